This design comes from an exercise in tuning for small area, a short achievable clock period and few clock cycles per item on the open sky130 flow, not from production work.
At most, simulation tests tie the RTL to the original design; equivalence was not proved.
Order is by start time. A run may have started before the one above it ended, and the first run may already hold edits.
Not every run is shown, and edits may drop behaviour that the tests do not exercise.
No functional check of the RTL was part of runs 3 to 6, 9 and 11.
Power is estimated from default activity; no workload was simulated.

[design/flow/run.sh]
#!/bin/bash
# synth_recipe.tcl (not shown) runs the flow's synth.tcl, then flattens the netlist and writes it again
# the make line also repeats each setting of config.mk as NAME=value (left out here)
make -C /OpenROAD-flow-scripts/flow DESIGN_CONFIG=/design/flow/config.mk WORK_HOME=/design/flow/orfs CLKGATE_MAP_FILE= SYNTH_SCRIPT=/design/flow/synth_recipe.tcl finish
[design/flow/config.mk]
export PLATFORM = sky130hd
export DESIGN_NAME = exec_unit
export DESIGN_NICKNAME = exec_unit
export VERILOG_FILES = /design/flow/design.v
export SDC_FILE = /design/flow/constraint.sdc
export NUM_CORES = 4
export LEC_CHECK = 0
export CAP_MARGIN = 20
export CORE_MARGIN = 2
export CORE_UTILIZATION = 40
export SLEW_MARGIN = 20
[design/flow/constraint.sdc]
create_clock -name core_clock -period 7.0 [get_ports {clk}]
set_input_delay 1.4000 -clock core_clock [delete_from_list [all_inputs] [get_ports {clk}]]
set_output_delay 1.4000 -clock core_clock [all_outputs]
set_load 0.01 [all_outputs]
[design/flow/design.v]
package exec_pkg;
    localparam int unsigned WORD_W = 32;               
    typedef logic [WORD_W-1:0] word_t;
    typedef logic [4:0]        opcode_t;               
    typedef logic [4:0]        alu_op_t;               
    typedef logic [4:0]        shamt_t;                
    typedef logic [2:0]        exc_id_t;               
    typedef logic [2:0]        reg_addr_t;             
    localparam int unsigned OPC_MSB   = 31;
    localparam int unsigned OPC_LSB   = 27;
    localparam int unsigned ALU_MSB   = 6;
    localparam int unsigned ALU_LSB   = 2;
    localparam int unsigned SHAMT_MSB = 11;
    localparam int unsigned SHAMT_LSB = 7;
    localparam int unsigned IMM_MSB   = 16;            
    localparam opcode_t OPC_RTYPE = 5'd0;
    localparam opcode_t OPC_ADDI  = 5'd5;              
    localparam alu_op_t ALU_ADD = 5'd0;
    localparam alu_op_t ALU_SUB = 5'd1;
    localparam alu_op_t ALU_AND = 5'd2;
    localparam alu_op_t ALU_OR  = 5'd3;
    localparam alu_op_t ALU_SLL = 5'd4;
    localparam alu_op_t ALU_SRA = 5'd5;
    localparam alu_op_t ALU_MUL = 5'd6;
    localparam alu_op_t ALU_DIV = 5'd7;
    localparam exc_id_t EXC_ADD  = 3'd1;
    localparam exc_id_t EXC_ADDI = 3'd2;
    localparam exc_id_t EXC_SUB  = 3'd3;
    localparam exc_id_t EXC_MUL  = 3'd4;
    localparam exc_id_t EXC_DIV  = 3'd5;
    localparam reg_addr_t ADR_OP_A   = 3'd0;
    localparam reg_addr_t ADR_OP_B   = 3'd1;
    localparam reg_addr_t ADR_INSTR  = 3'd2;           
    localparam reg_addr_t ADR_RESULT = 3'd3;
    localparam reg_addr_t ADR_STATUS = 3'd4;
    localparam int unsigned ST_EXC        = 0;
    localparam int unsigned ST_NEQ        = 1;
    localparam int unsigned ST_LT         = 2;
    localparam int unsigned ST_EXC_ID_LSB = 3;         
    localparam int unsigned MULDIV_STEPS = 32;         
endpackage
`timescale 1ns/1ps
module wb_exec_regs (
    input  logic                clk,
    input  logic                rst_n,
    input  logic                cyc,
    input  logic                stb,
    input  logic                we,
    input  exec_pkg::reg_addr_t adr,
    input  exec_pkg::word_t     dat_w,
    output exec_pkg::word_t     dat_r,
    output logic                ack,
    output exec_pkg::word_t     op_a,
    output exec_pkg::word_t     op_b_eff,
    output exec_pkg::alu_op_t   alu_op,
    output exec_pkg::shamt_t    shamt,
    output logic                is_addi,
    output logic                is_muldiv,
    output logic                start,
    input  logic                result_valid,
    input  exec_pkg::word_t     result,
    input  exec_pkg::word_t     status
);
    localparam int unsigned W = exec_pkg::WORD_W;
    logic [W-1:0]       reg_a;                         
    logic [W-1:0]       reg_b;
    logic [W-1:0]       reg_instr;
    logic [W-1:0]       imm_ext;
    exec_pkg::opcode_t  opcode;
    exec_pkg::alu_op_t  alu_code;
    logic               access;
    logic               rd_result;
    logic               wr_instr;
    logic               hold;
    logic               take;
    logic               launch;
    assign access    = cyc & stb & ~ack;               
    assign rd_result = ~we & ((adr == exec_pkg::ADR_RESULT) | (adr == exec_pkg::ADR_STATUS));
    assign wr_instr  = we & (adr == exec_pkg::ADR_INSTR);
    assign hold      = ~result_valid & (rd_result | wr_instr);     
    assign take      = access & ~hold;
    assign launch    = take & wr_instr;
    assign opcode   = dat_w[exec_pkg::OPC_MSB:exec_pkg::OPC_LSB];
    assign alu_code = dat_w[exec_pkg::ALU_MSB:exec_pkg::ALU_LSB];
    assign imm_ext  = {{(W-exec_pkg::IMM_MSB-1){dat_w[exec_pkg::IMM_MSB]}}, dat_w[exec_pkg::IMM_MSB:0]};
    always_ff @(posedge clk) begin
        if (!rst_n) begin
            ack   <= 1'b0;
            start <= 1'b0;
        end else begin
            ack   <= take;                             
            start <= launch;                           
        end
    end
    always_ff @(posedge clk) begin
        if (take && we) begin
            case (adr)
                exec_pkg::ADR_OP_A:  reg_a     <= dat_w;
                exec_pkg::ADR_OP_B:  reg_b     <= dat_w;
                exec_pkg::ADR_INSTR: reg_instr <= dat_w;
                default:             ;
            endcase
        end
    end
    always_ff @(posedge clk) begin
        if (take && !we) begin
            case (adr)
                exec_pkg::ADR_OP_A:   dat_r <= reg_a;
                exec_pkg::ADR_OP_B:   dat_r <= reg_b;
                exec_pkg::ADR_INSTR:  dat_r <= reg_instr;
                exec_pkg::ADR_RESULT: dat_r <= result;
                exec_pkg::ADR_STATUS: dat_r <= status;
                default:              dat_r <= '0;     
            endcase
        end
    end
    always_ff @(posedge clk) begin
        if (launch) begin
            op_a      <= reg_a;
            op_b_eff  <= (opcode == exec_pkg::OPC_ADDI) ? imm_ext : reg_b;
            alu_op    <= alu_code;
            shamt     <= dat_w[exec_pkg::SHAMT_MSB:exec_pkg::SHAMT_LSB];
            is_addi   <= (opcode == exec_pkg::OPC_ADDI);
            is_muldiv <= (opcode != exec_pkg::OPC_ADDI) &
                         ((alu_code == exec_pkg::ALU_MUL) | (alu_code == exec_pkg::ALU_DIV));
        end
    end
endmodule
`timescale 1ns/1ps
module alu (
    input  exec_pkg::word_t   op_a,
    input  exec_pkg::word_t   op_b_eff,
    input  exec_pkg::alu_op_t alu_op,
    input  exec_pkg::shamt_t  shamt,
    input  logic              is_addi,
    output exec_pkg::word_t   alu_result,
    output logic              neq,
    output logic              lt
);
    exec_pkg::word_t sum;
    exec_pkg::word_t diff;
    exec_pkg::word_t sll_res;
    exec_pkg::word_t sra_res;
    assign sum     = op_a + op_b_eff;
    assign diff    = op_a - op_b_eff;
    assign sll_res = op_a << shamt;                    
    assign sra_res = $signed(op_a) >>> shamt;
    always_comb begin
        if (is_addi) begin
            alu_result = sum;                          
        end else begin
            case (alu_op)
                exec_pkg::ALU_ADD: alu_result = sum;
                exec_pkg::ALU_SUB: alu_result = diff;
                exec_pkg::ALU_AND: alu_result = op_a & op_b_eff;
                exec_pkg::ALU_OR:  alu_result = op_a | op_b_eff;
                exec_pkg::ALU_SLL: alu_result = sll_res;
                exec_pkg::ALU_SRA: alu_result = sra_res;
                default:           alu_result = '0;    
            endcase
        end
    end
    assign neq = (op_a != op_b_eff);
    assign lt  = ($signed(op_a) < $signed(op_b_eff));
endmodule
`timescale 1ns/1ps
module multdiv (
    input  logic              clk,
    input  logic              rst_n,
    input  exec_pkg::word_t   op_a,
    input  exec_pkg::word_t   op_b_eff,
    input  exec_pkg::alu_op_t alu_op,
    input  logic              is_muldiv,
    input  logic              start,
    output exec_pkg::word_t   md_result,
    output logic              md_done,
    output logic              md_exc
);
    localparam int unsigned W     = exec_pkg::WORD_W;
    localparam int unsigned STEPS = exec_pkg::MULDIV_STEPS;
    localparam int unsigned CNT_W = $clog2(STEPS);
    logic               busy;
    logic               fin;                           
    logic               is_div;
    logic               res_neg;                       
    logic               div_zero;
    logic [CNT_W-1:0]   cnt;
    logic [W-1:0]       mcand;                         
    logic [2*W-1:0]     p;                             
    logic [2*W-1:0]     prod_s;
    logic [W:0]         add_sum;
    logic [W:0]         rem_sh;
    logic [W:0]         trial;
    logic [W-1:0]       quo_s;
    logic [W-1:0]       mag_a;
    logic [W-1:0]       mag_b;
    logic               go;
    assign mag_a = op_a[W-1] ? -op_a : op_a;
    assign mag_b = op_b_eff[W-1] ? -op_b_eff : op_b_eff;
    assign go = start & is_muldiv;
    assign add_sum = {1'b0, p[2*W-1:W]} + (p[0] ? {1'b0, mcand} : {(W+1){1'b0}});
    assign rem_sh  = {p[2*W-1:W], p[W-1]};
    assign trial   = rem_sh - {1'b0, mcand};
    always_ff @(posedge clk) begin
        if (!rst_n) begin
            busy <= 1'b0;
            fin  <= 1'b0;
            cnt  <= '0;
        end else begin
            fin <= 1'b0;
            if (go) begin
                busy <= 1'b1;
                cnt  <= '0;
            end else if (busy) begin
                cnt <= cnt + 1'b1;
                if (cnt == CNT_W'(STEPS - 1)) begin
                    busy <= 1'b0;
                    fin  <= 1'b1;
                end
            end
        end
    end
    always_ff @(posedge clk) begin
        if (go) begin
            is_div   <= (alu_op == exec_pkg::ALU_DIV);
            res_neg  <= op_a[W-1] ^ op_b_eff[W-1];
            div_zero <= (op_b_eff == '0);              
            mcand    <= mag_b;
            p        <= {{W{1'b0}}, mag_a};
        end else if (busy) begin
            if (is_div) begin
                if (trial[W])
                    p <= {rem_sh[W-1:0], p[W-2:0], 1'b0};    
                else
                    p <= {trial[W-1:0], p[W-2:0], 1'b1};
            end else begin
                p <= {add_sum, p[W-1:1]};
            end
        end
    end
    assign prod_s = res_neg ? -p : p;
    assign quo_s  = res_neg ? -p[W-1:0] : p[W-1:0];    
    assign md_result = is_div ? quo_s : prod_s[W-1:0];
    assign md_exc    = is_div ? div_zero
                              : (prod_s[2*W-1:W] != {W{prod_s[W-1]}});
    assign md_done   = fin;
endmodule
`timescale 1ns/1ps
module result_merge (
    input  logic              clk,
    input  logic              rst_n,
    input  exec_pkg::word_t   op_a,
    input  exec_pkg::word_t   op_b_eff,
    input  exec_pkg::alu_op_t alu_op,
    input  logic              is_addi,
    input  logic              is_muldiv,
    input  logic              start,
    input  exec_pkg::word_t   alu_result,
    input  logic              neq,
    input  logic              lt,
    input  exec_pkg::word_t   md_result,
    input  logic              md_done,
    input  logic              md_exc,
    output logic              result_valid,
    output exec_pkg::word_t   result,
    output exec_pkg::word_t   status
);
    localparam int unsigned W = exec_pkg::WORD_W;
    logic               is_add;
    logic               is_sub;
    logic               add_ovf;
    logic               sub_ovf;
    logic               alu_exc;
    exec_pkg::exc_id_t  alu_id;
    exec_pkg::exc_id_t  md_id;
    logic [W-1:0]       st_alu;
    logic [W-1:0]       st_md;
    logic [W-1:0]       st_start;
    assign is_add  = is_addi | (alu_op == exec_pkg::ALU_ADD);
    assign is_sub  = ~is_addi & (alu_op == exec_pkg::ALU_SUB);
    assign add_ovf = (op_a[W-1] == op_b_eff[W-1]) &
                     (alu_result[W-1] != op_a[W-1]);
    assign sub_ovf = (op_a[W-1] != op_b_eff[W-1]) &
                     (alu_result[W-1] != op_a[W-1]);
    assign alu_exc = (is_add & add_ovf) | (is_sub & sub_ovf);
    assign alu_id  = is_addi ? exec_pkg::EXC_ADDI : (is_sub ? exec_pkg::EXC_SUB : exec_pkg::EXC_ADD);
    assign md_id   = (alu_op == exec_pkg::ALU_DIV) ? exec_pkg::EXC_DIV : exec_pkg::EXC_MUL;    
    always_comb begin
        st_alu = '0;
        st_alu[exec_pkg::ST_EXC] = alu_exc;
        st_alu[exec_pkg::ST_NEQ] = neq;
        st_alu[exec_pkg::ST_LT]  = lt;
        st_alu[exec_pkg::ST_EXC_ID_LSB +: 3] = alu_exc ? alu_id : 3'd0;
        st_start = '0;
        st_start[exec_pkg::ST_NEQ] = neq;
        st_start[exec_pkg::ST_LT]  = lt;
        st_md = '0;
        st_md[exec_pkg::ST_EXC] = md_exc;
        st_md[exec_pkg::ST_NEQ] = status[exec_pkg::ST_NEQ];
        st_md[exec_pkg::ST_LT]  = status[exec_pkg::ST_LT];
        st_md[exec_pkg::ST_EXC_ID_LSB +: 3] = md_exc ? md_id : 3'd0;
    end
    always_ff @(posedge clk) begin
        if (!rst_n) begin
            result_valid <= 1'b1;                      
            result       <= '0;
            status       <= '0;
        end else if (start) begin
            if (is_muldiv) begin
                result_valid <= 1'b0;                  
                status       <= st_start;
            end else begin
                result_valid <= 1'b1;
                result       <= alu_exc ? {{(W-3){1'b0}}, alu_id} : alu_result;
                status       <= st_alu;
            end
        end else if (md_done) begin
            result_valid <= 1'b1;
            result       <= md_exc ? {{(W-3){1'b0}}, md_id} : md_result;
            status       <= st_md;
        end
    end
endmodule
`timescale 1ns/1ps
module exec_unit (
    input  logic                clk,
    input  logic                rst_n,
    input  logic                cyc,
    input  logic                stb,
    input  logic                we,
    input  exec_pkg::reg_addr_t adr,
    input  exec_pkg::word_t     dat_w,
    output exec_pkg::word_t     dat_r,
    output logic                ack
);
    exec_pkg::word_t   alu_result;
    exec_pkg::word_t   md_result;
    exec_pkg::word_t   result;
    exec_pkg::word_t   status;
    logic              neq;
    logic              lt;
    logic              md_done;
    logic              md_exc;
    logic              result_valid;                   
    exec_pkg::word_t   op_a;
    exec_pkg::word_t   op_b_eff;
    exec_pkg::alu_op_t alu_op;
    exec_pkg::shamt_t  shamt;
    logic              is_addi;
    logic              is_muldiv;
    logic              start;
    wb_exec_regs u_regs (
        .clk(clk), .rst_n(rst_n),
        .cyc(cyc), .stb(stb), .we(we), .adr(adr), .dat_w(dat_w),
        .dat_r(dat_r), .ack(ack),
        .op_a(op_a), .op_b_eff(op_b_eff), .alu_op(alu_op), .shamt(shamt),
        .is_addi(is_addi), .is_muldiv(is_muldiv), .start(start),
        .result_valid(result_valid), .result(result), .status(status)
    );
    alu u_alu (
        .op_a(op_a), .op_b_eff(op_b_eff), .alu_op(alu_op), .shamt(shamt),
        .is_addi(is_addi),
        .alu_result(alu_result), .neq(neq), .lt(lt)
    );
    multdiv u_multdiv (
        .clk(clk), .rst_n(rst_n),
        .op_a(op_a), .op_b_eff(op_b_eff), .alu_op(alu_op),
        .is_muldiv(is_muldiv), .start(start),
        .md_result(md_result), .md_done(md_done), .md_exc(md_exc)
    );
    result_merge u_merge (
        .clk(clk), .rst_n(rst_n),
        .op_a(op_a), .op_b_eff(op_b_eff), .alu_op(alu_op),
        .is_addi(is_addi), .is_muldiv(is_muldiv), .start(start),
        .alu_result(alu_result), .neq(neq), .lt(lt),
        .md_result(md_result), .md_done(md_done), .md_exc(md_exc),
        .result_valid(result_valid), .result(result), .status(status)
    );
endmodule
==> results.py, run 1 <==
metrics = {
    "global_route": {
        "antenna_found_initial": 0,
        "overflow": 0,
        "track_usage_pct": 30.1,
        "grt_pass1_vias": 24823,
        "grt_pass1_wl_mm": 168,
        "grt_max_degree": 86,
    },
    "critical_path": {
        "cp_max_fo": 30,
        "worstSetupPathType": "register to register",
        "r2r_start": "u_multdiv.p[10]",
        "cp.required_ns": 7.54,
        "worst_path_max_delay_cell": "nor4_1",
        "crit_family": "simple AND/OR/NAND/NOR gates",
        "cp_slowest_stage_delay_ns": 0.85,
        "timing.critical_path.buf_inv": 0,
        "path_cells": "nor4_1 > nand4_1 > or3_1 > o41ai_1 > xor2_1 > a221o_1 > nor4_1 > nand4_1 > o31a_2 > or3_1 > a31oi_1",
        "worstSetupPathDepth": 11,
        "cp-start-kind": "register",
        "r2r-end": "u_merge.result[30]",
        "r2r.worst_path.cells": 11,
        "end_kind": "register",
        "endpoint": "u_merge.result[30]",
        "reg2reg_slack_ns": 1.39,
        "cp.arrival_ns": 6.15,
        "crit_start": "u_multdiv.p[10]",
    },
    "timing": {
        "fin_crit_ns": 5.61,
        "fin_setup_tns_ns": 0,
        "skew_ns": 0.0323,
        "fin_crit_sh_pct": 80.1,
        "max_slew_margin_pct": 27.9,
        "rsz0062_at_grt": "false",
        "finalSetupViolCount": 0,
        "worst_pin_slew_ns": 1.08,
        "fmax_ghz": 0.178,
        "hold_violations": 0,
        "drv_slew": 0,
    },
    "worst_hold_path": {
        "hold_path_class": "register to register",
        "holdPathStages": 0,
    },
    "clocking": {
        "clock-sinks": 351,
        "post_cts_buffers": 0,
        "cts_tree": "built",
        "cts_buffer_depth": 3,
        "cts_buffers": 42,
        "cts_root_buffer": "clkbuf_16",
        "clock_latency_ns": 0.62,
        "htree_levels": 2,
        "cts.hold.buffers_added": 0,
        "cts_resized": 0,
        "clkTransAtPathRegs_ns": 0.06,
    },
    "logic_synthesis": {
        "synth-seq-cells": 351,
        "syn_nets": 3474,
        "postSynthAreaPerCell_um2": 8.82,
        "synthCells": 3265,
        "synth_flop_cell": "edfxtp_1",
        "synth.most_common_cell": "nand2_1",
        "synthArstFlopShare_pct": 0,
        "yosysTopAreaCell": "edfxtp_1",
        "synth_top_area_share_pct": 28.3,
        "yosys-top-cells-area": "edfxtp_1 28%, ha_1 7.2%, dfxtp_1 5.6%",
        "synth.distinct_cells": 78,
        "synth_common_cells": "303 x nand2_1, 290 x nor2_1, 271 x edfxtp_1",
        "synthesis.area_mm2": 0.0288,
        "synth-edff-count": 271,
        "synth_warnings": 4,
        "ys_seq_area_share_pct": 33.8,
    },
    "detailed_routing": {
        "vias_per_cell": 6.32,
        "route.vias.total": 26525,
        "drt-pass1-iter-count": 5,
        "ant_nets": 0,
        "drc": 0,
        "drt_iter0_drc": 2705,
        "wirelength_mm": 114,
        "routedWlPerCell_um": 27.2,
    },
    "cells_and_area": {
        "multiInputGateArea_mm2": 0.0177,
        "top_register": "u_multdiv.p",
        "largest_register_ffs": 64,
        "syn_to_final_growth_pct": 10.5,
        "seq_area_mm2": 0.00974,
        "fillers": 7089,
        "drive_gt1_share_pct": 8.31,
        "layout.nets": 3425,
    },
    "floorplanning": {
        "fp.dieH_um": 272,
        "num_rows": 98,
        "die_area_mm2": 0.0741,
        "die_w_um": 272,
        "start_util_pct": 40.3,
        "core_area_mm2": 0.0714,
        "pin_count": 73,
    },
    "power": {
        "power.leakage_nw": 12.0,
        "ir_drop_uv": 188,
        "finalPower_mw": 6.24,
        "power_density_mw_per_mm2": 196,
    },
    "placement": {
        "dp_hpwl_mm": 87.1,
        "numPortBuffers": 72,
        "gp_congestion": 1.04,
    },
    "outcome": {
        "status": "finished clean",
    },
    "flow_run": {
        "drv_cap": 0,
    },
}
worst min-delay path by stage:
stage | startpoint | endpoint | slack (ns)
4_1_cts | u_regs.reg_a[15] | u_regs.op_a[15] | 0.45
3_5_place_dp | u_regs.reg_a[20] | u_regs.op_a[20] | 0.43
3_3_place_gp | u_regs.reg_a[21] | u_regs.op_a[21] | 0.43
5_1_grt | u_regs.reg_a[18] | u_regs.op_a[18] | 0.46
2_1_floorplan | u_regs.reg_a[10] | u_regs.op_a[10] | 0.43
6_report | u_regs.reg_a[15] | u_regs.op_a[15] | 0.45
cell type report:
cell class,instances,share of cell area (%)
sequential,351,30.6
tap,950,3.74
inverter,171,2.02
timing repair buffer,128,3.59
clock buffer,48,3.44
clock inverter,29,1.10
multi-input combinational,2522,55.5
antenna,1,0.00786
cell usage in the layout, fill, tap and decap left out, types with 27 or more instances in the layout:
cell and instances:
a21oi_1 192, o21ai_0 267, a22oi_1 69, edfxtp_1 271, xor2_1 70, nand2_1 303, ha_1 165, nor4_1 27
a21o_1 55, clkbuf_16 42, o31ai_1 48, buf_4 56, mux4_2 53, xnor2_1 143, or3_1 45, nand2b_1 41
o211ai_1 32, nand3_1 49, nor3_1 65, nand4_1 38, clkdlybuf4s50_1 72, inv_1 164, o41ai_1 29, mux2i_1 93
a211oi_1 31, nor2_1 285, dfxtp_1 80
power breakdown:
part	switching [mW]	internal (mW)	leakage (nW)
registers	0.180	2.31	3.08
clock network	0.974	1.36	0.710
logic	0.808	0.609	8.25
total	1.96	4.28	12.0
metrics by stage:
stage	std cells	instance area (um^2)	util, %	hold slack (ns)	setup slack, ns
2_1_floorplan	3265	28800	-	0.427	0.779
3_3_place_gp	4122	30400	42.6	0.431	1.52
3_5_place_dp	4122	30400	42.6	0.435	1.43
4_1_cts	4199	31800	44.6	0.448	1.40
5_1_grt	4199	31800	44.6	0.458	0.966
6_report	4200	31800	44.6	0.445	1.39
worst reg2reg max path, stage by stage, from the launching register on:
cell	delay [ns]
edfxtp_1	0.47
nor4_1	0.85
nand4_1	0.65
or3_1	0.82
o41ai_1	0.50
xor2_1	0.16
a221o_1	0.34
nor4_1	0.28
nand4_1	0.20
o31a_2	0.65
or3_1	0.45
a31oi_1	0.17
kinds of logic after synthesis:
family	synth area share [%]
and+or+nand+nor	16.1
buffers and inverters	5.12
xor gates and xnor gates	6.51
DFF	33.8
adders and majority gates	7.45
AOI/OAI and AO/OA	22.9
muxes	8.16
layer usage:
| metal | routed length (um) | track usage (%) | vias up |
|---|---|---|---|
| li1 | - | - | 12072 |
| met1 | 47200 | 40.1 | 12856 |
| met2 | 51300 | 47.6 | 1334 |
| met3 | 9660 | 5.25 | 263 |
| met4 | 6190 | 14.0 | 0 |
| met5 | 0 | 0 | - |
Testbench counts, summed over its fixed seeds: cycles 61,500, ops 2,400.
==> run 2, diff against run 1 <==
==> design/flow/design.v (replaced) <==
package exec_pkg;
    localparam int unsigned WORD_W = 32;               
    typedef logic [WORD_W-1:0] word_t;
    typedef logic [4:0]        opcode_t;               
    typedef logic [4:0]        alu_op_t;               
    typedef logic [4:0]        shamt_t;                
    typedef logic [2:0]        exc_id_t;               
    typedef logic [2:0]        reg_addr_t;             
    localparam int unsigned OPC_MSB   = 31;
    localparam int unsigned OPC_LSB   = 27;
    localparam int unsigned ALU_MSB   = 6;
    localparam int unsigned ALU_LSB   = 2;
    localparam int unsigned SHAMT_MSB = 11;
    localparam int unsigned SHAMT_LSB = 7;
    localparam int unsigned IMM_MSB   = 16;            
    localparam opcode_t OPC_RTYPE = 5'd0;
    localparam opcode_t OPC_ADDI  = 5'd5;              
    localparam alu_op_t ALU_ADD = 5'd0;
    localparam alu_op_t ALU_SUB = 5'd1;
    localparam alu_op_t ALU_AND = 5'd2;
    localparam alu_op_t ALU_OR  = 5'd3;
    localparam alu_op_t ALU_SLL = 5'd4;
    localparam alu_op_t ALU_SRA = 5'd5;
    localparam alu_op_t ALU_MUL = 5'd6;
    localparam alu_op_t ALU_DIV = 5'd7;
    localparam exc_id_t EXC_ADD  = 3'd1;
    localparam exc_id_t EXC_ADDI = 3'd2;
    localparam exc_id_t EXC_SUB  = 3'd3;
    localparam exc_id_t EXC_MUL  = 3'd4;
    localparam exc_id_t EXC_DIV  = 3'd5;
    localparam reg_addr_t ADR_OP_A   = 3'd0;
    localparam reg_addr_t ADR_OP_B   = 3'd1;
    localparam reg_addr_t ADR_INSTR  = 3'd2;           
    localparam reg_addr_t ADR_RESULT = 3'd3;
    localparam reg_addr_t ADR_STATUS = 3'd4;
    localparam int unsigned ST_EXC        = 0;
    localparam int unsigned ST_NEQ        = 1;
    localparam int unsigned ST_LT         = 2;
    localparam int unsigned ST_EXC_ID_LSB = 3;         
    localparam int unsigned MULDIV_STEPS = 32;         
endpackage
`timescale 1ns/1ps
module exec_unit (
    input  logic        clk,
    input  logic        rst_n,
    input  logic        cyc,
    input  logic        stb,
    input  logic        we,
    input  logic [2:0]  adr,
    input  logic [31:0] dat_w,
    output logic [31:0] dat_r,
    output logic        ack
);
    function automatic logic [5:0] clz32(input logic [31:0] v);
        logic [15:0] v1; logic [15:0] c1;
        logic [7:0]  v2; logic [15:0] c2;
        logic [3:0]  v3; logic [11:0] c3;
        logic [1:0]  v4; logic [7:0]  c4;
        logic        v5; logic [4:0]  c5;
        for (int i = 0; i < 16; i++) begin
            v1[i] = v[2*i+1] | v[2*i];
            c1[i] = ~v[2*i+1];
        end
        for (int i = 0; i < 8; i++) begin
            v2[i] = v1[2*i+1] | v1[2*i];
            c2[2*i +: 2] = v1[2*i+1] ? {1'b0, c1[2*i+1]} : {1'b1, c1[2*i]};
        end
        for (int i = 0; i < 4; i++) begin
            v3[i] = v2[2*i+1] | v2[2*i];
            c3[3*i +: 3] = v2[2*i+1] ? {1'b0, c2[2*(2*i+1) +: 2]} : {1'b1, c2[2*(2*i) +: 2]};
        end
        for (int i = 0; i < 2; i++) begin
            v4[i] = v3[2*i+1] | v3[2*i];
            c4[4*i +: 4] = v3[2*i+1] ? {1'b0, c3[3*(2*i+1) +: 3]} : {1'b1, c3[3*(2*i) +: 3]};
        end
        v5 = v4[1] | v4[0];
        c5 = v4[1] ? {1'b0, c4[7:4]} : {1'b1, c4[3:0]};
        clz32 = v5 ? {1'b0, c5} : 6'd32;
    endfunction
    logic [31:0] reg_a, reg_b, reg_i;
    logic        busy;
    logic [1:0]  st;                  
    localparam logic [1:0] ST_S0 = 2'd0, ST_ADD = 2'd1, ST_IT = 2'd2, ST_FIX = 2'd3;
    logic [31:0] x, y, z;
    logic [5:0]  amt;                 
    logic        op_add, op_addi, op_sub, op_and, op_or, op_sll, op_sra, op_mul, op_div;
    logic        sa, sb, rneg, imm_ovf, dz;
    logic [2:0]  st_id;               
    logic        st_neq, st_lt;
    logic sel, hold, launch, wr;
    assign sel    = cyc & stb;
    assign hold   = busy & ((we & (adr == 3'd2)) | (~we & ((adr == 3'd3) | (adr == 3'd4))));
    assign ack    = sel & ~hold;
    assign wr     = sel & we & ~hold;
    assign launch = wr & (adr == 3'd2);
    always_comb begin
        case (adr)
            3'd0:    dat_r = reg_a;
            3'd1:    dat_r = reg_b;
            3'd2:    dat_r = reg_i;
            3'd3:    dat_r = x;
            3'd4:    dat_r = {26'd0, st_id, st_lt, st_neq, |st_id};
            default: dat_r = 32'd0;
        endcase
    end
    always_ff @(posedge clk) begin
        if (wr && adr == 3'd0) reg_a <= dat_w;
        if (wr && adr == 3'd1) reg_b <= dat_w;
        if (wr && adr == 3'd2) reg_i <= dat_w;
    end
    logic [4:0]  d_opc, d_code, d_sh;
    logic        d_addi, d_mul, d_div, d_md, d_sll, d_sra;
    logic [31:0] d_beff;
    assign d_opc  = dat_w[31:27];
    assign d_code = dat_w[6:2];
    assign d_sh   = dat_w[11:7];
    assign d_addi = (d_opc == 5'd5);
    assign d_mul  = ~d_addi & (d_code == 5'd6);
    assign d_div  = ~d_addi & (d_code == 5'd7);
    assign d_md   = d_mul | d_div;
    assign d_sll  = ~d_addi & (d_code == 5'd4);
    assign d_sra  = ~d_addi & (d_code == 5'd5);
    assign d_beff = d_addi ? {{15{dat_w[16]}}, dat_w[16:0]} : reg_b;
    logic [5:0] clza, clzb;
    logic [6:0] la_ub, dsteps, clzsum;
    logic [5:0] div_amt, mul_amt, amt_n;
    assign clza    = clz32(reg_a ^ {32{reg_a[31]}});
    assign clzb    = clz32(reg_b ^ {32{reg_b[31]}});
    assign la_ub   = 7'd32 - {1'b0, clza} + {6'd0, reg_a[31]};
    assign dsteps  = {1'b0, clzb} - {1'b0, clza} + {6'd0, reg_a[31]} + 7'd1;
    assign clzsum  = {1'b0, clza} + {1'b0, clzb};
    assign mul_amt = la_ub[5:0];
    assign div_amt = dsteps[6] ? 6'd0 : ((dsteps[5:0] > 6'd32) ? 6'd32 : dsteps[5:0]);
    always_comb begin
        if (d_mul)      amt_n = mul_amt;
        else if (d_div) amt_n = div_amt;
        else if (d_sll) amt_n = 6'd32 - {1'b0, d_sh};
        else            amt_n = {1'b0, d_sh};
    end
    logic [31:0] neg_in, neg_out;
    logic        neg_en;
    assign neg_in  = (busy && st == ST_FIX) ? y : reg_a;
    assign neg_en  = (busy && st == ST_FIX) ? rneg : (d_md & reg_a[31]);
    assign neg_out = neg_en ? (32'd0 - neg_in) : neg_in;
    logic        it;
    logic        a_top, add_sub;
    logic [31:0] a32;
    logic [32:0] a33, b33, r33;
    logic        op_md;
    assign op_md  = op_mul | op_div;
    assign it     = (st == ST_IT);
    assign a32    = it ? {x[30:0], op_div & y[31]} : x;
    assign a_top  = it ? (op_mul & x[30]) : (~op_md & x[31]);
    assign a33    = {a_top, a32};
    assign b33    = {z[31], z};
    always_comb begin
        case (st)
            ST_S0:   add_sub = ~(op_md & sa);
            ST_ADD:  add_sub = 1'b0;
            default: add_sub = op_mul ? sa : ~sb;
        endcase
    end
    assign r33 = a33 + (b33 ^ {33{add_sub}}) + {32'd0, add_sub};
    logic r_nz, r_ovf;
    assign r_nz  = |r33;
    assign r_ovf = r33[32] ^ r33[31];
    logic [31:0] rot, msk;
    always_comb begin
        logic [31:0] t;
        t = x;
        if (amt[0]) t = {t[0],    t[31:1]};
        if (amt[1]) t = {t[1:0],  t[31:2]};
        if (amt[2]) t = {t[3:0],  t[31:4]};
        if (amt[3]) t = {t[7:0],  t[31:8]};
        if (amt[4]) t = {t[15:0], t[31:16]};
        rot = t;
    end
    assign msk = ~(32'hffff_ffff >> amt);    
    logic [31:0] s0_val;
    always_comb begin
        s0_val = 32'd0;
        if (op_and) s0_val = s0_val | (x & z);
        if (op_or)  s0_val = s0_val | (x | z);
        if (op_sll) s0_val = s0_val | (rot & msk);
        if (op_sra) s0_val = s0_val | (rot & ~msk) | ({32{x[31]}} & msk);
        if (op_md)  s0_val = s0_val | (rot & ~msk);
        if (op_sub) s0_val = s0_val | r33[31:0];
    end
    logic step_bit, mul_ovf, qbit, last;
    assign step_bit = y[31];
    assign mul_ovf  = (x[31] ^ x[30]) | (step_bit & r_ovf);
    assign qbit     = ~r33[32];
    assign last     = (amt == 6'd1);
    always_ff @(posedge clk) begin
        if (!rst_n) begin
            busy   <= 1'b0;
            st     <= ST_S0;
            x      <= 32'd0;
            st_id  <= 3'd0;
            st_neq <= 1'b0;
            st_lt  <= 1'b0;
        end else if (launch) begin
            busy    <= 1'b1;
            st      <= ST_S0;
            x       <= neg_out;
            st_id   <= 3'd0;
        end else if (busy) begin
            case (st)
                ST_S0: begin
                    st_neq <= r_nz;
                    st_lt  <= (op_md & sa) ? (~r33[32] & r_nz) : r33[32];
                    if (op_add) begin
                        st <= ST_ADD;
                    end else if (op_sub && r_ovf) begin
                        x     <= 32'd3;
                        st_id <= 3'd3;
                        busy  <= 1'b0;
                    end else if (op_mul && imm_ovf) begin
                        x     <= 32'd4;
                        st_id <= 3'd4;
                        busy  <= 1'b0;
                    end else if (op_div && dz) begin
                        x     <= 32'd5;
                        st_id <= 3'd5;
                        busy  <= 1'b0;
                    end else begin
                        x <= s0_val;
                        if (op_md) begin
                            if (amt != 6'd0)  st <= ST_IT;
                            else if (op_div)  st <= ST_FIX;
                            else              busy <= 1'b0;
                        end else begin
                            busy <= 1'b0;
                        end
                    end
                end
                ST_ADD: begin
                    busy <= 1'b0;
                    if (r_ovf) begin
                        x     <= op_addi ? 32'd2 : 32'd1;
                        st_id <= op_addi ? 3'd2 : 3'd1;
                    end else begin
                        x <= r33[31:0];
                    end
                end
                ST_IT: begin
                    if (op_mul) begin
                        if (mul_ovf) begin
                            x     <= 32'd4;
                            st_id <= 3'd4;
                            busy  <= 1'b0;
                        end else begin
                            x <= step_bit ? r33[31:0] : a32;
                            if (last) busy <= 1'b0;
                        end
                    end else begin
                        x <= qbit ? r33[31:0] : a32;
                        if (last) st <= ST_FIX;
                    end
                end
                default: begin    
                    x    <= neg_out;
                    busy <= 1'b0;
                end
            endcase
        end
    end
    always_ff @(posedge clk) begin
        if (launch) begin
            z       <= d_beff;
            amt     <= amt_n;
            op_addi <= d_addi;
            op_add  <= d_addi | (d_code == 5'd0);
            op_sub  <= ~d_addi & (d_code == 5'd1);
            op_and  <= ~d_addi & (d_code == 5'd2);
            op_or   <= ~d_addi & (d_code == 5'd3);
            op_sll  <= d_sll;
            op_sra  <= d_sra;
            op_mul  <= d_mul;
            op_div  <= d_div;
            sa      <= reg_a[31];
            sb      <= reg_b[31];
            rneg    <= reg_a[31] ^ reg_b[31];
            imm_ovf <= (clzsum <= 7'd30);
            dz      <= (reg_b == 32'd0);
        end else if (busy && st == ST_IT) begin
            amt <= amt - 6'd1;
        end
    end
    always_ff @(posedge clk) begin
        if (busy && st == ST_S0 && op_md)
            y <= rot & msk;
        else if (busy && st == ST_IT)
            y <= {y[30:0], qbit};
    end
endmodule
==> run 2 against run 1 <==
  * Still clean on timing, DRC and antenna
  * Register-to-register slack worse by 0.83 ns
  * Worst hold slack better by 0.085 ns
  * Clock power decreased by 34%
  * Worst setup slack got worse by 0.83 ns
  * Wire length is 22% lower
  * Synthesized area down 30%
  * Final cell count decreased by 27%
  * First-iteration DRC count up 1.1%
  * Die area down 30%
  * Utilization up 0.45 points
  * Sequential share of layout area is 3.0 points lower
  * Largest power group is now the clock network
==> results.py, run 2 <==
metrics = {
    "outcome": {
        "status": "finished clean",
    },
    "clocking": {
        "cts_root_buffer": "clkbuf_16",
        "cts.hold.buffers_added": 0,
        "cts_tree": "built",
        "clock_latency_ns": 0.58,
        "htree_levels": 1,
        "cts_resized": 0,
        "cts_buffer_depth": 3,
        "clkTransAtPathRegs_ns": 0.06,
        "post_cts_buffers": 0,
        "cts_buffers": 27,
        "clock-sinks": 220,
    },
    "placement": {
        "dp_cells": 3016,
        "numPortBuffers": 72,
        "gp_congestion": 1.01,
        "dp_hpwl_mm": 67.3,
    },
    "logic_synthesis": {
        "synthesis.area_mm2": 0.0201,
        "synth-seq-cells": 220,
        "synth_warnings": 1,
        "synthCells": 2391,
        "syn_nets": 2498,
        "synth-edff-count": 180,
        "synth_common_cells": "344 x nand2_1, 186 x a21oi_1, 180 x edfxtp_1",
        "yosysTopAreaCell": "edfxtp_1",
        "synth.most_common_cell": "nand2_1",
        "synthArstFlopShare_pct": 0,
        "yosys-top-cells-area": "edfxtp_1 27%, nand2_1 6.4%, a21oi_1 4.6%",
        "synth_flop_cell": "edfxtp_1",
        "synth.distinct_cells": 82,
        "postSynthAreaPerCell_um2": 8.42,
        "ys_seq_area_share_pct": 30.8,
        "synth_top_area_share_pct": 26.8,
    },
    "flow_run": {
        "drv_cap": 0,
    },
    "timing": {
        "skew_ns": 0.0206,
        "worst_pin_slew_ns": 1.06,
        "finalSetupViolCount": 0,
        "max_slew_margin_pct": 28.5,
        "hold_violations": 0,
        "fin_crit_ns": 6.43,
        "rsz0062_at_grt": "false",
        "fmax_ghz": 0.155,
        "fin_crit_sh_pct": 91.9,
        "fin_setup_tns_ns": 0,
        "drv_slew": 0,
    },
    "floorplanning": {
        "core_area_mm2": 0.0500,
        "start_util_pct": 40.3,
        "fp.dieH_um": 228,
        "die_w_um": 228,
        "die_area_mm2": 0.0522,
        "pin_count": 73,
        "num_rows": 82,
    },
    "power": {
        "finalPower_mw": 3.23,
        "power_density_mw_per_mm2": 143,
        "ir_drop_uv": 168,
        "power.leakage_nw": 8.32,
    },
    "detailed_routing": {
        "drt_iter0_drc": 2734,
        "route.vias.total": 20649,
        "drt-pass1-iter-count": 6,
        "wirelength_mm": 88.8,
        "vias_per_cell": 6.74,
        "drc": 0,
        "ant_nets": 0,
        "routedWlPerCell_um": 29.0,
    },
    "critical_path": {
        "path_cells": "inv_1 > ha_2 > nor3b_1 > nor4_4 > buf_12 > xnor2_1 > ha_1 > nand4_1 > or3_1 > a21oi_1 > o311ai_0 > buf_4 > a21oi_1 > o211ai_1 > ha_1 > nand2_1 > and3_1 > a21oi_1 > buf_4 > o21ai_0 > a221oi_1 > o311ai_0 > a22oi_1 > nor2b_1",
        "cp_slowest_stage_delay_ns": 0.55,
        "r2r.worst_path.cells": 24,
        "r2r_start": "st[0]",
        "cp.arrival_ns": 6.91,
        "critPathMostFrequentCell": "a21oi_1",
        "crit_start": "st[0]",
        "end_kind": "register",
        "cp-start-kind": "register",
        "cp_max_fo": 28,
        "worstSetupPathType": "register to register",
        "worst_path_max_delay_cell": "ha_1",
        "cp.required_ns": 7.47,
    },
    "cells_and_area": {
        "drive_gt1_share_pct": 9.28,
        "fin_cells": 3063,
        "final_cell_mix": "343 x nand2_1, 186 x a21oi_1, 180 x edfxtp_1",
        "n_antenna_cell": 0,
        "final_common_cell": "nand2_1",
        "layout.nets": 2480,
        "syn_to_final_growth_pct": 11.7,
        "utilization_pct": 45.0,
    },
    "worst_hold_path": {
        "holdPathStages": 2,
        "hold_path_class": "register to register",
        "worstHoldStart": "st_lt",
    },
    "global_route": {
        "overflow": 0,
        "grt_max_degree": 65,
        "grt_pass1_wl_mm": 130,
        "track_usage_pct": 33.0,
        "grt_pass1_vias": 19234,
        "antenna_found_initial": 2,
    },
}
-- run 2: area by class of cell --
cell class                 instances  area [um^2]
clock inverter                    19          258
fill                            4934        27500
inverter                          81          305
sequential                       220         6210
tap                              672          841
timing repair buffer             132         1180
multi-input combinational       1911        13000
clock buffer                      28          679
-- run 2: final timing paths --
check	to	slack (ns)
setup / recovery	x[23]	0.57
hold / removal	st_lt	0.53
setup reg to reg	x[23]	0.57
hold reg to reg	st_lt	0.53
-- run 2: kinds of logic after synthesis --
kind of cell,share of synthesized area (%)
AO/OA/AOI/OAI,26.3
adder cells (fa/ha/maj),4.31
buffers and inverters,4.89
AND/OR/NAND/NOR,17.3
XOR/XNOR,5.04
flip-flops,30.8
multiplexers,11.3
-- run 2: stage by stage --
| step | instance area, um^2 | worst slack [ns] | hold WS, ns |
|---|---|---|---|
| detailed placement | 21500 | 0.447 | 0.524 |
| floorplan | 20100 | 0.607 | 0.437 |
| CTS | 22500 | 0.428 | 0.535 |
| global route | 22500 | 0.0342 | 0.585 |
| global placement | 21500 | 0.570 | 0.513 |
| finish | 22500 | 0.567 | 0.531 |
-- run 2: report_power, final --
part,switching (mW),internal [mW]
sequential,0.0168,1.42
clock,0.615,0.922
combinational,0.154,0.103
-- run 2: critical path, delay by kind of cell (launching register included) --
kind	cells	cell delay, ns
fa+ha+maj	3	1.29
simple gates	7	1.95
xor+xnor	1	0.11
buf+inv	4	0.79
flops	1	0.40
compound gates	9	1.77
-- run 2: layer usage --
metal	part of all wire (%)	vias to the layer above	track usage [%]	routed length (um)
li1	-	9000	-	-
met1	40	10050	44.3	35200
met2	44	1344	51.2	39000
met3	11	251	6.34	9710
met4	5.5	4	15.4	4850
met5	0.032	-	0	28
Testbench counts for the RTL of run 2, summed over its fixed seeds: cycles 20,819, ops 2,400.
==> run 3, diff against run 2 <==
--- a/design/flow/design.v
+++ b/design/flow/design.v
@@ -81,4 +81,2 @@
     logic        busy;
-    logic [1:0]  st;                  
-    localparam logic [1:0] ST_S0 = 2'd0, ST_ADD = 2'd1, ST_IT = 2'd2, ST_FIX = 2'd3;
     logic [31:0] x, y, z;
@@ -86,3 +84,3 @@
     logic        op_add, op_addi, op_sub, op_and, op_or, op_sll, op_sra, op_mul, op_div;
-    logic        sa, sb, rneg, imm_ovf, dz;
+    logic        sa, rneg, imm_ovf, dz;
     logic [2:0]  st_id;               
@@ -139,9 +137,10 @@
     end
+    logic s0, sadd, sit, sfix;
+    logic add_sub;                    
     logic [31:0] neg_in, neg_out;
     logic        neg_en;
-    assign neg_in  = (busy && st == ST_FIX) ? y : reg_a;
-    assign neg_en  = (busy && st == ST_FIX) ? rneg : (d_md & reg_a[31]);
+    assign neg_in  = sfix ? y : reg_a;
+    assign neg_en  = sfix ? rneg : (d_md & reg_a[31]);
     assign neg_out = neg_en ? (32'd0 - neg_in) : neg_in;
-    logic        it;
-    logic        a_top, add_sub;
+    logic        a_top;
     logic [31:0] a32;
@@ -150,15 +149,7 @@
     assign op_md  = op_mul | op_div;
-    assign it     = (st == ST_IT);
-    assign a32    = it ? {x[30:0], op_div & y[31]} : x;
-    assign a_top  = it ? (op_mul & x[30]) : (~op_md & x[31]);
+    assign a32    = sit ? {x[30:0], op_div & y[31]} : x;
+    assign a_top  = sit ? (op_mul & x[30]) : (~op_md & x[31]);
     assign a33    = {a_top, a32};
     assign b33    = {z[31], z};
-    always_comb begin
-        case (st)
-            ST_S0:   add_sub = ~(op_md & sa);
-            ST_ADD:  add_sub = 1'b0;
-            default: add_sub = op_mul ? sa : ~sb;
-        endcase
-    end
-    assign r33 = a33 + (b33 ^ {33{add_sub}}) + {32'd0, add_sub};
+    assign r33    = a33 + (b33 ^ {33{add_sub}}) + {32'd0, add_sub};
     logic r_nz, r_ovf;
@@ -178,2 +169,4 @@
     assign msk = ~(32'hffff_ffff >> amt);    
+    logic amt_z;
+    assign amt_z = (amt == 6'd0);
     logic [31:0] s0_val;
@@ -185,4 +178,3 @@
         if (op_sra) s0_val = s0_val | (rot & ~msk) | ({32{x[31]}} & msk);
-        if (op_md)  s0_val = s0_val | (rot & ~msk);
-        if (op_sub) s0_val = s0_val | r33[31:0];
+        if (op_mul || (op_div && !amt_z)) s0_val = s0_val | (rot & ~msk);
     end
@@ -193,2 +185,16 @@
     assign last     = (amt == 6'd1);
+    logic [2:0]  id_op;
+    logic        use_r, exc_l, exc_e, x_we;
+    logic [31:0] x_early, x_n;
+    assign id_op   = op_sub ? 3'd3 : op_addi ? 3'd2 : op_add ? 3'd1 : op_mul ? 3'd4 : 3'd5;
+    assign exc_e   = s0 & ((op_mul & imm_ovf) | (op_div & dz));
+    assign exc_l   = ((s0 & op_sub) | sadd) & r_ovf | (sit & op_mul & mul_ovf);
+    assign use_r   = (s0 & op_sub) | sadd | (sit & (op_mul ? step_bit : qbit));
+    assign x_early = (launch | sfix) ? neg_out : (sit ? a32 : s0_val);
+    assign x_n     = (exc_e | exc_l) ? {29'd0, id_op} : (use_r ? r33[31:0] : x_early);
+    assign x_we    = launch | (busy & ~(s0 & op_add));
+    logic done;                       
+    assign done = (s0 & ~op_add & ~(op_md & ~exc_e & (op_mul ? !amt_z : !amt_z)))
+                | sadd | sfix
+                | (sit & op_mul & (mul_ovf | last));
     always_ff @(posedge clk) begin
@@ -196,3 +202,6 @@
             busy   <= 1'b0;
-            st     <= ST_S0;
+            s0     <= 1'b0;
+            sadd   <= 1'b0;
+            sit    <= 1'b0;
+            sfix   <= 1'b0;
             x      <= 32'd0;
@@ -201,67 +210,27 @@
             st_lt  <= 1'b0;
-        end else if (launch) begin
-            busy    <= 1'b1;
-            st      <= ST_S0;
-            x       <= neg_out;
-            st_id   <= 3'd0;
-        end else if (busy) begin
-            case (st)
-                ST_S0: begin
-                    st_neq <= r_nz;
-                    st_lt  <= (op_md & sa) ? (~r33[32] & r_nz) : r33[32];
-                    if (op_add) begin
-                        st <= ST_ADD;
-                    end else if (op_sub && r_ovf) begin
-                        x     <= 32'd3;
-                        st_id <= 3'd3;
-                        busy  <= 1'b0;
-                    end else if (op_mul && imm_ovf) begin
-                        x     <= 32'd4;
-                        st_id <= 3'd4;
-                        busy  <= 1'b0;
-                    end else if (op_div && dz) begin
-                        x     <= 32'd5;
-                        st_id <= 3'd5;
-                        busy  <= 1'b0;
-                    end else begin
-                        x <= s0_val;
-                        if (op_md) begin
-                            if (amt != 6'd0)  st <= ST_IT;
-                            else if (op_div)  st <= ST_FIX;
-                            else              busy <= 1'b0;
-                        end else begin
-                            busy <= 1'b0;
-                        end
-                    end
-                end
-                ST_ADD: begin
-                    busy <= 1'b0;
-                    if (r_ovf) begin
-                        x     <= op_addi ? 32'd2 : 32'd1;
-                        st_id <= op_addi ? 3'd2 : 3'd1;
-                    end else begin
-                        x <= r33[31:0];
-                    end
-                end
-                ST_IT: begin
-                    if (op_mul) begin
-                        if (mul_ovf) begin
-                            x     <= 32'd4;
-                            st_id <= 3'd4;
-                            busy  <= 1'b0;
-                        end else begin
-                            x <= step_bit ? r33[31:0] : a32;
-                            if (last) busy <= 1'b0;
-                        end
-                    end else begin
-                        x <= qbit ? r33[31:0] : a32;
-                        if (last) st <= ST_FIX;
-                    end
-                end
-                default: begin    
-                    x    <= neg_out;
-                    busy <= 1'b0;
-                end
-            endcase
-        end
+        end else begin
+            if (x_we) x <= x_n;
+            if (launch) begin
+                busy  <= 1'b1;
+                s0    <= 1'b1;
+                st_id <= 3'd0;
+            end else begin
+                if (done) busy <= 1'b0;
+                s0   <= 1'b0;
+                sadd <= s0 & op_add;
+                sit  <= (s0 & op_md & ~exc_e & !amt_z) | (sit & ~done & ~last);
+                sfix <= sit & op_div & last;
+                if (exc_e | exc_l) st_id <= id_op;
+            end
+            if (s0) begin
+                st_neq <= r_nz;
+                st_lt  <= (op_md & sa) ? (~r33[32] & r_nz) : r33[32];
+            end
+        end
+    end
+    always_ff @(posedge clk) begin
+        if (launch)
+            add_sub <= ~(d_md & reg_a[31]);       
+        else if (s0)
+            add_sub <= op_add ? 1'b0 : (op_mul ? sa : ~z[31]);
     end
@@ -281,3 +250,2 @@
             sa      <= reg_a[31];
-            sb      <= reg_b[31];
             rneg    <= reg_a[31] ^ reg_b[31];
@@ -285,3 +253,3 @@
             dz      <= (reg_b == 32'd0);
-        end else if (busy && st == ST_IT) begin
+        end else if (sit) begin
             amt <= amt - 6'd1;
@@ -290,5 +258,5 @@
     always_ff @(posedge clk) begin
-        if (busy && st == ST_S0 && op_md)
+        if (s0 && op_md)
             y <= rot & msk;
-        else if (busy && st == ST_IT)
+        else if (sit)
             y <= {y[30:0], qbit};
--- a/design/flow/config.mk
+++ b/design/flow/config.mk
@@ -10,2 +10,3 @@
 export CORE_UTILIZATION = 40
+export SETUP_SLACK_MARGIN = 2.5
 export SLEW_MARGIN = 20
==> run 3 against run 2 <==
  * Still clean
  * Synthesized area down 4.3%
  * Wire length shrank 6.0%
  * Global-route usage decreased by 0.52 points
  * Worst hold slack worse by 0.011 ns
  * Fmax grew 45%
  * Final cell count shrank 6.8%
  * Sequential power hardly changed
  * Worst setup slack gained 2.0 ns
  * Combinational power is 23% higher
  * Register-to-register slack gained 2.1 ns
  * First-iteration DRC count decreased by 8.8%
  * Non-clock buffer count increased by 36
  * Largest cell class unchanged
==> results.py, run 3 <==
metrics = {
    "global_route": {
        "grt_max_degree": 64,
        "overflow": 0,
        "antenna_found_initial": 3,
        "grt_pass1_wl_mm": 121,
        "track_usage_pct": 32.4,
        "grt_pass1_vias": 18218,
    },
    "cells_and_area": {
        "multiInputGateArea_mm2": 0.0124,
        "fin_cells": 2854,
        "layout.nets": 2319,
        "final_cell_mix": "279 x nand2_1, 180 x edfxtp_1, 166 x o21ai_0",
        "seq_area_mm2": 0.00625,
        "final_common_cell": "nand2_1",
        "utilization_pct": 46.5,
        "drive_gt1_share_pct": 15.0,
        "fillers": 4615,
        "syn_to_final_growth_pct": 14.9,
    },
    "floorplanning": {
        "start_util_pct": 40.5,
        "core_area_mm2": 0.0476,
        "pin_count": 73,
        "die_area_mm2": 0.0500,
        "fp.dieH_um": 224,
        "num_rows": 80,
        "die_w_um": 224,
    },
    "timing": {
        "drv_slew": 0,
        "max_slew_margin_pct": 25.2,
        "rsz0062_at_grt": "true",
        "fin_crit_ns": 4.45,
        "worst_pin_slew_ns": 1.12,
        "holdWs_ns": 0.519,
        "hold_violations": 0,
        "finalSetupViolCount": 0,
        "skew_ns": 0.0210,
        "fin_crit_sh_pct": 63.6,
        "fmax_ghz": 0.225,
        "fin_setup_tns_ns": 0,
    },
    "logic_synthesis": {
        "yosys-top-cells-area": "edfxtp_1 28%, nand2_1 5.5%, o21ai_0 4.5%",
        "synthCells": 2211,
        "synth-seq-cells": 222,
        "postSynthAreaPerCell_um2": 8.72,
        "yosysTopAreaCell": "edfxtp_1",
        "synth_warnings": 1,
        "synth_common_cells": "281 x nand2_1, 180 x edfxtp_1, 174 x o21ai_0",
        "syn_nets": 2312,
        "ys_seq_area_share_pct": 32.4,
        "synth_top_area_share_pct": 28.0,
        "synth.distinct_cells": 99,
        "synth_flop_cell": "edfxtp_1",
        "synthesis.area_mm2": 0.0193,
        "synthArstFlopShare_pct": 0,
        "synth.most_common_cell": "nand2_1",
        "synth-edff-count": 180,
    },
    "outcome": {
        "status": "finished clean",
    },
    "critical_path": {
        "cp_max_fo": 14,
        "cp.required_ns": 5.60,
        "worstSetupPathType": "input pin to primary output",
        "cp.arrival_ns": 3.05,
        "r2r.worst_path.cells": 14,
        "end_kind": "primary output",
        "cp-start-kind": "input pin",
    },
    "power": {
        "finalPower_mw": 3.42,
        "power_density_mw_per_mm2": 154,
        "ir_drop_uv": 169,
        "power.leakage_nw": 8.06,
    },
    "clocking": {
        "cts_buffers": 27,
        "clkTransAtPathRegs_ns": 0.06,
        "htree_levels": 1,
        "cts_root_buffer": "clkbuf_16",
        "cts_tree": "built",
        "clock_latency_ns": 0.58,
        "clock-sinks": 222,
        "cts_buffer_depth": 3,
    },
    "detailed_routing": {
        "ant_nets": 0,
        "vias_per_cell": 6.75,
        "drc": 0,
        "drt_iter0_drc": 2494,
        "wirelength_mm": 83.5,
        "drt-pass1-iter-count": 7,
        "route.vias.total": 19257,
        "routedWlPerCell_um": 29.3,
    },
    "placement": {
        "dp_hpwl_mm": 59.5,
        "numPortBuffers": 72,
        "dp_cells": 2748,
        "gp_congestion": 0.956,
    },
    "flow_run": {
        "drv_cap": 0,
    },
    "worst_hold_path": {
        "holdPathStages": 2,
        "hold_path_class": "register to register",
    },
}
run 3: cell count changes in the layout (fill, tap and decap cells not counted), moves of 19 or more:
| cell | delta |
|---|---|
| a221oi_1 | -19 |
| a21oi_1 | -53 |
| inv_1 | -23 |
| buf_4 | +28 |
| nand2_1 | -64 |
| a21o_1 | -35 |
| a22oi_1 | -63 |
| a22o_1 | +28 |
| xor2_1 | +21 |
| a221o_1 | +20 |
| o21ai_1 | +33 |
| xnor2_1 | -25 |
run 3: power by group:
group          switching [mW]  internal [mW]  total (mW)  leakage (nW)
Sequential             0.0305           1.43        1.46          1.94
Clock                   0.629           1.01        1.64         0.487
Combinational           0.184          0.132       0.316          5.63
Total                   0.843           2.57        3.42          8.06
run 3: worst max-delay path, cell delays in order:
cell and delay [ns]:
buf_2 0.24, nor3_4 0.07, buf_4 0.16, buf_6 0.16
a22o_1 0.24, a221o_1 0.28, clkdlybuf4s50_1 0.48
run 3: cell families after synthesis:
family                   Yosys count  synth area share, %
buffers and inverters            253                 5.25
AND/OR/NAND/NOR                  661                 15.9
XOR/XNOR                         114                 5.35
AO/OA/AOI/OAI                    717                 24.7
flip-flops                       222                 32.4
adder cells (fa/ha/maj)           61                 4.11
multiplexers                     183                 12.3
run 3: what timing repair did:
| action | CTS | global route |
|---|---|---|
| hold endpoints to repair | 0 | 0 |
| hold buffers | 0 | 0 |
| setup endpoints to repair | 77 | 62 |
| pin swaps | 10 | 35 |
| gates resized for setup | 60 | 51 |
| setup buffers | 33 | 21 |
| gates cloned | 1 | 1 |
run 3: cell type report:
class	instances	share of cell area (%)
Antenna cell	1	0.0113
Clock buffer	35	3.36
Clock inverter	14	1.20
Inverter	63	1.10
Multi-Input combinational cell	1736	55.7
Sequential cell	222	28.2
Tap cell	615	3.47
Timing Repair Buffer	168	6.93
run 3: final timing paths:
path,endpoint,startpoint,slack [ns]
setup / recovery,dat_r[15],adr[0],2.55
hold / removal,st_lt,st_lt,0.52
setup reg to reg,st_lt,add_sub,2.62
hold reg to reg,st_lt,st_lt,0.52
run 3: metal layers:
layer	up-vias	global-route usage, %	share of wire [%]
met4	2	13.8	4.9
met1	9372	43.4	39
li1	8350	-	-
met3	244	7.28	12
met2	1289	50.5	44
met5	-	0	0.016
run 3: metrics by stage:
step                      cell area (um^2)  setup WS (ns)
after global placement               20400           1.62
after CTS                            21800           2.51
after global routing                 22200           2.37
after floorplan                      19300           2.61
after detailed placement             20400           1.57
final                                22200           2.55
==> run 4, diff against run 3 <==
--- a/design/flow/config.mk
+++ b/design/flow/config.mk
@@ -10,3 +10,2 @@
 export CORE_UTILIZATION = 40
-export SETUP_SLACK_MARGIN = 2.5
 export SLEW_MARGIN = 20
==> run 4 against run 3 <==
  * Synthesized area did not move
  * Synthesized cell count stayed put
  * Critical path type unchanged
  * Power is 5.7% lower
  * Worst setup slack worse by 0.98 ns
  * Cell area shrank 4.1%
  * Flip-flop and latch count is the same
  * Clock skew rose by 0.028 ns
==> results.py, run 4 <==
metrics = {
    "power": {
        "power_density_mw_per_mm2": 152,
        "ir_drop_uv": 168,
        "power.leakage_nw": 7.54,
        "finalPower_mw": 3.22,
    },
    "worst_hold_path": {
        "hold_path_class": "register to register",
        "worstHoldStart": "st_lt",
    },
    "logic_synthesis": {
        "synth-seq-cells": 222,
        "syn_nets": 2312,
        "synthCells": 2211,
        "ys_seq_area_share_pct": 32.4,
        "synthesis.area_mm2": 0.0193,
        "synth.distinct_cells": 99,
        "synth_flop_cell": "edfxtp_1",
        "synthArstFlopShare_pct": 0,
        "yosys-top-cells-area": "edfxtp_1 28%, nand2_1 5.5%, o21ai_0 4.5%",
        "synth_common_cells": "281 x nand2_1, 180 x edfxtp_1, 174 x o21ai_0",
        "synth-edff-count": 180,
        "synth.most_common_cell": "nand2_1",
        "synth_warnings": 1,
        "yosysTopAreaCell": "edfxtp_1",
        "postSynthAreaPerCell_um2": 8.72,
        "synth_top_area_share_pct": 28.0,
    },
    "timing": {
        "fin_setup_tns_ns": 0,
        "skew_ns": 0.0486,
        "fmax_ghz": 0.184,
        "fin_ws_ns": 1.57,
        "holdWs_ns": 0.516,
        "worst_pin_slew_ns": 1.16,
        "fin_crit_sh_pct": 77.6,
        "fin_crit_ns": 5.43,
        "rsz0062_at_grt": "false",
        "hold_violations": 0,
        "drv_slew": 0,
        "max_slew_margin_pct": 23.0,
        "finalSetupViolCount": 0,
    },
    "floorplanning": {
        "die_area_mm2": 0.0500,
        "start_util_pct": 40.5,
        "die_w_um": 224,
        "fp.dieH_um": 224,
        "pin_count": 73,
        "num_rows": 80,
        "core_area_mm2": 0.0476,
    },
    "clocking": {
        "cts_root_buffer": "clkbuf_16",
        "clkTransAtPathRegs_ns": 0.06,
        "cts_tree": "built",
        "clock_latency_ns": 0.61,
        "cts_resized": 0,
        "clock-sinks": 222,
        "cts_buffers": 27,
        "htree_levels": 1,
        "cts_buffer_depth": 3,
        "post_cts_buffers": 0,
        "cts.hold.buffers_added": 0,
    },
    "critical_path": {
        "cp.required_ns": 5.60,
        "cp_max_fo": 31,
        "r2r.worst_path.cells": 15,
        "worst_path_max_delay_cell": "clkdlybuf4s50_1",
        "cp-start-kind": "input pin",
        "end_kind": "primary output",
        "cp.arrival_ns": 4.03,
        "endpoint": "dat_r[13]",
        "r2r_start": "sit",
        "critPathMostFrequentCell": "clkdlybuf4s50_1",
        "reg2reg_slack_ns": 1.72,
        "worstSetupPathType": "input pin to primary output",
        "cp_slowest_stage_delay_ns": 0.90,
        "path_cells": "clkdlybuf4s50_1 > inv_1 > nor3_2 > buf_4 > a22o_1 > a221o_1 > clkdlybuf4s50_1",
        "crit_start": "adr[1]",
        "r2r-end": "x[30]",
    },
    "placement": {
        "dp_hpwl_mm": 58.9,
        "dp_cells": 2747,
        "gp_congestion": 1.03,
        "pre_cts_ws_ns": 1.43,
        "place_area_mm2": 0.0204,
        "numPortBuffers": 72,
    },
    "cells_and_area": {
        "final_common_cell": "nand2_1",
        "fillers": 4627,
        "utilization_pct": 44.6,
        "layout.nets": 2262,
        "n_antenna_cell": 0,
        "fin_cells": 2795,
        "final_area_mm2": 0.0212,
        "final_cell_mix": "280 x nand2_1, 180 x edfxtp_1, 174 x o21ai_0",
        "drive_gt1_share_pct": 10.1,
        "syn_to_final_growth_pct": 10.2,
    },
    "detailed_routing": {
        "drt-pass1-iter-count": 9,
        "ant_nets": 0,
        "vias_per_cell": 6.71,
        "route.vias.total": 18746,
        "drc": 0,
        "routedWlPerCell_um": 28.8,
        "wirelength_mm": 80.4,
        "drt_iter0_drc": 2616,
    },
    "global_route": {
        "antenna_found_initial": 2,
        "grt_pass1_vias": 17418,
        "grt_pass1_wl_mm": 117,
        "track_usage_pct": 31.3,
        "grt_max_degree": 64,
        "overflow": 0,
    },
    "outcome": {
        "status": "finished clean",
    },
    "flow_run": {
        "drv_cap": 0,
    },
}
-- run 4: cell counts after synthesis --
No cell type changed its count.
-- run 4: cell type report --
| cell class | instances | area [um^2] | area share, % |
|---|---|---|---|
| Inverter | 63 | 239 | 1.12 |
| Timing Repair Buffer | 111 | 1030 | 4.83 |
| Multi-Input combinational cell | 1736 | 12100 | 56.8 |
| Tap cell | 615 | 769 | 3.62 |
| Clock buffer | 32 | 704 | 3.32 |
| Sequential cell | 222 | 6250 | 29.4 |
| Clock inverter | 16 | 184 | 0.866 |
-- run 4: worst max-delay path, delay by kind of cell --
| kind | cells | cell delay [ns] |
|---|---|---|
| compound gates | 2 | 0.34 |
| buf+inv | 4 | 2.05 |
| simple gates | 1 | 0.20 |
-- run 4: kinds of logic after synthesis --
group / count (synthesis) / share of synthesized area [%]
compound gates: 717 / 24.7
simple gates: 661 / 15.9
buf+inv: 253 / 5.25
flops: 222 / 32.4
mux: 183 / 12.3
xor+xnor: 114 / 5.35
fa+ha+maj: 61 / 4.11
-- run 4: report_power, final --
group          internal, mW  leakage, nW  switching, mW
Sequential             1.43         1.94         0.0318
Clock                 0.833        0.426          0.630
Combinational         0.123         5.17          0.174
Total                  2.39         7.54          0.836
-- run 4: worst min-delay path by stage --
stage / end / slack (ns) / depth (start not counted)
final: st_lt / 0.52 / 2
after global routing: st_lt / 0.55 / 2
after CTS: st_lt / 0.51 / 2
after detailed placement: st_lt / 0.49 / 2
after global placement: st_lt / 0.48 / 2
after floorplan: st_lt / 0.45 / 2
-- run 4: per-layer routing --
layer	GRT usage (%)	part of all wire, %	up-vias
met5	0	0	-
met4	13.0	4.7	0
met3	6.53	12	217
met2	48.1	43	1292
met1	42.9	40	9012
li1	-	-	8225
==> run 5, diff against run 4 <==
--- a/design/flow/config.mk
+++ b/design/flow/config.mk
@@ -10,2 +10,3 @@
 export CORE_UTILIZATION = 40
+export SETUP_SLACK_MARGIN = 3.2
 export SLEW_MARGIN = 20
==> run 5 against run 4 <==
  * Cell area is 12% higher
  * Still clean
  * First-iteration DRC count is 19% higher
  * Critical path type is now register to register
  * Sequential share of layout area is 3.1 points lower
  * Combinational power is 27% higher
  * Die area stayed put
  * Flip-flop and latch count stayed put
  * Critical path depth is 10 higher
  * Largest power group unchanged
  * Fmax is 20% higher
  * Via count is 6.5% higher
==> results.py, run 5 <==
metrics = {
    "outcome": {
        "status": "finished clean",
    },
    "logic_synthesis": {
        "synthArstFlopShare_pct": 0,
        "postSynthAreaPerCell_um2": 8.72,
        "synth-edff-count": 180,
        "synthAdderAreaFrac_pct": 4.11,
        "ys_seq_area_share_pct": 32.4,
        "synthXorXnorAreaFrac_pct": 5.35,
        "synth_top_area_share_pct": 28.0,
        "synthCells": 2211,
        "synth.most_common_cell": "nand2_1",
        "synth_flop_cell": "edfxtp_1",
        "yosys-top-cells-area": "edfxtp_1 28%, nand2_1 5.5%, o21ai_0 4.5%",
        "synth_comb_area_leader": "compound AO/OA/AOI/OAI gates",
        "synth_warnings": 1,
        "yosysTopAreaCell": "edfxtp_1",
        "syn_nets": 2312,
        "synth_compound_area_share_pct": 24.7,
        "synth-simple-area-share_pct": 15.9,
        "synth-seq-cells": 222,
        "synth_common_cells": "281 x nand2_1, 180 x edfxtp_1, 174 x o21ai_0",
        "synth_mux_area_share_pct": 12.3,
        "synth.distinct_cells": 99,
        "synthesis.area_mm2": 0.0193,
    },
    "critical_path": {
        "cp-start-kind": "register",
        "end_kind": "register",
        "r2r-end": "amt[2]",
        "cp_max_fo": 6,
        "r2r_start": "reg_b[3]",
        "cp.arrival_ns": 4.82,
        "reg2reg_slack_ns": 2.48,
        "crit_start": "reg_b[3]",
        "cp.required_ns": 7.30,
        "r2r.worst_path.cells": 17,
        "worstSetupPathType": "register to register",
    },
    "clocking": {
        "clock_latency_ns": 0.57,
        "cts_buffer_depth": 3,
        "clock-sinks": 222,
        "cts_root_buffer": "clkbuf_16",
        "htree_levels": 1,
        "cts.hold.buffers_added": 0,
        "clkTransAtPathRegs_ns": 0.07,
        "cts_tree": "built",
        "cts_buffers": 26,
    },
    "power": {
        "p_comb_share_pct": 11.7,
        "power_density_mw_per_mm2": 136,
        "clkPwrFrac_pct": 43.1,
        "sw_frac_of_total_pct": 26.8,
        "seqPwrFrac_pct": 45.2,
        "power.internal_mw": 2.37,
        "ir_drop_uv": 178,
        "power.leakage_nw": 8.60,
        "power.switching_uw": 867,
    },
    "detailed_routing": {
        "wirelength_mm": 89.0,
        "routedWlPerCell_um": 30.4,
        "ant_nets": 0,
        "route.vias.total": 19964,
        "drt-pass1-iter-count": 6,
        "vias_per_cell": 6.83,
        "drt_iter0_drc": 3100,
        "drc": 0,
    },
    "timing": {
        "max_slew_margin_pct": 31.9,
        "drv_slew": 0,
        "fin_crit_sh_pct": 64.6,
        "fin_crit_ns": 4.52,
        "worst_pin_slew_ns": 1.02,
        "finalSetupViolCount": 0,
        "hold_violations": 0,
        "fmax_ghz": 0.221,
        "fin_setup_tns_ns": 0,
        "rsz0062_at_grt": "true",
        "skew_ns": 0.0139,
    },
    "worst_hold_path": {
        "hold_path_class": "register to register",
        "holdPathEnd": "st_lt",
        "worstHoldStart": "st_lt",
        "holdPathStages": 2,
    },
    "cells_and_area": {
        "final_cell_mix": "278 x nand2_1, 180 x edfxtp_1, 154 x o21ai_0",
        "final_area_mm2": 0.0238,
        "final_common_cell": "nand2_1",
        "fillers": 4423,
        "syn_to_final_growth_pct": 23.3,
        "fin_cells": 2925,
        "drive_gt1_share_pct": 24.2,
        "multiInputGateArea_mm2": 0.0133,
        "utilization_pct": 49.9,
        "seq_area_mm2": 0.00626,
        "layout.nets": 2391,
        "n_antenna_cell": 0,
    },
    "placement": {
        "dp_cells": 2747,
        "gp_congestion": 0.988,
        "place_area_mm2": 0.0205,
        "numPortBuffers": 72,
        "dp_hpwl_mm": 59.1,
    },
    "global_route": {
        "grt_max_degree": 64,
        "grt_pass1_vias": 18648,
        "grt_pass1_wl_mm": 127,
        "track_usage_pct": 34.2,
        "overflow": 0,
        "antenna_found_initial": 1,
    },
    "floorplanning": {
        "die_w_um": 224,
        "fp.dieH_um": 224,
        "die_area_mm2": 0.0500,
        "start_util_pct": 40.5,
        "num_rows": 80,
        "pin_count": 73,
        "core_area_mm2": 0.0476,
    },
    "flow_run": {
        "drv_cap": 0,
    },
}
## run 5: cell counts after synthesis
No cell type changed its count.
## run 5: cells by family (layout without fill, tap and decap cells)
| group | count (synthesis) | in the layout |
|---|---|---|
| compound gates | 717 | 717 |
| simple gates | 661 | 665 |
| buf+inv | 253 | 348 |
| flops | 222 | 222 |
| mux | 183 | 183 |
| xor+xnor | 114 | 114 |
| fa+ha+maj | 61 | 61 |
## run 5: power groups by stage
stage                     Sequential [mW]  Clock [mW]  Combinational [mW]
after floorplan                      1.47           0               0.185
after global placement               1.49           0               0.291
after detailed placement             1.49           0               0.294
after CTS                            1.46        1.40               0.341
after global routing                 1.46        1.46               0.396
final                                1.46        1.39               0.378
## run 5: per-layer routing
layer	GRT usage, %	up-vias	routed length [um]	share of wire, %
li1	-	8510	-	-
met1	45.2	9616	33400	38
met2	53.0	1531	38500	43
met3	8.47	305	11800	13
met4	15.4	2	5250	5.9
met5	0	-	9	0.010
## run 5: critical path, cell delays in order, from the launching register on
cell      delay [ns]
edfxtp_1        0.53
nor2_1          0.20
nand3_1         0.20
o22ai_1         0.50
nand4_1         0.19
nand2_1         0.17
inv_1           0.10
a32o_1          0.28
ha_2            0.40
ha_1            0.24
a21o_1          0.16
a21oi_2         0.16
o21bai_1        0.09
a21oi_2         0.16
xnor2_2         0.11
and3_4          0.21
a222oi_1        0.42
mux2i_1         0.13
## run 5: how the worst max path moves through the flow
stage | endpoint
floorplan | amt[0]
global placement | amt[4]
detailed placement | amt[4]
CTS | amt[2]
global route | amt[2]
finish | amt[2]
## run 5: repair_timing
item                                    CTS  global route
resized for setup                       328           120
gates cloned                             14             4
setup buffers                            71            41
endpoints found under the setup margin  174           114
pin swaps                                66            77
## run 5: final cells by class
class                   count  area share (%)
inverters                  63            1.04
multi-input cells        1740            55.8
clock inverters            16           0.584
flip-flops and latches    222            26.3
clock buffers              32            3.00
well taps                 615            3.24
repair buffers            237            9.98
## run 5: stage by stage
step           setup WS, ns  total power, mW  hold slack (ns)
3_5_place_dp           1.32             1.78            0.488
5_1_grt                2.36             3.31            0.540
2_1_floorplan          2.92             1.65            0.453
6_report               2.48             3.23            0.517
4_1_cts                2.53             3.20            0.503
3_3_place_gp           1.42             1.78            0.486
==> run 6, diff against run 5 <==
--- a/design/flow/config.mk
+++ b/design/flow/config.mk
@@ -10,3 +10,3 @@
 export CORE_UTILIZATION = 40
-export SETUP_SLACK_MARGIN = 3.2
+export SETUP_SLACK_MARGIN = 4.0
 export SLEW_MARGIN = 20
==> run 6 against run 5 <==
  * Combinational power is 2% higher
  * Synthesized cell count did not move
  * Critical endpoint unchanged
  * Sequential share of layout area down 0.80 points
  * Worst setup slack lost 0.080 ns
  * Still clean
==> results.py, run 6 <==
metrics = {
    "clocking": {
        "cts_root_buffer": "clkbuf_16",
        "clock-sinks": 222,
        "cts.hold.buffers_added": 0,
        "cts_buffer_depth": 3,
        "clkTransAtPathRegs_ns": 0.07,
        "cts_buffers": 26,
        "cts_tree": "built",
        "htree_levels": 1,
        "clock_latency_ns": 0.58,
    },
    "power": {
        "power_density_mw_per_mm2": 137,
        "power.internal_mw": 2.50,
        "ir_drop_uv": 201,
        "clkPwrFrac_pct": 45.1,
        "finalPower_mw": 3.36,
        "seqPwrFrac_pct": 43.5,
        "power.leakage_nw": 8.92,
        "sw_frac_of_total_pct": 25.6,
        "power.switching_uw": 860,
        "p_comb_share_pct": 11.5,
    },
    "timing": {
        "drv_slew": 0,
        "rsz0062_at_grt": "true",
        "max_slew_margin_pct": 25.5,
        "hold_violations": 0,
        "fin_ws_ns": 2.40,
        "fin_crit_ns": 4.60,
        "worst_pin_slew_ns": 1.12,
        "finalSetupViolCount": 0,
        "skew_ns": 0.0343,
        "fmax_ghz": 0.217,
        "fin_crit_sh_pct": 65.7,
        "fin_setup_tns_ns": 0,
    },
    "logic_synthesis": {
        "synth-edff-count": 180,
        "synthArstFlopShare_pct": 0,
        "synth.distinct_cells": 99,
        "synthesis.area_mm2": 0.0193,
        "synth_top_area_share_pct": 28.0,
        "synth-seq-cells": 222,
        "synth_flop_cell": "edfxtp_1",
        "ys_seq_area_share_pct": 32.4,
        "synth.most_common_cell": "nand2_1",
        "syn_nets": 2312,
        "synth_common_cells": "281 x nand2_1, 180 x edfxtp_1, 174 x o21ai_0",
        "yosysTopAreaCell": "edfxtp_1",
        "postSynthAreaPerCell_um2": 8.72,
        "synth_warnings": 1,
        "yosys-top-cells-area": "edfxtp_1 28%, nand2_1 5.5%, o21ai_0 4.5%",
        "synthCells": 2211,
    },
    "detailed_routing": {
        "drt-pass1-iter-count": 6,
        "route.vias.total": 20270,
        "drt_iter0_drc": 2649,
        "wirelength_mm": 90.3,
        "ant_nets": 0,
        "vias_per_cell": 6.83,
        "drc": 0,
        "wl_met2_mm": 39.3,
        "drt-met1-wl_mm": 33.4,
        "met3WireLength_mm": 11.7,
        "routedWlPerCell_um": 30.4,
        "highest_layer": "met4",
    },
    "floorplanning": {
        "die_area_mm2": 0.0500,
        "pin_count": 73,
        "start_util_pct": 40.5,
        "num_rows": 80,
        "fp.dieH_um": 224,
        "die_w_um": 224,
        "core_area_mm2": 0.0476,
    },
    "cells_and_area": {
        "layout.nets": 2432,
        "final_common_cell": "nand2_1",
        "final_cell_mix": "273 x nand2_1, 180 x edfxtp_1, 155 x o21ai_0",
        "drive_gt1_share_pct": 26.6,
        "syn_to_final_growth_pct": 27.2,
    },
    "critical_path": {
        "end_kind": "register",
        "cp_max_fo": 5,
        "cp.arrival_ns": 4.89,
        "cp-start-kind": "register",
        "worstSetupPathType": "register to register",
        "cp.required_ns": 7.29,
    },
    "outcome": {
        "status": "finished clean",
    },
    "global_route": {
        "antenna_found_initial": 1,
        "grt_pass1_wl_mm": 129,
        "grt_pass1_vias": 19046,
        "grt_max_degree": 60,
        "overflow": 0,
        "track_usage_pct": 34.9,
    },
    "placement": {
        "numPortBuffers": 72,
        "pre_cts_ws_ns": 1.66,
        "gp_congestion": 0.981,
        "dp_hpwl_mm": 59.2,
    },
    "flow_run": {
        "drv_cap": 0,
    },
    "worst_hold_path": {
        "hold_path_class": "register to register",
    },
}
[run 6: cell counts after synthesis]
Identical to the previous run, type by type.
[run 6: through the flow]
stage	cells	instance area, um^2	hold slack (ns)	utilization [%]
after floorplan	2211	19900	0.457	-
after global placement	2746	20700	0.513	43.4
after detailed placement	2746	20700	0.529	43.4
after CTS	2912	23700	0.535	49.7
after global routing	2967	24500	0.557	51.5
final	2968	24500	0.534	51.5
[run 6: layer usage]
metal  vias to the layer above  track usage [%]
li1                       8596                -
met1                      9848             44.8
met2                      1487             53.8
met3                       339             9.48
met4                         0             18.4
met5                         -                0
[run 6: path summary, 6_finish.rpt]
path,startpoint,endpoint,slack [ns],cells after the start
min reg2reg,sadd,sadd,0.53,2
max reg2reg,reg_b[4],amt[2],2.40,20
min,sadd,sadd,0.53,2
max,reg_b[4],amt[2],2.40,20
[run 6: kinds of logic (layout without fill, tap and decap cells)]
logic type	Yosys count	after routing	synth area share (%)
compound gates	717	717	24.7
xor+xnor	114	114	5.35
fa+ha+maj	61	61	4.11
buf+inv	253	389	5.25
flops	222	222	32.4
mux	183	183	12.3
other cells	0	2	0
simple gates	661	665	15.9
[run 6: worst max-delay path: stages, from the launching register on]
cell      delay, ns
edfxtp_1       0.45
or4_4          0.57
o22ai_4        0.24
nand2b_4       0.19
o21ai_2        0.05
nor2_2         0.11
o21ba_2        0.15
nor3_2         0.04
a31oi_1        0.26
o22a_1         0.22
fa_2           0.21
inv_2          0.04
ha_4           0.15
fa_2           0.37
a21oi_2        0.13
nor2_1         0.05
nor2_1         0.13
xor2_1         0.13
and3_4         0.21
a222oi_1       0.48
mux2i_1        0.13
[run 6: area by class of cell]
cell class	count	area [um^2]
Clock inverter	16	225
Timing Repair inverter	2	20.0
Clock buffer	32	704
Sequential cell	222	6260
Timing Repair Buffer	276	2840
Fill cell	4306	23100
Multi-Input combinational cell	1740	13400
Inverter	63	280
Antenna cell	2	5.00
Tap cell	615	769
[run 6: what timing repair did]
item | CTS | global route
gates cloned | 18 | 4
setup endpoints to repair | 262 | 152
setup buffers | 100 | 50
pin swaps | 64 | 51
hold endpoints to repair | 0 | 0
resized for setup | 361 | 89
[run 6: power groups by stage]
stage | clock network, mW | registers (mW) | logic (mW)
after floorplan | 0 | 1.47 | 0.196
after global placement | 0 | 1.49 | 0.299
after detailed placement | 0 | 1.49 | 0.302
after CTS | 1.52 | 1.46 | 0.357
after global routing | 1.57 | 1.46 | 0.405
final | 1.52 | 1.46 | 0.386
==> run 7, diff against run 6 <==
--- a/design/flow/design.v
+++ b/design/flow/design.v
@@ -103,5 +103,13 @@
     end
-    always_ff @(posedge clk) begin
-        if (wr && adr == 3'd0) reg_a <= dat_w;
-        if (wr && adr == 3'd1) reg_b <= dat_w;
+    logic [5:0] clza, clzb, clz_w;
+    assign clz_w = clz32(dat_w ^ {32{dat_w[31]}});
+    always_ff @(posedge clk) begin
+        if (wr && adr == 3'd0) begin
+            reg_a <= dat_w;
+            clza  <= clz_w;
+        end
+        if (wr && adr == 3'd1) begin
+            reg_b <= dat_w;
+            clzb  <= clz_w;
+        end
         if (wr && adr == 3'd2) reg_i <= dat_w;
@@ -121,7 +129,4 @@
     assign d_beff = d_addi ? {{15{dat_w[16]}}, dat_w[16:0]} : reg_b;
-    logic [5:0] clza, clzb;
     logic [6:0] la_ub, dsteps, clzsum;
     logic [5:0] div_amt, mul_amt, amt_n;
-    assign clza    = clz32(reg_a ^ {32{reg_a[31]}});
-    assign clzb    = clz32(reg_b ^ {32{reg_b[31]}});
     assign la_ub   = 7'd32 - {1'b0, clza} + {6'd0, reg_a[31]};
@@ -137,3 +142,3 @@
     end
-    logic s0, sadd, sit, sfix;
+    logic s0, sadd, sit, sfix, sexc;
     logic add_sub;                    
@@ -150,3 +155,3 @@
     assign a32    = sit ? {x[30:0], op_div & y[31]} : x;
-    assign a_top  = sit ? (op_mul & x[30]) : (~op_md & x[31]);
+    assign a_top  = sit ? (op_div ? x[31] : x[30]) : (~op_md & x[31]);
     assign a33    = {a_top, a32};
@@ -191,10 +196,17 @@
     assign exc_l   = ((s0 & op_sub) | sadd) & r_ovf | (sit & op_mul & mul_ovf);
-    assign use_r   = (s0 & op_sub) | sadd | (sit & (op_mul ? step_bit : qbit));
-    assign x_early = (launch | sfix) ? neg_out : (sit ? a32 : s0_val);
-    assign x_n     = (exc_e | exc_l) ? {29'd0, id_op} : (use_r ? r33[31:0] : x_early);
+    assign use_r   = (s0 & op_sub) | sadd | (sit & (op_div | step_bit));
+    always_comb begin
+        if (launch | sfix)   x_early = neg_out;
+        else if (sexc | exc_e) x_early = {29'd0, id_op};
+        else if (sit)        x_early = a32;
+        else                 x_early = s0_val;
+    end
+    assign x_n     = use_r ? r33[31:0] : x_early;
     assign x_we    = launch | (busy & ~(s0 & op_add));
     logic done;                       
-    assign done = (s0 & ~op_add & ~(op_md & ~exc_e & (op_mul ? !amt_z : !amt_z)))
-                | sadd | sfix
-                | (sit & op_mul & (mul_ovf | last));
+    assign done = (s0 & ~op_add & ~(op_sub & r_ovf) & ~(op_md & ~exc_e & !amt_z))
+                | (sadd & ~r_ovf) | sfix | sexc
+                | (sit & op_mul & ~mul_ovf & last);
+    logic neq_n;
+    assign neq_n = |((x ^ z) ^ ((op_md & sa) ? {x[30:0] | z[30:0], 1'b0} : 32'd0));
     always_ff @(posedge clk) begin
@@ -206,2 +218,3 @@
             sfix   <= 1'b0;
+            sexc   <= 1'b0;
             x      <= 32'd0;
@@ -220,4 +233,5 @@
                 sadd <= s0 & op_add;
-                sit  <= (s0 & op_md & ~exc_e & !amt_z) | (sit & ~done & ~last);
+                sit  <= (s0 & op_md & ~exc_e & !amt_z) | (sit & ~done & ~last & ~exc_l);
                 sfix <= sit & op_div & last;
+                sexc <= exc_l;
                 if (exc_e | exc_l) st_id <= id_op;
@@ -225,4 +239,4 @@
             if (s0) begin
-                st_neq <= r_nz;
-                st_lt  <= (op_md & sa) ? (~r33[32] & r_nz) : r33[32];
+                st_neq <= neq_n;
+                st_lt  <= (op_md & sa) ? (~r33[32] & neq_n) : r33[32];
             end
@@ -235,2 +249,4 @@
             add_sub <= op_add ? 1'b0 : (op_mul ? sa : ~z[31]);
+        else if (sit && op_div)
+            add_sub <= qbit ^ z[31];              
     end
--- a/design/flow/config.mk
+++ b/design/flow/config.mk
@@ -10,3 +10,3 @@
 export CORE_UTILIZATION = 40
-export SETUP_SLACK_MARGIN = 4.0
+export SETUP_SLACK_MARGIN = 2.5
 export SLEW_MARGIN = 20
==> run 7 against run 6 <==
  * Still clean on timing, DRC and antenna
  * Worst setup slack improved by 0.051 ns
  * Synthesized cell count increased by 3.3%
  * Critical path depth fell by 10
  * Sequential power rose by 8%
  * Sequential share of layout area up 3.5 points
  * Power is 6.5% higher
  * Critical path type unchanged
  * Largest cell class unchanged
  * Largest power group is now sequential cells
==> results.py, run 7 <==
metrics = {
    "critical_path": {
        "timing.critical_path.buf_inv": 0,
        "cp_slowest_stage_delay_ns": 0.78,
        "cp_max_fo": 31,
        "worstSetupPathType": "register to register",
        "end_kind": "register",
        "path_cells": "mux2i_1 > ha_1 > o21ai_0 > nor4_2 > nand4_1 > o31ai_2 > xnor2_1 > a221oi_1 > a21boi_0 > a2111oi_0",
        "r2r_start": "sfix",
        "cp.arrival_ns": 4.99,
        "cp.required_ns": 7.44,
        "worst_path_max_delay_cell": "dfxtp_2",
        "crit_start": "sfix",
        "cp-start-kind": "register",
        "crit_family": "compound AO/OA/AOI/OAI gates",
    },
    "power": {
        "power_density_mw_per_mm2": 157,
        "power.leakage_nw": 8.72,
        "ir_drop_uv": 178,
    },
    "timing": {
        "fin_ws_ns": 2.45,
        "hold_violations": 0,
        "drv_slew": 0,
        "fin_crit_ns": 4.55,
        "finalSetupViolCount": 0,
        "fin_crit_sh_pct": 65.0,
        "fmax_ghz": 0.220,
        "worst_pin_slew_ns": 1.03,
        "fin_setup_tns_ns": 0,
        "rsz0062_at_grt": "true",
        "skew_ns": 0.0343,
        "max_slew_margin_pct": 31.3,
    },
    "logic_synthesis": {
        "synth.most_common_cell": "nand2_1",
        "synthArstFlopShare_pct": 0,
        "synth_top_area_share_pct": 28.3,
        "postSynthAreaPerCell_um2": 8.92,
        "synthCells": 2285,
        "synth.distinct_cells": 86,
        "synthesis.area_mm2": 0.0204,
        "synth_warnings": 1,
        "syn_nets": 2449,
        "yosysTopAreaCell": "edfxtp_1",
        "synth-edff-count": 192,
        "synth_flop_cell": "edfxtp_1",
        "synth_common_cells": "226 x nand2_1, 192 x edfxtp_1, 181 x o21ai_0",
        "ys_seq_area_share_pct": 32.5,
        "synth-seq-cells": 235,
        "yosys-top-cells-area": "edfxtp_1 28%, ha_1 7.4%, o21ai_0 4.4%",
    },
    "detailed_routing": {
        "wirelength_mm": 87.7,
        "drt-pass1-iter-count": 6,
        "route.vias.total": 20035,
        "vias_per_cell": 6.74,
        "drc": 0,
        "ant_nets": 0,
        "routedWlPerCell_um": 29.5,
        "drt_iter0_drc": 2831,
    },
    "global_route": {
        "grt_pass1_wl_mm": 127,
        "antenna_found_initial": 2,
        "overflow": 0,
        "track_usage_pct": 32.2,
        "grt_max_degree": 65,
        "grt_pass1_vias": 18882,
    },
    "placement": {
        "gp_congestion": 1.05,
        "dp_hpwl_mm": 65.0,
        "place_area_mm2": 0.0217,
        "pre_cts_ws_ns": 1.36,
        "numPortBuffers": 72,
    },
    "cells_and_area": {
        "n_antenna_cell": 0,
        "multiInputGateArea_mm2": 0.0128,
        "final_common_cell": "nand2_1",
        "final_area_mm2": 0.0228,
        "drive_gt1_share_pct": 9.92,
        "syn_to_final_growth_pct": 12.0,
        "layout.nets": 2445,
        "final_cell_mix": "225 x nand2_1, 192 x edfxtp_1, 180 x o21ai_0",
        "seq_area_mm2": 0.00663,
        "fillers": 4906,
    },
    "clocking": {
        "clock_latency_ns": 0.58,
        "clkTransAtPathRegs_ns": 0.06,
        "cts_tree": "built",
        "htree_levels": 1,
        "cts_buffers": 26,
        "clock-sinks": 235,
        "cts_buffer_depth": 3,
        "cts_root_buffer": "clkbuf_16",
        "cts.hold.buffers_added": 0,
    },
    "flow_run": {
        "drv_cap": 0,
    },
    "outcome": {
        "status": "finished clean",
    },
    "worst_hold_path": {
        "worstHoldStart": "st_neq",
        "hold_path_class": "register to register",
    },
    "floorplanning": {
        "pin_count": 73,
        "fp.dieH_um": 230,
        "die_area_mm2": 0.0528,
        "core_area_mm2": 0.0503,
        "num_rows": 82,
        "die_w_um": 230,
        "start_util_pct": 40.6,
    },
}
## run 7: cell count changes after synthesis, moves of 11 or more
cell / change
ha_1: +63
a31oi_1: -28
o21ai_1: -29
a21o_1: +12
buf_2: -11
nor3_1: +15
edfxtp_1: +12
clkbuf_1: -25
inv_1: +67
a21oi_1: +16
nand2_1: -55
a221oi_1: +24
## run 7: final cells by class
class	instances	share of cell area, %
multi-input combinational	1767	56.0
sequential	235	29.0
timing repair buffer	123	5.21
tap	672	3.68
clock buffer	30	3.01
inverter	128	2.15
clock inverter	16	0.877
## run 7: what timing repair did
action | in CTS | in global routing
gates resized for setup | 54 | 17
setup buffers | 5 | 7
endpoints found under the setup margin | 59 | 38
pin swaps | 0 | 2
cloned | 2 | 0
## run 7: cells by family (layout without fill, tap and decap cells)
logic type | count (synthesis) | count (layout) | synth area share (%)
XOR/XNOR | 115 | 115 | 5.05
AND/OR/NAND/NOR | 623 | 623 | 14.2
AO/OA/AOI/OAI | 735 | 735 | 24.3
multiplexers | 170 | 170 | 10.8
adder cells (fa/ha/maj) | 124 | 124 | 7.76
buffers and inverters | 283 | 297 | 5.35
flip-flops | 235 | 235 | 32.5
## run 7: routing by layer
metal	GRT usage (%)	vias up	routed length, um	part of all wire (%)
met4	17.4	0	5780	6.6
li1	-	8613	-	-
met5	0	-	0	0
met1	42.8	9675	33900	39
met2	48.8	1480	37200	42
met3	7.09	267	10800	12
## run 7: worst paths after layout
kind | depth (start not counted) | endpoint | slack, ns
min | 2 | st_neq | 0.53
min reg2reg | 2 | st_neq | 0.53
max reg2reg | 10 | x[30] | 2.45
max | 10 | x[30] | 2.45
## run 7: tightest hold or removal path, delay by kind of cell, from the launching register on
family,cells,cell delay (ns)
flip-flops,1,0.33
AO/OA/AOI/OAI,1,0.06
AND/OR/NAND/NOR,1,0.09
## run 7: per-stage QoR
stage	instances	hold slack [ns]	power, mW	utilization, %
2_1_floorplan	2285	0.424	1.89	-
3_3_place_gp	2910	0.508	2.10	43.1
6_report	2971	0.528	3.58	45.4
4_1_cts	2963	0.528	3.57	45.2
5_1_grt	2971	0.559	3.67	45.4
3_5_place_dp	2910	0.510	2.10	43.1
## run 7: report_power, final
part           total [mW]  switching, mW  internal [mW]
Sequential           1.58         0.0544           1.52
Clock                1.48          0.598          0.879
Combinational       0.524          0.319          0.205
Testbench counts for the RTL of run 7, summed over its fixed seeds: cycles 20,703, ops 2,400.
==> run 8, diff against run 7 <==
--- a/design/flow/config.mk
+++ b/design/flow/config.mk
@@ -10,3 +10,3 @@
 export CORE_UTILIZATION = 40
-export SETUP_SLACK_MARGIN = 2.5
+export SETUP_SLACK_MARGIN = 3.0
 export SLEW_MARGIN = 20
==> run 8 against run 7 <==
  * Synthesized cell count stayed put
  * Utilization is 1.7 points higher
  * Sequential power hardly changed
  * Still clean
  * Global-route usage is 2.2 points higher
  * First-iteration DRC count is 7.2% lower
  * Power is 2.4% higher
  * Fmax is 12% higher
  * Wire length is 7.3% higher
  * Synthesized area stayed put
  * Register-to-register slack better by 0.60 ns
==> results.py, run 8 <==
metrics = {
    "detailed_routing": {
        "ant_nets": 0,
        "wirelength_mm": 94.1,
        "drt_iter0_drc": 2626,
        "routedWlPerCell_um": 31.0,
        "drt-pass1-iter-count": 6,
        "route.vias.total": 20094,
        "drc": 0,
        "vias_per_cell": 6.63,
    },
    "floorplanning": {
        "start_util_pct": 40.6,
        "fp.dieH_um": 230,
        "die_area_mm2": 0.0528,
        "num_rows": 82,
        "die_w_um": 230,
        "core_area_mm2": 0.0503,
        "pin_count": 73,
    },
    "clocking": {
        "cts.hold.buffers_added": 0,
        "htree_levels": 1,
        "cts_buffers": 29,
        "cts_tree": "built",
        "cts_buffer_depth": 3,
        "cts_root_buffer": "clkbuf_16",
        "clkTransAtPathRegs_ns": 0.06,
        "clock_latency_ns": 0.61,
        "clock-sinks": 235,
    },
    "timing": {
        "fmax_ghz": 0.247,
        "drv_slew": 0,
        "skew_ns": 0.0346,
        "finalSetupViolCount": 0,
        "hold_violations": 0,
        "fin_crit_ns": 4.05,
        "worst_pin_slew_ns": 1.13,
        "fin_crit_sh_pct": 57.9,
        "rsz0062_at_grt": "true",
        "fin_setup_tns_ns": 0,
        "max_slew_margin_pct": 24.4,
    },
    "critical_path": {
        "cp.required_ns": 5.60,
        "worstSetupPathType": "input pin to primary output",
        "r2r.worst_path.cells": 13,
        "end_kind": "primary output",
        "cp.arrival_ns": 2.65,
        "cp-start-kind": "input pin",
        "cp_max_fo": 7,
    },
    "logic_synthesis": {
        "yosysTopAreaCell": "edfxtp_1",
        "synth_common_cells": "226 x nand2_1, 192 x edfxtp_1, 181 x o21ai_0",
        "synth_top_area_share_pct": 28.3,
        "syn_nets": 2449,
        "ys_seq_area_share_pct": 32.5,
        "synthCells": 2285,
        "postSynthAreaPerCell_um2": 8.92,
        "synthesis.area_mm2": 0.0204,
        "synth-seq-cells": 235,
        "synth.most_common_cell": "nand2_1",
        "synth.distinct_cells": 86,
        "synth_flop_cell": "edfxtp_1",
        "synthArstFlopShare_pct": 0,
        "synth_warnings": 1,
        "yosys-top-cells-area": "edfxtp_1 28%, ha_1 7.4%, o21ai_0 4.4%",
        "synth-edff-count": 192,
    },
    "global_route": {
        "overflow": 0,
        "track_usage_pct": 34.4,
        "grt_max_degree": 65,
        "grt_pass1_vias": 18703,
        "grt_pass1_wl_mm": 133,
        "antenna_found_initial": 4,
    },
    "power": {
        "power.switching_mw": 1.07,
        "power.leakage_nw": 9.13,
        "p_comb_share_pct": 15.6,
        "clkPwrFrac_pct": 41.3,
        "power.internal_mw": 2.59,
        "ir_drop_uv": 202,
        "seqPwrFrac_pct": 43.1,
        "sw_frac_of_total_pct": 29.3,
        "power_density_mw_per_mm2": 155,
    },
    "cells_and_area": {
        "final_common_cell": "nand2_1",
        "multiInputGateArea_mm2": 0.0131,
        "utilization_pct": 47.2,
        "syn_to_final_growth_pct": 16.3,
        "seq_area_mm2": 0.00667,
        "drive_gt1_share_pct": 15.4,
        "final_cell_mix": "225 x nand2_1, 192 x edfxtp_1, 172 x o21ai_0",
        "fillers": 4848,
        "layout.nets": 2501,
    },
    "placement": {
        "dp_hpwl_mm": 68.5,
        "gp_congestion": 1.02,
        "numPortBuffers": 72,
    },
    "flow_run": {
        "drv_cap": 0,
    },
    "worst_hold_path": {
        "holdPathStages": 2,
        "hold_path_class": "register to register",
    },
    "outcome": {
        "status": "finished clean",
    },
}
[run 8: cell counts after synthesis]
Identical to the previous run, type by type.
[run 8: cell families after synthesis]
family | count (synthesis) | share of synthesized area [%]
simple gates | 623 | 14.2
buf+inv | 283 | 5.35
mux | 170 | 10.8
compound gates | 735 | 24.3
xor+xnor | 115 | 5.05
flops | 235 | 32.5
fa+ha+maj | 124 | 7.76
[run 8: what timing repair did]
| item | 4_1_cts | 5_1_grt |
|---|---|---|
| pin swaps | 11 | 34 |
| endpoints found under the hold margin | 0 | 0 |
| gates cloned | 4 | 4 |
| setup buffers | 23 | 30 |
| resized for setup | 199 | 75 |
| setup endpoints to repair | 154 | 63 |
[run 8: worst max-delay path, cell delays in order]
cell and delay, ns:
buf_12 0.12, nor3b_4 0.15, buf_12 0.16, buf_16 0.14, a22o_1 0.22, a221o_1 0.30
buf_2 0.16
[run 8: layout make-up]
type,instances,area share (%)
Timing Repair Buffer,175,7.29
Multi-Input combinational cell,1768,55.0
Tap cell,672,3.55
Inverter,128,2.07
Sequential cell,235,28.1
Clock inverter,22,0.786
Antenna cell,1,0.0106
Clock buffer,32,3.11
[run 8: final timing paths]
check	to	from	slack [ns]
max reg2reg	sit	y[31]	3.05
min reg2reg	sadd	sadd	0.53
min	sadd	sadd	0.53
max	dat_r[20]	adr[1]	2.95
[run 8: through the flow]
stage               setup slack (ns)  power [mW]  hold slack, ns  instance area [um^2]  std cells
floorplan                       2.98        1.89           0.424                 20500       2285
global placement                1.35        2.11           0.494                 21700       2917
detailed placement              1.27        2.12           0.509                 21700       2917
CTS                             2.91        3.62           0.524                 23100       2998
global route                    2.93        3.76           0.547                 23700       3032
finish                          2.95        3.66           0.533                 23700       3033
[run 8: power groups by stage]
stage / clock [mW] / combinational [mW] / sequential, mW
floorplan: 0 / 0.317 / 1.57
global placement: 0 / 0.507 / 1.61
detailed placement: 0 / 0.510 / 1.61
CTS: 1.51 / 0.531 / 1.58
global route: 1.58 / 0.605 / 1.58
finish: 1.51 / 0.572 / 1.58
[run 8: per-layer routing]
metal,global-route usage (%),routed length [um],vias up
li1,-,-,8748
met1,46.0,36900,9711
met2,52.8,40300,1380
met3,8.44,11600,253
met4,15.3,5310,2
met5,0,13,-
==> run 9, diff against run 8 <==
--- a/design/flow/design.v
+++ b/design/flow/design.v
@@ -158,3 +158,23 @@
     assign b33    = {z[31], z};
-    assign r33    = a33 + (b33 ^ {33{add_sub}}) + {32'd0, add_sub};
+    logic [32:0] bx;
+    assign bx = b33 ^ {33{add_sub}};
+    always_comb begin
+        logic [33:0] g, p, gn, pn;
+        g = {a33 & bx, add_sub};
+        p = {a33 ^ bx, 1'b0};
+        for (int l = 0; l < 6; l++) begin
+            for (int i = 0; i < 34; i++) begin
+                if (i >= (1 << l)) begin
+                    gn[i] = g[i] | (p[i] & g[i - (1 << l)]);
+                    pn[i] = p[i] & p[i - (1 << l)];
+                end else begin
+                    gn[i] = g[i];
+                    pn[i] = p[i];
+                end
+            end
+            g = gn;
+            p = pn;
+        end
+        r33 = (a33 ^ bx) ^ g[32:0];
+    end
     logic r_nz, r_ovf;
==> run 9 against run 8 <==
  * Count of clock-buffer cells in the layout up 4
  * Clock power is 4% lower
  * Worst setup slack lost 0.066 ns
  * Critical path depth is 2 higher
  * Flip-flop and latch count is the same
  * Largest cell class unchanged
==> results.py, run 9 <==
metrics = {
    "critical_path": {
        "cp_slowest_stage_delay_ns": 0.24,
        "timing.critical_path.buf_inv": 5,
        "end_kind": "primary output",
        "cp_max_fo": 5,
        "worstSetupPathType": "input pin to primary output",
        "crit_family": "buffers and inverters",
        "cp.required_ns": 5.60,
        "path_cells": "buf_16 > nor2b_4 > buf_6 > and2_4 > buf_16 > buf_6 > a22oi_2 > nand2_1 > buf_2",
        "worst_path_max_delay_cell": "a22oi_2",
        "cp-start-kind": "input pin",
        "cp.arrival_ns": 2.72,
    },
    "floorplanning": {
        "core_area_mm2": 0.0500,
        "fp.dieH_um": 229,
        "die_area_mm2": 0.0523,
        "start_util_pct": 40.4,
        "pin_count": 73,
        "num_rows": 82,
        "die_w_um": 229,
    },
    "logic_synthesis": {
        "synth.most_common_cell": "nand2_1",
        "synthArstFlopShare_pct": 0,
        "synthesis.area_mm2": 0.0202,
        "synth_flop_cell": "edfxtp_1",
        "synth_common_cells": "307 x nand2_1, 198 x o21ai_0, 192 x edfxtp_1",
        "synth-seq-cells": 235,
        "synth.distinct_cells": 81,
        "yosysTopAreaCell": "edfxtp_1",
        "postSynthAreaPerCell_um2": 8.92,
        "synth_warnings": 1,
        "synthCells": 2264,
        "syn_nets": 2429,
        "synth-edff-count": 192,
        "synth_top_area_share_pct": 28.6,
        "ys_seq_area_share_pct": 32.8,
        "yosys-top-cells-area": "edfxtp_1 29%, ha_1 7.5%, nand2_1 5.7%",
    },
    "clocking": {
        "cts_buffers": 27,
        "cts_root_buffer": "clkbuf_16",
        "cts_tree": "built",
        "cts.hold.buffers_added": 0,
        "clock-sinks": 235,
        "htree_levels": 1,
        "clock_latency_ns": 0.58,
        "cts_buffer_depth": 3,
        "clkTransAtPathRegs_ns": 0.06,
    },
    "timing": {
        "fin_ws_ns": 2.88,
        "skew_ns": 0.0171,
        "finalSetupViolCount": 0,
        "worst_pin_slew_ns": 1.08,
        "fin_crit_sh_pct": 58.8,
        "fin_crit_ns": 4.12,
        "max_slew_margin_pct": 28.1,
        "hold_violations": 0,
        "rsz0062_at_grt": "true",
        "fmax_ghz": 0.243,
        "fin_setup_tns_ns": 0,
        "drv_slew": 0,
    },
    "global_route": {
        "antenna_found_initial": 0,
        "overflow": 0,
        "grtUsageMet1_pct": 45.7,
        "grtUsageMet2_pct": 53.1,
        "grt_max_degree": 70,
        "grtUsageMet3_pct": 6.13,
        "grt_pass1_vias": 18368,
        "busiest_layer": "met2",
        "track_usage_pct": 33.6,
        "grt_pass1_wl_mm": 130,
    },
    "cells_and_area": {
        "final_common_cell": "nand2_1",
        "n_antenna_cell": 0,
        "fillers": 4813,
        "drive_gt1_share_pct": 13.3,
        "layout.nets": 2476,
        "final_cell_mix": "305 x nand2_1, 194 x o21ai_0, 192 x edfxtp_1",
        "syn_to_final_growth_pct": 14.8,
    },
    "placement": {
        "dp_hpwl_mm": 66.8,
        "numPortBuffers": 72,
        "pre_cts_ws_ns": 1.16,
        "gp_congestion": 1.00,
    },
    "detailed_routing": {
        "routedWlPerCell_um": 30.1,
        "wirelength_mm": 90.4,
        "vias_per_cell": 6.56,
        "drt_iter0_drc": 2923,
        "drt-pass1-iter-count": 7,
        "drc": 0,
        "ant_nets": 0,
        "route.vias.total": 19699,
    },
    "worst_hold_path": {
        "hold_path_class": "register to register",
    },
    "power": {
        "power.leakage_nw": 8.80,
        "ir_drop_uv": 185,
        "power_density_mw_per_mm2": 150,
    },
    "flow_run": {
        "drv_cap": 0,
    },
    "outcome": {
        "status": "finished clean",
    },
}
==> run 9: cell types whose count changed after synthesis, sizes merged, moves of 24 or more <==
cell    before  now
a221o       31    5
a22o        28    4
a22oi       15   62
clkbuf     121   96
mux2        52   19
nand2      226  307
==> run 9: power breakdown <==
group	leakage (nW)	switching [mW]	internal, mW
clock	0.426	0.637	0.816
combinational	6.31	0.277	0.178
sequential	2.06	0.0371	1.52
total	8.80	0.951	2.52
==> run 9: kinds of logic (layout without fill, tap and decap cells) <==
family | count (synthesis) | count (layout) | synth area share, %
DFF | 235 | 235 | 32.8
muxes | 138 | 138 | 10.5
buffers and inverters | 260 | 326 | 5.47
xor gates and xnor gates | 115 | 115 | 4.99
and+or+nand+nor | 678 | 679 | 15.3
adders and majority gates | 125 | 125 | 7.90
AOI/OAI and AO/OA | 713 | 713 | 23.0
==> run 9: through the flow <==
step / power, mW / utilization [%] / hold WS (ns) / instances / instance area, um^2
4_1_cts: 3.44 / 45.9 / 0.495 / 2992 / 22900
3_5_place_dp: 2.00 / 43.0 / 0.480 / 2905 / 21500
3_3_place_gp: 1.99 / 42.9 / 0.469 / 2905 / 21400
5_1_grt: 3.54 / 46.4 / 0.519 / 3003 / 23200
6_report: 3.47 / 46.4 / 0.507 / 3003 / 23200
2_1_floorplan: 1.81 / - / 0.447 / 2264 / 20200
==> run 9: layer usage <==
metal  vias to the layer above  wire (um)
li1                       8596          -
met1                      9653      36100
met2                      1270      40500
met3                       180       9860
met4                         0       3930
met5                         -          0
==> run 9: final timing paths <==
path / startpoint / depth (start not counted) / end / slack (ns)
min reg2reg: st_id[1] / 2 / st_id[1] / 0.51
min: st_id[1] / 2 / st_id[1] / 0.51
max reg2reg: add_sub / 13 / st_id[0] / 3.12
max: adr[0] / 9 / dat_r[27] / 2.88
==> run 9: area by class of cell <==
class,count,area (um^2),area share [%]
clock buffers,36,739,3.19
clock inverters,13,131,0.567
inverters,114,433,1.87
multi-input cells,1770,12800,55.3
flip-flops and latches,235,6650,28.7
well taps,672,841,3.63
repair buffers,163,1570,6.79
==> run 9: timing repair <==
action | in CTS | in global routing
setup buffers | 32 | 10
resized for setup | 208 | 49
cloned | 6 | 1
endpoints found under the setup margin | 206 | 42
endpoints found under the hold margin | 0 | 0
pin swaps | 31 | 32
==> run 9: worst reg2reg max path: cells and delay by family, from the launching register on <==
family          cells  cell delay (ns)
fa+ha+maj           1             0.40
simple gates        2             0.48
flops               1             0.41
xor+xnor            1             0.19
compound gates      5             1.34
mux                 2             0.56
buf+inv             2             0.44
==> run 10, diff against run 9 <==
--- a/design/flow/design.v
+++ b/design/flow/design.v
@@ -158,23 +158,3 @@
     assign b33    = {z[31], z};
-    logic [32:0] bx;
-    assign bx = b33 ^ {33{add_sub}};
-    always_comb begin
-        logic [33:0] g, p, gn, pn;
-        g = {a33 & bx, add_sub};
-        p = {a33 ^ bx, 1'b0};
-        for (int l = 0; l < 6; l++) begin
-            for (int i = 0; i < 34; i++) begin
-                if (i >= (1 << l)) begin
-                    gn[i] = g[i] | (p[i] & g[i - (1 << l)]);
-                    pn[i] = p[i] & p[i - (1 << l)];
-                end else begin
-                    gn[i] = g[i];
-                    pn[i] = p[i];
-                end
-            end
-            g = gn;
-            p = pn;
-        end
-        r33 = (a33 ^ bx) ^ g[32:0];
-    end
+    assign r33    = a33 + (b33 ^ {33{add_sub}}) + {32'd0, add_sub};
     logic r_nz, r_ovf;
--- a/design/flow/config.mk
+++ b/design/flow/config.mk
@@ -9,3 +9,3 @@
 export CORE_MARGIN = 2
-export CORE_UTILIZATION = 40
+export CORE_UTILIZATION = 60
 export SETUP_SLACK_MARGIN = 3.0
==> run 10 against run 9 <==
  * Worst hold slack gained 0.035 ns
  * Cell area grew 0.48%
  * Critical path type unchanged
  * Highest routed layer is now met5
  * Critical endpoint is now ack
  * Synthesized cell count is 0.93% higher
  * Non-clock buffer count up 2
  * Count of clock-buffer cells in the layout down 6
  * Via count rose by 5.6%
  * Register-to-register slack worse by 0.09 ns
  * Sequential share of layout area is 0.12 points lower
  * Power increased by 6.6%
  * Flip-flop and latch count stayed put
  * Global-route usage is 14 points higher
==> results.py, run 10 <==
metrics = {
    "outcome": {
        "status": "finished clean",
    },
    "detailed_routing": {
        "met3WireLength_mm": 13.4,
        "routedWlPerCell_um": 31.2,
        "wirelength_mm": 87.4,
        "drt_iter0_drc": 3528,
        "highest_layer": "met5",
        "drt-pass1-iter-count": 14,
        "ant_nets": 0,
        "vias_per_cell": 7.43,
        "route.vias.total": 20801,
        "drt-met1-wl_mm": 31.1,
        "drc": 0,
        "wl_met2_mm": 36.1,
    },
    "timing": {
        "drv_slew": 0,
        "hold_violations": 0,
        "rsz0062_at_grt": "true",
        "worst_pin_slew_ns": 1.11,
        "fin_setup_tns_ns": 0,
        "skew_ns": 0.0140,
        "fin_crit_sh_pct": 58.6,
        "finalSetupViolCount": 0,
        "holdWs_ns": 0.542,
        "fin_crit_ns": 4.10,
        "fmax_ghz": 0.244,
        "max_slew_margin_pct": 26.0,
    },
    "critical_path": {
        "r2r.worst_path.cells": 10,
        "cp_max_fo": 6,
        "end_kind": "primary output",
        "cp.required_ns": 5.60,
        "reg2reg_slack_ns": 3.03,
        "cp-start-kind": "input pin",
        "cp.arrival_ns": 2.70,
        "worstSetupPathType": "input pin to primary output",
    },
    "cells_and_area": {
        "final_area_mm2": 0.0233,
        "fin_cells": 2798,
        "drive_gt1_share_pct": 14.8,
        "syn_to_final_growth_pct": 14.2,
        "final_cell_mix": "225 x nand2_1, 192 x edfxtp_1, 176 x o21ai_0",
        "final_common_cell": "nand2_1",
        "layout.nets": 2491,
    },
    "logic_synthesis": {
        "synth_comb_area_leader": "compound AO/OA/AOI/OAI gates",
        "synthesis.area_mm2": 0.0204,
        "postSynthAreaPerCell_um2": 8.92,
        "yosys-top-cells-area": "edfxtp_1 28%, ha_1 7.4%, o21ai_0 4.4%",
        "synth_mux_area_share_pct": 10.8,
        "yosysTopAreaCell": "edfxtp_1",
        "synthCells": 2285,
        "synth_compound_area_share_pct": 24.3,
        "synth-simple-area-share_pct": 14.2,
        "synth_flop_cell": "edfxtp_1",
        "synth.most_common_cell": "nand2_1",
        "syn_nets": 2449,
        "synth_warnings": 1,
        "synth-seq-cells": 235,
        "synth.distinct_cells": 86,
        "synthXorXnorAreaFrac_pct": 5.05,
        "synthAdderAreaFrac_pct": 7.76,
        "synth_common_cells": "226 x nand2_1, 192 x edfxtp_1, 181 x o21ai_0",
        "ys_seq_area_share_pct": 32.5,
        "synth_top_area_share_pct": 28.3,
        "synth-edff-count": 192,
        "synthArstFlopShare_pct": 0,
    },
    "clocking": {
        "cts_buffer_depth": 3,
        "cts_tree": "built",
        "clock_latency_ns": 0.58,
        "htree_levels": 1,
        "clock-sinks": 235,
        "cts.hold.buffers_added": 0,
        "cts_root_buffer": "clkbuf_16",
        "clkTransAtPathRegs_ns": 0.07,
        "cts_buffers": 27,
    },
    "placement": {
        "place_area_mm2": 0.0214,
        "numPortBuffers": 72,
        "gp_congestion": 1.12,
        "dp_cells": 2686,
        "dp_hpwl_mm": 62.8,
    },
    "power": {
        "seqPwrFrac_pct": 42.8,
        "clkPwrFrac_pct": 42.1,
        "power.switching_mw": 1.04,
        "power.internal_mw": 2.65,
        "ir_drop_uv": 202,
        "power_density_mw_per_mm2": 159,
        "p_comb_share_pct": 15.2,
        "sw_frac_of_total_pct": 28.3,
        "power.leakage_nw": 9.03,
    },
    "global_route": {
        "overflow": 0,
        "grt_pass1_vias": 19122,
        "track_usage_pct": 47.9,
        "grt_pass1_wl_mm": 125,
        "grt_max_degree": 66,
        "antenna_found_initial": 4,
    },
    "floorplanning": {
        "fp.dieH_um": 188,
        "die_w_um": 188,
        "pin_count": 73,
        "num_rows": 67,
        "core_area_mm2": 0.0335,
        "die_area_mm2": 0.0355,
        "start_util_pct": 60.8,
    },
    "worst_hold_path": {
        "hold_path_class": "register to register",
        "holdPathStages": 2,
    },
    "flow_run": {
        "drv_cap": 0,
    },
}
## run 10: cell families after synthesis
| kind of cell | count (synthesis) |
|---|---|
| AND/OR/NAND/NOR | 623 |
| AO/OA/AOI/OAI | 735 |
| XOR/XNOR | 115 |
| multiplexers | 170 |
| buffers and inverters | 283 |
| adder cells (fa/ha/maj) | 124 |
| flip-flops | 235 |
## run 10: final cells by class
type                            count  area, um^2
Clock buffer                       30         687
Multi-Input combinational cell   1770       13000
Tap cell                          448         561
Inverter                          128         490
Clock inverter                     20         264
Antenna cell                        2        5.00
Timing Repair Buffer              165        1580
Fill cell                        2567       10200
Sequential cell                   235        6650
## run 10: repair_timing
action	CTS	global route
hold endpoints to repair	0	0
pin swaps	15	31
endpoints found under the setup margin	150	62
gates cloned	8	1
resized for setup	210	52
setup buffers	31	20
## run 10: path summary, 6_finish.rpt
kind | from | endpoint
max | adr[0] | ack
min | sadd | sadd
max reg2reg | amt[3] | x[21]
min reg2reg | sadd | sadd
## run 10: layer usage
layer	up-vias	global-route usage (%)
met5	-	0
met2	1780	70.5
li1	8735	-
met3	414	15.3
met4	8	28.8
met1	9864	61.7
## run 10: power groups by stage
stage | logic, mW | clock network (mW) | registers, mW
finish | 0.561 | 1.55 | 1.58
global route | 0.588 | 1.60 | 1.58
CTS | 0.525 | 1.55 | 1.57
detailed placement | 0.494 | 0 | 1.60
global placement | 0.486 | 0 | 1.60
floorplan | 0.317 | 0 | 1.57
## run 10: through the flow
stage	total power [mW]	setup slack [ns]	utilization [%]
2_1_floorplan	1.89	2.98	-
3_3_place_gp	2.09	1.31	63.8
3_5_place_dp	2.10	1.14	63.8
4_1_cts	3.65	2.89	68.4
5_1_grt	3.76	2.87	69.4
6_report	3.70	2.90	69.4
## run 10: critical path: stages
cell and delay [ns]:
buf_8 0.10, buf_12 0.12, nor2b_4 0.14, and2_4 0.21, buf_12 0.16, a21oi_4 0.17
o21ai_2 0.07, a21oi_2 0.17, buf_4 0.16
Testbench counts for the RTL of run 10, summed over its fixed seeds: cycles 20,703, ops 2,400.
==> run 11, diff against run 10 <==
--- a/design/flow/design.v
+++ b/design/flow/design.v
@@ -158,3 +158,23 @@
     assign b33    = {z[31], z};
-    assign r33    = a33 + (b33 ^ {33{add_sub}}) + {32'd0, add_sub};
+    logic [32:0] bx;
+    assign bx = b33 ^ {33{add_sub}};
+    always_comb begin
+        logic [33:0] g, p, gn, pn;
+        g = {a33 & bx, add_sub};
+        p = {a33 ^ bx, 1'b0};
+        for (int l = 0; l < 6; l++) begin
+            for (int i = 0; i < 34; i++) begin
+                if (i >= (1 << l)) begin
+                    gn[i] = g[i] | (p[i] & g[i - (1 << l)]);
+                    pn[i] = p[i] & p[i - (1 << l)];
+                end else begin
+                    gn[i] = g[i];
+                    pn[i] = p[i];
+                end
+            end
+            g = gn;
+            p = pn;
+        end
+        r33 = (a33 ^ bx) ^ g[32:0];
+    end
     logic r_nz, r_ovf;
==> run 11 against run 10 <==
  * Still clean
  * Combinational power down about 20%
  * Worst setup slack better by 0.10 ns
  * Flip-flop and latch count unchanged
  * Cell area down 2.9%
  * Utilization down 1.6 points
  * Die area down 0.94%
  * Critical path type unchanged
  * Largest cell class unchanged
==> results.py, run 11 <==
metrics = {
    "outcome": {
        "status": "finished clean",
    },
    "global_route": {
        "grt_pass1_vias": 18681,
        "antenna_found_initial": 7,
        "grt_max_degree": 62,
        "grt_pass1_wl_mm": 119,
        "overflow": 0,
        "track_usage_pct": 45.2,
    },
    "placement": {
        "place_area_mm2": 0.0211,
        "gp_congestion": 1.08,
        "pre_cts_ws_ns": 1.61,
        "dp_cells": 2677,
        "numPortBuffers": 72,
        "dp_hpwl_mm": 59.9,
    },
    "clocking": {
        "cts_buffer_depth": 3,
        "htree_levels": 1,
        "clkTransAtPathRegs_ns": 0.06,
        "cts_buffers": 26,
        "clock-sinks": 235,
        "cts_tree": "built",
        "cts.hold.buffers_added": 0,
        "cts_root_buffer": "clkbuf_16",
        "clock_latency_ns": 0.57,
    },
    "timing": {
        "drv_slew": 0,
        "fin_ws_ns": 3.00,
        "fin_crit_sh_pct": 57.1,
        "rsz0062_at_grt": "true",
        "fin_setup_tns_ns": 0,
        "worst_pin_slew_ns": 1.05,
        "fmax_ghz": 0.250,
        "max_slew_margin_pct": 29.2,
        "fin_crit_ns": 4.00,
        "skew_ns": 0.0221,
        "holdWs_ns": 0.550,
        "hold_violations": 0,
        "finalSetupViolCount": 0,
    },
    "cells_and_area": {
        "fin_cells": 2764,
        "final_common_cell": "nand2_1",
        "final_cell_mix": "305 x nand2_1, 195 x o21ai_0, 192 x edfxtp_1",
        "layout.nets": 2458,
        "syn_to_final_growth_pct": 12.1,
        "utilization_pct": 67.8,
        "fillers": 2753,
        "final_area_mm2": 0.0226,
        "drive_gt1_share_pct": 11.5,
    },
    "power": {
        "finalPower_mw": 3.45,
        "power.leakage_nw": 8.67,
        "power_density_mw_per_mm2": 152,
        "ir_drop_uv": 208,
    },
    "floorplanning": {
        "num_rows": 67,
        "pin_count": 73,
        "die_w_um": 187,
        "fp.dieH_um": 187,
        "start_util_pct": 60.5,
        "core_area_mm2": 0.0334,
        "die_area_mm2": 0.0351,
    },
    "logic_synthesis": {
        "yosys-top-cells-area": "edfxtp_1 29%, ha_1 7.5%, nand2_1 5.7%",
        "synth-simple-area-share_pct": 15.3,
        "postSynthAreaPerCell_um2": 8.92,
        "synthAdderAreaFrac_pct": 7.90,
        "synth_comb_area_leader": "compound AO/OA/AOI/OAI gates",
        "yosysTopAreaCell": "edfxtp_1",
        "synth-edff-count": 192,
        "synthCells": 2264,
        "synthArstFlopShare_pct": 0,
        "synth_compound_area_share_pct": 23.0,
        "synth_mux_area_share_pct": 10.5,
        "synth_top_area_share_pct": 28.6,
        "synth-seq-cells": 235,
        "synthXorXnorAreaFrac_pct": 4.99,
        "synth_flop_cell": "edfxtp_1",
        "synth_common_cells": "307 x nand2_1, 198 x o21ai_0, 192 x edfxtp_1",
        "synth_warnings": 1,
        "synth.most_common_cell": "nand2_1",
        "synthesis.area_mm2": 0.0202,
        "syn_nets": 2429,
        "ys_seq_area_share_pct": 32.8,
        "synth.distinct_cells": 81,
    },
    "detailed_routing": {
        "vias_per_cell": 7.23,
        "wirelength_mm": 82.0,
        "drc": 0,
        "routedWlPerCell_um": 29.7,
        "drt-pass1-iter-count": 9,
        "route.vias.total": 19975,
        "drt_iter0_drc": 3178,
        "ant_nets": 0,
    },
    "critical_path": {
        "cp-start-kind": "input pin",
        "end_kind": "primary output",
        "cp_max_fo": 11,
        "cp_slowest_stage_delay_ns": 0.22,
        "worstSetupPathType": "input pin to primary output",
        "reg2reg_slack_ns": 3.13,
        "cp.arrival_ns": 2.60,
        "worst_path_max_delay_cell": "clkdlybuf4s15_2",
        "crit_start": "adr[0]",
        "endpoint": "dat_r[17]",
        "path_cells": "buf_12 > nor2b_4 > nor2b_4 > buf_12 > clkbuf_16 > a22oi_1 > nand2_1 > clkdlybuf4s15_2",
        "r2r.worst_path.cells": 12,
        "r2r_start": "x[5]",
        "cp.required_ns": 5.60,
        "r2r-end": "st_id[1]",
    },
    "flow_run": {
        "drv_cap": 0,
    },
    "worst_hold_path": {
        "hold_path_class": "register to register",
    },
}
## run 11: what timing repair did
| item | in CTS | in global routing |
|---|---|---|
| endpoints found under the setup margin | 206 | 46 |
| cloned | 3 | 4 |
| gates resized for setup | 143 | 64 |
| setup buffers | 16 | 13 |
| pin swaps | 7 | 18 |
## run 11: cell families (layout without fill, tap and decap cells)
group | after synthesis | in the layout
simple gates | 678 | 678
xor+xnor | 115 | 115
flops | 235 | 235
compound gates | 713 | 713
fa+ha+maj | 125 | 125
other cells | 0 | 3
mux | 138 | 138
buf+inv | 260 | 309
## run 11: worst min-delay path by stage
stage / startpoint / endpoint / slack, ns / depth (start not counted)
2_1_floorplan: st_id[2] / st_id[2] / 0.45 / 2
3_3_place_gp: st_id[2] / st_id[2] / 0.50 / 2
3_5_place_dp: st_id[2] / st_id[2] / 0.50 / 2
4_1_cts: st_id[0] / st_id[0] / 0.53 / 2
5_1_grt: st_id[1] / st_id[1] / 0.56 / 2
6_report: st_id[0] / st_id[0] / 0.55 / 2
## run 11: layout make-up
cell class	count	area, um^2	area share (%)
Clock buffer	32	673	2.98
Clock inverter	16	201	0.890
Sequential cell	235	6650	29.4
Tap cell	448	561	2.48
Antenna cell	3	7.51	0.0332
Timing Repair Buffer	147	1430	6.30
Inverter	114	429	1.90
Multi-Input combinational cell	1769	12700	56.0
## run 11: power breakdown
part / total (mW) / internal [mW] / switching, mW
Clock: 1.44 / 0.835 / 0.602
Combinational: 0.449 / 0.174 / 0.275
Sequential: 1.56 / 1.52 / 0.0363
## run 11: layer usage
layer	global-route usage, %	routed length (um)	vias to the layer above	part of all wire, %
met5	0	46	-	0.056
met4	21.4	4940	6	6.0
met3	12.8	11900	318	15
met2	70.0	35800	1612	44
met1	58.6	29300	9470	36
li1	-	-	8569	-
## run 11: critical path, delay by kind of cell
family | cells | cell delay (ns)
buffers and inverters | 4 | 0.65
AND/OR/NAND/NOR | 3 | 0.48
AO/OA/AOI/OAI | 1 | 0.07
==> run 12, diff against run 11 <==
--- a/design/flow/design.v
+++ b/design/flow/design.v
@@ -160,6 +160,9 @@
     assign bx = b33 ^ {33{add_sub}};
+    logic [32:0] p0, g0;
+    assign p0 = a33 ^ bx;
+    assign g0 = a33 & bx;
     always_comb begin
         logic [33:0] g, p, gn, pn;
-        g = {a33 & bx, add_sub};
-        p = {a33 ^ bx, 1'b0};
+        g = {g0, add_sub};
+        p = {p0, 1'b0};
         for (int l = 0; l < 6; l++) begin
@@ -177,3 +180,3 @@
         end
-        r33 = (a33 ^ bx) ^ g[32:0];
+        r33 = p0 ^ g[32:0];
     end
@@ -230,3 +233,3 @@
     logic neq_n;
-    assign neq_n = |((x ^ z) ^ ((op_md & sa) ? {x[30:0] | z[30:0], 1'b0} : 32'd0));
+    assign neq_n = |(p0[31:0] ^ {p0[30:0] | g0[30:0], add_sub});
     always_ff @(posedge clk) begin
==> run 12 against run 11 <==
  * Still clean on timing, DRC and antenna
  * Register-to-register slack got worse by 0.08 ns
  * Cell area decreased by 2.7%
  * Clock power is 16% higher
  * Worst setup slack better by 0.020 ns
  * Clock skew down 0.0060 ns
  * Fmax rose by 0.50%
  * Critical path type unchanged
  * Largest power group is now the clock network
  * Highest routed layer is now met4
==> results.py, run 12 <==
metrics = {
    "outcome": {
        "status": "finished clean",
    },
    "placement": {
        "gp_congestion": 1.04,
        "numPortBuffers": 72,
        "dp_hpwl_mm": 55.8,
    },
    "timing": {
        "fin_crit_ns": 3.98,
        "skew_ns": 0.0161,
        "worst_pin_slew_ns": 1.30,
        "fin_setup_tns_ns": 0,
        "rsz0062_at_grt": "true",
        "max_slew_margin_pct": 13.1,
        "drv_slew": 0,
        "fin_crit_sh_pct": 56.8,
        "fmax_ghz": 0.251,
        "finalSetupViolCount": 0,
        "hold_violations": 0,
    },
    "cells_and_area": {
        "final_cell_mix": "225 x nand2_1, 192 x edfxtp_1, 145 x o21ai_0",
        "fillers": 2613,
        "utilization_pct": 67.5,
        "final_common_cell": "nand2_1",
        "syn_to_final_growth_pct": 10.4,
        "drive_gt1_share_pct": 12.0,
        "layout.nets": 2295,
    },
    "critical_path": {
        "cp_max_fo": 26,
        "critPathMostFrequentCell": "buf_12",
        "cp.arrival_ns": 2.58,
        "worst_path_max_delay_cell": "a221o_1",
        "worstSetupPathType": "input pin to primary output",
        "path_cells": "buf_12 > nand2b_4 > nor2_2 > buf_12 > a22o_1 > a221o_1 > buf_2",
        "cp.required_ns": 5.60,
        "timing.critical_path.buf_inv": 3,
        "crit_family": "compound AO/OA/AOI/OAI gates",
        "cp_slowest_stage_delay_ns": 0.29,
        "end_kind": "primary output",
        "cp-start-kind": "input pin",
    },
    "floorplanning": {
        "pin_count": 73,
        "core_area_mm2": 0.0326,
        "num_rows": 66,
        "start_util_pct": 61.1,
        "fp.dieH_um": 186,
        "die_w_um": 186,
        "die_area_mm2": 0.0347,
    },
    "power": {
        "power.leakage_nw": 8.44,
        "clkPwrFrac_pct": 45.9,
        "p_comb_share_pct": 11.2,
        "sw_frac_of_total_pct": 26.1,
        "power.switching_uw": 948,
        "power.internal_mw": 2.69,
        "finalPower_mw": 3.63,
        "ir_drop_uv": 235,
        "power_density_mw_per_mm2": 165,
        "seqPwrFrac_pct": 42.9,
    },
    "clocking": {
        "clock_latency_ns": 0.57,
        "cts_buffer_depth": 3,
        "cts_buffers": 27,
        "htree_levels": 1,
        "cts.hold.buffers_added": 0,
        "clock-sinks": 235,
        "clkTransAtPathRegs_ns": 0.06,
        "cts_root_buffer": "clkbuf_16",
        "cts_tree": "built",
    },
    "logic_synthesis": {
        "synth_mux_area_share_pct": 11.8,
        "synthXorXnorAreaFrac_pct": 6.76,
        "postSynthAreaPerCell_um2": 9.08,
        "synth_compound_area_share_pct": 22.1,
        "synthAdderAreaFrac_pct": 5.83,
        "synthesis.area_mm2": 0.0199,
        "ys_seq_area_share_pct": 33.3,
        "syn_nets": 2326,
        "synth-simple-area-share_pct": 13.9,
        "synthArstFlopShare_pct": 0,
        "synth_common_cells": "227 x nand2_1, 192 x edfxtp_1, 146 x o21ai_0",
        "synth-seq-cells": 235,
        "synth.distinct_cells": 92,
        "synth_warnings": 1,
        "synth-edff-count": 192,
        "yosysTopAreaCell": "edfxtp_1",
        "yosys-top-cells-area": "edfxtp_1 29%, mux4_2 6.0%, ha_1 5.5%",
        "synth.most_common_cell": "nand2_1",
        "synthCells": 2195,
        "synth_flop_cell": "edfxtp_1",
        "synth_comb_area_leader": "compound AO/OA/AOI/OAI gates",
        "synth_top_area_share_pct": 28.9,
    },
    "global_route": {
        "grt_max_degree": 92,
        "track_usage_pct": 44.7,
        "overflow": 0,
        "antenna_found_initial": 0,
        "grt_pass1_wl_mm": 114,
        "grt_pass1_vias": 17624,
    },
    "detailed_routing": {
        "ant_nets": 0,
        "drt-pass1-iter-count": 12,
        "wirelength_mm": 78.3,
        "drc": 0,
        "vias_per_cell": 7.32,
        "route.vias.total": 19211,
        "routedWlPerCell_um": 29.8,
        "drt_iter0_drc": 3092,
    },
    "worst_hold_path": {
        "hold_path_class": "register to register",
    },
    "flow_run": {
        "drv_cap": 0,
    },
}
[run 12: cell types whose count changed in the layout (fill, tap and decap cells not counted), moves of 23 or more]
cell / before / now
xnor2_1: 49 / 86
a22oi_1: 56 / 6
a22o_1: 4 / 27
nand3_1: 30 / 61
nand2_1: 305 / 225
a21oi_1: 143 / 119
o21ai_0: 195 / 145
mux2i_1: 67 / 94
a221o_1: 5 / 30
ha_1: 119 / 87
[run 12: repair_timing]
item                                    in CTS  in global routing
pin swaps                                    7                  2
cloned                                       2                  0
endpoints found under the setup margin     172                 61
setup buffers                                8                  5
resized for setup                          140                 43
[run 12: path summary, 6_finish.rpt]
kind	from	end	slack (ns)	cells after the start
hold reg to reg	sadd	sadd	0.48	2
setup / recovery	adr[2]	dat_r[12]	3.02	7
hold / removal	sadd	sadd	0.48	2
setup reg to reg	sfix	x[27]	3.05	10
[run 12: worst min-delay path: cells and delay by family, from the launching register on]
family | cells | cell delay (ns)
flops | 1 | 0.33
compound gates | 1 | 0.05
simple gates | 1 | 0.06
[run 12: cell families (layout without fill, tap and decap cells)]
kind of cell	count (synthesis)	count (layout)
xor+xnor	151	151
buf+inv	307	295
other cells	0	1
flops	235	235
compound gates	653	653
mux	167	167
fa+ha+maj	91	91
simple gates	591	591
[run 12: power groups by stage]
stage | clock network, mW | registers, mW | logic (mW)
final | 1.67 | 1.56 | 0.408
after global routing | 1.71 | 1.56 | 0.432
after CTS | 1.65 | 1.55 | 0.393
after detailed placement | 0 | 1.58 | 0.385
after global placement | 0 | 1.59 | 0.380
after floorplan | 0 | 1.56 | 0.254
[run 12: stage by stage]
| stage | worst slack, ns | std cells | hold slack, ns | cell area, um^2 |
|---|---|---|---|---|
| floorplan | 2.96 | 2195 | 0.445 | 19900 |
| global placement | 1.83 | 2562 | 0.463 | 20700 |
| detailed placement | 1.79 | 2562 | 0.464 | 20700 |
| CTS | 2.90 | 2620 | 0.474 | 21900 |
| global route | 2.96 | 2625 | 0.482 | 22000 |
| finish | 3.02 | 2626 | 0.478 | 22000 |
[run 12: layout make-up]
| class | count | area [um^2] | area share [%] |
|---|---|---|---|
| Antenna cell | 1 | 2.50 | 0.0114 |
| Clock buffer | 27 | 676 | 3.07 |
| Clock inverter | 21 | 334 | 1.52 |
| Inverter | 125 | 470 | 2.14 |
| Multi-Input combinational cell | 1653 | 12200 | 55.6 |
| Sequential cell | 235 | 6640 | 30.2 |
| Tap cell | 442 | 553 | 2.51 |
| Timing Repair Buffer | 122 | 1100 | 4.99 |
[run 12: metal layers]
metal	track usage [%]	vias up	share of wire, %
li1	-	8151	-
met1	60.0	9005	37
met2	65.1	1716	41
met3	14.1	339	16
met4	22.6	0	6.3
met5	0.286	-	0
Testbench counts for the RTL of run 12, summed over its fixed seeds: cycles 20,703, ops 2,400.
==> run 13, diff against run 12 <==
--- a/design/flow/config.mk
+++ b/design/flow/config.mk
@@ -9,4 +9,4 @@
 export CORE_MARGIN = 2
-export CORE_UTILIZATION = 60
-export SETUP_SLACK_MARGIN = 3.0
+export CORE_UTILIZATION = 40
+export SETUP_SLACK_MARGIN = 3.3
 export SLEW_MARGIN = 20
==> run 13 against run 12 <==
  * Critical path depth up 2
  * Combinational power is 19% higher
  * Still clean
  * Via count rose by 0.64%
  * Critical path type unchanged
  * Highest routed layer unchanged
  * Utilization down 18 points
  * Flip-flop and latch count unchanged
==> results.py, run 13 <==
metrics = {
    "outcome": {
        "status": "finished clean",
    },
    "floorplanning": {
        "fp.dieH_um": 227,
        "die_area_mm2": 0.0516,
        "die_w_um": 227,
        "start_util_pct": 40.6,
        "num_rows": 81,
        "pin_count": 73,
        "core_area_mm2": 0.0491,
    },
    "cells_and_area": {
        "n_antenna_cell": 0,
        "final_area_mm2": 0.0241,
        "fin_cells": 2926,
        "syn_to_final_growth_pct": 20.8,
        "final_common_cell": "nand2_1",
        "drive_gt1_share_pct": 21.1,
        "layout.nets": 2375,
        "final_cell_mix": "219 x nand2_1, 192 x edfxtp_1, 135 x o21ai_0",
    },
    "logic_synthesis": {
        "ys_seq_area_share_pct": 33.3,
        "synthArstFlopShare_pct": 0,
        "synth-seq-cells": 235,
        "synth_common_cells": "227 x nand2_1, 192 x edfxtp_1, 146 x o21ai_0",
        "synth-edff-count": 192,
        "synth_flop_cell": "edfxtp_1",
        "yosys-top-cells-area": "edfxtp_1 29%, mux4_2 6.0%, ha_1 5.5%",
        "postSynthAreaPerCell_um2": 9.08,
        "synth.most_common_cell": "nand2_1",
        "synth_warnings": 1,
        "syn_nets": 2326,
        "synth_top_area_share_pct": 28.9,
        "synthesis.area_mm2": 0.0199,
        "yosysTopAreaCell": "edfxtp_1",
        "synthCells": 2195,
        "synth.distinct_cells": 92,
    },
    "clocking": {
        "cts_buffer_depth": 3,
        "clock_latency_ns": 0.57,
        "cts_buffers": 25,
        "clkTransAtPathRegs_ns": 0.06,
        "clock-sinks": 235,
        "htree_levels": 1,
        "cts_root_buffer": "clkbuf_16",
        "cts_tree": "built",
    },
    "global_route": {
        "antenna_found_initial": 0,
        "grt_pass1_wl_mm": 118,
        "overflow": 0,
        "grt_pass1_vias": 17493,
        "grt_max_degree": 59,
        "track_usage_pct": 31.1,
    },
    "critical_path": {
        "r2r_start": "add_sub",
        "crit_start": "adr[2]",
        "worst_path_max_delay_cell": "a221o_1",
        "end_kind": "primary output",
        "path_cells": "buf_12 > nand2b_4 > buf_12 > nor2_4 > buf_6 > buf_16 > a22o_1 > a221o_1 > buf_2",
        "worstSetupPathType": "input pin to primary output",
        "cp_slowest_stage_delay_ns": 0.27,
        "critPathMostFrequentCell": "buf_12",
        "cp-start-kind": "input pin",
        "cp.required_ns": 5.60,
        "cp_max_fo": 6,
        "cp.arrival_ns": 2.69,
    },
    "detailed_routing": {
        "drt_iter0_drc": 3007,
        "ant_nets": 0,
        "route.vias.total": 19334,
        "drt-pass1-iter-count": 8,
        "wirelength_mm": 85.5,
        "routedWlPerCell_um": 29.2,
        "vias_per_cell": 6.61,
        "drc": 0,
    },
    "worst_hold_path": {
        "worstHoldStart": "sadd",
        "hold_path_class": "register to register",
    },
    "timing": {
        "fin_setup_tns_ns": 0,
        "rsz0062_at_grt": "true",
        "fin_crit_ns": 4.09,
        "drv_slew": 0,
        "fmax_ghz": 0.244,
        "worst_pin_slew_ns": 1.36,
        "max_slew_margin_pct": 9.16,
        "hold_violations": 0,
        "holdWs_ns": 0.481,
        "finalSetupViolCount": 0,
        "skew_ns": 0.0174,
        "fin_crit_sh_pct": 58.5,
    },
    "placement": {
        "gp_congestion": 1.01,
        "dp_hpwl_mm": 57.8,
        "dp_cells": 2787,
        "place_area_mm2": 0.0211,
        "numPortBuffers": 72,
    },
    "power": {
        "power.leakage_nw": 9.03,
        "ir_drop_uv": 202,
        "power_density_mw_per_mm2": 141,
    },
    "flow_run": {
        "drv_cap": 0,
    },
}
-- run 13: changes by cell type in the layout (fill, tap and decap cells not counted), moves of 14 or more --
cell	change
ha_4	+20
xor2_1	-15
buf_12	+14
mux2i_1	-15
buf_4	+40
buf_2	+20
ha_1	-32
dfxtp_2	+19
dfxtp_1	-20
-- run 13: cell type report --
cell class                      count  area [um^2]
Fill cell                        4551        25000
Multi-Input combinational cell   1655        13200
Sequential cell                   235         6660
Timing Repair Buffer              202         2130
Tap cell                          664          831
Clock buffer                       29          641
Inverter                          125          478
Clock inverter                     16          145
-- run 13: kinds of logic after synthesis --
family	Yosys count	synth area share, %
AOI/OAI and AO/OA	653	22.1
xor gates and xnor gates	151	6.76
adders and majority gates	91	5.83
buffers and inverters	307	6.34
DFF	235	33.3
muxes	167	11.8
and+or+nand+nor	591	13.9
-- run 13: what timing repair did --
item,4_1_cts,5_1_grt
hold buffers,0,0
setup buffers,36,41
endpoints found under the setup margin,215,69
pin swaps,16,50
cloned,5,11
gates resized for setup,267,193
-- run 13: stage by stage --
step	utilization (%)	total power [mW]	setup WS (ns)
3_5_place_dp	42.9	1.98	1.53
2_1_floorplan	-	1.82	3.15
6_report	49.1	3.40	2.91
5_1_grt	49.1	3.48	2.89
3_3_place_gp	42.9	1.97	1.56
4_1_cts	45.9	3.34	2.97
-- run 13: path summary, 6_finish.rpt --
check / end / slack (ns) / cells past startpoint
worst min-delay path: sadd / 0.48 / 2
worst max-delay path: dat_r[8] / 2.91 / 9
worst max register to register: sit / 3.24 / 13
worst min register to register: sadd / 0.48 / 2
-- run 13: routing by layer --
metal / vias to the layer above / wire length, um / part of all wire (%) / GRT usage [%]
li1: 8314 / - / - / -
met1: 9274 / 31500 / 37 / 41.5
met2: 1482 / 38800 / 45 / 49.6
met3: 264 / 10200 / 12 / 5.74
met4: 0 / 5030 / 5.9 / 12.8
met5: - / 0 / 0 / 0
-- run 13: report_power, final --
group          switching [mW]  internal [mW]
registers              0.0392           1.52
logic                   0.278          0.208
clock network           0.619          0.733
total                   0.937           2.46
-- run 13: critical path, delay by kind of cell --
kind            cells  cell delay (ns)
compound gates      2             0.47
buf+inv             5             0.61
simple gates        2             0.20
==> run 14, diff against run 13 <==
--- a/design/flow/config.mk
+++ b/design/flow/config.mk
@@ -10,3 +10,3 @@
 export CORE_UTILIZATION = 40
-export SETUP_SLACK_MARGIN = 3.3
+export SETUP_SLACK_MARGIN = 3.0
 export SLEW_MARGIN = 20
==> run 14 against run 13 <==
  * Largest power group unchanged
  * Global-route usage down 1.2 points
  * Still clean on timing, DRC and antenna
  * Register-to-register slack worse by 0.22 ns
  * Clock skew up 0.0049 ns
==> results.py, run 14 <==
metrics = {
    "floorplanning": {
        "core_area_mm2": 0.0491,
        "pin_count": 73,
        "start_util_pct": 40.6,
        "num_rows": 81,
        "fp.dieH_um": 227,
        "die_area_mm2": 0.0516,
        "die_w_um": 227,
    },
    "logic_synthesis": {
        "synth-edff-count": 192,
        "synth_flop_cell": "edfxtp_1",
        "yosys-top-cells-area": "edfxtp_1 29%, mux4_2 6.0%, ha_1 5.5%",
        "synthCells": 2195,
        "yosysTopAreaCell": "edfxtp_1",
        "synth.distinct_cells": 92,
        "synth-seq-cells": 235,
        "postSynthAreaPerCell_um2": 9.08,
        "synthesis.area_mm2": 0.0199,
        "synth.most_common_cell": "nand2_1",
        "synthArstFlopShare_pct": 0,
        "syn_nets": 2326,
        "ys_seq_area_share_pct": 33.3,
        "synth_common_cells": "227 x nand2_1, 192 x edfxtp_1, 146 x o21ai_0",
        "synth_warnings": 1,
        "synth_top_area_share_pct": 28.9,
    },
    "worst_hold_path": {
        "worstHoldStart": "sadd",
        "hold_path_class": "register to register",
    },
    "critical_path": {
        "end_kind": "register",
        "r2r_start": "x[19]",
        "worstSetupPathType": "input pin to register",
        "reg2reg_slack_ns": 3.02,
        "cp.required_ns": 7.45,
        "cp.arrival_ns": 4.48,
        "crit_start": "dat_w[4]",
        "r2r.worst_path.cells": 11,
        "cp_max_fo": 12,
        "cp-start-kind": "input pin",
        "r2r-end": "st_id[1]",
        "endpoint": "x[28]",
    },
    "detailed_routing": {
        "drt-pass1-iter-count": 6,
        "vias_per_cell": 6.44,
        "route.vias.total": 18403,
        "drt_iter0_drc": 2420,
        "wirelength_mm": 78.1,
        "ant_nets": 0,
        "routedWlPerCell_um": 27.3,
        "drc": 0,
    },
    "cells_and_area": {
        "layout.nets": 2303,
        "seq_area_mm2": 0.00664,
        "final_common_cell": "nand2_1",
        "syn_to_final_growth_pct": 11.1,
        "fin_cells": 2857,
        "multiInputGateArea_mm2": 0.0122,
        "fillers": 4736,
        "utilization_pct": 45.1,
        "drive_gt1_share_pct": 12.4,
        "final_cell_mix": "226 x nand2_1, 192 x edfxtp_1, 145 x o21ai_0",
    },
    "timing": {
        "drv_slew": 0,
        "skew_ns": 0.0223,
        "fin_crit_sh_pct": 57.6,
        "fin_ws_ns": 2.97,
        "hold_violations": 0,
        "finalSetupViolCount": 0,
        "fmax_ghz": 0.248,
        "worst_pin_slew_ns": 1.09,
        "fin_setup_tns_ns": 0,
        "max_slew_margin_pct": 27.5,
        "rsz0062_at_grt": "true",
        "fin_crit_ns": 4.03,
    },
    "flow_run": {
        "drv_cap": 0,
    },
    "outcome": {
        "status": "finished clean",
    },
    "global_route": {
        "grt_pass1_vias": 17222,
        "track_usage_pct": 29.9,
        "overflow": 0,
        "antenna_found_initial": 1,
        "grt_max_degree": 56,
        "grt_pass1_wl_mm": 114,
    },
    "clocking": {
        "cts_root_buffer": "clkbuf_16",
        "cts_buffers": 26,
        "clock-sinks": 235,
        "cts_tree": "built",
        "clkTransAtPathRegs_ns": 0.07,
        "cts_buffer_depth": 3,
        "clock_latency_ns": 0.57,
        "htree_levels": 1,
        "cts.hold.buffers_added": 0,
    },
    "power": {
        "power_density_mw_per_mm2": 153,
        "ir_drop_uv": 193,
        "finalPower_mw": 3.39,
        "power.leakage_nw": 8.37,
    },
    "placement": {
        "dp_cells": 2792,
        "pre_cts_ws_ns": 1.30,
        "dp_hpwl_mm": 58.0,
        "numPortBuffers": 72,
        "gp_congestion": 0.965,
    },
}
[run 14: final cells by class]
class,instances,share of cell area (%)
repair buffers,131,5.05
flip-flops and latches,235,30.0
multi-input cells,1653,55.1
well taps,664,3.75
diodes,1,0.0113
inverters,125,2.16
clock inverters,20,0.961
clock buffers,28,2.97
[run 14: worst min-delay path by stage]
stage | to | slack [ns] | cells after the start
final | sadd | 0.48 | 2
after global routing | sadd | 0.51 | 2
after CTS | sadd | 0.48 | 2
after detailed placement | sadd | 0.47 | 2
after global placement | sadd | 0.47 | 2
after floorplan | sadd | 0.45 | 2
[run 14: logic make-up after synthesis]
kind of cell | synth area share (%)
fa+ha+maj | 5.83
mux | 11.8
xor+xnor | 6.76
flops | 33.3
compound gates | 22.1
simple gates | 13.9
buf+inv | 6.34
[run 14: worst max-delay path, cell delays in order]
cell and delay [ns]:
clkdlybuf4s50_1 0.73, nor3b_1 0.46, o21ai_4 0.20, o31a_4 0.46
a41oi_1 0.30, xnor2_1 0.16, nor2_1 0.05, a31oi_1 0.40
mux2_2 0.24, a31oi_1 0.06
[run 14: per-layer routing]
metal / up-vias / track usage, % / share of wire [%]
met2: 1185 / 47.2 / 45
met4: 2 / 12.3 / 4.6
met5: - / 0 / 0.017
li1: 8164 / - / -
met3: 182 / 5.19 / 11
met1: 8870 / 40.5 / 40
[run 14: through the flow]
step / area, um^2 / hold slack (ns)
6_report: 22100 / 0.483
5_1_grt: 22100 / 0.511
4_1_cts: 22000 / 0.483
3_5_place_dp: 21100 / 0.473
3_3_place_gp: 21100 / 0.467
2_1_floorplan: 19900 / 0.445
[run 14: timing repair]
item,4_1_cts,5_1_grt
endpoints found under the hold margin,0,0
pin swaps,2,5
setup buffers,11,5
resized for setup,158,32
endpoints found under the setup margin,166,34
[run 14: power by group]
part	internal, mW	leakage, nW	switching [mW]	total (mW)
Clock	0.828	0.418	0.605	1.43
Combinational	0.160	5.90	0.243	0.403
Sequential	1.52	2.06	0.0366	1.56
==> run 15, diff against run 14 <==
--- a/design/flow/config.mk
+++ b/design/flow/config.mk
@@ -10,3 +10,3 @@
 export CORE_UTILIZATION = 40
-export SETUP_SLACK_MARGIN = 3.0
+export SETUP_SLACK_MARGIN = 2.8
 export SLEW_MARGIN = 20
==> run 15 against run 14 <==
  * Worst setup slack lost 0.13 ns
  * Power grew 0.69%
  * Sequential power is essentially flat
  * Clock skew grew 0.012 ns
  * Register-to-register slack got worse by 0.11 ns
  * Critical path depth down 4
  * Cell area decreased by 0.27%
  * Flip-flop and latch count unchanged
  * Sequential share of layout area increased by 0.057 points
  * Count of clock-buffer cells in the layout rose by 1
  * Still clean
==> results.py, run 15 <==
metrics = {
    "critical_path": {
        "cp.required_ns": 5.60,
        "path_cells": "clkdlybuf4s50_1 > or3b_1 > a21oi_2 > a21o_1 > a21oi_1 > buf_2",
        "cp_slowest_stage_delay_ns": 0.46,
        "worst_path_max_delay_cell": "clkdlybuf4s50_1",
        "worstSetupPathType": "input pin to primary output",
        "end_kind": "primary output",
        "cp-start-kind": "input pin",
        "cp_max_fo": 3,
        "cp.arrival_ns": 2.77,
    },
    "detailed_routing": {
        "ant_nets": 0,
        "wirelength_mm": 79.3,
        "drc": 0,
        "drt_iter0_drc": 2314,
        "route.vias.total": 18557,
        "routedWlPerCell_um": 27.9,
        "vias_per_cell": 6.52,
        "drt-pass1-iter-count": 6,
    },
    "global_route": {
        "grtUsageMet1_pct": 41.7,
        "grtUsageMet3_pct": 5.41,
        "grt_pass1_wl_mm": 116,
        "grt_max_degree": 59,
        "grt_pass1_vias": 17309,
        "overflow": 0,
        "antenna_found_initial": 1,
        "grtUsageMet2_pct": 47.5,
        "busiest_layer": "met2",
        "track_usage_pct": 30.3,
    },
    "timing": {
        "rsz0062_at_grt": "true",
        "fin_crit_sh_pct": 59.5,
        "fin_crit_ns": 4.17,
        "drv_slew": 0,
        "fin_ws_ns": 2.83,
        "fin_setup_tns_ns": 0,
        "holdWs_ns": 0.480,
        "fmax_ghz": 0.240,
        "worst_pin_slew_ns": 1.20,
        "skew_ns": 0.0342,
        "finalSetupViolCount": 0,
        "max_slew_margin_pct": 20.0,
        "hold_violations": 0,
    },
    "logic_synthesis": {
        "synth_top_area_share_pct": 28.9,
        "synth_flop_cell": "edfxtp_1",
        "synthCells": 2195,
        "synth_common_cells": "227 x nand2_1, 192 x edfxtp_1, 146 x o21ai_0",
        "synth.distinct_cells": 92,
        "syn_nets": 2326,
        "synth_warnings": 1,
        "yosysTopAreaCell": "edfxtp_1",
        "synthArstFlopShare_pct": 0,
        "synth.most_common_cell": "nand2_1",
        "synthesis.area_mm2": 0.0199,
        "ys_seq_area_share_pct": 33.3,
        "synth-seq-cells": 235,
        "yosys-top-cells-area": "edfxtp_1 29%, mux4_2 6.0%, ha_1 5.5%",
        "postSynthAreaPerCell_um2": 9.08,
        "synth-edff-count": 192,
    },
    "placement": {
        "dp_cells": 2792,
        "dp_hpwl_mm": 58.6,
        "place_area_mm2": 0.0211,
        "pre_cts_ws_ns": 1.73,
        "gp_congestion": 1.00,
        "numPortBuffers": 72,
    },
    "clocking": {
        "cts_buffer_depth": 3,
        "cts_buffers": 26,
        "htree_levels": 1,
        "cts_root_buffer": "clkbuf_16",
        "cts_tree": "built",
        "clock-sinks": 235,
        "clock_latency_ns": 0.58,
        "clkTransAtPathRegs_ns": 0.06,
        "cts.hold.buffers_added": 0,
    },
    "power": {
        "ir_drop_uv": 210,
        "power_density_mw_per_mm2": 155,
        "power.leakage_nw": 8.39,
        "finalPower_mw": 3.42,
    },
    "cells_and_area": {
        "utilization_pct": 45.0,
        "multiInputGateArea_mm2": 0.0122,
        "seq_area_mm2": 0.00664,
        "fin_cells": 2845,
        "final_common_cell": "nand2_1",
        "syn_to_final_growth_pct": 10.8,
        "fillers": 4780,
        "n_antenna_cell": 0,
        "final_cell_mix": "226 x nand2_1, 192 x edfxtp_1, 144 x o21ai_0",
        "final_area_mm2": 0.0221,
        "layout.nets": 2293,
        "drive_gt1_share_pct": 9.90,
    },
    "floorplanning": {
        "pin_count": 73,
        "num_rows": 81,
        "die_area_mm2": 0.0516,
        "core_area_mm2": 0.0491,
        "fp.dieH_um": 227,
        "die_w_um": 227,
        "start_util_pct": 40.6,
    },
    "outcome": {
        "status": "finished clean",
    },
    "flow_run": {
        "drv_cap": 0,
    },
    "worst_hold_path": {
        "hold_path_class": "register to register",
    },
}
## run 15: logic make-up (layout without fill, tap and decap cells)
logic type | after synthesis | after routing | share of synthesized area [%]
AO/OA/AOI/OAI | 653 | 653 | 22.1
XOR/XNOR | 151 | 151 | 6.76
adder cells (fa/ha/maj) | 91 | 91 | 5.83
buffers and inverters | 307 | 293 | 6.34
flip-flops | 235 | 235 | 33.3
multiplexers | 167 | 167 | 11.8
AND/OR/NAND/NOR | 591 | 591 | 13.9
## run 15: final cells by class
type	count	share of cell area (%)
clock buffers	29	3.00
inverters	125	2.13
multi-input cells	1653	55.1
flip-flops and latches	235	30.1
clock inverters	18	0.941
repair buffers	121	5.05
well taps	664	3.76
## run 15: path summary, 6_finish.rpt
kind | start | to | slack [ns] | cells past startpoint
hold reg to reg | sadd | sadd | 0.48 | 2
setup reg to reg | x[3] | st_id[1] | 2.91 | 12
hold / removal | sadd | sadd | 0.48 | 2
setup / recovery | we | ack | 2.83 | 6
## run 15: critical path: cells and delay by family
family / cells / cell delay (ns)
buf+inv: 2 / 0.62
compound gates: 3 / 0.34
simple gates: 1 / 0.41
## run 15: per-layer routing
metal / vias up / wire length [um]
li1: 8127 / -
met1: 9051 / 32100
met4: 2 / 3520
met3: 194 / 8500
met5: - / 13
met2: 1183 / 35200
## run 15: repair_timing
action / CTS / global route
setup buffers: 5 / 0
gates cloned: 1 / 0
endpoints found under the setup margin: 57 / 43
pin swaps: 3 / 0
gates resized for setup: 73 / 19
## run 15: where the power goes
group	total [mW]	switching [mW]	leakage, nW	internal [mW]
Combinational	0.402	0.243	5.91	0.159
Sequential	1.56	0.0373	2.05	1.52
Clock	1.46	0.627	0.420	0.831
==> run 16, diff against run 15 <==
--- a/design/flow/config.mk
+++ b/design/flow/config.mk
@@ -9,4 +9,4 @@
 export CORE_MARGIN = 2
-export CORE_UTILIZATION = 40
-export SETUP_SLACK_MARGIN = 2.8
+export CORE_UTILIZATION = 50
+export SETUP_SLACK_MARGIN = 3.0
 export SLEW_MARGIN = 20
==> run 16 against run 15 <==
  * Still clean on timing, DRC and antenna
  * Die area fell by 20%
  * First-iteration DRC count rose by 0.91%
  * Sequential power barely moved
  * Combinational power rose by 4%
  * Power rose by 4.4%
  * Worst setup slack improved by 0.21 ns
  * Critical path type unchanged
  * Critical endpoint is now dat_r[12]
  * Largest power group is now the clock network
==> results.py, run 16 <==
metrics = {
    "critical_path": {
        "cp.arrival_ns": 2.56,
        "worstSetupPathType": "input pin to primary output",
        "worst_path_max_delay_cell": "a221o_1",
        "cp_slowest_stage_delay_ns": 0.28,
        "cp_max_fo": 7,
        "cp-start-kind": "input pin",
        "path_cells": "buf_12 > nand2b_4 > nor2_4 > clkbuf_16 > a22o_1 > a221o_1 > buf_2",
        "timing.critical_path.buf_inv": 3,
        "cp.required_ns": 5.60,
        "end_kind": "primary output",
        "crit_family": "compound AO/OA/AOI/OAI gates",
    },
    "detailed_routing": {
        "drt_iter0_drc": 2335,
        "drc": 0,
        "wirelength_mm": 78.8,
        "drt-pass1-iter-count": 8,
        "route.vias.total": 18482,
        "routedWlPerCell_um": 28.9,
        "ant_nets": 0,
        "vias_per_cell": 6.77,
    },
    "power": {
        "ir_drop_uv": 186,
        "power.switching_uw": 934,
        "p_comb_share_pct": 11.7,
        "power_density_mw_per_mm2": 160,
        "clkPwrFrac_pct": 44.8,
        "power.internal_mw": 2.63,
        "seqPwrFrac_pct": 43.5,
        "power.leakage_nw": 8.52,
        "sw_frac_of_total_pct": 26.2,
    },
    "clocking": {
        "clkTransAtPathRegs_ns": 0.06,
        "clock-sinks": 235,
        "htree_levels": 1,
        "cts.hold.buffers_added": 0,
        "cts_buffers": 28,
        "clock_latency_ns": 0.58,
        "cts_root_buffer": "clkbuf_16",
        "cts_tree": "built",
        "cts_buffer_depth": 3,
    },
    "floorplanning": {
        "start_util_pct": 50.4,
        "core_area_mm2": 0.0395,
        "num_rows": 73,
        "pin_count": 73,
        "fp.dieH_um": 204,
        "die_area_mm2": 0.0415,
        "die_w_um": 204,
    },
    "placement": {
        "pre_cts_ws_ns": 1.33,
        "dp_cells": 2659,
        "gp_congestion": 1.00,
        "dp_hpwl_mm": 57.8,
        "numPortBuffers": 72,
    },
    "logic_synthesis": {
        "synth_warnings": 1,
        "synthXorXnorAreaFrac_pct": 6.76,
        "synthArstFlopShare_pct": 0,
        "synth.most_common_cell": "nand2_1",
        "synthAdderAreaFrac_pct": 5.83,
        "synthesis.area_mm2": 0.0199,
        "synth-seq-cells": 235,
        "synth-simple-area-share_pct": 13.9,
        "synth-edff-count": 192,
        "yosysTopAreaCell": "edfxtp_1",
        "synth_comb_area_leader": "compound AO/OA/AOI/OAI gates",
        "postSynthAreaPerCell_um2": 9.08,
        "synth.distinct_cells": 92,
        "synth_top_area_share_pct": 28.9,
        "syn_nets": 2326,
        "yosys-top-cells-area": "edfxtp_1 29%, mux4_2 6.0%, ha_1 5.5%",
        "synthCells": 2195,
        "synth_compound_area_share_pct": 22.1,
        "synth_flop_cell": "edfxtp_1",
        "ys_seq_area_share_pct": 33.3,
        "synth_mux_area_share_pct": 11.8,
        "synth_common_cells": "227 x nand2_1, 192 x edfxtp_1, 146 x o21ai_0",
    },
    "timing": {
        "rsz0062_at_grt": "true",
        "finalSetupViolCount": 0,
        "skew_ns": 0.0257,
        "fin_ws_ns": 3.04,
        "worst_pin_slew_ns": 0.998,
        "fin_crit_ns": 3.96,
        "fin_setup_tns_ns": 0,
        "max_slew_margin_pct": 31.8,
        "fin_crit_sh_pct": 56.5,
        "drv_slew": 0,
        "hold_violations": 0,
        "fmax_ghz": 0.253,
    },
    "cells_and_area": {
        "layout.nets": 2315,
        "final_cell_mix": "225 x nand2_1, 192 x edfxtp_1, 142 x o21ai_0",
        "final_common_cell": "nand2_1",
        "fin_cells": 2731,
        "drive_gt1_share_pct": 13.2,
        "fillers": 3588,
        "syn_to_final_growth_pct": 11.6,
        "n_antenna_cell": 0,
    },
    "flow_run": {
        "drv_cap": 0,
    },
    "global_route": {
        "grt_pass1_vias": 17295,
        "grt_max_degree": 58,
        "track_usage_pct": 37.3,
        "antenna_found_initial": 1,
        "grt_pass1_wl_mm": 115,
        "overflow": 0,
    },
    "worst_hold_path": {
        "hold_path_class": "register to register",
    },
    "outcome": {
        "status": "finished clean",
    },
}
run 16: cell count changes in the layout (fill, tap and decap cells not counted), moves of 4 or more:
| cell | before | now |
|---|---|---|
| buf_2 | 1 | 27 |
| buf_4 | 42 | 55 |
| clkbuf_16 | 26 | 31 |
| clkinvlp_4 | 2 | 6 |
| nor2_4 | 0 | 4 |
| dlygate4sd2_1 | 27 | 6 |
| dfxtp_2 | 4 | 11 |
| dfxtp_1 | 38 | 31 |
| clkdlybuf4s50_1 | 37 | 33 |
run 16: worst paths after layout:
kind                            depth (start not counted)        end  startpoint  slack (ns)
worst max-delay path                                    7  dat_r[12]      adr[2]        3.04
worst max register to register                          9      x[31]        sfix        3.12
worst min register to register                          2       sadd        sadd        0.49
worst min-delay path                                    2       sadd        sadd        0.49
run 16: area by class of cell:
class / instances / area, um^2 / area share (%)
Inverter: 125 / 478 / 2.15
Multi-Input combinational cell: 1653 / 12200 / 55.0
Clock buffer: 32 / 737 / 3.31
Tap cell: 525 / 657 / 2.95
Clock inverter: 20 / 258 / 1.16
Sequential cell: 235 / 6640 / 29.9
Timing Repair Buffer: 141 / 1220 / 5.50
run 16: cells by family after synthesis:
| group | after synthesis |
|---|---|
| xor gates and xnor gates | 151 |
| buffers and inverters | 307 |
| adders and majority gates | 91 |
| DFF | 235 |
| AOI/OAI and AO/OA | 653 |
| muxes | 167 |
| and+or+nand+nor | 591 |
run 16: metrics by stage:
step           power, mW  util [%]  hold slack (ns)  instance area, um^2
6_report            3.57      56.2            0.489                22200
3_5_place_dp        1.98      52.9            0.476                20900
5_1_grt             3.65      56.2            0.500                22200
4_1_cts             3.55      55.7            0.487                22000
2_1_floorplan       1.81         -            0.445                19900
3_3_place_gp        1.98      52.9            0.467                20900
run 16: per-layer routing:
| layer | up-vias | wire length, um | global-route usage [%] |
|---|---|---|---|
| li1 | 8199 | - | - |
| met1 | 8978 | 31600 | 51.6 |
| met2 | 1133 | 34700 | 57.2 |
| met3 | 168 | 8930 | 7.56 |
| met4 | 4 | 3500 | 15.3 |
| met5 | - | 30 | 0 |
run 16: worst min-delay path, delay by kind of cell (launching register included):
family / cells / cell delay, ns
AO/OA/AOI/OAI: 1 / 0.05
AND/OR/NAND/NOR: 1 / 0.06
flip-flops: 1 / 0.33
run 16: power groups by stage:
stage	clock, mW	combinational, mW	sequential, mW
floorplan	0	0.254	1.56
global placement	0	0.396	1.58
detailed placement	0	0.399	1.58
CTS	1.60	0.401	1.55
global route	1.65	0.445	1.55
finish	1.60	0.417	1.55
run 16: repair_timing:
item                       CTS  global route
gates resized for setup    174            36
cloned                       1             2
setup endpoints to repair  167            35
pin swaps                    6             3
setup buffers               12             5
==> run 17, diff against run 16 <==
--- a/design/flow/config.mk
+++ b/design/flow/config.mk
@@ -10,3 +10,3 @@
 export CORE_UTILIZATION = 50
-export SETUP_SLACK_MARGIN = 3.0
+export SETUP_SLACK_MARGIN = 3.2
 export SLEW_MARGIN = 20
==> run 17 against run 16 <==
  * Flip-flop and latch count did not move
  * Still clean
  * Highest routed layer is now met4
  * First-iteration DRC count rose by 0.13%
  * Combinational power rose by 3%
  * Die area did not move
  * Non-clock buffer count rose by 9
  * Critical path type unchanged
  * Register-to-register slack improved by 0.13 ns
  * Clock power fell by 3%
==> results.py, run 17 <==
metrics = {
    "floorplanning": {
        "die_w_um": 204,
        "pin_count": 73,
        "core_area_mm2": 0.0395,
        "start_util_pct": 50.4,
        "fp.dieH_um": 204,
        "num_rows": 73,
        "die_area_mm2": 0.0415,
    },
    "logic_synthesis": {
        "synth.most_common_cell": "nand2_1",
        "synth-edff-count": 192,
        "synth_warnings": 1,
        "synth_top_area_share_pct": 28.9,
        "synthesis.area_mm2": 0.0199,
        "yosys-top-cells-area": "edfxtp_1 29%, mux4_2 6.0%, ha_1 5.5%",
        "ys_seq_area_share_pct": 33.3,
        "synth.distinct_cells": 92,
        "synth_common_cells": "227 x nand2_1, 192 x edfxtp_1, 146 x o21ai_0",
        "postSynthAreaPerCell_um2": 9.08,
        "synthCells": 2195,
        "yosysTopAreaCell": "edfxtp_1",
        "synth_flop_cell": "edfxtp_1",
        "synth-seq-cells": 235,
        "synthArstFlopShare_pct": 0,
        "syn_nets": 2326,
    },
    "timing": {
        "fin_crit_sh_pct": 58.0,
        "worst_pin_slew_ns": 1.26,
        "max_slew_margin_pct": 16.1,
        "fin_crit_ns": 4.06,
        "rsz0062_at_grt": "true",
        "skew_ns": 0.0265,
        "fin_setup_tns_ns": 0,
        "drv_slew": 0,
        "finalSetupViolCount": 0,
        "fin_ws_ns": 2.94,
        "fmax_ghz": 0.246,
        "hold_violations": 0,
    },
    "detailed_routing": {
        "drt_iter0_drc": 2338,
        "ant_nets": 0,
        "wirelength_mm": 79.1,
        "routedWlPerCell_um": 28.9,
        "drc": 0,
        "route.vias.total": 18794,
        "vias_per_cell": 6.86,
        "drt-pass1-iter-count": 8,
    },
    "flow_run": {
        "drv_cap": 0,
    },
    "clocking": {
        "cts_root_buffer": "clkbuf_16",
        "cts.hold.buffers_added": 0,
        "clkTransAtPathRegs_ns": 0.06,
        "cts_buffers": 27,
        "clock_latency_ns": 0.57,
        "cts_buffer_depth": 3,
        "cts_tree": "built",
        "htree_levels": 1,
        "clock-sinks": 235,
    },
    "placement": {
        "gp_congestion": 0.959,
        "numPortBuffers": 72,
        "dp_hpwl_mm": 57.0,
        "pre_cts_ws_ns": 1.43,
    },
    "worst_hold_path": {
        "holdPathStages": 2,
        "worstHoldStart": "sadd",
        "holdPathEnd": "sadd",
        "hold_path_class": "register to register",
    },
    "critical_path": {
        "cp.required_ns": 5.60,
        "reg2reg_slack_ns": 3.25,
        "worstSetupPathType": "input pin to primary output",
        "r2r-end": "x[25]",
        "path_cells": "buf_12 > nand2b_4 > buf_6 > buf_4 > nor2_4 > buf_12 > a22o_1 > a221o_1 > buf_2",
        "end_kind": "primary output",
        "critPathMostFrequentCell": "buf_12",
        "timing.critical_path.buf_inv": 5,
        "cp_max_fo": 13,
        "cp-start-kind": "input pin",
        "r2r_start": "amt[1]",
        "cp.arrival_ns": 2.66,
        "worst_path_max_delay_cell": "a221o_1",
        "r2r.worst_path.cells": 7,
        "worstSetupPathDepth": 9,
        "cp_slowest_stage_delay_ns": 0.29,
        "crit_family": "buffers and inverters",
    },
    "power": {
        "power_density_mw_per_mm2": 157,
        "ir_drop_uv": 173,
        "power.leakage_nw": 8.57,
    },
    "global_route": {
        "grt_max_degree": 71,
        "grt_pass1_wl_mm": 115,
        "track_usage_pct": 37.4,
        "overflow": 0,
        "grt_pass1_vias": 17428,
        "antenna_found_initial": 1,
    },
    "cells_and_area": {
        "final_cell_mix": "225 x nand2_1, 192 x edfxtp_1, 138 x o21ai_0",
        "fillers": 3574,
        "multiInputGateArea_mm2": 0.0125,
        "layout.nets": 2325,
        "final_common_cell": "nand2_1",
        "syn_to_final_growth_pct": 13.4,
        "drive_gt1_share_pct": 15.9,
        "seq_area_mm2": 0.00664,
    },
    "outcome": {
        "status": "finished clean",
    },
}
run 17: area by class of cell:
type                            count  share of cell area, %
Inverter                          125                   2.12
Antenna cell                        2                 0.0222
Clock buffer                       29                   3.02
Clock inverter                     20                   1.18
Multi-Input combinational cell   1655                   55.4
Timing Repair Buffer              150                   5.97
Sequential cell                   235                   29.4
Tap cell                          525                   2.91
run 17: what timing repair did:
| action | 4_1_cts | 5_1_grt |
|---|---|---|
| gates cloned | 5 | 0 |
| gates resized for setup | 216 | 87 |
| pin swaps | 12 | 7 |
| setup endpoints to repair | 180 | 61 |
| hold endpoints to repair | 0 | 0 |
| setup buffers | 21 | 3 |
run 17: worst max path at each step:
stage	start	endpoint	slack, ns
after global placement	adr[0]	dat_r[29]	1.43
final	adr[2]	dat_r[14]	2.94
after floorplan	adr[0]	clzb[0]	3.12
after detailed placement	adr[0]	dat_r[27]	1.43
after CTS	adr[0]	dat_r[17]	2.98
after global routing	adr[2]	dat_r[14]	2.92
run 17: cells by family (layout without fill, tap and decap cells):
family                   after synthesis  in the layout  share of synthesized area, %
multiplexers                         167            167                          11.8
AND/OR/NAND/NOR                      591            593                          13.9
AO/OA/AOI/OAI                        653            653                          22.1
adder cells (fa/ha/maj)               91             91                          5.83
other                                  0              2                             0
flip-flops                           235            235                          33.3
XOR/XNOR                             151            151                          6.76
buffers and inverters                307            324                          6.34
run 17: where the power goes:
group | total, mW | switching (mW) | internal (mW)
clock | 1.56 | 0.627 | 0.929
combinational | 0.431 | 0.256 | 0.175
sequential | 1.56 | 0.0354 | 1.52
total | 3.54 | 0.918 | 2.62
run 17: layer usage:
metal | GRT usage [%] | part of all wire, %
met2 | 57.2 | 44
met1 | 51.0 | 39
met4 | 16.3 | 5.0
met5 | 0 | 0
met3 | 7.97 | 12
run 17: worst reg2reg max path: cells and delay by family (launching register included):
kind,cells,cell delay [ns]
AOI/OAI and AO/OA,3,0.83
DFF,1,0.88
muxes,3,1.42
buffers and inverters,1,0.47
run 17: through the flow:
stage | std cells | hold slack [ns] | power, mW | area (um^2) | util, %
after detailed placement | 2661 | 0.477 | 1.98 | 20900 | 53.0
after global routing | 2739 | 0.505 | 3.62 | 22600 | 57.1
after floorplan | 2195 | 0.445 | 1.81 | 20000 | -
after global placement | 2661 | 0.468 | 1.97 | 20900 | 53.0
after CTS | 2736 | 0.486 | 3.53 | 22300 | 56.3
final | 2741 | 0.486 | 3.54 | 22600 | 57.1

==> what the ideal ports hide <==
The flow's constraints put no driver on any port. The routed layouts listed below were extracted and timed again, unchanged, in two steps.
Step 1 (the two cells are an assumption about what drives the block):
set clk [get_ports {clk}]
set_driving_cell -lib_cell sky130_fd_sc_hd__clkbuf_16 $clk
set_driving_cell -lib_cell sky130_fd_sc_hd__buf_2 [delete_from_list [all_inputs] $clk]
Step 2, shift: input delay + t, output delay - t, t = (earliest + latest rising clock arrival at the registers) / 2. This alone moves slack from input paths to output paths.
Slacks: no drivers / after step 1 / after step 2; pairs: no drivers / after step 1.
| run | t (ns) | setup WS [ns] | worst hold slack (ns) |
|---|---|---|---|
| run 1 | 0.673 | 1.392 / 1.392 / 1.392 | 0.445 / 0.445 / 0.445 |
| run 2 | 0.625 | 0.567 / 0.567 / 0.567 | 0.531 / 0.531 / 0.531 |
| run 3 | 0.621 | 2.548 / 2.525 / 2.064 | 0.519 / 0.519 / 0.519 |
| run 4 | 0.637 | 1.565 / 1.542 / 1.360 | 0.516 / 0.516 / 0.516 |
| run 5 | 0.620 | 2.481 / 2.481 / 2.481 | 0.517 / 0.517 / 0.517 |
| run 6 | 0.614 | 2.402 / 2.402 / 2.402 | 0.534 / 0.534 / 0.534 |
| run 7 | 0.619 | 2.452 / 2.452 / 1.930 | 0.528 / 0.528 / 0.528 |
| run 8 | 0.644 | 2.950 / 2.889 / 2.505 | 0.533 / 0.533 / 0.533 |
| run 9 | 0.627 | 2.885 / 2.826 / 2.488 | 0.507 / 0.507 / 0.507 |
| run 10 | 0.630 | 2.897 / 2.859 / 2.381 | 0.542 / 0.542 / 0.542 |
| run 11 | 0.619 | 3.001 / 2.936 / 2.427 | 0.550 / 0.550 / 0.550 |
| run 12 | 0.619 | 3.021 / 2.958 / 2.439 | 0.478 / 0.478 / 0.478 |
| run 13 | 0.615 | 2.907 / 2.840 / 2.682 | 0.481 / 0.481 / 0.481 |
| run 14 | 0.615 | 2.967 / 2.974 / 2.371 | 0.483 / 0.483 / 0.483 |
| run 15 | 0.616 | 2.833 / 2.795 / 2.286 | 0.480 / 0.480 / 0.480 |
| run 16 | 0.617 | 3.044 / 2.955 / 2.568 | 0.489 / 0.489 / 0.489 |
| run 17 | 0.617 | 2.941 / 2.874 / 2.654 | 0.486 / 0.486 / 0.486 |
After both steps setup and hold are still met in every run listed. For run 14, which loses most, drivers alone change the setup slack by +0.007 ns; drivers and shift together by -0.596 ns.
